Source: an optimization exercise on an open RTL-to-GDS flow (aim: a short achievable clock period and few clock cycles). Production flows keep margins and buffers that such runs may drop.
At most, simulation tests tie the RTL to the original design; equivalence was not proved.
Order is by start time. A run may have started before the one above it ended, and the first run may already hold edits.
Not every run is shown, and edits may drop behaviour that the tests do not exercise.
No functional check of the RTL was part of run 2.
Power figures rest on the tool's default switching activity, not on a simulated workload.

--- flow/constraint.sdc ---
create_clock -name core_clock -period 6.2 [get_ports {clk}]
set_input_delay 1.2400 -clock core_clock [delete_from_list [all_inputs] [get_ports {clk}]]
set_output_delay 1.2400 -clock core_clock [all_outputs]
set_load 0.01 [all_outputs]
--- flow/config.mk ---
export PLATFORM = sky130hd
export DESIGN_NAME = mips_pipeline
export DESIGN_NICKNAME = mips_pipeline
export VERILOG_FILES = /design/flow/design.v
export SDC_FILE = /design/flow/constraint.sdc
export NUM_CORES = 4
export LEC_CHECK = 0
export CAP_MARGIN = 20
export CORE_MARGIN = 2
export CORE_UTILIZATION = 40
export SLEW_MARGIN = 20
--- flow/design.v ---
`timescale 1ns/1ns
package mips_pkg;
    typedef logic [31:0] word_t;     
    typedef logic [4:0]  reg_idx_t;  
    typedef logic [5:0]  opcode_t;   
    typedef logic [5:0]  funct_t;    
    typedef logic [3:0]  alu_sel_t;  
    typedef logic [1:0]  fwd_sel_t;  
    function automatic word_t fwd_pick(fwd_sel_t sel, word_t reg_val,
                                       word_t exmem_val, word_t wb_val);
        case (sel)
            2'd1: fwd_pick = exmem_val;  
            2'd2:    fwd_pick = wb_val;     
            default:    fwd_pick = reg_val;
        endcase
    endfunction
endpackage
`timescale 1ns/1ns
module pipe_control (
    input  mips_pkg::word_t    ifid_instr,
    input  mips_pkg::reg_idx_t idex_rs,
    input  mips_pkg::reg_idx_t idex_rt,
    input  mips_pkg::reg_idx_t idex_dst,
    input  logic               idex_reg_write,
    input  logic               idex_mem_read,
    input  mips_pkg::reg_idx_t exmem_dst,
    input  logic               exmem_reg_write,
    input  logic               exmem_mem_read,
    input  mips_pkg::reg_idx_t memwb_dst,
    input  logic               memwb_reg_write,
    output logic               reg_dst,
    output logic               alu_src,
    output logic               mem_read,
    output logic               mem_write,
    output logic               mem_to_reg,
    output logic               reg_write,
    output logic               branch,
    output mips_pkg::alu_sel_t alu_sel,
    output mips_pkg::fwd_sel_t fwd_a,
    output mips_pkg::fwd_sel_t fwd_b,
    output mips_pkg::fwd_sel_t br_fwd_a,
    output mips_pkg::fwd_sel_t br_fwd_b,
    output logic               stall
);
    mips_pkg::opcode_t  opcode;
    mips_pkg::funct_t   funct;
    mips_pkg::reg_idx_t ifid_rs;
    mips_pkg::reg_idx_t ifid_rt;
    logic     is_beq;            
    logic     uses_rs;           
    logic     uses_rt;           
    logic     dep_ex;            
    logic     dep_mem;           
    assign opcode  = ifid_instr[31:26];
    assign funct   = ifid_instr[5:0];
    assign ifid_rs = ifid_instr[25:21];
    assign ifid_rt = ifid_instr[20:16];
    always_comb begin
        reg_dst    = 1'b0;
        alu_src    = 1'b0;
        mem_read   = 1'b0;
        mem_write  = 1'b0;
        mem_to_reg = 1'b0;
        reg_write  = 1'b0;
        is_beq     = 1'b0;
        uses_rs    = 1'b0;
        uses_rt    = 1'b0;
        alu_sel    = 4'b0010;               
        case (opcode)
            6'h00: begin
                reg_dst   = 1'b1;             
                reg_write = 1'b1;
                uses_rs   = 1'b1;
                uses_rt   = 1'b1;
                case (funct)
                    6'h22: alu_sel = 4'b0110;
                    6'h24: alu_sel = 4'b0000;
                    6'h25:  alu_sel = 4'b0001;
                    6'h2a: alu_sel = 4'b0111;
                    default: alu_sel = 4'b0010;  
                endcase
            end
            6'h23: begin
                alu_src    = 1'b1;
                mem_read   = 1'b1;
                mem_to_reg = 1'b1;
                reg_write  = 1'b1;
                uses_rs    = 1'b1;            
            end
            6'h2b: begin
                alu_src   = 1'b1;
                mem_write = 1'b1;
                uses_rs   = 1'b1;
                uses_rt   = 1'b1;             
            end
            6'h04: begin
                is_beq  = 1'b1;
                uses_rs = 1'b1;
                uses_rt = 1'b1;
                alu_sel = 4'b0110;
            end
            6'h08: begin
                alu_src   = 1'b1;             
                reg_write = 1'b1;
                uses_rs   = 1'b1;
            end
            default: ;                        
        endcase
    end
    assign dep_ex  = (idex_dst != '0) && ((uses_rs && idex_dst == ifid_rs) ||
                                          (uses_rt && idex_dst == ifid_rt));
    assign dep_mem = (exmem_dst != '0) && ((uses_rs && exmem_dst == ifid_rs) ||
                                           (uses_rt && exmem_dst == ifid_rt));
    assign stall = (idex_mem_read && dep_ex) ||
                   (is_beq && idex_reg_write && dep_ex) ||
                   (is_beq && exmem_mem_read && dep_mem);
    assign branch = is_beq && !stall;         
    function automatic mips_pkg::fwd_sel_t pick_src(mips_pkg::reg_idx_t r);
        if (r == '0)
            pick_src = 2'd0;
        else if (exmem_reg_write && exmem_dst == r)
            pick_src = 2'd1;
        else if (memwb_reg_write && memwb_dst == r)
            pick_src = 2'd2;
        else
            pick_src = 2'd0;
    endfunction
    always_comb begin
        fwd_a    = pick_src(idex_rs);         
        fwd_b    = pick_src(idex_rt);
        br_fwd_a = pick_src(ifid_rs);         
        br_fwd_b = pick_src(ifid_rt);
    end
endmodule
`timescale 1ns/1ns
module fetch_unit (
    input  logic            clk,
    input  logic            rstn,
    input  logic            stall,
    input  logic            branch_taken,
    input  mips_pkg::word_t branch_target,
    input  mips_pkg::word_t imem_instr,
    output mips_pkg::word_t imem_addr,
    output mips_pkg::word_t ifid_instr,
    output mips_pkg::word_t ifid_pc4
);
    mips_pkg::word_t pc;
    mips_pkg::word_t pc4;
    assign imem_addr = pc;                    
    assign pc4       = pc + 32'd4;
    always_ff @(posedge clk) begin
        if (rstn) begin
            pc         <= 32'h0040_0000;
            ifid_instr <= 32'h0000_0000;          
        end else if (!stall) begin
            pc         <= branch_taken ? branch_target : pc4;
            ifid_instr <= imem_instr;         
        end
    end
    always_ff @(posedge clk) begin
        if (!stall)
            ifid_pc4 <= pc4;                  
    end
endmodule
`timescale 1ns/1ns
module reg_file (
    input  logic               clk,
    input  mips_pkg::reg_idx_t rs,
    input  mips_pkg::reg_idx_t rt,
    input  mips_pkg::reg_idx_t wr_idx,
    input  logic               wr_en,
    input  mips_pkg::word_t    wr_data,
    output mips_pkg::word_t    rs_data,
    output mips_pkg::word_t    rt_data
);
    mips_pkg::word_t regs [32];                         
    always_ff @(posedge clk) begin
        if (wr_en && wr_idx != '0)
            regs[wr_idx] <= wr_data;
    end
    assign rs_data = (rs == '0) ? '0 :
                     (wr_en && wr_idx == rs) ? wr_data : regs[rs];
    assign rt_data = (rt == '0) ? '0 :
                     (wr_en && wr_idx == rt) ? wr_data : regs[rt];
endmodule
`timescale 1ns/1ns
module decode_unit (
    input  logic               clk,
    input  logic               rstn,
    input  logic               stall,
    input  mips_pkg::word_t    ifid_instr,
    input  mips_pkg::word_t    ifid_pc4,
    input  mips_pkg::word_t    rs_data,
    input  mips_pkg::word_t    rt_data,
    input  mips_pkg::word_t    exmem_result,
    input  mips_pkg::word_t    wb_data,
    input  mips_pkg::fwd_sel_t br_fwd_a,
    input  mips_pkg::fwd_sel_t br_fwd_b,
    input  logic               reg_dst,
    input  logic               alu_src,
    input  logic               mem_read,
    input  logic               mem_write,
    input  logic               mem_to_reg,
    input  logic               reg_write,
    input  logic               branch,
    input  mips_pkg::alu_sel_t alu_sel,
    output logic               branch_taken,
    output mips_pkg::word_t    branch_target,
    output mips_pkg::word_t    idex_a,
    output mips_pkg::word_t    idex_b,
    output mips_pkg::word_t    idex_imm,
    output mips_pkg::reg_idx_t idex_rs,
    output mips_pkg::reg_idx_t idex_rt,
    output mips_pkg::reg_idx_t idex_dst,
    output logic               idex_alu_src,
    output logic               idex_mem_read,
    output logic               idex_mem_write,
    output logic               idex_mem_to_reg,
    output logic               idex_reg_write,
    output mips_pkg::alu_sel_t idex_alu_sel
);
    mips_pkg::word_t imm;
    mips_pkg::word_t cmp_a;
    mips_pkg::word_t cmp_b;
    assign imm           = {{16{ifid_instr[15]}}, ifid_instr[15:0]};
    assign branch_target = ifid_pc4 + {imm[29:0], 2'b00};  
    assign cmp_a         = mips_pkg::fwd_pick(br_fwd_a, rs_data, exmem_result, wb_data);
    assign cmp_b         = mips_pkg::fwd_pick(br_fwd_b, rt_data, exmem_result, wb_data);
    assign branch_taken  = branch && (cmp_a == cmp_b);
    always_ff @(posedge clk) begin
        if (rstn || stall) begin              
            idex_alu_src    <= 1'b0;
            idex_mem_read   <= 1'b0;
            idex_mem_write  <= 1'b0;
            idex_mem_to_reg <= 1'b0;
            idex_reg_write  <= 1'b0;
            idex_alu_sel    <= '0;
            idex_rs         <= '0;            
            idex_rt         <= '0;
            idex_dst        <= '0;
        end else begin
            idex_alu_src    <= alu_src;
            idex_mem_read   <= mem_read;
            idex_mem_write  <= mem_write;
            idex_mem_to_reg <= mem_to_reg;
            idex_reg_write  <= reg_write;
            idex_alu_sel    <= alu_sel;
            idex_rs         <= ifid_instr[25:21];
            idex_rt         <= ifid_instr[20:16];
            idex_dst        <= reg_dst ? ifid_instr[15:11] : ifid_instr[20:16];
        end
    end
    always_ff @(posedge clk) begin
        idex_a   <= rs_data;
        idex_b   <= rt_data;                  
        idex_imm <= imm;
    end
endmodule
`timescale 1ns/1ns
module execute_unit (
    input  logic               clk,
    input  logic               rstn,
    input  mips_pkg::word_t    idex_a,
    input  mips_pkg::word_t    idex_b,
    input  mips_pkg::word_t    idex_imm,
    input  mips_pkg::reg_idx_t idex_dst,
    input  logic               idex_alu_src,
    input  logic               idex_mem_read,
    input  logic               idex_mem_write,
    input  logic               idex_mem_to_reg,
    input  logic               idex_reg_write,
    input  mips_pkg::alu_sel_t idex_alu_sel,
    input  mips_pkg::fwd_sel_t fwd_a,
    input  mips_pkg::fwd_sel_t fwd_b,
    input  mips_pkg::word_t    wb_data,
    output mips_pkg::word_t    exmem_result,
    output mips_pkg::word_t    exmem_store,
    output mips_pkg::reg_idx_t exmem_dst,
    output logic               exmem_reg_write,
    output logic               exmem_mem_read,
    output logic               exmem_mem_write,
    output logic               exmem_mem_to_reg
);
    mips_pkg::word_t op_a;
    mips_pkg::word_t rt_val;                            
    mips_pkg::word_t op_b;
    mips_pkg::word_t alu_out;
    assign op_a   = mips_pkg::fwd_pick(fwd_a, idex_a, exmem_result, wb_data);
    assign rt_val = mips_pkg::fwd_pick(fwd_b, idex_b, exmem_result, wb_data);
    assign op_b   = idex_alu_src ? idex_imm : rt_val;
    always_comb begin
        case (idex_alu_sel)
            4'b0000: alu_out = op_a & op_b;
            4'b0001:  alu_out = op_a | op_b;
            4'b0110: alu_out = op_a - op_b;
            4'b0111: alu_out = {31'b0, $signed(op_a) < $signed(op_b)};
            default:  alu_out = op_a + op_b;   
        endcase
    end
    always_ff @(posedge clk) begin
        if (rstn) begin
            exmem_reg_write  <= 1'b0;
            exmem_mem_read   <= 1'b0;
            exmem_mem_write  <= 1'b0;
            exmem_mem_to_reg <= 1'b0;
        end else begin
            exmem_reg_write  <= idex_reg_write;
            exmem_mem_read   <= idex_mem_read;
            exmem_mem_write  <= idex_mem_write;
            exmem_mem_to_reg <= idex_mem_to_reg;
        end
    end
    always_ff @(posedge clk) begin
        exmem_result <= alu_out;               
        exmem_store  <= rt_val;
        exmem_dst    <= idex_dst;
    end
endmodule
`timescale 1ns/1ns
module writeback_unit (
    input  logic               clk,
    input  logic               rstn,
    input  mips_pkg::word_t    exmem_result,
    input  mips_pkg::word_t    dmem_rdata,
    input  mips_pkg::reg_idx_t exmem_dst,
    input  logic               exmem_reg_write,
    input  logic               exmem_mem_to_reg,
    output mips_pkg::word_t    wb_data,
    output mips_pkg::reg_idx_t memwb_dst,
    output logic               memwb_reg_write
);
    mips_pkg::word_t memwb_result;
    mips_pkg::word_t memwb_rdata;
    logic  memwb_mem_to_reg;
    always_ff @(posedge clk) begin
        if (rstn) begin
            memwb_reg_write  <= 1'b0;
            memwb_mem_to_reg <= 1'b0;
        end else begin
            memwb_reg_write  <= exmem_reg_write;
            memwb_mem_to_reg <= exmem_mem_to_reg;
        end
    end
    always_ff @(posedge clk) begin
        memwb_result <= exmem_result;
        memwb_rdata  <= dmem_rdata;            
        memwb_dst    <= exmem_dst;
    end
    assign wb_data = memwb_mem_to_reg ? memwb_rdata : memwb_result;
endmodule
`timescale 1ns/1ns
module mips_pipeline (
    input  logic            clk,
    input  logic            rstn,
    output mips_pkg::word_t imem_addr,
    input  mips_pkg::word_t imem_instr,
    output mips_pkg::word_t dmem_addr,
    output mips_pkg::word_t dmem_wdata,
    output logic            dmem_we,
    output logic            dmem_re,
    input  mips_pkg::word_t dmem_rdata
);
    mips_pkg::word_t    ifid_instr;
    mips_pkg::word_t    ifid_pc4;
    mips_pkg::word_t    branch_target;
    mips_pkg::word_t    rs_data;
    mips_pkg::word_t    rt_data;
    mips_pkg::word_t    idex_a;
    mips_pkg::word_t    idex_b;
    mips_pkg::word_t    idex_imm;
    mips_pkg::word_t    exmem_result;
    mips_pkg::word_t    exmem_store;
    mips_pkg::word_t    wb_data;
    mips_pkg::reg_idx_t idex_rs;
    mips_pkg::reg_idx_t idex_rt;
    mips_pkg::reg_idx_t idex_dst;
    mips_pkg::reg_idx_t exmem_dst;
    mips_pkg::reg_idx_t memwb_dst;
    mips_pkg::alu_sel_t alu_sel;
    mips_pkg::alu_sel_t idex_alu_sel;
    mips_pkg::fwd_sel_t fwd_a;
    mips_pkg::fwd_sel_t fwd_b;
    mips_pkg::fwd_sel_t br_fwd_a;
    mips_pkg::fwd_sel_t br_fwd_b;
    logic     stall;
    logic     branch_taken;
    logic     reg_dst;
    logic     alu_src;
    logic     mem_read;
    logic     mem_write;
    logic     mem_to_reg;
    logic     reg_write;
    logic     branch;
    logic     idex_alu_src;
    logic     idex_mem_read;
    logic     idex_mem_write;
    logic     idex_mem_to_reg;
    logic     idex_reg_write;
    logic     exmem_reg_write;
    logic     exmem_mem_read;
    logic     exmem_mem_write;
    logic     exmem_mem_to_reg;
    logic     memwb_reg_write;
    pipe_control u_control (.*);
    fetch_unit u_fetch (.*);
    reg_file u_regs (
        .clk     (clk),
        .rs      (ifid_instr[25:21]),
        .rt      (ifid_instr[20:16]),
        .wr_idx  (memwb_dst),
        .wr_en   (memwb_reg_write),
        .wr_data (wb_data),
        .rs_data (rs_data),
        .rt_data (rt_data)
    );
    decode_unit u_decode (.*);
    execute_unit u_execute (.*);
    writeback_unit u_writeback (.*);
    assign dmem_addr  = exmem_result;         
    assign dmem_wdata = exmem_store;
    assign dmem_we    = exmem_mem_write;
    assign dmem_re    = exmem_mem_read;
endmodule
--- flow/run.sh ---
#!/bin/bash
# synth_recipe.tcl (not shown) runs the flow's synth.tcl, then flattens the netlist and writes it again
# the make line also repeats each setting of config.mk as NAME=value (left out here)
make -C /OpenROAD-flow-scripts/flow DESIGN_CONFIG=/design/flow/config.mk WORK_HOME=/design/flow/orfs CLKGATE_MAP_FILE= SYNTH_SCRIPT=/design/flow/synth_recipe.tcl finish
==> reports/qor.txt, run 1 <==
first-pass GRT wire length = 352,000 µm
clk buf depth = 3
die footprint = 0.174 mm²
slew of the pin with the lowest slew margin = 1.18 ns
fmax = 0.172 GHz
GRT Util Overall = 28.0%
worst-path fanout max = 27
TritonCTS Buffers = 150
cell row count = 151
initial detailed-routing violation count = 7,140
crit path DAT = 6.55 ns
depth of the worst register-to-register path = 20
proportion of netlist area held by the largest area contributor = 46.4%
Chip Width = 418 µm
footprint of the flip-flops and latches = 0.0381 mm²
status = timing/DRC/antenna clean
final count of negative-setup-slack endpoints = 0
number of nets with antenna violations after routing = 0
final critical path time including I/O delays and setup = 5.80 ns
die outline height = 418 µm
Area contributors post-synth = sky130_fd_sc_hd__edfxtp_1, sky130_fd_sc_hd__mux4_2, sky130_fd_sc_hd__dfxtp_1
number of flops mapped to enable cells by yosys = 1,056
worst supply voltage drop on vdd = 0.271 mV
path type of the worst min-delay path = reg2reg
Post-route DRC = 0
netlist area before placement = 0.0684 mm²
synthesized netlist cell count = 5,022
sequential-to-total area share from yosys stat = 55.7%
post-synthesis share of cell area spent on full adders, half adders and majority gates = 2.54%
number of vias after detailed routing = 49.2k
clock tree sinks = 1,375
fill cell total of the finished layout = 14.9k
CP Launch Type = flop
Synth async-reset ratio = 0%
sum of net half-perimeters after detailed placement = 167,000 µm
fraction of the mapped netlist area in compound gates = 11.5%
crit path capture type = flop
final wirelength = 249,000 µm
count of distinct cell types in the synthesized netlist = 85
pin count of the biggest net entering global routing = 81
Final #Nets = 5,489
post-synthesis to final-layout area growth = 15.4%
final clock period utilization by the worst path = 93.5%
source-to-sink clock delay at the later pin of the worst-skew pair = 0.82 ns
leakage = 0.0268 µW
clock root buffer = sky130_fd_sc_hd__clkbuf_16
Req. time, crit path = 6.95 ns
instance area at placement = 0.0740 mm²
CTS tree = built
Hold Path Stages = 0
number of vias per cell = 6.46
Setup TNS = 0 ns
setup repair after global routing missed its margin = no
main combinational cell family by area after synthesis = multiplexers
critical path type = reg2reg
top register by number of flip-flops = u_regs.regs
Mean Syn Cell Area = 13.6 µm²
Power per Cell Area = 325 mW/mm²
YS warnings = 6
clock transition at the registers of the reported paths = 0.06 ns
number of detailed-routing iterations run before antenna repair = 8
Slew Limit Headroom = 21.3%
standard cell core area = 0.170 mm²
Max Slew Vio Count = 0
antenna violations before repair = 7
number of flip-flops under the largest register name = 1,024
clock skew = 0.0577 ns
IO Port Bufs = 163
footprint of the multi-input gates = 0.0283 mm²
mux share of post-synthesis cell area = 17.8%
Final Hold Violating Endpoints = 0
max_cap viols = 0
starting utilization of the core area = 40.3%
most frequently used flop master after synthesis = sky130_fd_sc_hd__edfxtp_1
dominant cell type by area after synthesis = sky130_fd_sc_hd__edfxtp_1
Design Area, Final = 0.0789 mm²
vias in the first global route = 47.7k
fraction of synthesized cell area in xor and xnor cells = 1.57%
per-cell routed wire length = 32.6 µm
Max H-tree Level = 4
leftover overflow at the end of global routing = 0
share of cells above drive strength 1 = 19.4%
post-synthesis share of cell area spent on and, or, nand and nor gates = 7.37%
Synth Register Bits = 1,375
number of placed I/O pins = 164
final weighted congestion in routability-driven placement = 0.958
## final timing paths
| kind | startpoint | endpoint | slack, ns |
|---|---|---|---|
| setup / recovery | u_execute.exmem_dst[3]$_DFF_P_ | u_execute.exmem_result[30]$_DFF_P_ | 0.40 |
| hold / removal | u_fetch.ifid_instr[5]$_SDFFE_PP0P_ | u_decode.idex_imm[5]$_DFF_P_ | 0.40 |
| setup reg to reg | u_execute.exmem_dst[3]$_DFF_P_ | u_execute.exmem_result[30]$_DFF_P_ | 0.40 |
| hold reg to reg | u_fetch.ifid_instr[5]$_SDFFE_PP0P_ | u_decode.idex_imm[5]$_DFF_P_ | 0.40 |
## worst max-delay path: stages, from the launching register on
cell	delay [ns]
sky130_fd_sc_hd__dfxtp_1	0.48
sky130_fd_sc_hd__xor2_1	0.10
sky130_fd_sc_hd__nor4_1	0.27
sky130_fd_sc_hd__and3_1	0.23
sky130_fd_sc_hd__o21a_1	0.20
sky130_fd_sc_hd__inv_1	0.06
sky130_fd_sc_hd__ha_2	0.47
sky130_fd_sc_hd__buf_4	0.31
sky130_fd_sc_hd__nor2_1	0.08
sky130_fd_sc_hd__a21oi_1	0.35
sky130_fd_sc_hd__o21a_1	0.23
sky130_fd_sc_hd__ha_1	0.26
sky130_fd_sc_hd__o21bai_1	0.19
sky130_fd_sc_hd__a211oi_1	0.29
sky130_fd_sc_hd__o21ai_0	0.15
sky130_fd_sc_hd__a21oi_1	0.42
sky130_fd_sc_hd__o21ai_0	0.28
sky130_fd_sc_hd__o31a_1	0.41
sky130_fd_sc_hd__o311a_1	0.37
sky130_fd_sc_hd__or4_1	0.50
sky130_fd_sc_hd__nand3_1	0.09
## cell usage in the layout (no fill, tap or decap), types with 25 or more instances in the layout
master                            instances
sky130_fd_sc_hd__nor4_1                  27
sky130_fd_sc_hd__a22o_1                  72
sky130_fd_sc_hd__mux4_2                 438
sky130_fd_sc_hd__edfxtp_1              1056
sky130_fd_sc_hd__conb_1                  32
sky130_fd_sc_hd__o221ai_1                25
sky130_fd_sc_hd__or4_1                   26
sky130_fd_sc_hd__buf_4                  255
sky130_fd_sc_hd__and3_1                  44
sky130_fd_sc_hd__nand4_1                 33
sky130_fd_sc_hd__nand3_1                 89
sky130_fd_sc_hd__nor2_1                 205
sky130_fd_sc_hd__nor3_1                  53
sky130_fd_sc_hd__dfxtp_1                305
sky130_fd_sc_hd__nand2b_1                32
sky130_fd_sc_hd__clkdlybuf4s50_1        162
sky130_fd_sc_hd__inv_1                  186
sky130_fd_sc_hd__a221oi_1                39
sky130_fd_sc_hd__clkbuf_16              151
sky130_fd_sc_hd__clkinv_1                31
sky130_fd_sc_hd__xnor2_1                 74
sky130_fd_sc_hd__o21a_1                  43
sky130_fd_sc_hd__a22oi_1                229
sky130_fd_sc_hd__o21ai_0                144
sky130_fd_sc_hd__a21o_1                  25
sky130_fd_sc_hd__nor2b_1                 54
sky130_fd_sc_hd__a31oi_1                 27
sky130_fd_sc_hd__mux2i_1                210
sky130_fd_sc_hd__ha_1                   132
sky130_fd_sc_hd__nand2_1                297
sky130_fd_sc_hd__a21oi_1                221
sky130_fd_sc_hd__xor2_1                  47
sky130_fd_sc_hd__o22ai_1                132
## kinds of logic (layout without fill, tap and decap cells)
logic type | count (synthesis) | count (layout)
muxes | 666 | 666
adders and majority gates | 137 | 137
other | 1 | 34
xor gates and xnor gates | 123 | 123
AOI/OAI and AO/OA | 1152 | 1152
buffers and inverters | 554 | 900
and+or+nand+nor | 1014 | 1014
DFF | 1375 | 1375
## where the power goes
group / internal, µW / switching [µW]
combinational: 1690 / 3320
sequential: 11100 / 569
clock: 5110 / 3880
total: 17900 / 7770
## layer usage
| metal | global-route usage [%] | vias to the layer above | part of all wire, % |
|---|---|---|---|
| met5 | 0 | - | 0.015 |
| met4 | 13.1 | 6 | 5.2 |
| met3 | 6.03 | 561 | 9.7 |
| met2 | 43.3 | 2904 | 45 |
| met1 | 37.8 | 25300 | 40 |
| li1 | - | 20400 | - |
## Yosys cell counts, drive strengths merged, types with 25 or more instances
| cell | n |
|---|---|
| mux2i | 210 |
| edfxtp | 1056 |
| nand2 | 297 |
| a22o | 72 |
| nand4 | 33 |
| inv | 190 |
| nand3 | 89 |
| a31oi | 27 |
| xnor2 | 75 |
| nor2b | 55 |
| buf | 163 |
| clkbuf | 196 |
| o22ai | 132 |
| ha | 134 |
| or4 | 26 |
| o21a | 43 |
| a21o | 25 |
| a221oi | 39 |
| nor2 | 230 |
| xor2 | 48 |
| a21oi | 222 |
| mux4 | 438 |
| nor3 | 58 |
| dfxtp | 319 |
| o21ai | 153 |
| o221ai | 25 |
| and3 | 44 |
| nor4 | 34 |
| a22oi | 229 |
| nand2b | 32 |
## timing repair
| action | in CTS | in global routing |
|---|---|---|
| hold buffers | 0 | 0 |
| setup buffers | 0 | 0 |
| resized for setup | 0 | 5 |
| setup endpoints to repair | 0 | 22 |
## area by class of cell
type,count,area share (%)
Sequential cell,1375,48.3
Multi-Input combinational cell,3124,35.9
Clock buffer,186,5.09
Timing Repair Buffer,440,5.06
Tap cell,2218,3.52
Clock inverter,79,1.15
Inverter,195,0.929
Antenna cell,2,0.00634
## per-stage QoR
step	cells	util, %	hold WS, ns	total power, µW	setup WS (ns)
detailed placement	7352	43.6	0.390	16700	0.339
floorplan	5053	-	0.329	14300	0.810
global placement	7350	43.6	0.386	16700	0.348
finish	7619	46.5	0.400	25600	0.402
CTS	7617	46.5	0.399	25600	0.307
global route	7617	46.5	0.410	26400	0.0133
Testbench counts, summed over its fixed seeds: cycles 27,068.
==> inputs of run 2 (changes only) <==
==> flow/design.v (replaced) <==
`timescale 1ns/1ns
package mips_pkg;
    typedef logic [31:0] word_t;     
    typedef logic [4:0]  reg_idx_t;  
    typedef logic [5:0]  opcode_t;   
    typedef logic [5:0]  funct_t;    
    typedef logic [3:0]  alu_sel_t;  
    typedef logic [1:0]  fwd_sel_t;  
    function automatic word_t fwd_pick(fwd_sel_t sel, word_t reg_val,
                                       word_t exmem_val, word_t wb_val);
        case (sel)
            2'd1: fwd_pick = exmem_val;  
            2'd2:    fwd_pick = wb_val;     
            default:    fwd_pick = reg_val;
        endcase
    endfunction
endpackage
`timescale 1ns/1ns
module mips_pipeline (
    input  logic            clk,
    input  logic            rstn,
    output mips_pkg::word_t imem_addr,
    input  mips_pkg::word_t imem_instr,
    output mips_pkg::word_t dmem_addr,
    output mips_pkg::word_t dmem_wdata,
    output logic            dmem_we,
    output logic            dmem_re,
    input  mips_pkg::word_t dmem_rdata
);
    logic [31:0] pc;
    logic [31:0] regs [1:31];
    logic        id_valid;
    logic [31:0] id_instr;
    logic [31:0] id_pc4;
    logic [31:0] id_ra;               
    logic [31:0] id_rb;
    logic [31:0] ex_a;
    logic [31:0] ex_b;                
    logic        ex_fwd_a;            
    logic        ex_fwd_b;
    logic [31:0] ex_maddr;
    logic [31:0] ex_target;
    logic [4:0]  ex_dst;
    logic        ex_we;
    logic        ex_re;
    logic        ex_st;
    logic        ex_late;             
    logic        ex_sub;              
    logic [1:0]  ex_op;               
    logic [31:0] wb_val;
    logic [4:0]  wb_dst;
    logic        wb_we;
    logic [31:0] wb2_val;
    logic [4:0]  wb2_dst;
    logic        wb2_we;
    logic [31:0] pc4;
    logic [31:0] rf_a, rf_b;
    logic [4:0]  f_rs, f_rt;
    assign imem_addr = pc;
    assign pc4       = pc + 32'd4;
    assign f_rs      = imem_instr[25:21];
    assign f_rt      = imem_instr[20:16];
    assign rf_a      = (f_rs == 5'd0) ? 32'd0 : regs[f_rs];
    assign rf_b      = (f_rt == 5'd0) ? 32'd0 : regs[f_rt];
    logic [5:0]  op, fn;
    logic [4:0]  rs, rt, rd;
    logic [31:0] imm;
    logic        is_r, is_addi, is_lw, is_sw, is_beq;
    logic        d_we;
    logic [4:0]  d_dst;
    logic [31:0] a, b;
    logic        dep_a, dep_b;
    logic        stall;
    logic        late;
    logic        early_taken;
    logic [31:0] target;
    logic [31:0] maddr;
    logic        late_taken;
    assign op  = id_instr[31:26];
    assign fn  = id_instr[5:0];
    assign rs  = id_instr[25:21];
    assign rt  = id_instr[20:16];
    assign rd  = id_instr[15:11];
    assign imm = {{16{id_instr[15]}}, id_instr[15:0]};
    assign is_r    = id_valid && op == 6'h00;
    assign is_addi = id_valid && op == 6'h08;
    assign is_lw   = id_valid && op == 6'h23;
    assign is_sw   = id_valid && op == 6'h2b;
    assign is_beq  = id_valid && op == 6'h04;
    assign d_dst = is_r ? rd : rt;
    assign d_we  = (is_r || is_addi || is_lw) && d_dst != 5'd0;
    always_comb begin
        if (wb_we && wb_dst == rs)        a = wb_val;
        else if (wb2_we && wb2_dst == rs) a = wb2_val;
        else                              a = id_ra;
        if (wb_we && wb_dst == rt)        b = wb_val;
        else if (wb2_we && wb2_dst == rt) b = wb2_val;
        else                              b = id_rb;
    end
    assign dep_a = ex_we && ex_dst == rs;
    assign dep_b = ex_we && ex_dst == rt;
    assign late  = is_beq && (dep_a || dep_b);
    assign stall = ((is_lw || is_sw) && dep_a) || (is_beq && ex_late);
    assign target      = id_pc4 + {imm[29:0], 2'b00};
    assign maddr       = a + imm;
    assign early_taken = is_beq && !late && !stall && (a == b);
    logic [31:0] op_a, op_b;
    logic [31:0] sum;
    logic        slt;
    logic [31:0] alu;
    assign op_a = ex_fwd_a ? wb_val : ex_a;
    assign op_b = ex_fwd_b ? wb_val : ex_b;
    assign sum  = op_a + (ex_sub ? ~op_b : op_b) + {31'd0, ex_sub};
    assign slt  = (op_a[31] ^ op_b[31]) ? op_a[31] : sum[31];
    always_comb begin
        case (ex_op)
            2'd1:    alu = op_a & op_b;
            2'd2:    alu = op_a | op_b;
            2'd3:    alu = {31'd0, slt};
            default: alu = sum;
        endcase
    end
    assign late_taken = ex_late && (op_a == op_b);
    assign dmem_addr  = ex_maddr;
    assign dmem_wdata = op_b;
    assign dmem_we    = ex_st;
    assign dmem_re    = ex_re;
    always_ff @(posedge clk) begin
        if (rstn)
            pc <= 32'h0040_0000;
        else if (late_taken)
            pc <= ex_target;
        else if (stall)
            pc <= pc;
        else if (early_taken)
            pc <= target;
        else
            pc <= pc4;
    end
    always_ff @(posedge clk) begin
        if (rstn)
            id_valid <= 1'b0;
        else if (!stall)
            id_valid <= !late_taken;
    end
    always_ff @(posedge clk) begin
        if (stall) begin
            id_ra <= a;                       
            id_rb <= b;
        end else begin
            id_instr <= imem_instr;
            id_pc4   <= pc4;
            id_ra    <= rf_a;
            id_rb    <= rf_b;
        end
    end
    always_ff @(posedge clk) begin
        if (rstn || stall) begin
            ex_we   <= 1'b0;
            ex_re   <= 1'b0;
            ex_st   <= 1'b0;
            ex_late <= 1'b0;
        end else begin
            ex_we   <= d_we;
            ex_re   <= is_lw;
            ex_st   <= is_sw;
            ex_late <= late;
        end
    end
    always_ff @(posedge clk) begin
        ex_a      <= a;
        ex_b      <= is_addi ? imm : b;
        ex_fwd_a  <= dep_a;
        ex_fwd_b  <= dep_b && !is_addi;
        ex_maddr  <= maddr;
        ex_target <= target;
        ex_dst    <= d_dst;
        ex_sub    <= is_beq || (op == 6'h00 && (fn == 6'h22 || fn == 6'h2a));
        if (op == 6'h00 && fn == 6'h24)      ex_op <= 2'd1;
        else if (op == 6'h00 && fn == 6'h25)  ex_op <= 2'd2;
        else if (op == 6'h00 && fn == 6'h2a) ex_op <= 2'd3;
        else                                       ex_op <= 2'd0;
    end
    always_ff @(posedge clk) begin
        if (rstn) begin
            wb_we  <= 1'b0;
            wb2_we <= 1'b0;
        end else begin
            wb_we  <= ex_we;
            wb2_we <= wb_we;
        end
    end
    always_ff @(posedge clk) begin
        wb_val  <= ex_re ? dmem_rdata : alu;
        wb_dst  <= ex_dst;
        wb2_val <= wb_val;
        wb2_dst <= wb_dst;
    end
    always_ff @(posedge clk) begin
        if (wb_we)
            regs[wb_dst] <= wb_val;
    end
endmodule
--- a/flow/config.mk
+++ b/flow/config.mk
@@ -7,2 +7,3 @@
 export LEC_CHECK = 0
+export ABC_CLOCK_PERIOD_IN_PS = 2500
 export CAP_MARGIN = 20
@@ -10,2 +11,3 @@
 export CORE_UTILIZATION = 40
+export SETUP_SLACK_MARGIN = 3.5
 export SLEW_MARGIN = 20
==> run 2 against run 1 <==
Against the previous run:
- core utilization grew 4.3 points
- synthesized cell count shrank 12%
- cell area up 7.5%
- setup slack improved by 1.7 ns
- clock skew decreased by 0.030 ns
- maximum frequency increased by 41%
- hold slack worse by 0.029 ns
- critical endpoint is now pc[24]$_SDFFE_PP0P_
- largest power group unchanged
==> reports/qor.txt, run 2 <==
Post-route DRC = 0
most common cell in the netlist = sky130_fd_sc_hd__edfxtp_1
initial detailed-routing violation count = 5,926
final clock period utilization by the worst path = 66.3%
Area contributors post-synth = sky130_fd_sc_hd__edfxtp_1, sky130_fd_sc_hd__mux4_2, sky130_fd_sc_hd__dfxtp_1
cell row count = 150
top register by number of flip-flops = regs
TritonCTS Buffers = 144
clk buf depth = 3
depth of the worst register-to-register path = 14
netlist area before placement = 0.0670 mm²
number of detailed-routing iterations run before antenna repair = 6
most common cell after layout, fill and taps aside = sky130_fd_sc_hd__edfxtp_1
status = timing/DRC/antenna clean
pin count of the biggest net entering global routing = 63
Synth async-reset ratio = 0%
number of vias after detailed routing = 46.0k
clock root buffer = sky130_fd_sc_hd__clkbuf_16
Final #Nets = 5,184
final count of negative-setup-slack endpoints = 0
leakage = 0.0293 µW
post-route insts no fill = 7,285
Slew Limit Headroom = 26.2%
Max H-tree Level = 4
hold_buf cts = 0
fmax = 0.243 GHz
Hold Path Stages = 0
count of distinct cell types in the synthesized netlist = 84
clock tree sinks = 1,371
number of nets with antenna violations after routing = 0
final wirelength = 239,000 µm
first-pass GRT wire length = 329,000 µm
most frequently used flop master after synthesis = sky130_fd_sc_hd__edfxtp_1
number of placed I/O pins = 164
synthesized netlist cell count = 4,399
crit path capture type = flop
fill cell total of the finished layout = 13.6k
vias in the first global route = 44.4k
GRT Util Overall = 27.1%
dominant cell type by area after synthesis = sky130_fd_sc_hd__edfxtp_1
Synth Register Bits = 1,371
standard cell core area = 0.167 mm²
crit path DAT = 4.83 ns
source-to-sink clock delay at the later pin of the worst-skew pair = 0.82 ns
die footprint = 0.171 mm²
final weighted congestion in routability-driven placement = 0.922
Max Slew Vio Count = 0
commonest non-fill, non-tap cells in the layout = sky130_fd_sc_hd__edfxtp_1, sky130_fd_sc_hd__mux4_2, sky130_fd_sc_hd__buf_4, sky130_fd_sc_hd__dfxtp_1, sky130_fd_sc_hd__nand2_1
worst supply voltage drop on vdd = 0.272 mV
IO Port Bufs = 163
number of vias per cell = 6.31
number of flip-flops under the largest register name = 992
Req. time, crit path = 6.92 ns
CP Launch Type = flop
starting utilization of the core area = 40.2%
path type of the worst min-delay path = reg2reg
proportion of netlist area held by the largest area contributor = 47.3%
footprint of the multi-input gates = 0.0312 mm²
final critical path time including I/O delays and setup = 4.11 ns
Hold Worst Slack = 0.370 ns
per-cell routed wire length = 32.7 µm
crit path cell chain = buf_4 > xnor2_1 > nand4_4 > or2_4 > nor2_4 > buf_4 > a211oi_1 > or4_4 > or4_4 > nor3_4 > buf_12 > buf_8 > nand2_1 > a31oi_1
Power per Cell Area = 316 mW/mm²
Chip Width = 413 µm
clock transition at the registers of the reported paths = 0.06 ns
share of cells above drive strength 1 = 39.0%
max incr delay on CP = 0.62 ns
setup slack of the most critical reg-to-reg path = 2.09 ns
sum of net half-perimeters after detailed placement = 137,000 µm
Mean Syn Cell Area = 15.2 µm²
YS warnings = 1
die outline height = 413 µm
CTS tree = built
Post-Place Cells = 6,613
footprint of the flip-flops and latches = 0.0382 mm²
setup repair after global routing missed its margin = yes
Commonest cells post-synth = sky130_fd_sc_hd__edfxtp_1, sky130_fd_sc_hd__mux4_2, sky130_fd_sc_hd__dfxtp_1
post-layout utilization of the core = 50.8%
highest-delay cell along the critical path = sky130_fd_sc_hd__or4_4
Final Hold Violating Endpoints = 0
worst-path fanout max = 10
max_cap viols = 0
post-synthesis to final-layout area growth = 26.5%
critical path type = reg2reg
sequential-to-total area share from yosys stat = 56.7%
leftover overflow at the end of global routing = 0
Setup TNS = 0 ns
number of flops mapped to enable cells by yosys = 1,056
slew of the pin with the lowest slew margin = 1.10 ns
antenna violations before repair = 12
clock skew = 0.0273 ns
==> run 2: timing repair <==
action                                  4_1_cts  5_1_grt
pin swaps                                   131      129
gates resized for setup                     847      271
hold endpoints to repair                      0        0
endpoints found under the setup margin      924      352
cloned                                       31        7
setup buffers                               282       84
==> run 2: critical path, delay by kind of cell (launching register included) <==
family / cells / cell delay [ns]
simple gates: 7 / 2.30
flops: 1 / 0.48
xor+xnor: 1 / 0.24
buf+inv: 4 / 0.70
compound gates: 2 / 0.28
==> run 2: cells by family (layout without fill, tap and decap cells) <==
group / after synthesis / after routing / share of synthesized area, %
AOI/OAI and AO/OA: 770 / 773 / 7.44
and+or+nand+nor: 688 / 696 / 4.92
muxes: 836 / 836 / 23.2
DFF: 1371 / 1371 / 56.7
xor gates and xnor gates: 186 / 186 / 2.43
other: 0 / 1 / 0
buffers and inverters: 389 / 1059 / 2.26
adders and majority gates: 159 / 159 / 3.00
==> run 2: stage by stage <==
stage / setup WS (ns) / total power [µW] / area [µm²]
finish: 2.09 / 26800 / 84800
global route: 1.98 / 27600 / 84800
CTS: 2.16 / 26300 / 82800
detailed placement: 1.19 / 16800 / 72600
global placement: 1.17 / 16700 / 72600
floorplan: 2.28 / 14800 / 69000
==> run 2: final cells by class <==
cell class / count / share of cell area (%)
antenna: 1 / 0.00295
clock buffer: 180 / 4.49
clock inverter: 87 / 1.19
inverter: 115 / 0.553
multi-input combinational: 2650 / 36.8
sequential: 1371 / 45.0
tap: 2204 / 3.25
timing repair buffer: 677 / 8.70
==> run 2: worst paths after layout <==
check | start | endpoint
hold reg to reg | id_pc4[0]$_DFFE_PN_ | ex_target[0]$_DFF_P_
hold / removal | id_pc4[0]$_DFFE_PN_ | ex_target[0]$_DFF_P_
setup / recovery | id_instr[20]$_DFFE_PN_ | pc[24]$_SDFFE_PP0P_
setup reg to reg | id_instr[20]$_DFFE_PN_ | pc[24]$_SDFFE_PP0P_
==> run 2: routing by layer <==
metal	global-route usage, %	wire, µm
met1	36.0	91400
met2	44.0	113000
met3	4.31	21100
met4	12.2	12600
met5	0	44
==> run 2: where the power goes <==
part	total (µW)	switching, µW	internal (µW)
sequential	12500	1090	11400
clock	8910	3860	5060
combinational	5390	3070	2310
total	26800	8020	18800
==> inputs of run 3 (changes only) <==
--- a/flow/design.v
+++ b/flow/design.v
@@ -18,2 +18,24 @@
 `timescale 1ns/1ns
+module add32 (
+    input  logic [31:0] x,
+    input  logic [31:0] y,
+    output logic [31:0] s
+);
+    assign s = x + y;
+endmodule
+module sub32 (
+    input  logic [31:0] x,
+    input  logic [31:0] y,
+    output logic [31:0] s
+);
+    assign s = x - y;
+endmodule
+module eq32 (
+    input  logic [31:0] x,
+    input  logic [31:0] y,
+    output logic        e
+);
+    assign e = x == y;
+endmodule
+`timescale 1ns/1ns
 module mips_pipeline (
@@ -36,6 +58,7 @@
     logic [31:0] id_rb;
+    logic        id_a_wb, id_a_wb2;   
+    logic        id_b_wb, id_b_wb2;   
+    logic        id_dep_a, id_dep_b;  
     logic [31:0] ex_a;
     logic [31:0] ex_b;                
-    logic        ex_fwd_a;            
-    logic        ex_fwd_b;
     logic [31:0] ex_maddr;
@@ -47,4 +70,5 @@
     logic        ex_late;             
-    logic        ex_sub;              
-    logic [1:0]  ex_op;               
+    logic        ex_add, ex_sub, ex_and, ex_or, ex_slt;    
+    logic        ex_ld;               
+    logic [31:0] st_data;             
     logic [31:0] wb_val;
@@ -71,3 +95,2 @@
     logic [31:0] a, b;
-    logic        dep_a, dep_b;
     logic        stall;
@@ -91,36 +114,53 @@
     assign d_we  = (is_r || is_addi || is_lw) && d_dst != 5'd0;
+    assign a = id_a_wb ? wb_val : id_a_wb2 ? wb2_val : id_ra;
+    assign b = id_b_wb ? wb_val : id_b_wb2 ? wb2_val : id_rb;
+    assign late  = is_beq && rs != rt && (id_dep_a || id_dep_b);
+    assign stall = ((is_lw || is_sw) && id_dep_a) || (is_beq && ex_late);
+    assign target = id_pc4 + {imm[29:0], 2'b00};
+    logic [31:0] maddr_r, maddr_w, maddr_w2;
+    logic        eq_rr, eq_wr, eq_w2r, eq_rw, eq_rw2, eq_ww2;
+    logic        eq;
+    add32 u_ma_r  (.x(id_ra),   .y(imm), .s(maddr_r));
+    add32 u_ma_w  (.x(wb_val),  .y(imm), .s(maddr_w));
+    add32 u_ma_w2 (.x(wb2_val), .y(imm), .s(maddr_w2));
+    assign maddr    = id_a_wb ? maddr_w : id_a_wb2 ? maddr_w2 : maddr_r;
+    eq32 u_eq_rr  (.x(id_ra),   .y(id_rb),   .e(eq_rr));
+    eq32 u_eq_wr  (.x(wb_val),  .y(id_rb),   .e(eq_wr));
+    eq32 u_eq_w2r (.x(wb2_val), .y(id_rb),   .e(eq_w2r));
+    eq32 u_eq_rw  (.x(id_ra),   .y(wb_val),  .e(eq_rw));
+    eq32 u_eq_rw2 (.x(id_ra),   .y(wb2_val), .e(eq_rw2));
+    eq32 u_eq_ww2 (.x(wb_val),  .y(wb2_val), .e(eq_ww2));
     always_comb begin
-        if (wb_we && wb_dst == rs)        a = wb_val;
-        else if (wb2_we && wb2_dst == rs) a = wb2_val;
-        else                              a = id_ra;
-        if (wb_we && wb_dst == rt)        b = wb_val;
-        else if (wb2_we && wb2_dst == rt) b = wb2_val;
-        else                              b = id_rb;
-    end
-    assign dep_a = ex_we && ex_dst == rs;
-    assign dep_b = ex_we && ex_dst == rt;
-    assign late  = is_beq && (dep_a || dep_b);
-    assign stall = ((is_lw || is_sw) && dep_a) || (is_beq && ex_late);
-    assign target      = id_pc4 + {imm[29:0], 2'b00};
-    assign maddr       = a + imm;
-    assign early_taken = is_beq && !late && !stall && (a == b);
+        case ({id_a_wb, id_a_wb2 && !id_a_wb, id_b_wb, id_b_wb2 && !id_b_wb})
+            4'b1010, 4'b0101: eq = 1'b1;
+            4'b1001:          eq = eq_ww2;
+            4'b0110:          eq = eq_ww2;
+            4'b1000:          eq = eq_wr;
+            4'b0100:          eq = eq_w2r;
+            4'b0010:          eq = eq_rw;
+            4'b0001:          eq = eq_rw2;
+            default:          eq = eq_rr;
+        endcase
+    end
+    assign early_taken = is_beq && !late && !stall && (rs == rt || eq);
     logic [31:0] op_a, op_b;
-    logic [31:0] sum;
     logic        slt;
-    logic [31:0] alu;
-    assign op_a = ex_fwd_a ? wb_val : ex_a;
-    assign op_b = ex_fwd_b ? wb_val : ex_b;
-    assign sum  = op_a + (ex_sub ? ~op_b : op_b) + {31'd0, ex_sub};
-    assign slt  = (op_a[31] ^ op_b[31]) ? op_a[31] : sum[31];
-    always_comb begin
-        case (ex_op)
-            2'd1:    alu = op_a & op_b;
-            2'd2:    alu = op_a | op_b;
-            2'd3:    alu = {31'd0, slt};
-            default: alu = sum;
-        endcase
-    end
-    assign late_taken = ex_late && (op_a == op_b);
+    logic [31:0] res;
+    assign op_a = ex_a;
+    assign op_b = ex_b;
+    logic [31:0] add_r, sub_r;
+    add32 u_add (.x(op_a), .y(op_b), .s(add_r));
+    sub32 u_sub (.x(op_a), .y(op_b), .s(sub_r));
+    assign slt   = op_b[31] ? (op_a[31] & sub_r[31]) : (op_a[31] | sub_r[31]);
+    assign res = ({32{ex_and}} & (op_a & op_b)) |
+                 ({32{ex_or}}  & (op_a | op_b)) |
+                 ({32{ex_add}} & add_r) |
+                 ({32{ex_sub}} & sub_r) |
+                 {31'd0, ex_slt & slt} |
+                 ({32{ex_ld}}  & dmem_rdata);
+    logic eq_ab;
+    eq32 u_eq_ab (.x(ex_a), .y(ex_b), .e(eq_ab));
+    assign late_taken = ex_late && eq_ab;
     assign dmem_addr  = ex_maddr;
-    assign dmem_wdata = op_b;
+    assign dmem_wdata = st_data;
     assign dmem_we    = ex_st;
@@ -147,4 +187,10 @@
         if (stall) begin
-            id_ra <= a;                       
-            id_rb <= b;
+            id_ra    <= a;                    
+            id_rb    <= b;
+            id_a_wb  <= id_dep_a;
+            id_b_wb  <= id_dep_b;
+            id_a_wb2 <= 1'b0;
+            id_b_wb2 <= 1'b0;
+            id_dep_a <= 1'b0;                 
+            id_dep_b <= 1'b0;
         end else begin
@@ -154,2 +200,8 @@
             id_rb    <= rf_b;
+            id_a_wb  <= ex_we && ex_dst == f_rs;
+            id_b_wb  <= ex_we && ex_dst == f_rt;
+            id_a_wb2 <= wb_we && wb_dst == f_rs;
+            id_b_wb2 <= wb_we && wb_dst == f_rt;
+            id_dep_a <= d_we && d_dst == f_rs;
+            id_dep_b <= d_we && d_dst == f_rt;
         end
@@ -170,6 +222,4 @@
     always_ff @(posedge clk) begin
-        ex_a      <= a;
-        ex_b      <= is_addi ? imm : b;
-        ex_fwd_a  <= dep_a;
-        ex_fwd_b  <= dep_b && !is_addi;
+        ex_a      <= id_dep_a ? res : a;
+        ex_b      <= is_addi ? imm : id_dep_b ? res : b;
         ex_maddr  <= maddr;
@@ -177,7 +227,9 @@
         ex_dst    <= d_dst;
-        ex_sub    <= is_beq || (op == 6'h00 && (fn == 6'h22 || fn == 6'h2a));
-        if (op == 6'h00 && fn == 6'h24)      ex_op <= 2'd1;
-        else if (op == 6'h00 && fn == 6'h25)  ex_op <= 2'd2;
-        else if (op == 6'h00 && fn == 6'h2a) ex_op <= 2'd3;
-        else                                       ex_op <= 2'd0;
+        ex_ld     <= op == 6'h23;
+        ex_add    <= !(op == 6'h00 && (fn == 6'h22 || fn == 6'h24 || fn == 6'h25 ||
+                                       fn == 6'h2a)) && op != 6'h23;
+        ex_sub    <= op == 6'h00 && fn == 6'h22;
+        ex_and    <= op == 6'h00 && fn == 6'h24;
+        ex_or     <= op == 6'h00 && fn == 6'h25;
+        ex_slt    <= op == 6'h00 && fn == 6'h2a;
     end
@@ -193,3 +245,6 @@
     always_ff @(posedge clk) begin
-        wb_val  <= ex_re ? dmem_rdata : alu;
+        st_data <= !is_sw ? 32'd0 : id_dep_b ? res : b;
+    end
+    always_ff @(posedge clk) begin
+        wb_val  <= res;
         wb_dst  <= ex_dst;
--- a/flow/config.mk
+++ b/flow/config.mk
@@ -11,3 +11,4 @@
 export CORE_UTILIZATION = 40
-export SETUP_SLACK_MARGIN = 3.5
+export SETUP_SLACK_MARGIN = 4
 export SLEW_MARGIN = 20
+export SYNTH_HIERARCHICAL = 1
==> run 3 against run 2 <==
Against the previous run:
- power up 28%
- non-clock buffer count up 275
- clock power rose by 2.6%
- final cell count increased by 23%
- synthesized cell count is 27% higher
- critical path depth grew 1
- core utilization rose by 2.5 points
- clock skew grew 0.015 ns
- highest routed layer unchanged
==> reports/qor.txt, run 3 <==
top register by number of flip-flops = regs
Min-Delay Endpoint = ex_target[1]$_DFF_P_
Post-route DRC = 0
mux share of post-synthesis cell area = 19.1%
Hold Path Stages = 0
endpoint of the worst-slack reg-to-reg timing path = ex_b[28]$_DFF_P_
start point of the worst hold path = id_pc4[1]$_DFFE_PP_
sum of net half-perimeters after detailed placement = 176,000 µm
post-layout utilization of the core = 53.3%
depth of the worst register-to-register path = 15
final critical path time including I/O delays and setup = 3.62 ns
worst supply voltage drop on vdd = 0.312 mV
Max Slew Vio Count = 0
Commonest cells post-synth = sky130_fd_sc_hd__edfxtp_1, sky130_fd_sc_hd__mux4_2, sky130_fd_sc_hd__a21oi_1
setup repair after global routing missed its margin = yes
most common cell in the netlist = sky130_fd_sc_hd__edfxtp_1
source-to-sink clock delay at the later pin of the worst-skew pair = 0.84 ns
number of detailed-routing iterations run before antenna repair = 10
Setup TNS = 0 ns
clock skew = 0.0427 ns
fraction of synthesized cell area in xor and xnor cells = 5.33%
CP Launch Type = flop
post-synthesis to final-layout area growth = 32.7%
per-cell routed wire length = 34.6 µm
main combinational cell family by area after synthesis = multiplexers
Worst setup startpoint = ex_a[0]$_DFF_P_
crit path capture type = flop
sequential-to-total area share from yosys stat = 52.1%
final clock period utilization by the worst path = 58.5%
standard cell core area = 0.185 mm²
leftover overflow at the end of global routing = 0
post-synthesis share of cell area spent on full adders, half adders and majority gates = 3.29%
worst flop-to-flop path startpoint = ex_a[0]$_DFF_P_
proportion of netlist area held by the largest area contributor = 42.7%
leakage = 0.0346 µW
number of vias per cell = 6.51
crit path DAT = 4.29 ns
instance area at placement = 0.0802 mm²
final weighted congestion in routability-driven placement = 0.998
YS warnings = 7
IO Port Bufs = 163
starting utilization of the core area = 40.2%
number of flip-flops under the largest register name = 992
number of vias after detailed routing = 58.2k
Power per Cell Area = 347 mW/mm²
cell row count = 158
dominant cell type by area after synthesis = sky130_fd_sc_hd__edfxtp_1
commonest non-fill, non-tap cells in the layout = sky130_fd_sc_hd__edfxtp_1, sky130_fd_sc_hd__mux4_2, sky130_fd_sc_hd__buf_4, sky130_fd_sc_hd__xor2_1, sky130_fd_sc_hd__nor2_1
initial detailed-routing violation count = 8,474
slew of the pin with the lowest slew margin = 1.10 ns
count of distinct cell types in the synthesized netlist = 97
first-pass GRT wire length = 423,000 µm
most common cell after layout, fill and taps aside = sky130_fd_sc_hd__edfxtp_1
Max H-tree Level = 4
post-synthesis share of cell area spent on and, or, nand and nor gates = 6.73%
fraction of the mapped netlist area in compound gates = 10.9%
clock transition at the registers of the reported paths = 0.06 ns
number of placed I/O pins = 164
worst-path fanout max = 3
clock tree sinks = 1,404
Final Hold Violating Endpoints = 0
TritonCTS Buffers = 151
status = timing/DRC/antenna clean
Area contributors post-synth = sky130_fd_sc_hd__edfxtp_1, sky130_fd_sc_hd__mux4_2, sky130_fd_sc_hd__dfxtp_1
Synth async-reset ratio = 0%
vias in the first global route = 55.5k
Synth Register Bits = 1,404
Slew Limit Headroom = 26.8%
share of cells above drive strength 1 = 41.2%
die footprint = 0.189 mm²
GRT Util Overall = 31.4%
Mean Syn Cell Area = 13.3 µm²
CTS tree = built
clk buf depth = 3
die outline height = 435 µm
Req. time, crit path = 6.87 ns
antenna violations before repair = 35
max_cap viols = 0
setup slack of the most critical reg-to-reg path = 2.58 ns
most frequently used flop master after synthesis = sky130_fd_sc_hd__edfxtp_1
clock root buffer = sky130_fd_sc_hd__clkbuf_16
path type of the worst min-delay path = reg2reg
fmax = 0.276 GHz
Final #Nets = 6,583
critical path type = reg2reg
netlist area before placement = 0.0742 mm²
final wirelength = 310,000 µm
final count of negative-setup-slack endpoints = 0
Chip Width = 435 µm
number of nets with antenna violations after routing = 0
Design Area, Final = 0.0985 mm²
pin count of the biggest net entering global routing = 67
number of flops mapped to enable cells by yosys = 1,056
synthesized netlist cell count = 5,569
## run 3: critical path, stage by stage, from the launching register on
cell                        delay [ns]
sky130_fd_sc_hd__dfxtp_4          0.36
sky130_fd_sc_hd__inv_2            0.04
sky130_fd_sc_hd__ha_4             0.17
sky130_fd_sc_hd__fa_2             0.38
sky130_fd_sc_hd__nor2b_4          0.16
sky130_fd_sc_hd__o2111ai_4        0.16
sky130_fd_sc_hd__a211oi_4         0.33
sky130_fd_sc_hd__o211ai_1         0.20
sky130_fd_sc_hd__nand4_1          0.24
sky130_fd_sc_hd__nand3_1          0.14
sky130_fd_sc_hd__a31oi_2          0.23
sky130_fd_sc_hd__xor2_1           0.09
sky130_fd_sc_hd__a222oi_1         0.44
sky130_fd_sc_hd__nand3_2          0.23
sky130_fd_sc_hd__a21oi_4          0.21
sky130_fd_sc_hd__o21ai_1          0.07
## run 3: cell families (layout without fill, tap and decap cells)
group / count (synthesis) / after routing
muxes: 768 / 768
AOI/OAI and AO/OA: 1251 / 1251
DFF: 1404 / 1404
and+or+nand+nor: 1058 / 1059
other: 0 / 12
xor gates and xnor gates: 452 / 452
buffers and inverters: 444 / 1324
adders and majority gates: 192 / 192
## run 3: timing repair
item,4_1_cts,5_1_grt
setup buffers,445,160
hold buffers,0,0
pin swaps,312,304
resized for setup,1471,449
cloned,55,6
endpoints found under the setup margin,1406,629
## run 3: modules after synthesis, one instance, submodules excluded
module	cells	copies in the design	flip-flops and latches	cell area [µm²]
mips_pipeline	4039	1	1404	63000
add32	241	4	0	1740
eq32	43	7	0	347
sub32	265	1	0	1820
## run 3: metrics by stage
stage / cells / worst slack, ns / hold slack, ns / power (µW)
2_1_floorplan: 5569 / 2.58 / 0.349 / 17800
3_3_place_gp: 7985 / 1.48 / 0.357 / 20800
3_5_place_dp: 7985 / 1.46 / 0.361 / 20900
4_1_cts: 8762 / 2.64 / 0.375 / 32600
5_1_grt: 8930 / 2.49 / 0.379 / 35000
6_report: 8942 / 2.58 / 0.372 / 34200
## run 3: how the worst max path moves through the flow
stage                                 to  slack (ns)  cells past startpoint
floorplan           ex_maddr[31]$_DFF_P_        2.58                      9
detailed placement     id_rb[26]$_DFF_P_        1.46                      7
finish                  ex_b[28]$_DFF_P_        2.58                     15
global placement       id_rb[26]$_DFF_P_        1.48                      7
global route            ex_b[28]$_DFF_P_        2.49                     15
CTS                     ex_a[22]$_DFF_P_        2.64                     15
## run 3: layout make-up
type | instances | area (µm²)
fillers | 14900 | 86300
flip-flops and latches | 1404 | 39300
multi-input cells | 3722 | 39200
repair buffers | 952 | 11600
clock buffers | 199 | 4190
well taps | 2480 | 3100
clock inverters | 78 | 761
inverters | 94 | 375
diodes | 12 | 30.0
repair inverters | 1 | 8.76
## run 3: metal layers
metal | global-route usage (%) | share of wire (%) | vias to the layer above
met4 | 18.5 | 7.2 | 24
li1 | - | - | 23600
met1 | 40.4 | 37 | 29700
met3 | 7.24 | 11 | 995
met5 | 0 | 0.054 | -
met2 | 48.5 | 45 | 3938
## run 3: power breakdown
part / total (µW) / switching [µW] / internal, µW / leakage, µW
sequential: 13000 / 1380 / 11600 / 0.0126
combinational: 12100 / 6940 / 5110 / 0.0196
clock: 9140 / 3980 / 5160 / 0.00242
Testbench counts for the RTL of run 3, summed over its fixed seeds: cycles 23,491.
==> inputs of run 4 (changes only) <==
--- a/flow/design.v
+++ b/flow/design.v
@@ -39,2 +39,39 @@
 endmodule
+module alu_fwd (
+    input  logic [31:0] x,           
+    input  logic [31:0] y,
+    input  logic        s_add,       
+    input  logic        s_sub,
+    input  logic        s_and,
+    input  logic        s_or,
+    input  logic        s_slt,
+    input  logic        s_ld,
+    input  logic [31:0] rdata,       
+    input  logic [31:0] a_id,        
+    input  logic [31:0] b_id,
+    input  logic [31:0] imm,
+    input  logic        fwd_a,       
+    input  logic        fwd_b,
+    input  logic        use_imm,
+    input  logic        is_sw,
+    output logic [31:0] res,
+    output logic [31:0] next_a,
+    output logic [31:0] next_b,
+    output logic [31:0] next_sd      
+);
+    logic [31:0] add_r, sub_r;
+    logic        slt;
+    assign add_r = x + y;
+    assign sub_r = x - y;
+    assign slt   = y[31] ? (x[31] & sub_r[31]) : (x[31] | sub_r[31]);
+    assign res = ({32{s_and}} & (x & y)) |
+                 ({32{s_or}}  & (x | y)) |
+                 ({32{s_add}} & add_r) |
+                 ({32{s_sub}} & sub_r) |
+                 {31'd0, s_slt & slt} |
+                 ({32{s_ld}}  & rdata);
+    assign next_a  = fwd_a ? res : a_id;
+    assign next_b  = use_imm ? imm : fwd_b ? res : b_id;
+    assign next_sd = !is_sw ? 32'd0 : fwd_b ? res : b_id;
+endmodule
 `timescale 1ns/1ns
@@ -53,5 +90,8 @@
     logic [31:0] regs [1:31];
+    logic        pend;                
+    logic [31:0] pend_target;
     logic        id_valid;
     logic [31:0] id_instr;
-    logic [31:0] id_pc4;
+    logic [31:0] id_pc;
+    logic [31:0] id_t0;               
     logic [31:0] id_ra;               
@@ -61,3 +101,3 @@
     logic        id_dep_a, id_dep_b;  
-    logic [31:0] ex_a;
+    logic [31:0] ex_a;                
     logic [31:0] ex_b;                
@@ -70,4 +110,3 @@
     logic        ex_late;             
-    logic        ex_add, ex_sub, ex_and, ex_or, ex_slt;    
-    logic        ex_ld;               
+    logic        ex_add, ex_sub, ex_and, ex_or, ex_slt, ex_ld;   
     logic [31:0] st_data;             
@@ -80,2 +119,4 @@
     logic [31:0] pc4;
+    logic [31:0] f_imm;
+    logic [31:0] f_t0;
     logic [31:0] rf_a, rf_b;
@@ -84,2 +125,4 @@
     assign pc4       = pc + 32'd4;
+    assign f_imm     = {{16{imem_instr[15]}}, imem_instr[15:0]};
+    add32 u_target (.x(pc), .y({f_imm[29:0], 2'b00}), .s(f_t0));
     assign f_rs      = imem_instr[25:21];
@@ -95,8 +138,10 @@
     logic [31:0] a, b;
-    logic        stall;
+    logic        replay;
+    logic        go;                  
     logic        late;
     logic        early_taken;
-    logic [31:0] target;
     logic [31:0] maddr;
     logic        late_taken;
+    logic [31:0] id_target;
+    assign id_target = id_t0 + 32'd4;
     assign op  = id_instr[31:26];
@@ -116,5 +161,5 @@
     assign b = id_b_wb ? wb_val : id_b_wb2 ? wb2_val : id_rb;
-    assign late  = is_beq && rs != rt && (id_dep_a || id_dep_b);
-    assign stall = ((is_lw || is_sw) && id_dep_a) || (is_beq && ex_late);
-    assign target = id_pc4 + {imm[29:0], 2'b00};
+    assign late   = is_beq && rs != rt && (id_dep_a || id_dep_b);
+    assign replay = (is_lw || is_sw) && id_dep_a;
+    assign go     = !replay;
     logic [31:0] maddr_r, maddr_w, maddr_w2;
@@ -125,3 +170,3 @@
     add32 u_ma_w2 (.x(wb2_val), .y(imm), .s(maddr_w2));
-    assign maddr    = id_a_wb ? maddr_w : id_a_wb2 ? maddr_w2 : maddr_r;
+    assign maddr = id_a_wb ? maddr_w : id_a_wb2 ? maddr_w2 : maddr_r;
     eq32 u_eq_rr  (.x(id_ra),   .y(id_rb),   .e(eq_rr));
@@ -144,19 +189,14 @@
     end
-    assign early_taken = is_beq && !late && !stall && (rs == rt || eq);
-    logic [31:0] op_a, op_b;
-    logic        slt;
+    assign early_taken = is_beq && !late && (rs == rt || eq);
     logic [31:0] res;
-    assign op_a = ex_a;
-    assign op_b = ex_b;
-    logic [31:0] add_r, sub_r;
-    add32 u_add (.x(op_a), .y(op_b), .s(add_r));
-    sub32 u_sub (.x(op_a), .y(op_b), .s(sub_r));
-    assign slt   = op_b[31] ? (op_a[31] & sub_r[31]) : (op_a[31] | sub_r[31]);
-    assign res = ({32{ex_and}} & (op_a & op_b)) |
-                 ({32{ex_or}}  & (op_a | op_b)) |
-                 ({32{ex_add}} & add_r) |
-                 ({32{ex_sub}} & sub_r) |
-                 {31'd0, ex_slt & slt} |
-                 ({32{ex_ld}}  & dmem_rdata);
-    logic eq_ab;
+    logic [31:0] next_a, next_b, next_sd;
+    logic        eq_ab;
+    alu_fwd u_alu (
+        .x(ex_a), .y(ex_b),
+        .s_add(ex_add), .s_sub(ex_sub), .s_and(ex_and), .s_or(ex_or), .s_slt(ex_slt),
+        .s_ld(ex_ld), .rdata(dmem_rdata),
+        .a_id(a), .b_id(b), .imm(imm),
+        .fwd_a(id_dep_a), .fwd_b(id_dep_b), .use_imm(is_addi), .is_sw(is_sw),
+        .res(res), .next_a(next_a), .next_b(next_b), .next_sd(next_sd)
+    );
     eq32 u_eq_ab (.x(ex_a), .y(ex_b), .e(eq_ab));
@@ -172,6 +212,8 @@
             pc <= ex_target;
-        else if (stall)
-            pc <= pc;
+        else if (replay)
+            pc <= id_pc;
+        else if (pend)
+            pc <= pend_target;
         else if (early_taken)
-            pc <= target;
+            pc <= id_target;
         else
@@ -181,31 +223,28 @@
         if (rstn)
+            pend <= 1'b0;
+        else
+            pend <= late_taken && early_taken;
+        pend_target <= id_target;
+    end
+    always_ff @(posedge clk) begin
+        if (rstn)
             id_valid <= 1'b0;
-        else if (!stall)
-            id_valid <= !late_taken;
-    end
-    always_ff @(posedge clk) begin
-        if (stall) begin
-            id_ra    <= a;                    
-            id_rb    <= b;
-            id_a_wb  <= id_dep_a;
-            id_b_wb  <= id_dep_b;
-            id_a_wb2 <= 1'b0;
-            id_b_wb2 <= 1'b0;
-            id_dep_a <= 1'b0;                 
-            id_dep_b <= 1'b0;
-        end else begin
-            id_instr <= imem_instr;
-            id_pc4   <= pc4;
-            id_ra    <= rf_a;
-            id_rb    <= rf_b;
-            id_a_wb  <= ex_we && ex_dst == f_rs;
-            id_b_wb  <= ex_we && ex_dst == f_rt;
-            id_a_wb2 <= wb_we && wb_dst == f_rs;
-            id_b_wb2 <= wb_we && wb_dst == f_rt;
-            id_dep_a <= d_we && d_dst == f_rs;
-            id_dep_b <= d_we && d_dst == f_rt;
-        end
-    end
-    always_ff @(posedge clk) begin
-        if (rstn || stall) begin
+        else
+            id_valid <= !late_taken && !replay;
+    end
+    always_ff @(posedge clk) begin
+        id_instr  <= imem_instr;
+        id_pc     <= pc;
+        id_t0     <= f_t0;
+        id_ra     <= rf_a;
+        id_rb     <= rf_b;
+        id_a_wb   <= ex_we && ex_dst == f_rs;
+        id_b_wb   <= ex_we && ex_dst == f_rt;
+        id_a_wb2  <= wb_we && wb_dst == f_rs;
+        id_b_wb2  <= wb_we && wb_dst == f_rt;
+        id_dep_a  <= d_we && d_dst == f_rs;
+        id_dep_b  <= d_we && d_dst == f_rt;
+    end
+    always_ff @(posedge clk) begin
+        if (rstn || !go) begin
             ex_we   <= 1'b0;
@@ -222,6 +261,7 @@
     always_ff @(posedge clk) begin
-        ex_a      <= id_dep_a ? res : a;
-        ex_b      <= is_addi ? imm : id_dep_b ? res : b;
+        ex_a      <= next_a;
+        ex_b      <= next_b;
+        st_data   <= next_sd;
         ex_maddr  <= maddr;
-        ex_target <= target;
+        ex_target <= id_target;
         ex_dst    <= d_dst;
@@ -245,5 +285,2 @@
     always_ff @(posedge clk) begin
-        st_data <= !is_sw ? 32'd0 : id_dep_b ? res : b;
-    end
-    always_ff @(posedge clk) begin
         wb_val  <= res;
==> flow/flow/run.sh (new file) <==
#!/bin/bash
# The standard layout (standard.sh, the standard flow's own ORFS run on this design),
# with one change: synthesis does not lift half and full adders into the
# library's adder cells (ADDER_MAP_FILE left empty), so the gate-level
# optimiser keeps the adders' carry logic and maps it for speed.
# make's full output goes to flow_make.log here; each ORFS step also keeps
# its own log under orfs/logs/.
set -euo pipefail
bash standard.sh ADDER_MAP_FILE= finish > flow_make.log 2>&1
==> flow/standard.sh (new file) <==
#!/bin/bash
# synth_recipe.tcl (not shown) runs the flow's synth.tcl, then flattens the netlist and writes it again
# the make line also repeats each setting of config.mk as NAME=value (left out here)
make -C /OpenROAD-flow-scripts/flow DESIGN_CONFIG=/design/flow/config.mk WORK_HOME=/design/flow/orfs CLKGATE_MAP_FILE= SYNTH_SCRIPT=/design/flow/synth_recipe.tcl "${@:-finish}"
removed: flow/run.sh
==> run 4 against run 3 <==
Against the previous run:
- critical path depth shrank 2
- hold slack worse by 0.0069 ns
- cell area increased by 1.9%
- synthesized cell count is 5.9% higher
- sequential power is essentially flat
- sequential share of layout area down 0.54 points
- sequential cell count up 33
- wire length down 0.75%
- global-route usage shrank 1.2 points
- clock skew up 0.0021 ns
- setup slack better by 0.50 ns
- highest routed layer unchanged
==> reports/qor.txt, run 4 <==
crit path DAT = 3.86 ns
final clock period utilization by the worst path = 50.3%
max_cap viols = 0
source-to-sink clock delay at the later pin of the worst-skew pair = 0.84 ns
per-cell routed wire length = 33.3 µm
final count of negative-setup-slack endpoints = 0
setup repair after global routing missed its margin = yes
sequential-to-total area share from yosys stat = 51.2%
crit path capture type = flop
highest-delay cell along the critical path = sky130_fd_sc_hd__dfxtp_4
Slew Limit Headroom = 28.9%
number of detailed-routing iterations run before antenna repair = 22
clock skew = 0.0448 ns
GRT Util Overall = 30.2%
top register by number of flip-flops = regs
YS warnings = 7
fmax = 0.321 GHz
crit path cell chain = buf_6 > buf_12 > buf_16 > xnor2_1 > or2_2 > nor3_4 > a31oi_4 > nor2_4 > buf_4 > a2111oi_4 > nor3_2 > mux2i_2 > o21ai_2
vias in the first global route = 56.6k
number of flops mapped to enable cells by yosys = 992
Chip Width = 439 µm
Setup TNS = 0 ns
starting utilization of the core area = 40.3%
Area contributors post-synth = sky130_fd_sc_hd__edfxtp_1, sky130_fd_sc_hd__mux4_2, sky130_fd_sc_hd__dfxtp_1
worst-path fanout max = 14
clock root buffer = sky130_fd_sc_hd__clkbuf_16
post-route insts no fill = 9,233
max incr delay on CP = 0.47 ns
Final Hold Violating Endpoints = 0
worst supply voltage drop on vdd = 0.326 mV
commonest non-fill, non-tap cells in the layout = sky130_fd_sc_hd__edfxtp_1, sky130_fd_sc_hd__mux4_2, sky130_fd_sc_hd__buf_4, sky130_fd_sc_hd__xor2_1, sky130_fd_sc_hd__nor2_1
Synth Register Bits = 1,437
Req. time, crit path = 6.94 ns
Final #Nets = 6,672
clock tree sinks = 1,437
synthesized netlist cell count = 5,900
final critical path time including I/O delays and setup = 3.12 ns
Mean Syn Cell Area = 12.8 µm²
fill cell total of the finished layout = 15.1k
sum of net half-perimeters after detailed placement = 165,000 µm
delay-heaviest family, CP = simple AND/OR/NAND/NOR gates
path type of the worst min-delay path = reg2reg
Commonest cells post-synth = sky130_fd_sc_hd__edfxtp_1, sky130_fd_sc_hd__mux4_2, sky130_fd_sc_hd__dfxtp_1
main combinational cell family by area after synthesis = multiplexers
status = timing/DRC/antenna clean
number of nets with antenna violations after routing = 0
Power per Cell Area = 334 mW/mm²
final weighted congestion in routability-driven placement = 0.918
pin count of the biggest net entering global routing = 95
slew of the pin with the lowest slew margin = 1.06 ns
Post-Place Cells = 8,315
most common cell in the netlist = sky130_fd_sc_hd__edfxtp_1
critical path type = reg2reg
clk buf depth = 3
Post-route DRC = 0
TritonCTS Buffers = 150
clock transition at the registers of the reported paths = 0.06 ns
mux share of post-synthesis cell area = 18.7%
fraction of synthesized cell area in xor and xnor cells = 7.76%
final wirelength = 307,000 µm
first-pass GRT wire length = 418,000 µm
IO Port Bufs = 163
post-synthesis share of cell area spent on and, or, nand and nor gates = 7.57%
number of flip-flops under the largest register name = 992
proportion of netlist area held by the largest area contributor = 39.4%
dominant cell type by area after synthesis = sky130_fd_sc_hd__edfxtp_1
post-synthesis share of cell area spent on full adders, half adders and majority gates = 1.45%
CP Launch Type = flop
standard cell core area = 0.188 mm²
number of vias after detailed routing = 59.5k
buffers plus inverters on the worst setup path = 4
post-synthesis to final-layout area growth = 32.7%
Synth async-reset ratio = 0%
fraction of the mapped netlist area in compound gates = 10.6%
antenna violations before repair = 11
number of vias per cell = 6.45
CTS tree = built
leftover overflow at the end of global routing = 0
die footprint = 0.193 mm²
number of placed I/O pins = 164
cell row count = 159
netlist area before placement = 0.0756 mm²
initial detailed-routing violation count = 7,829
most frequently used flop master after synthesis = sky130_fd_sc_hd__edfxtp_1
most common cell after layout, fill and taps aside = sky130_fd_sc_hd__edfxtp_1
die outline height = 439 µm
count of distinct cell types in the synthesized netlist = 110
Max H-tree Level = 4
leakage = 0.0347 µW
hold_buf cts = 0
share of cells above drive strength 1 = 40.9%
Max Slew Vio Count = 0
[run 4: per-module statistics from Yosys, one instance, submodules excluded]
module / flops+latches / cells inside / copies in the design / cell area (µm²)
add32: 0 / 269 / 4 / 1760
eq32: 0 / 43 / 7 / 347
mips_pipeline: 1437 / 3487 / 1 / 59600
alu_fwd: 0 / 1036 / 1 / 6630
[run 4: worst paths after layout]
path,start,end,slack [ns],cells past startpoint
worst max-delay path,id_instr[15]$_DFF_P_,ex_maddr[29]$_DFF_P_,3.08,13
worst min-delay path,ex_dst[0]$_DFF_P_,wb_dst[0]$_DFF_P_,0.37,0
worst max register to register,id_instr[15]$_DFF_P_,ex_maddr[29]$_DFF_P_,3.08,13
worst min register to register,ex_dst[0]$_DFF_P_,wb_dst[0]$_DFF_P_,0.37,0
[run 4: metal layers]
| metal | track usage, % | routed length, µm | vias up |
|---|---|---|---|
| met2 | 48.1 | 141000 | 3814 |
| li1 | - | - | 24500 |
| met5 | 0 | 54 | - |
| met4 | 16.9 | 22200 | 8 |
| met1 | 38.7 | 113000 | 30200 |
| met3 | 6.03 | 30800 | 924 |
[run 4: timing repair]
action	4_1_cts	5_1_grt
gates cloned	86	30
setup endpoints to repair	1337	497
gates resized for setup	1665	525
pin swaps	255	259
setup buffers	332	186
[run 4: report_power, final]
| group | switching [µW] | total, µW | internal (µW) |
|---|---|---|---|
| Sequential | 1350 | 13100 | 11700 |
| Clock | 4050 | 9320 | 5260 |
| Combinational | 6190 | 11200 | 5000 |
| Total | 11600 | 33600 | 22000 |
[run 4: area by class of cell]
cell class,instances,area (µm²),share of cell area (%)
antenna,7,17.5,0.0175
clock inverter,73,840,0.837
inverter,95,367,0.365
multi-input combinational,3993,40500,40.3
timing repair buffer,928,11800,11.8
clock buffer,204,4260,4.24
timing repair inverter,1,5.00,0.00499
tap,2495,3120,3.11
sequential,1437,39500,39.3
[run 4: per-stage QoR]
| stage | total power [µW] | area [µm²] | hold WS, ns | utilization (%) | setup WS (ns) |
|---|---|---|---|---|---|
| final | 33600 | 100000 | 0.365 | 53.4 | 3.08 |
| after global routing | 34400 | 100000 | 0.374 | 53.4 | 3.01 |
| after CTS | 31700 | 95500 | 0.355 | 50.9 | 3.11 |
| after detailed placement | 20000 | 81200 | 0.343 | 43.3 | 1.99 |
| after global placement | 19900 | 81200 | 0.337 | 43.2 | 2.03 |
| after floorplan | 17300 | 77300 | 0.330 | - | 2.84 |
[run 4: cell families (layout without fill, tap and decap cells)]
family / after synthesis / in the layout
compound gates: 1198 / 1201
xor+xnor: 662 / 662
fa+ha+maj: 108 / 108
buf+inv: 483 / 1301
flops: 1437 / 1437
mux: 817 / 817
other cells: 1 / 13
simple gates: 1194 / 1199
[run 4: worst reg2reg max path: cells and delay by family, from the launching register on]
family	cells	cell delay [ns]
buffers and inverters	4	0.68
muxes	1	0.14
DFF	1	0.47
AOI/OAI and AO/OA	3	0.34
xor gates and xnor gates	1	0.15
and+or+nand+nor	4	1.27
Testbench counts for the RTL of run 4, summed over its fixed seeds: cycles 23,491.
==> inputs of run 5 (changes only) <==
--- a/flow/design.v
+++ b/flow/design.v
@@ -18,2 +18,71 @@
 `timescale 1ns/1ns
+module br_decide (
+    input  logic [6:0] eq_sel,        
+    input  logic [6:0] eqs,           
+    input  logic       br_early,
+    input  logic       ex_late,
+    input  logic       ex_pred,
+    input  logic       ex_eq,
+    output logic       early_taken,
+    output logic       mispredict
+);
+    assign early_taken = br_early && |(eq_sel & eqs);
+    assign mispredict  = ex_late && (ex_eq != ex_pred);
+endmodule
+module pc_mux8 (
+    input  logic       mispredict,
+    input  logic       early_taken,
+    input  logic [7:0] ex_redir,
+    input  logic [7:0] id_target,
+    input  logic [7:0] other,
+    output logic [7:0] y
+);
+    assign y = mispredict ? ex_redir : early_taken ? id_target : other;
+endmodule
+module next_pc (
+    input  logic [31:0] id_ra,         
+    input  logic [31:0] id_rb,
+    input  logic [31:0] wb_val,
+    input  logic [31:0] wb2_val,
+    input  logic [6:0]  eq_sel,        
+    input  logic        br_early,      
+    input  logic [31:0] ex_a,          
+    input  logic [31:0] ex_b,
+    input  logic        ex_late,
+    input  logic        ex_pred,
+    input  logic [31:0] ex_redir,      
+    input  logic [31:0] id_target,
+    input  logic [31:0] other,         
+    output logic [31:0] pc_next,
+    output logic        early_taken,
+    output logic        mispredict,    
+    output logic        ex_taken
+);
+    logic [6:0] eqs;
+    assign eqs[0] = 1'b1;
+    eq32 u_eq1 (.x(id_ra),  .y(id_rb),   .e(eqs[1]));
+    eq32 u_eq2 (.x(wb_val), .y(id_rb),   .e(eqs[2]));
+    eq32 u_eq3 (.x(wb2_val), .y(id_rb),  .e(eqs[3]));
+    eq32 u_eq4 (.x(id_ra),  .y(wb_val),  .e(eqs[4]));
+    eq32 u_eq5 (.x(id_ra),  .y(wb2_val), .e(eqs[5]));
+    eq32 u_eq6 (.x(wb_val), .y(wb2_val), .e(eqs[6]));
+    eq32 u_eqx (.x(ex_a),   .y(ex_b),    .e(ex_taken));
+    genvar k;
+    generate
+        for (k = 0; k < 4; k++) begin : byte_
+            logic et, mp;
+            br_decide u_d (.eq_sel(eq_sel), .eqs(eqs), .br_early(br_early),
+                           .ex_late(ex_late), .ex_pred(ex_pred), .ex_eq(ex_taken),
+                           .early_taken(et), .mispredict(mp));
+            pc_mux8 u_m (.mispredict(mp), .early_taken(et),
+                         .ex_redir(ex_redir[8*k +: 8]), .id_target(id_target[8*k +: 8]),
+                         .other(other[8*k +: 8]), .y(pc_next[8*k +: 8]));
+            if (k == 0) begin : ctl
+                assign early_taken = et;
+                assign mispredict  = mp;
+            end
+        end
+    endgenerate
+endmodule
+`timescale 1ns/1ns
 module add32 (
@@ -25,8 +94,83 @@
 endmodule
-module sub32 (
+module ks_nand  (input logic a, input logic b, output logic y); assign y = ~(a & b);  endmodule
+module ks_nor   (input logic a, input logic b, output logic y); assign y = ~(a | b);  endmodule
+module ks_nandb (input logic a, input logic b, output logic y); assign y = ~(a & ~b); endmodule
+module ks_norb  (input logic a, input logic b, output logic y); assign y = ~(a | ~b); endmodule
+module ks_inv   (input logic a, output logic y);                assign y = ~a;        endmodule
+module ks_xor   (input logic a, input logic b, output logic y); assign y = a ^ b;     endmodule
+module ks_xnor  (input logic a, input logic b, output logic y); assign y = ~(a ^ b);  endmodule
+module ks_majn  (input logic a, input logic b, input logic c, output logic y);
+    assign y = ~((a & b) | ((a | b) & c));
+endmodule
+module ks_majnb (input logic a, input logic b, input logic c, output logic y);
+    assign y = ~((a & ~b) | ((a | ~b) & c));
+endmodule
+module ks_aoi   (input logic g1, input logic p1, input logic g0, output logic y);
+    assign y = ~(g1 | (p1 & g0));
+endmodule
+module ks_oai   (input logic g1, input logic p1, input logic g0, output logic y);
+    assign y = ~(g1 & (p1 | g0));
+endmodule
+module ks_ao22o (input logic a1, input logic b1, input logic a2, input logic b2,
+                 input logic c, output logic y);
+    assign y = (a1 & b1) | (a2 & b2) | c;
+endmodule
+module ks_ao222o (input logic a1, input logic b1, input logic a2, input logic b2,
+                  input logic a3, input logic b3, input logic c, output logic y);
+    assign y = (a1 & b1) | (a2 & b2) | (a3 & b3) | c;
+endmodule
+module fast_add32 #(parameter bit SUB = 1'b0) (
     input  logic [31:0] x,
     input  logic [31:0] y,
+    input  logic        ci,
     output logic [31:0] s
 );
-    assign s = x - y;
+    logic [31:0] h;
+    logic [31:0] g [0:5];
+    logic [31:0] p [0:5];
+    genvar l, i;
+    generate
+        for (i = 0; i < 32; i++) begin : pg
+            if (SUB) begin : s1
+                ks_xnor u_h (.a(x[i]), .b(y[i]), .y(h[i]));
+                ks_norb u_p (.a(x[i]), .b(y[i]), .y(p[0][i]));
+                if (i == 0) begin : b0
+                    ks_majnb u_g (.a(x[i]), .b(y[i]), .c(ci), .y(g[0][i]));
+                end else begin : bn
+                    ks_nandb u_g (.a(x[i]), .b(y[i]), .y(g[0][i]));
+                end
+            end else begin : s0
+                ks_xor u_h (.a(x[i]), .b(y[i]), .y(h[i]));
+                ks_nor u_p (.a(x[i]), .b(y[i]), .y(p[0][i]));
+                if (i == 0) begin : b0
+                    ks_majn u_g (.a(x[i]), .b(y[i]), .c(ci), .y(g[0][i]));
+                end else begin : bn
+                    ks_nand u_g (.a(x[i]), .b(y[i]), .y(g[0][i]));
+                end
+            end
+        end
+        for (l = 0; l < 5; l++) begin : lvl
+            for (i = 0; i < 32; i++) begin : bit_
+                if (i >= (1 << l)) begin : comb
+                    if (l % 2 == 0) begin : inv_in
+                        ks_oai u_g (.g1(g[l][i]), .p1(p[l][i]), .g0(g[l][i-(1<<l)]), .y(g[l+1][i]));
+                        ks_nor u_p (.a(p[l][i]), .b(p[l][i-(1<<l)]), .y(p[l+1][i]));
+                    end else begin : true_in
+                        ks_aoi  u_g (.g1(g[l][i]), .p1(p[l][i]), .g0(g[l][i-(1<<l)]), .y(g[l+1][i]));
+                        ks_nand u_p (.a(p[l][i]), .b(p[l][i-(1<<l)]), .y(p[l+1][i]));
+                    end
+                end else begin : pass
+                    ks_inv u_g (.a(g[l][i]), .y(g[l+1][i]));
+                    assign p[l+1][i] = 1'b0;       
+                end
+            end
+        end
+        for (i = 0; i < 32; i++) begin : sum
+            if (i == 0) begin : b0
+                ks_xor u_s (.a(h[i]), .b(ci), .y(s[i]));
+            end else begin : bn
+                ks_xor u_s (.a(h[i]), .b(g[5][i-1]), .y(s[i]));
+            end
+        end
+    endgenerate
 endmodule
@@ -39,2 +183,24 @@
 endmodule
+module late_sel (
+    input  logic [31:0] add_r,
+    input  logic [31:0] sub_r,
+    input  logic        f_add,
+    input  logic        f_sub,
+    input  logic        f_slt,       
+    input  logic [31:0] early,
+    output logic [31:0] y
+);
+    genvar i;
+    generate
+        for (i = 0; i < 32; i++) begin : b
+            if (i == 0) begin : b0
+                ks_ao222o u (.a1(add_r[i]), .b1(f_add), .a2(sub_r[i]), .b2(f_sub),
+                             .a3(sub_r[31]), .b3(f_slt), .c(early[i]), .y(y[i]));
+            end else begin : bn
+                ks_ao22o u (.a1(add_r[i]), .b1(f_add), .a2(sub_r[i]), .b2(f_sub),
+                            .c(early[i]), .y(y[i]));
+            end
+        end
+    endgenerate
+endmodule
 module alu_fwd (
@@ -62,15 +228,31 @@
     logic [31:0] add_r, sub_r;
-    logic        slt;
-    assign add_r = x + y;
-    assign sub_r = x - y;
-    assign slt   = y[31] ? (x[31] & sub_r[31]) : (x[31] | sub_r[31]);
-    assign res = ({32{s_and}} & (x & y)) |
-                 ({32{s_or}}  & (x | y)) |
-                 ({32{s_add}} & add_r) |
-                 ({32{s_sub}} & sub_r) |
-                 {31'd0, s_slt & slt} |
-                 ({32{s_ld}}  & rdata);
-    assign next_a  = fwd_a ? res : a_id;
-    assign next_b  = use_imm ? imm : fwd_b ? res : b_id;
-    assign next_sd = !is_sw ? 32'd0 : fwd_b ? res : b_id;
+    logic        slt_k1, slt_k2;     
+    logic [31:0] res_e;              
+    fast_add32 #(.SUB(1'b0)) u_add (.x(x), .y(y), .ci(1'b0), .s(add_r));
+    fast_add32 #(.SUB(1'b1)) u_sub (.x(x), .y(y), .ci(1'b1), .s(sub_r));
+    assign slt_k1 = x[31] & ~y[31];
+    assign slt_k2 = x[31] ~^ y[31];
+    assign res_e = ({32{s_and}} & (x & y)) |
+                   ({32{s_or}}  & (x | y)) |
+                   {31'd0, s_slt & slt_k1} |
+                   ({32{s_ld}}  & rdata);
+    logic        b_fwd;
+    logic        sd_fwd;
+    logic [31:0] a_e, b_e, sd_e;
+    assign b_fwd  = fwd_b && !use_imm;
+    assign sd_fwd = fwd_b && is_sw;
+    assign a_e    = fwd_a ? res_e : a_id;
+    assign b_e    = use_imm ? imm : fwd_b ? res_e : b_id;
+    assign sd_e   = !is_sw ? 32'd0 : fwd_b ? res_e : b_id;
+    late_sel u_res (.add_r(add_r), .sub_r(sub_r), .f_add(s_add), .f_sub(s_sub),
+                    .f_slt(s_slt && slt_k2), .early(res_e), .y(res));
+    late_sel u_na  (.add_r(add_r), .sub_r(sub_r), .f_add(fwd_a && s_add),
+                    .f_sub(fwd_a && s_sub), .f_slt(fwd_a && s_slt && slt_k2),
+                    .early(a_e), .y(next_a));
+    late_sel u_nb  (.add_r(add_r), .sub_r(sub_r), .f_add(b_fwd && s_add),
+                    .f_sub(b_fwd && s_sub), .f_slt(b_fwd && s_slt && slt_k2),
+                    .early(b_e), .y(next_b));
+    late_sel u_nsd (.add_r(add_r), .sub_r(sub_r), .f_add(sd_fwd && s_add),
+                    .f_sub(sd_fwd && s_sub), .f_slt(sd_fwd && s_slt && slt_k2),
+                    .early(sd_e), .y(next_sd));
 endmodule
@@ -92,3 +274,5 @@
     logic [31:0] pend_target;
+    logic [63:0] bht;                 
     logic        id_valid;
+    logic        id_pred;             
     logic [31:0] id_instr;
@@ -96,2 +280,3 @@
     logic [31:0] id_t0;               
+    logic [15:0] id_moff;             
     logic [31:0] id_ra;               
@@ -101,2 +286,4 @@
     logic        id_dep_a, id_dep_b;  
+    logic [6:0]  id_eq_sel;           
+    logic        id_br_early;         
     logic [31:0] ex_a;                
@@ -104,3 +291,5 @@
     logic [31:0] ex_maddr;
-    logic [31:0] ex_target;
+    logic [31:0] ex_redir;            
+    logic        ex_pred;
+    logic [5:0]  ex_bidx;
     logic [4:0]  ex_dst;
@@ -126,3 +315,3 @@
     assign f_imm     = {{16{imem_instr[15]}}, imem_instr[15:0]};
-    add32 u_target (.x(pc), .y({f_imm[29:0], 2'b00}), .s(f_t0));
+    fast_add32 u_target (.x(pc), .y({f_imm[29:0], 2'b00}), .ci(1'b0), .s(f_t0));
     assign f_rs      = imem_instr[25:21];
@@ -131,2 +320,25 @@
     assign rf_b      = (f_rt == 5'd0) ? 32'd0 : regs[f_rt];
+    logic       n_a_wb, n_a_wb2, n_b_wb, n_b_wb2, n_dep_a, n_dep_b;
+    logic [6:0] n_eq_sel;
+    assign n_a_wb  = ex_we && ex_dst == f_rs;
+    assign n_b_wb  = ex_we && ex_dst == f_rt;
+    assign n_a_wb2 = wb_we && wb_dst == f_rs;
+    assign n_b_wb2 = wb_we && wb_dst == f_rt;
+    assign n_dep_a = d_we && d_dst == f_rs;
+    assign n_dep_b = d_we && d_dst == f_rt;
+    always_comb begin
+        n_eq_sel = '0;
+        if (f_rs == f_rt)
+            n_eq_sel[0] = 1'b1;
+        else
+            case ({n_a_wb, n_a_wb2 && !n_a_wb, n_b_wb, n_b_wb2 && !n_b_wb})
+                4'b1010, 4'b0101: n_eq_sel[0] = 1'b1;
+                4'b1000:          n_eq_sel[2] = 1'b1;
+                4'b0100:          n_eq_sel[3] = 1'b1;
+                4'b0010:          n_eq_sel[4] = 1'b1;
+                4'b0001:          n_eq_sel[5] = 1'b1;
+                4'b1001, 4'b0110: n_eq_sel[6] = 1'b1;
+                default:          n_eq_sel[1] = 1'b1;
+            endcase
+    end
     logic [5:0]  op, fn;
@@ -143,3 +355,2 @@
     logic [31:0] maddr;
-    logic        late_taken;
     logic [31:0] id_target;
@@ -165,30 +376,10 @@
     logic [31:0] maddr_r, maddr_w, maddr_w2;
-    logic        eq_rr, eq_wr, eq_w2r, eq_rw, eq_rw2, eq_ww2;
-    logic        eq;
-    add32 u_ma_r  (.x(id_ra),   .y(imm), .s(maddr_r));
-    add32 u_ma_w  (.x(wb_val),  .y(imm), .s(maddr_w));
-    add32 u_ma_w2 (.x(wb2_val), .y(imm), .s(maddr_w2));
+    logic [31:0] moff;
+    assign moff = {{16{id_moff[15]}}, id_moff};
+    fast_add32 u_ma_r  (.x(id_ra),   .y(moff), .ci(1'b0), .s(maddr_r));
+    fast_add32 u_ma_w  (.x(wb_val),  .y(moff), .ci(1'b0), .s(maddr_w));
+    fast_add32 u_ma_w2 (.x(wb2_val), .y(moff), .ci(1'b0), .s(maddr_w2));
     assign maddr = id_a_wb ? maddr_w : id_a_wb2 ? maddr_w2 : maddr_r;
-    eq32 u_eq_rr  (.x(id_ra),   .y(id_rb),   .e(eq_rr));
-    eq32 u_eq_wr  (.x(wb_val),  .y(id_rb),   .e(eq_wr));
-    eq32 u_eq_w2r (.x(wb2_val), .y(id_rb),   .e(eq_w2r));
-    eq32 u_eq_rw  (.x(id_ra),   .y(wb_val),  .e(eq_rw));
-    eq32 u_eq_rw2 (.x(id_ra),   .y(wb2_val), .e(eq_rw2));
-    eq32 u_eq_ww2 (.x(wb_val),  .y(wb2_val), .e(eq_ww2));
-    always_comb begin
-        case ({id_a_wb, id_a_wb2 && !id_a_wb, id_b_wb, id_b_wb2 && !id_b_wb})
-            4'b1010, 4'b0101: eq = 1'b1;
-            4'b1001:          eq = eq_ww2;
-            4'b0110:          eq = eq_ww2;
-            4'b1000:          eq = eq_wr;
-            4'b0100:          eq = eq_w2r;
-            4'b0010:          eq = eq_rw;
-            4'b0001:          eq = eq_rw2;
-            default:          eq = eq_rr;
-        endcase
-    end
-    assign early_taken = is_beq && !late && (rs == rt || eq);
     logic [31:0] res;
     logic [31:0] next_a, next_b, next_sd;
-    logic        eq_ab;
     alu_fwd u_alu (
@@ -201,4 +392,15 @@
     );
-    eq32 u_eq_ab (.x(ex_a), .y(ex_b), .e(eq_ab));
-    assign late_taken = ex_late && eq_ab;
+    logic [31:0] pc_next;
+    logic        mispredict;
+    logic        ex_taken;
+    logic [31:0] other;
+    assign other = replay ? id_pc : pend ? pend_target : (late && id_pred) ? id_target : pc4;
+    next_pc u_next_pc (
+        .id_ra(id_ra), .id_rb(id_rb), .wb_val(wb_val), .wb2_val(wb2_val),
+        .eq_sel(id_eq_sel), .br_early(id_valid && id_br_early),
+        .ex_a(ex_a), .ex_b(ex_b), .ex_late(ex_late), .ex_pred(ex_pred), .ex_redir(ex_redir),
+        .id_target(id_target), .other(other),
+        .pc_next(pc_next), .early_taken(early_taken), .mispredict(mispredict),
+        .ex_taken(ex_taken)
+    );
     assign dmem_addr  = ex_maddr;
@@ -210,12 +412,4 @@
             pc <= 32'h0040_0000;
-        else if (late_taken)
-            pc <= ex_target;
-        else if (replay)
-            pc <= id_pc;
-        else if (pend)
-            pc <= pend_target;
-        else if (early_taken)
-            pc <= id_target;
         else
-            pc <= pc4;
+            pc <= pc_next;
     end
@@ -225,3 +419,3 @@
         else
-            pend <= late_taken && early_taken;
+            pend <= mispredict && early_taken;
         pend_target <= id_target;
@@ -230,5 +424,11 @@
         if (rstn)
+            bht <= '0;
+        else if (ex_late)
+            bht[ex_bidx] <= ex_taken;
+    end
+    always_ff @(posedge clk) begin
+        if (rstn)
             id_valid <= 1'b0;
         else
-            id_valid <= !late_taken && !replay;
+            id_valid <= !mispredict && !replay;
     end
@@ -236,3 +436,6 @@
         id_instr  <= imem_instr;
+        id_moff   <= (imem_instr[31:26] == 6'h23 || imem_instr[31:26] == 6'h2b) ?
+                     imem_instr[15:0] : 16'd0;
         id_pc     <= pc;
+        id_pred   <= bht[pc[7:2]];
         id_t0     <= f_t0;
@@ -240,8 +443,10 @@
         id_rb     <= rf_b;
-        id_a_wb   <= ex_we && ex_dst == f_rs;
-        id_b_wb   <= ex_we && ex_dst == f_rt;
-        id_a_wb2  <= wb_we && wb_dst == f_rs;
-        id_b_wb2  <= wb_we && wb_dst == f_rt;
-        id_dep_a  <= d_we && d_dst == f_rs;
-        id_dep_b  <= d_we && d_dst == f_rt;
+        id_a_wb   <= n_a_wb;
+        id_b_wb   <= n_b_wb;
+        id_a_wb2  <= n_a_wb2;
+        id_b_wb2  <= n_b_wb2;
+        id_dep_a  <= n_dep_a;
+        id_dep_b  <= n_dep_b;
+        id_eq_sel <= n_eq_sel;
+        id_br_early <= imem_instr[31:26] == 6'h04 && (f_rs == f_rt || !(n_dep_a || n_dep_b));
     end
@@ -265,3 +470,5 @@
         ex_maddr  <= maddr;
-        ex_target <= id_target;
+        ex_redir  <= id_pred ? id_pc + 32'd8 : id_target;
+        ex_pred   <= id_pred;
+        ex_bidx   <= id_pc[7:2];
         ex_dst    <= d_dst;
==> run 5 against run 4 <==
Against the previous run:
- power increased by 6.9%
- wire length up 22%
- maximum frequency grew 14%
- setup slack improved by 0.38 ns
- synthesized area increased by 13%
- sequential share of layout area decreased by 1.6 points
- clock skew fell by 0.0026 ns
- via count rose by 19%
- first-iteration DRC count is 21% higher
- cell area grew 11%
- final cell count rose by 21%
- largest power group unchanged
==> reports/qor.txt, run 5 <==
die outline height = 466 µm
sum of net half-perimeters after detailed placement = 206,000 µm
total number of cells along the worst setup path = 11
GRT Util Overall = 32.7%
CTS tree = built
Chip Width = 466 µm
max_cap viols = 0
standard cell core area = 0.212 mm²
most frequently used flop master after synthesis = sky130_fd_sc_hd__edfxtp_1
number of flip-flops under the largest register name = 992
count of distinct cell types in the synthesized netlist = 68
Synth Register Bits = 1,565
max incr delay on CP = 0.47 ns
most common cell after layout, fill and taps aside = sky130_fd_sc_hd__edfxtp_1
proportion of netlist area held by the largest area contributor = 34.9%
status = timing/DRC/antenna clean
netlist area before placement = 0.0852 mm²
clock root buffer = sky130_fd_sc_hd__clkbuf_16
most common cell in the netlist = sky130_fd_sc_hd__edfxtp_1
top flop regs = regs (992), bht (64)
number of flops mapped to enable cells by yosys = 992
final clock period utilization by the worst path = 44.1%
Post-route DRC = 0
proportion of power drawn by the clock network = 29.9%
final weighted congestion in routability-driven placement = 0.972
Final #Nets = 8,243
commonest non-fill, non-tap cells in the layout = sky130_fd_sc_hd__edfxtp_1, sky130_fd_sc_hd__nand2_1, sky130_fd_sc_hd__xor2_1, sky130_fd_sc_hd__mux4_2, sky130_fd_sc_hd__buf_4
final count of negative-setup-slack endpoints = 0
source-to-sink clock delay at the later pin of the worst-skew pair = 0.86 ns
Worst setup startpoint = id_ra[17]$_SDFF_PN0_
top register by number of flip-flops = regs
clock transition at the registers of the reported paths = 0.07 ns
leakage = 0.0397 µW
CP Launch Type = flop
number of vias after detailed routing = 70.9k
cell row count = 169
Req. time, crit path = 6.95 ns
highest-delay cell along the critical path = sky130_fd_sc_hd__dfxtp_4
Setup TNS = 0 ns
number of placed I/O pins = 164
pin count of the biggest net entering global routing = 103
endpoint of the worst-slack reg-to-reg timing path = pc[22]$_SDFF_PP1_
die footprint = 0.217 mm²
initial detailed-routing violation count = 9,491
Max H-tree Level = 4
number of nets with antenna violations after routing = 0
slew of the pin with the lowest slew margin = 1.22 ns
vias in the first global route = 67.1k
Max Slew Vio Count = 0
final critical path time including I/O delays and setup = 2.74 ns
crit path DAT = 3.48 ns
Synth async-reset ratio = 0%
post-synthesis to final-layout area growth = 31.2%
switching fraction of total power = 36.7%
path type of the worst min-delay path = reg2reg
combinational power share = 30.6%
Area contributors post-synth = sky130_fd_sc_hd__edfxtp_1, sky130_fd_sc_hd__dfxtp_1, sky130_fd_sc_hd__mux4_2
synthesized netlist cell count = 7,421
worst supply voltage drop on vdd = 0.622 mV
fill cell total of the finished layout = 17.8k
final wirelength = 375,000 µm
depth of the worst register-to-register path = 11
sequential-to-total area share from yosys stat = 48.4%
share of cells above drive strength 1 = 41.1%
hold_buf cts = 0
Mean Syn Cell Area = 11.5 µm²
last element of the critical path = pc[22]$_SDFF_PP1_
switching power = 13,100 µW
IO Port Bufs = 163
per-cell routed wire length = 33.6 µm
worst flop-to-flop path startpoint = id_ra[17]$_SDFF_PN0_
leftover overflow at the end of global routing = 0
critical path type = reg2reg
worst-path fanout max = 8
clock skew = 0.0422 ns
Seq pwr share = 39.5%
Final Hold Violating Endpoints = 0
buffers plus inverters on the worst setup path = 2
crit path capture type = flop
YS warnings = 19
number of vias per cell = 6.36
Internal = 22,700 µW
delay-heaviest family, CP = simple AND/OR/NAND/NOR gates
first-pass GRT wire length = 505,000 µm
Hold Worst Slack = 0.381 ns
crit path cell chain = xor2_1 > nor4_2 > nand4_1 > nor2_4 > buf_6 > a22oi_2 > a31oi_4 > buf_12 > mux2i_1 > o21ai_1 > or2_4
clk buf depth = 3
setup slack of the most critical reg-to-reg path = 3.46 ns
clock tree sinks = 1,565
antenna violations before repair = 19
TritonCTS Buffers = 169
starting utilization of the core area = 40.2%
Worst Slack Setup Final = 3.46 ns
Slew Limit Headroom = 18.1%
setup repair after global routing missed its margin = yes
number of detailed-routing iterations run before antenna repair = 8
worst slack, placed = 2.01 ns
dominant cell type by area after synthesis = sky130_fd_sc_hd__edfxtp_1
Commonest cells post-synth = sky130_fd_sc_hd__edfxtp_1, sky130_fd_sc_hd__nand2_1, sky130_fd_sc_hd__xor2_1
Power per Cell Area = 321 mW/mm²
fmax = 0.366 GHz
## run 5: how the worst min path moves through the flow
| stage | from | slack, ns | cells after the start | to |
|---|---|---|---|---|
| CTS | id_pc[2]$_DFF_P_ | 0.36 | 0 | ex_bidx[0]$_DFF_P_ |
| global placement | id_t0[0]$_DFF_P_ | 0.37 | 0 | pend_target[0]$_DFF_P_ |
| floorplan | id_pc[2]$_DFF_P_ | 0.35 | 0 | ex_bidx[0]$_DFF_P_ |
| global route | id_pc[2]$_DFF_P_ | 0.39 | 0 | ex_bidx[0]$_DFF_P_ |
| finish | id_t0[0]$_DFF_P_ | 0.38 | 0 | pend_target[0]$_DFF_P_ |
| detailed placement | id_t0[1]$_DFF_P_ | 0.37 | 0 | pend_target[1]$_DFF_P_ |
## run 5: what timing repair did
| action | 4_1_cts | 5_1_grt |
|---|---|---|
| setup endpoints to repair | 1455 | 568 |
| pin swaps | 151 | 318 |
| cloned | 57 | 31 |
| setup buffers | 323 | 204 |
| gates resized for setup | 1571 | 858 |
## run 5: logic make-up after synthesis
kind of cell,synth area share [%]
compound gates,12.9
xor+xnor,7.62
buf+inv,3.12
flops,48.4
mux,17.4
other cells,0.0176
simple gates,10.6
## run 5: final cells by class
class                      count  area [µm²]  share of cell area [%]
antenna                       16        40.0                  0.0358
multi-input combinational   5258       47900                    42.8
tap                         2821        3530                    3.16
inverter                     286        1090                   0.974
timing repair buffer         897       11300                    10.1
clock inverter                89        1050                   0.940
sequential                  1565       42100                    37.7
clock buffer                 226        4810                    4.30
## run 5: Yosys stat by module, one instance, submodules excluded, excerpt
module | flops+latches | times used | cells inside
mips_pipeline | 1565 | 1 | 4162
alu_fwd | 0 | 1 | 438
eq32 | 0 | 7 | 43
pc_mux8 | 0 | 4 | 26
br_decide | 0 | 4 | 7
ks_ao222o | 0 | 4 | 3
ks_norb | 0 | 30 | 1
ks_majn | 0 | 5 | 2
ks_aoi | 0 | 312 | 1
ks_xor | 0 | 352 | 1
ks_xnor | 0 | 32 | 1
ks_oai | 0 | 432 | 1
ks_nor | 0 | 462 | 1
ks_nand | 0 | 402 | 1
ks_inv | 0 | 186 | 1
next_pc | 0 | 1 | 1
## run 5: per-layer routing
| metal | part of all wire [%] | up-vias | GRT usage (%) |
|---|---|---|---|
| met5 | 0.026 | - | 0 |
| met4 | 7.5 | 14 | 20.3 |
| met3 | 12 | 1261 | 8.87 |
| met2 | 44 | 4897 | 50.4 |
| met1 | 36 | 35400 | 40.8 |
| li1 | - | 29300 | - |
## run 5: metrics by stage
stage | total power (µW) | cell area, µm² | std cells | utilization, %
floorplan | 17900 | 87700 | 7444 | -
global placement | 20800 | 91800 | 10200 | 43.3
detailed placement | 20900 | 91900 | 10200 | 43.4
CTS | 34300 | 106000 | 10900 | 50.0
global route | 36500 | 112000 | 11100 | 52.8
finish | 35900 | 112000 | 11200 | 52.8
## run 5: power groups by stage
stage / Clock (µW) / Sequential (µW) / Combinational [µW]
6_report: 10700 / 14200 / 11000
5_1_grt: 11200 / 14100 / 11200
4_1_cts: 10800 / 14100 / 9520
3_5_place_dp: 0 / 15400 / 5530
3_3_place_gp: 0 / 15300 / 5480
2_1_floorplan: 0 / 14000 / 3860
Testbench counts for the RTL of run 5, summed over its fixed seeds: cycles 23,235.
==> inputs of run 6 (changes only) <==
--- a/flow/design.v
+++ b/flow/design.v
@@ -31,9 +31,9 @@
 endmodule
-module pc_mux8 (
+module pc_mux4 (
     input  logic       mispredict,
     input  logic       early_taken,
-    input  logic [7:0] ex_redir,
-    input  logic [7:0] id_target,
-    input  logic [7:0] other,
-    output logic [7:0] y
+    input  logic [3:0] ex_redir,
+    input  logic [3:0] id_target,
+    input  logic [3:0] other,
+    output logic [3:0] y
 );
@@ -71,3 +71,3 @@
     generate
-        for (k = 0; k < 4; k++) begin : byte_
+        for (k = 0; k < 8; k++) begin : nib
             logic et, mp;
@@ -76,5 +76,5 @@
                            .early_taken(et), .mispredict(mp));
-            pc_mux8 u_m (.mispredict(mp), .early_taken(et),
-                         .ex_redir(ex_redir[8*k +: 8]), .id_target(id_target[8*k +: 8]),
-                         .other(other[8*k +: 8]), .y(pc_next[8*k +: 8]));
+            pc_mux4 u_m (.mispredict(mp), .early_taken(et),
+                         .ex_redir(ex_redir[4*k +: 4]), .id_target(id_target[4*k +: 4]),
+                         .other(other[4*k +: 4]), .y(pc_next[4*k +: 4]));
             if (k == 0) begin : ctl
@@ -288,2 +288,7 @@
     logic        id_br_early;         
+    logic        id_is_r, id_is_addi, id_is_lw, id_is_sw, id_is_beq;
+    logic        id_writes;           
+    logic [4:0]  id_dst;
+    logic        id_late;             
+    logic        id_agi;              
     logic [31:0] ex_a;                
@@ -320,2 +325,10 @@
     assign rf_b      = (f_rt == 5'd0) ? 32'd0 : regs[f_rt];
+    logic       f_is_r, f_is_addi, f_is_lw, f_is_sw, f_is_beq;
+    logic [4:0] f_dst;
+    assign f_is_r    = imem_instr[31:26] == 6'h00;
+    assign f_is_addi = imem_instr[31:26] == 6'h08;
+    assign f_is_lw   = imem_instr[31:26] == 6'h23;
+    assign f_is_sw   = imem_instr[31:26] == 6'h2b;
+    assign f_is_beq  = imem_instr[31:26] == 6'h04;
+    assign f_dst     = f_is_r ? imem_instr[15:11] : imem_instr[20:16];
     logic       n_a_wb, n_a_wb2, n_b_wb, n_b_wb2, n_dep_a, n_dep_b;
@@ -363,13 +376,13 @@
     assign imm = {{16{id_instr[15]}}, id_instr[15:0]};
-    assign is_r    = id_valid && op == 6'h00;
-    assign is_addi = id_valid && op == 6'h08;
-    assign is_lw   = id_valid && op == 6'h23;
-    assign is_sw   = id_valid && op == 6'h2b;
-    assign is_beq  = id_valid && op == 6'h04;
-    assign d_dst = is_r ? rd : rt;
-    assign d_we  = (is_r || is_addi || is_lw) && d_dst != 5'd0;
+    assign is_r    = id_valid && id_is_r;
+    assign is_addi = id_valid && id_is_addi;
+    assign is_lw   = id_valid && id_is_lw;
+    assign is_sw   = id_valid && id_is_sw;
+    assign is_beq  = id_valid && id_is_beq;
+    assign d_dst = id_dst;
+    assign d_we  = id_valid && id_writes;
     assign a = id_a_wb ? wb_val : id_a_wb2 ? wb2_val : id_ra;
     assign b = id_b_wb ? wb_val : id_b_wb2 ? wb2_val : id_rb;
-    assign late   = is_beq && rs != rt && (id_dep_a || id_dep_b);
-    assign replay = (is_lw || is_sw) && id_dep_a;
+    assign late   = id_valid && id_late;
+    assign replay = id_valid && id_agi;
     assign go     = !replay;
@@ -396,3 +409,4 @@
     logic [31:0] other;
-    assign other = replay ? id_pc : pend ? pend_target : (late && id_pred) ? id_target : pc4;
+    assign other = rstn ? 32'h0040_0000 : replay ? id_pc : pend ? pend_target :
+                   (late && id_pred) ? id_target : pc4;
     next_pc u_next_pc (
@@ -410,6 +424,3 @@
     always_ff @(posedge clk) begin
-        if (rstn)
-            pc <= 32'h0040_0000;
-        else
-            pc <= pc_next;
+        pc <= pc_next;
     end
@@ -450,3 +461,12 @@
         id_eq_sel <= n_eq_sel;
-        id_br_early <= imem_instr[31:26] == 6'h04 && (f_rs == f_rt || !(n_dep_a || n_dep_b));
+        id_br_early <= f_is_beq && (f_rs == f_rt || !(n_dep_a || n_dep_b));
+        id_late     <= f_is_beq && f_rs != f_rt && (n_dep_a || n_dep_b);
+        id_agi      <= (f_is_lw || f_is_sw) && n_dep_a;
+        id_is_r     <= f_is_r;
+        id_is_addi  <= f_is_addi;
+        id_is_lw    <= f_is_lw;
+        id_is_sw    <= f_is_sw;
+        id_is_beq   <= f_is_beq;
+        id_writes   <= (f_is_r || f_is_addi || f_is_lw) && f_dst != 5'd0;
+        id_dst      <= f_dst;
     end
==> run 6 against run 5 <==
Against the previous run:
- still clean on timing, DRC and antenna
- synthesized area up 0.12%
- hold slack worse by 0.0030 ns
- cell area down 0.40%
- global-route usage up 1.2 points
- die area up 0.12%
- via count up 1.5%
- combinational power up 7%
- synthesized cell count about the same
- critical path depth unchanged
- maximum frequency about the same
==> reports/qor.txt, run 6 <==
post-layout utilization of the core = 52.5%
Req. time, crit path = 6.89 ns
clock root buffer = sky130_fd_sc_hd__clkbuf_16
slew of the pin with the lowest slew margin = 0.955 ns
CTS tree = built
Slew Limit Headroom = 35.7%
number of vias per cell = 6.47
status = timing/DRC/antenna clean
most frequently used flop master after synthesis = sky130_fd_sc_hd__edfxtp_1
Design Area, Final = 0.111 mm²
Area contributors post-synth = sky130_fd_sc_hd__edfxtp_1, sky130_fd_sc_hd__dfxtp_1, sky130_fd_sc_hd__mux4_2
buffers plus inverters on the worst setup path = 3
Seq pwr share = 39.0%
top register by number of flip-flops = regs
final count of negative-setup-slack endpoints = 0
TritonCTS Buffers = 163
depth of the worst register-to-register path = 11
synthesized netlist cell count = 7,416
initial detailed-routing violation count = 11.1k
Post-route DRC = 0
pin count of the biggest net entering global routing = 114
clock transition at the registers of the reported paths = 0.06 ns
switching power = 13,600 µW
Max Slew Vio Count = 0
final clock period utilization by the worst path = 44.1%
delay-heaviest family, CP = simple AND/OR/NAND/NOR gates
proportion of power drawn by the clock network = 28.3%
crit path capture type = flop
post-synthesis to final-layout area growth = 30.6%
footprint of the multi-input gates = 0.0483 mm²
number of flops mapped to enable cells by yosys = 992
fill cell total of the finished layout = 17.9k
crit path DAT = 3.43 ns
final weighted congestion in routability-driven placement = 0.981
starting utilization of the core area = 40.2%
worst supply voltage drop on vdd = 0.317 mV
Post-Place Cells = 10.2k
vias in the first global route = 68.1k
source-to-sink clock delay at the later pin of the worst-skew pair = 0.88 ns
switching fraction of total power = 37.5%
YS warnings = 19
clock tree sinks = 1,566
standard cell core area = 0.212 mm²
critical path type = reg2reg
netlist area before placement = 0.0853 mm²
GRT Util Overall = 33.9%
sequential-to-total area share from yosys stat = 48.4%
count of distinct cell types in the synthesized netlist = 76
final critical path time including I/O delays and setup = 2.74 ns
Synth async-reset ratio = 0%
Final #Nets = 8,208
Internal = 22,600 µW
share of cells above drive strength 1 = 41.7%
fmax = 0.365 GHz
post-route insts no fill = 11.1k
total number of cells along the worst setup path = 11
clk buf depth = 3
number of vias after detailed routing = 72.0k
leftover overflow at the end of global routing = 0
die outline height = 466 µm
Commonest cells post-synth = sky130_fd_sc_hd__edfxtp_1, sky130_fd_sc_hd__nand2_1, sky130_fd_sc_hd__nor2_1
footprint of the flip-flops and latches = 0.0421 mm²
highest-delay cell along the critical path = sky130_fd_sc_hd__nor4_1
Final Hold Violating Endpoints = 0
worst-path fanout max = 5
commonest non-fill, non-tap cells in the layout = sky130_fd_sc_hd__edfxtp_1, sky130_fd_sc_hd__nand2_1, sky130_fd_sc_hd__xor2_1, sky130_fd_sc_hd__mux4_2, sky130_fd_sc_hd__buf_4
first-pass GRT wire length = 521,000 µm
clock skew = 0.0889 ns
IO Port Bufs = 163
Setup TNS = 0 ns
Max H-tree Level = 4
most common cell after layout, fill and taps aside = sky130_fd_sc_hd__edfxtp_1
final wirelength = 387,000 µm
combinational power share = 32.7%
Synth Register Bits = 1,566
setup repair after global routing missed its margin = yes
number of detailed-routing iterations run before antenna repair = 8
most common cell in the netlist = sky130_fd_sc_hd__edfxtp_1
path type of the worst min-delay path = reg2reg
top flop regs = regs (992), bht (64)
Power per Cell Area = 324 mW/mm²
antenna violations before repair = 37
crit path cell chain = xor2_1 > nor4_1 > nand4_1 > nor2_4 > buf_12 > buf_8 > a22oi_2 > a31oi_4 > buf_12 > mux2i_1 > o21ai_1
cell row count = 169
CP Launch Type = flop
die footprint = 0.217 mm²
Hold Path Stages = 0
max_cap viols = 0
proportion of netlist area held by the largest area contributor = 34.9%
critical path's most frequent cell = sky130_fd_sc_hd__buf_12
number of placed I/O pins = 164
Chip Width = 466 µm
max incr delay on CP = 0.48 ns
instance area at placement = 0.0917 mm²
sum of net half-perimeters after detailed placement = 216,000 µm
Mean Syn Cell Area = 11.5 µm²
hold_buf cts = 0
number of flip-flops under the largest register name = 992
leakage = 0.0394 µW
number of nets with antenna violations after routing = 0
per-cell routed wire length = 34.8 µm
dominant cell type by area after synthesis = sky130_fd_sc_hd__edfxtp_1
[run 6: cell types whose count changed in the layout (fill, tap and decap cells not counted), moves of 18 or more]
cell                       change
sky130_fd_sc_hd__nor2b_1      -20
sky130_fd_sc_hd__mux2_2       +26
sky130_fd_sc_hd__mux2i_1      -37
sky130_fd_sc_hd__xor2_2       +20
sky130_fd_sc_hd__o21ai_2      +37
sky130_fd_sc_hd__clkbuf_1     +21
sky130_fd_sc_hd__nor2_4       +29
sky130_fd_sc_hd__nand2_1      -18
sky130_fd_sc_hd__buf_16       -20
sky130_fd_sc_hd__o21ai_1      -37
sky130_fd_sc_hd__mux2_4       -28
sky130_fd_sc_hd__buf_6        -22
sky130_fd_sc_hd__dfxtp_1      +21
sky130_fd_sc_hd__xor2_1       -23
[run 6: power groups by stage]
stage	clock, µW	combinational [µW]	sequential, µW
after floorplan	0	3860	14000
after global placement	0	5710	15300
after detailed placement	0	5730	15300
after CTS	10300	10000	14000
after global routing	10700	12000	14000
final	10200	11800	14100
[run 6: worst register-to-register path, cell delays in order, from the launching register on]
cell                      delay [ns]
sky130_fd_sc_hd__dfxtp_4        0.42
sky130_fd_sc_hd__xor2_1         0.18
sky130_fd_sc_hd__nor4_1         0.48
sky130_fd_sc_hd__nand4_1        0.30
sky130_fd_sc_hd__nor2_4         0.20
sky130_fd_sc_hd__buf_12         0.14
sky130_fd_sc_hd__buf_8          0.12
sky130_fd_sc_hd__a22oi_2        0.08
sky130_fd_sc_hd__a31oi_4        0.22
sky130_fd_sc_hd__buf_12         0.15
sky130_fd_sc_hd__mux2i_1        0.20
sky130_fd_sc_hd__o21ai_1        0.07
[run 6: timing repair]
action / 4_1_cts / 5_1_grt
cloned: 48 / 30
resized for setup: 1611 / 831
endpoints found under the setup margin: 1485 / 663
pin swaps: 205 / 361
setup buffers: 345 / 155
[run 6: modules after synthesis (local to each module, per instance), excerpt]
| module | cell area [µm²] | times used |
|---|---|---|
| br_decide | 50.0 | 8 |
| eq32 | 347 | 7 |
| ks_majn | 12.5 | 5 |
| ks_majnb | 15.0 | 1 |
| ks_nand | 3.75 | 402 |
| ks_norb | 13.8 | 30 |
| ks_oai | 5.00 | 432 |
| ks_xor | 8.76 | 352 |
| mips_pipeline | 65100 | 1 |
| next_pc | 3.75 | 1 |
| pc_mux4 | 86.3 | 8 |
[run 6: worst paths after layout]
check	to	from	slack, ns
worst max-delay path	pc[7]$_DFF_P_	id_rb[11]$_SDFF_PN0_	3.46
worst min-delay path	ex_dst[1]$_DFF_P_	id_dst[1]$_DFF_P_	0.38
worst max register to register	pc[7]$_DFF_P_	id_rb[11]$_SDFF_PN0_	3.46
worst min register to register	ex_dst[1]$_DFF_P_	id_dst[1]$_DFF_P_	0.38
[run 6: final cells by class]
cell class              count  area share, %
well taps                2821           3.17
clock inverters            78          0.892
inverters                 277          0.958
clock buffers             228           4.05
repair buffers            871           9.73
flip-flops and latches   1566           37.8
diodes                     21         0.0472
multi-input cells        5263           43.3
[run 6: kinds of logic after synthesis]
group | share of synthesized area (%)
AOI/OAI and AO/OA | 13.4
xor gates and xnor gates | 7.57
buffers and inverters | 3.32
DFF | 48.4
muxes | 16.9
other | 0.0176
and+or+nand+nor | 10.4
[run 6: through the flow]
stage | hold WS [ns] | power, µW | setup WS, ns
final | 0.378 | 36100 | 3.46
after floorplan | 0.342 | 17900 | 3.38
after detailed placement | 0.365 | 21100 | 1.90
after CTS | 0.373 | 34300 | 3.48
after global placement | 0.365 | 21000 | 1.44
after global routing | 0.390 | 36600 | 3.49
[run 6: layer usage]
metal,up-vias,GRT usage [%],part of all wire [%]
met2,5366,51.8,44
met4,16,20.7,7.5
met3,1406,10.8,13
li1,29300,-,-
met1,35900,41.7,35
met5,-,0,0.077
Testbench counts for the RTL of run 6, summed over its fixed seeds: cycles 23,235.
==> inputs of run 7 (changes only) <==
--- a/flow/design.v
+++ b/flow/design.v
@@ -86,2 +86,11 @@
 endmodule
+module pc_port (
+    input  logic        clk,
+    input  logic [31:0] d,
+    output logic [31:0] q
+);
+    always_ff @(posedge clk) begin
+        q <= d;
+    end
+endmodule
 `timescale 1ns/1ns
@@ -271,2 +280,5 @@
     logic [31:0] pc;
+    logic [31:0] pc_next;
+    logic        d_we;                
+    logic [4:0]  d_dst;
     logic [31:0] regs [1:31];
@@ -317,3 +329,3 @@
     logic [4:0]  f_rs, f_rt;
-    assign imem_addr = pc;
+    pc_port u_pc_port (.clk(clk), .d(pc_next), .q(imem_addr));    
     assign pc4       = pc + 32'd4;
@@ -360,4 +372,2 @@
     logic        is_r, is_addi, is_lw, is_sw, is_beq;
-    logic        d_we;
-    logic [4:0]  d_dst;
     logic [31:0] a, b;
@@ -405,3 +415,2 @@
     );
-    logic [31:0] pc_next;
     logic        mispredict;
==> run 7 against run 6 <==
Against the previous run:
- critical path type is now reg2out
- power decreased by 0.72%
- critical path depth decreased by 10
- combinational power decreased by 8%
- hold slack got worse by 0.031 ns
- maximum frequency increased by 4.5%
==> reports/qor.txt, run 7 <==
status = timing/DRC/antenna clean
YS warnings = 20
CTS tree = built
setup slack of the most critical reg-to-reg path = 3.61 ns
switching power = 13,100 µW
Chip Width = 468 µm
TritonCTS Buffers = 168
crit path capture type = output pin
die outline height = 468 µm
proportion of netlist area held by the largest area contributor = 34.6%
worst flop-to-flop path startpoint = wb_val[3]$_DFF_P_
synthesized netlist cell count = 7,448
Req. time, crit path = 4.96 ns
crit path cell chain = buf_6
clock tree sinks = 1,598
critical path type = reg2out
most frequently used flop master after synthesis = sky130_fd_sc_hd__edfxtp_1
count of distinct cell types in the synthesized netlist = 76
number of placed I/O pins = 164
sequential-to-total area share from yosys stat = 48.8%
number of vias per cell = 6.45
power after layout = 35,900 µW
Setup TNS = 0 ns
die footprint = 0.219 mm²
depth of the worst register-to-register path = 9
final clock period utilization by the worst path = 42.3%
setup repair after global routing missed its margin = yes
final critical path time including I/O delays and setup = 2.62 ns
CP Launch Type = flop
combinational power share = 30.2%
Synth Register Bits = 1,598
highest-delay cell along the critical path = sky130_fd_sc_hd__dfxtp_4
proportion of power drawn by the clock network = 29.6%
Post-route DRC = 0
Area contributors post-synth = sky130_fd_sc_hd__edfxtp_1, sky130_fd_sc_hd__dfxtp_1, sky130_fd_sc_hd__mux4_2
leakage = 0.0397 µW
Commonest cells post-synth = sky130_fd_sc_hd__edfxtp_1, sky130_fd_sc_hd__nand2_1, sky130_fd_sc_hd__nor2_1
Hold Path Stages = 0
sum of net half-perimeters after detailed placement = 221,000 µm
endpoint of the worst-slack reg-to-reg timing path = u_pc_port.q[25]$_DFF_P_
post-synthesis to final-layout area growth = 31.0%
clk buf depth = 3
number of detailed-routing iterations run before antenna repair = 10
worst supply voltage drop on vdd = 0.318 mV
dominant cell type by area after synthesis = sky130_fd_sc_hd__edfxtp_1
top flop regs = regs (992), bht (64)
commonest non-fill, non-tap cells in the layout = sky130_fd_sc_hd__edfxtp_1, sky130_fd_sc_hd__nand2_1, sky130_fd_sc_hd__xor2_1, sky130_fd_sc_hd__mux4_2, sky130_fd_sc_hd__buf_4
number of flip-flops under the largest register name = 992
Final Hold Violating Endpoints = 0
buffers plus inverters on the worst setup path = 1
fmax = 0.382 GHz
per-cell routed wire length = 34.3 µm
delay-heaviest family, CP = flip-flops
vias in the first global route = 67.2k
clock root buffer = sky130_fd_sc_hd__clkbuf_16
standard cell core area = 0.214 mm²
cell row count = 170
netlist area before placement = 0.0860 mm²
first-pass GRT wire length = 514,000 µm
GRT Util Overall = 33.3%
Max H-tree Level = 4
number of nets with antenna violations after routing = 0
share of cells above drive strength 1 = 42.0%
source-to-sink clock delay at the later pin of the worst-skew pair = 0.88 ns
start point of the worst hold path = ex_dst[3]$_DFF_P_
antenna violations before repair = 60
switching fraction of total power = 36.6%
Min-Delay Endpoint = wb_dst[3]$_DFF_P_
slew of the pin with the lowest slew margin = 0.993 ns
Synth async-reset ratio = 0%
final weighted congestion in routability-driven placement = 1.02
pin count of the biggest net entering global routing = 81
Max Slew Vio Count = 0
leftover overflow at the end of global routing = 0
IO Port Bufs = 163
Mean Syn Cell Area = 11.5 µm²
initial detailed-routing violation count = 10.2k
path type of the worst min-delay path = reg2reg
clock skew = 0.0942 ns
Power per Cell Area = 318 mW/mm²
worst-path fanout max = 1
Internal = 22,700 µW
crit path DAT = 1.38 ns
Slew Limit Headroom = 33.1%
max_cap viols = 0
number of vias after detailed routing = 71.9k
clock transition at the registers of the reported paths = 0.06 ns
Seq pwr share = 40.2%
final count of negative-setup-slack endpoints = 0
final wirelength = 382,000 µm
number of flops mapped to enable cells by yosys = 992
top register by number of flip-flops = regs
most common cell after layout, fill and taps aside = sky130_fd_sc_hd__edfxtp_1
Final #Nets = 8,216
max incr delay on CP = 0.40 ns
most common cell in the netlist = sky130_fd_sc_hd__edfxtp_1
starting utilization of the core area = 40.1%
run 7: changes by cell type in the layout (fill, tap and decap cells not counted), moves of 21 or more:
cell,before,now
sky130_fd_sc_hd__a221oi_2,115,90
sky130_fd_sc_hd__a221oi_4,18,43
sky130_fd_sc_hd__buf_4,384,357
sky130_fd_sc_hd__dfxtp_2,87,156
sky130_fd_sc_hd__dfxtp_4,196,158
sky130_fd_sc_hd__nor2_2,168,189
sky130_fd_sc_hd__nor2_4,207,173
sky130_fd_sc_hd__nor3_1,109,83
sky130_fd_sc_hd__o21ai_1,234,279
sky130_fd_sc_hd__o21ai_2,201,176
run 7: worst max path at each step:
stage | end | start | cells past startpoint | slack (ns)
floorplan | id_ra[31]$_SDFF_PN0_ | imem_instr[21] | 7 | 3.38
global placement | id_rb[7]$_SDFF_PN0_ | imem_instr[17] | 7 | 1.24
detailed placement | id_rb[17]$_SDFF_PN0_ | imem_instr[16] | 6 | 1.79
CTS | pc[29]$_DFF_P_ | id_ra[24]$_SDFF_PN0_ | 9 | 3.50
global route | imem_addr[15] | u_pc_port.q[15]$_DFF_P_ | 1 | 3.54
finish | imem_addr[15] | u_pc_port.q[15]$_DFF_P_ | 1 | 3.58
run 7: routing by layer:
metal / track usage, % / vias to the layer above / wire length [µm]
met5: 0 / - / 177
met2: 50.6 / 5298 / 167000
li1: - / 29300 / -
met4: 19.3 / 28 / 27800
met3: 9.47 / 1308 / 49900
met1: 42.3 / 35900 / 137000
run 7: through the flow:
step	setup WS (ns)	cells	cell area (µm²)	hold slack [ns]	utilization, %
final	3.58	11100	113000	0.347	52.6
after global routing	3.54	11100	113000	0.349	52.6
after global placement	1.24	10300	92100	0.379	43.0
after CTS	3.50	10900	107000	0.349	49.8
after floorplan	3.38	7475	88200	0.342	-
after detailed placement	1.79	10300	92200	0.381	43.1
run 7: power groups by stage:
stage | Combinational, µW | Clock [µW] | Sequential, µW
3_3_place_gp | 5640 | 0 | 15400
2_1_floorplan | 3860 | 0 | 14200
6_report | 10800 | 10600 | 14400
3_5_place_dp | 5600 | 0 | 15500
4_1_cts | 8310 | 10700 | 14700
5_1_grt | 11100 | 11000 | 14400
run 7: worst reg2reg max path, stage by stage, from the launching register on:
cell and delay, ns:
sky130_fd_sc_hd__dfxtp_4 0.54, sky130_fd_sc_hd__xor2_1 0.12, sky130_fd_sc_hd__nor4_1 0.32, sky130_fd_sc_hd__nand4_1 0.26, sky130_fd_sc_hd__nor2_4 0.20, sky130_fd_sc_hd__buf_12 0.15, sky130_fd_sc_hd__a222oi_1 0.17, sky130_fd_sc_hd__a31oi_4 0.33
sky130_fd_sc_hd__mux2i_1 0.24, sky130_fd_sc_hd__o21ai_1 0.13
run 7: per-module statistics from Yosys, one instance, submodules excluded, a selection:
module	area [µm²]	copies in the design	cells inside	flip-flops and latches
ks_nor	3.75	462	1	0
pc_mux4	86.3	8	13	0
ks_nandb	6.26	30	1	0
ks_xnor	8.76	32	1	0
br_decide	50.0	8	7	0
ks_aoi	8.76	312	1	0
eq32	347	7	43	0
ks_majnb	15.0	1	3	0
run 7: final cells by class:
cell class,count,area (µm²)
antenna,16,40.0
clock buffer,231,4680
clock inverter,80,1060
fill,17900,102000
inverter,277,1050
multi-input combinational,5263,48900
sequential,1598,42700
tap,2838,3550
timing repair buffer,842,10700
run 7: cell families (layout without fill, tap and decap cells):
group           after synthesis  after routing  share of synthesized area, %
mux                         859            859                          16.7
xor+xnor                    737            737                          7.52
compound gates             1687           1688                          13.3
buf+inv                     624           1430                          3.30
other cells                   4             47                        0.0175
flops                      1598           1598                          48.8
simple gates               1939           1948                          10.4
run 7: timing repair:
| item | 4_1_cts | 5_1_grt |
|---|---|---|
| setup buffers | 265 | 223 |
| gates resized for setup | 1699 | 850 |
| hold buffers | 0 | 0 |
| gates cloned | 60 | 15 |
| pin swaps | 182 | 334 |
| setup endpoints to repair | 1510 | 721 |
Testbench counts for the RTL of run 7, summed over its fixed seeds: cycles 23,235.
==> inputs of run 8 (changes only) <==
--- a/flow/design.v
+++ b/flow/design.v
@@ -41,11 +41,18 @@
 endmodule
+module zero32 (
+    input  logic [31:0] d,
+    output logic        z
+);
+    assign z = ~|d;
+endmodule
 module next_pc (
-    input  logic [31:0] id_ra,         
-    input  logic [31:0] id_rb,
-    input  logic [31:0] wb_val,
-    input  logic [31:0] wb2_val,
+    input  logic [31:0] d_rr,          
+    input  logic [31:0] d_wr,          
+    input  logic [31:0] d_w2r,
+    input  logic [31:0] d_rw,
+    input  logic [31:0] d_rw2,
+    input  logic [31:0] d_ww2,
     input  logic [6:0]  eq_sel,        
     input  logic        br_early,      
-    input  logic [31:0] ex_a,          
-    input  logic [31:0] ex_b,
+    input  logic [31:0] ex_d,          
     input  logic        ex_late,
@@ -62,9 +69,9 @@
     assign eqs[0] = 1'b1;
-    eq32 u_eq1 (.x(id_ra),  .y(id_rb),   .e(eqs[1]));
-    eq32 u_eq2 (.x(wb_val), .y(id_rb),   .e(eqs[2]));
-    eq32 u_eq3 (.x(wb2_val), .y(id_rb),  .e(eqs[3]));
-    eq32 u_eq4 (.x(id_ra),  .y(wb_val),  .e(eqs[4]));
-    eq32 u_eq5 (.x(id_ra),  .y(wb2_val), .e(eqs[5]));
-    eq32 u_eq6 (.x(wb_val), .y(wb2_val), .e(eqs[6]));
-    eq32 u_eqx (.x(ex_a),   .y(ex_b),    .e(ex_taken));
+    zero32 u_eq1 (.d(d_rr),  .z(eqs[1]));
+    zero32 u_eq2 (.d(d_wr),  .z(eqs[2]));
+    zero32 u_eq3 (.d(d_w2r), .z(eqs[3]));
+    zero32 u_eq4 (.d(d_rw),  .z(eqs[4]));
+    zero32 u_eq5 (.d(d_rw2), .z(eqs[5]));
+    zero32 u_eq6 (.d(d_ww2), .z(eqs[6]));
+    zero32 u_eqx (.d(ex_d),  .z(ex_taken));
     genvar k;
@@ -295,2 +302,3 @@
     logic [31:0] id_rb;
+    logic [31:0] id_d_rr, id_d_wr, id_d_w2r, id_d_rw, id_d_rw2, id_d_ww2;
     logic        id_a_wb, id_a_wb2;   
@@ -309,2 +317,3 @@
     logic [31:0] ex_redir;            
+    logic [31:0] ex_d;                
     logic        ex_pred;
@@ -421,5 +430,5 @@
     next_pc u_next_pc (
-        .id_ra(id_ra), .id_rb(id_rb), .wb_val(wb_val), .wb2_val(wb2_val),
-        .eq_sel(id_eq_sel), .br_early(id_valid && id_br_early),
-        .ex_a(ex_a), .ex_b(ex_b), .ex_late(ex_late), .ex_pred(ex_pred), .ex_redir(ex_redir),
+        .d_rr(id_d_rr), .d_wr(id_d_wr), .d_w2r(id_d_w2r), .d_rw(id_d_rw), .d_rw2(id_d_rw2),
+        .d_ww2(id_d_ww2), .eq_sel(id_eq_sel), .br_early(id_valid && id_br_early),
+        .ex_d(ex_d), .ex_late(ex_late), .ex_pred(ex_pred), .ex_redir(ex_redir),
         .id_target(id_target), .other(other),
@@ -463,2 +472,8 @@
         id_rb     <= rf_b;
+        id_d_rr   <= rf_a ^ rf_b;
+        id_d_wr   <= res ^ rf_b;
+        id_d_w2r  <= wb_val ^ rf_b;
+        id_d_rw   <= rf_a ^ res;
+        id_d_rw2  <= rf_a ^ wb_val;
+        id_d_ww2  <= res ^ wb_val;
         id_a_wb   <= n_a_wb;
@@ -500,2 +515,3 @@
         ex_redir  <= id_pred ? id_pc + 32'd8 : id_target;
+        ex_d      <= (id_dep_a && id_dep_b) ? 32'd0 : res ^ (id_dep_a ? b : a);
         ex_pred   <= id_pred;
==> run 8 against run 7 <==
Against the previous run:
- core utilization up 1.2 points
- global-route usage down 3.3 points
- power up 9.9%
- sequential power up 15%
- sequential share of layout area up 0.19 points
- register-to-register slack worse by 0.098 ns
==> reports/qor.txt, run 8 <==
initial detailed-routing violation count = 8,552
clock transition at the registers of the reported paths = 0.06 ns
clk buf depth = 3
most common cell in the netlist = sky130_fd_sc_hd__edfxtp_1
share of cells above drive strength 1 = 45.1%
worst supply voltage drop on vdd = 0.324 mV
setup slack of the most critical reg-to-reg path = 3.51 ns
most common cell after layout, fill and taps aside = sky130_fd_sc_hd__edfxtp_1
final critical path time including I/O delays and setup = 2.69 ns
final clock period utilization by the worst path = 43.4%
per-cell routed wire length = 31.0 µm
Req. time, crit path = 6.91 ns
Post-Place Cells = 10.9k
CP Launch Type = flop
Synth Register Bits = 1,822
Hold Worst Slack = 0.363 ns
Setup TNS = 0 ns
pin count of the biggest net entering global routing = 75
Final #Nets = 8,736
YS warnings = 20
clock root buffer = sky130_fd_sc_hd__clkbuf_16
vias in the first global route = 71.0k
top register by number of flip-flops = regs
sum of net half-perimeters after detailed placement = 228,000 µm
source-to-sink clock delay at the later pin of the worst-skew pair = 0.89 ns
Max Slew Vio Count = 0
synthesized netlist cell count = 7,931
worst slack, placed = 1.90 ns
Commonest cells post-synth = sky130_fd_sc_hd__edfxtp_1, sky130_fd_sc_hd__dfxtp_1, sky130_fd_sc_hd__nand2_1
die footprint = 0.234 mm²
final wirelength = 367,000 µm
final count of negative-setup-slack endpoints = 0
first-pass GRT wire length = 511,000 µm
detailed-routing wirelength on met1 = 144,000 µm
Mean Syn Cell Area = 11.6 µm²
Chip Width = 483 µm
cell row count = 176
top metal layer carrying routed signals = met5
dominant cell type by area after synthesis = sky130_fd_sc_hd__edfxtp_1
critical path type = reg2reg
fill cell total of the finished layout = 18.7k
fmax = 0.372 GHz
netlist area before placement = 0.0920 mm²
Max H-tree Level = 4
setup repair after global routing missed its margin = yes
Slew Limit Headroom = 28.6%
number of flip-flops under the largest register name = 992
number of nets with antenna violations after routing = 0
final weighted congestion in routability-driven placement = 1.00
Area contributors post-synth = sky130_fd_sc_hd__edfxtp_1, sky130_fd_sc_hd__dfxtp_1, sky130_fd_sc_hd__mux4_2
crit path capture type = flop
post-route insts no fill = 11.8k
post-synthesis to final-layout area growth = 34.0%
Power per Cell Area = 320 mW/mm²
status = timing/DRC/antenna clean
Synth async-reset ratio = 0%
antenna violations before repair = 14
most frequently used flop master after synthesis = sky130_fd_sc_hd__edfxtp_1
clock skew = 0.0762 ns
worst-path fanout max = 4
leftover overflow at the end of global routing = 0
crit path DAT = 3.39 ns
proportion of netlist area held by the largest area contributor = 32.4%
length of routed met3 wiring = 33,400 µm
standard cell core area = 0.229 mm²
count of distinct cell types in the synthesized netlist = 83
sequential-to-total area share from yosys stat = 50.5%
slew of the pin with the lowest slew margin = 1.06 ns
IO Port Bufs = 163
number of placed I/O pins = 164
number of vias per cell = 6.15
Post-route DRC = 0
number of flops mapped to enable cells by yosys = 992
number of detailed-routing iterations run before antenna repair = 6
GRT Util Overall = 29.9%
Final Hold Violating Endpoints = 0
clock tree sinks = 1,822
max_cap viols = 0
top flop regs = regs (992), bht (64)
starting utilization of the core area = 40.1%
CTS tree = built
number of vias after detailed routing = 72.9k
Worst Slack Setup Final = 3.51 ns
die outline height = 483 µm
leakage = 0.0439 µW
DR WL met2 = 166,000 µm
TritonCTS Buffers = 185
commonest non-fill, non-tap cells in the layout = sky130_fd_sc_hd__edfxtp_1, sky130_fd_sc_hd__dfxtp_1, sky130_fd_sc_hd__nand2_1, sky130_fd_sc_hd__xor2_1, sky130_fd_sc_hd__mux4_2
path type of the worst min-delay path = reg2reg
[run 8: report_power, final]
part           leakage, µW  internal, µW  switching, µW
Sequential          0.0159         15000           1520
Combinational       0.0250          4370           7080
Clock              0.00302          6450           5050
[run 8: worst max-delay path, cell delays in order, from the launching register on]
cell and delay, ns:
sky130_fd_sc_hd__dfxtp_4 0.38, sky130_fd_sc_hd__buf_12 0.14, sky130_fd_sc_hd__nor2_4 0.16, sky130_fd_sc_hd__nor2_4 0.05, sky130_fd_sc_hd__buf_4 0.16, sky130_fd_sc_hd__nand2_4 0.12
sky130_fd_sc_hd__nor2_4 0.07, sky130_fd_sc_hd__a21oi_4 0.27, sky130_fd_sc_hd__o21ai_4 0.12, sky130_fd_sc_hd__xor2_2 0.18, sky130_fd_sc_hd__a221o_2 0.50, sky130_fd_sc_hd__buf_12 0.18
sky130_fd_sc_hd__xor2_1 0.16
[run 8: modules after synthesis, one instance, submodules excluded, excerpt]
module | flip-flops and latches | cell area, µm² | cells inside
ks_majnb | 0 | 15.0 | 3
ks_nandb | 0 | 6.26 | 1
ks_nand | 0 | 3.75 | 1
br_decide | 0 | 50.0 | 7
ks_ao222o | 0 | 16.3 | 3
zero32 | 0 | 72.6 | 11
ks_xnor | 0 | 8.76 | 1
[run 8: logic make-up after synthesis]
kind of cell | Yosys count | share of synthesized area [%]
simple gates | 1991 | 9.93
flops | 1822 | 50.5
compound gates | 1757 | 13.3
mux | 874 | 15.4
xor+xnor | 763 | 7.27
buf+inv | 720 | 3.66
other cells | 4 | 0.0163
[run 8: final timing paths]
kind	from	to	cells past startpoint
max	ex_b[8]$_DFF_P_	id_d_rw[26]$_DFF_P_	12
max reg2reg	ex_b[8]$_DFF_P_	id_d_rw[26]$_DFF_P_	12
min reg2reg	id_pc[2]$_DFF_P_	ex_bidx[0]$_DFF_P_	0
min	id_pc[2]$_DFF_P_	ex_bidx[0]$_DFF_P_	0
[run 8: final cells by class]
type	count	area, µm²	area share, %
Tap cell	3026	3790	3.07
Antenna cell	7	17.5	0.0142
Clock buffer	241	5160	4.19
Timing Repair Buffer	945	12300	10.0
Clock inverter	91	1070	0.866
Multi-Input combinational cell	5427	52800	42.8
Sequential cell	1822	46900	38.1
Inverter	289	1140	0.928
[run 8: what timing repair did]
item                       in CTS  in global routing
setup buffers                 374                159
pin swaps                     444                382
resized for setup            2285                681
cloned                         84                 19
hold buffers                    0                  0
setup endpoints to repair    1716                776
[run 8: routing by layer]
metal / global-route usage [%] / vias up
met5: 0 / -
met4: 15.3 / 2
met3: 5.39 / 879
li1: - / 31000
met1: 39.8 / 37000
met2: 47.0 / 4056
[run 8: per-stage QoR]
stage	area [µm²]	util [%]	power, µW
final	123000	53.8	39400
after global routing	123000	53.8	40500
after floorplan	95200	-	21400
after CTS	118000	51.5	38200
after global placement	98900	43.1	24400
after detailed placement	98900	43.1	24600
Testbench counts for the RTL of run 8, summed over its fixed seeds: cycles 23,235.
==> inputs of run 9 (changes only) <==
--- a/flow/design.v
+++ b/flow/design.v
@@ -41,18 +41,11 @@
 endmodule
-module zero32 (
-    input  logic [31:0] d,
-    output logic        z
-);
-    assign z = ~|d;
-endmodule
 module next_pc (
-    input  logic [31:0] d_rr,          
-    input  logic [31:0] d_wr,          
-    input  logic [31:0] d_w2r,
-    input  logic [31:0] d_rw,
-    input  logic [31:0] d_rw2,
-    input  logic [31:0] d_ww2,
+    input  logic [31:0] id_ra,         
+    input  logic [31:0] id_rb,
+    input  logic [31:0] wb_val,
+    input  logic [31:0] wb2_val,
     input  logic [6:0]  eq_sel,        
     input  logic        br_early,      
-    input  logic [31:0] ex_d,          
+    input  logic [31:0] ex_a,          
+    input  logic [31:0] ex_b,
     input  logic        ex_late,
@@ -69,9 +62,9 @@
     assign eqs[0] = 1'b1;
-    zero32 u_eq1 (.d(d_rr),  .z(eqs[1]));
-    zero32 u_eq2 (.d(d_wr),  .z(eqs[2]));
-    zero32 u_eq3 (.d(d_w2r), .z(eqs[3]));
-    zero32 u_eq4 (.d(d_rw),  .z(eqs[4]));
-    zero32 u_eq5 (.d(d_rw2), .z(eqs[5]));
-    zero32 u_eq6 (.d(d_ww2), .z(eqs[6]));
-    zero32 u_eqx (.d(ex_d),  .z(ex_taken));
+    eq32 u_eq1 (.x(id_ra),  .y(id_rb),   .e(eqs[1]));
+    eq32 u_eq2 (.x(wb_val), .y(id_rb),   .e(eqs[2]));
+    eq32 u_eq3 (.x(wb2_val), .y(id_rb),  .e(eqs[3]));
+    eq32 u_eq4 (.x(id_ra),  .y(wb_val),  .e(eqs[4]));
+    eq32 u_eq5 (.x(id_ra),  .y(wb2_val), .e(eqs[5]));
+    eq32 u_eq6 (.x(wb_val), .y(wb2_val), .e(eqs[6]));
+    eq32 u_eqx (.x(ex_a),   .y(ex_b),    .e(ex_taken));
     genvar k;
@@ -102,2 +95,40 @@
 endmodule
+module fast_inc30 (
+    input  logic [29:0] x,
+    output logic [29:0] s
+);
+    logic [29:0] a [0:5];           
+    assign a[0] = x;
+    genvar l, i;
+    generate
+        for (l = 0; l < 5; l++) begin : lvl
+            for (i = 0; i < 30; i++) begin : bit_
+                if (i >= (1 << l)) begin : comb
+                    if (l % 2 == 0) begin : true_in
+                        ks_nand u (.a(a[l][i]), .b(a[l][i-(1<<l)]), .y(a[l+1][i]));
+                    end else begin : inv_in
+                        ks_nor u (.a(a[l][i]), .b(a[l][i-(1<<l)]), .y(a[l+1][i]));
+                    end
+                end else begin : pass
+                    ks_inv u (.a(a[l][i]), .y(a[l+1][i]));
+                end
+            end
+        end
+        for (i = 0; i < 30; i++) begin : sum
+            if (i == 0) begin : b0
+                ks_inv u (.a(x[i]), .y(s[i]));
+            end else begin : bn
+                ks_xnor u (.a(x[i]), .b(a[5][i-1]), .y(s[i]));
+            end
+        end
+    endgenerate
+endmodule
+module mux32 (
+    input  logic        s,
+    input  logic [31:0] a,          
+    input  logic [31:0] b,
+    output logic [31:0] y
+);
+    assign y = s ? a : b;
+endmodule
 `timescale 1ns/1ns
@@ -302,3 +333,2 @@
     logic [31:0] id_rb;
-    logic [31:0] id_d_rr, id_d_wr, id_d_w2r, id_d_rw, id_d_rw2, id_d_ww2;
     logic        id_a_wb, id_a_wb2;   
@@ -317,3 +347,2 @@
     logic [31:0] ex_redir;            
-    logic [31:0] ex_d;                
     logic        ex_pred;
@@ -339,3 +368,5 @@
     pc_port u_pc_port (.clk(clk), .d(pc_next), .q(imem_addr));    
-    assign pc4       = pc + 32'd4;
+    logic [29:0] pc_inc;
+    fast_inc30 u_pc4 (.x(pc[31:2]), .s(pc_inc));
+    assign pc4       = {pc_inc, pc[1:0]};
     assign f_imm     = {{16{imem_instr[15]}}, imem_instr[15:0]};
@@ -360,4 +391,4 @@
     assign n_b_wb2 = wb_we && wb_dst == f_rt;
-    assign n_dep_a = d_we && d_dst == f_rs;
-    assign n_dep_b = d_we && d_dst == f_rt;
+    assign n_dep_a = d_we && !rstn && d_dst == f_rs;
+    assign n_dep_b = d_we && !rstn && d_dst == f_rt;
     always_comb begin
@@ -427,8 +458,15 @@
     logic [31:0] other;
-    assign other = rstn ? 32'h0040_0000 : replay ? id_pc : pend ? pend_target :
-                   (late && id_pred) ? id_target : pc4;
+    logic        at_reset_pc;
+    logic        seq;                 
+    logic [31:0] other2;
+    assign at_reset_pc = pc == 32'h0040_0000;
+    assign seq    = !rstn && !replay && !pend && !(late && id_pred);
+    assign other2 = rstn ? (at_reset_pc ? 32'h0040_0000 + 32'd4 : 32'h0040_0000) :
+                    replay ? id_pc : pend ? pend_target : id_target;
+    mux32 u_other (.s(seq), .a(pc4), .b(other2), .y(other));
     next_pc u_next_pc (
-        .d_rr(id_d_rr), .d_wr(id_d_wr), .d_w2r(id_d_w2r), .d_rw(id_d_rw), .d_rw2(id_d_rw2),
-        .d_ww2(id_d_ww2), .eq_sel(id_eq_sel), .br_early(id_valid && id_br_early),
-        .ex_d(ex_d), .ex_late(ex_late), .ex_pred(ex_pred), .ex_redir(ex_redir),
+        .id_ra(id_ra), .id_rb(id_rb), .wb_val(wb_val), .wb2_val(wb2_val),
+        .eq_sel(id_eq_sel), .br_early(id_valid && id_br_early && !rstn),
+        .ex_a(ex_a), .ex_b(ex_b), .ex_late(ex_late && !rstn), .ex_pred(ex_pred),
+        .ex_redir(ex_redir),
         .id_target(id_target), .other(other),
@@ -459,3 +497,3 @@
         if (rstn)
-            id_valid <= 1'b0;
+            id_valid <= at_reset_pc;          
         else
@@ -472,8 +510,2 @@
         id_rb     <= rf_b;
-        id_d_rr   <= rf_a ^ rf_b;
-        id_d_wr   <= res ^ rf_b;
-        id_d_w2r  <= wb_val ^ rf_b;
-        id_d_rw   <= rf_a ^ res;
-        id_d_rw2  <= rf_a ^ wb_val;
-        id_d_ww2  <= res ^ wb_val;
         id_a_wb   <= n_a_wb;
@@ -515,3 +547,2 @@
         ex_redir  <= id_pred ? id_pc + 32'd8 : id_target;
-        ex_d      <= (id_dep_a && id_dep_b) ? 32'd0 : res ^ (id_dep_a ? b : a);
         ex_pred   <= id_pred;
==> run 9 against run 8 <==
Against the previous run:
- setup slack got worse by 0.063 ns
- via count decreased by 2.6%
- cell area decreased by 8.0%
- final cell count decreased by 5.1%
- sequential share of layout area decreased by 0.37 points
- clock skew increased by 0.057 ns
- still clean on timing, DRC and antenna
- clock-buffer cell count decreased by 8
- sequential cell count decreased by 224
- power increased by 0.36%
==> reports/qor.txt, run 9 <==
status = timing/DRC/antenna clean
worst slack, placed = 1.91 ns
max_cap viols = 0
top flop regs = regs (992), bht (64)
Req. time, crit path = 6.85 ns
Max Slew Vio Count = 0
number of vias per cell = 6.32
most frequently used flop master after synthesis = sky130_fd_sc_hd__edfxtp_1
slew of the pin with the lowest slew margin = 1.06 ns
switching power = 14,900 µW
clock tree sinks = 1,598
fmax = 0.364 GHz
cell row count = 170
CTS tree = built
footprint of the flip-flops and latches = 0.0428 mm²
TritonCTS Buffers = 172
proportion of netlist area held by the largest area contributor = 34.3%
fill cell total of the finished layout = 18.0k
final clock period utilization by the worst path = 44.4%
share of cells above drive strength 1 = 41.4%
proportion of power drawn by the clock network = 27.7%
sum of net half-perimeters after detailed placement = 219,000 µm
most common cell in the netlist = sky130_fd_sc_hd__edfxtp_1
Design Area, Final = 0.113 mm²
final critical path time including I/O delays and setup = 2.75 ns
top register by number of flip-flops = regs
count of distinct cell types in the synthesized netlist = 79
worst supply voltage drop on vdd = 0.279 mV
clock root buffer = sky130_fd_sc_hd__clkbuf_16
depth of the worst register-to-register path = 12
GRT Util Overall = 31.3%
YS warnings = 23
switching fraction of total power = 37.7%
clk buf depth = 3
worst-path fanout max = 5
post-synthesis to final-layout area growth = 30.7%
footprint of the multi-input gates = 0.0492 mm²
power after layout = 39,600 µW
source-to-sink clock delay at the later pin of the worst-skew pair = 0.90 ns
setup slack of the most critical reg-to-reg path = 3.45 ns
last element of the critical path = u_pc_port.q[23]$_DFF_P_
Area contributors post-synth = sky130_fd_sc_hd__edfxtp_1, sky130_fd_sc_hd__dfxtp_1, sky130_fd_sc_hd__mux4_2
per-cell routed wire length = 32.4 µm
path type of the worst min-delay path = reg2reg
vias in the first global route = 67.2k
leftover overflow at the end of global routing = 0
Mean Syn Cell Area = 11.5 µm²
combinational power share = 32.7%
Commonest cells post-synth = sky130_fd_sc_hd__edfxtp_1, sky130_fd_sc_hd__nand2_1, sky130_fd_sc_hd__nor2_1
CP Launch Type = flop
Worst setup startpoint = id_ra[31]$_SDFF_PN0_
clock transition at the registers of the reported paths = 0.06 ns
Slew Limit Headroom = 29.6%
leakage = 0.0402 µW
Setup TNS = 0 ns
endpoint of the worst-slack reg-to-reg timing path = u_pc_port.q[23]$_DFF_P_
initial detailed-routing violation count = 10.2k
Seq pwr share = 39.7%
instance area at placement = 0.0931 mm²
number of flip-flops under the largest register name = 992
pin count of the biggest net entering global routing = 83
Post-route DRC = 0
Synth Register Bits = 1,598
Final Hold Violating Endpoints = 0
starting utilization of the core area = 40.3%
sequential-to-total area share from yosys stat = 48.3%
first-pass GRT wire length = 499,000 µm
Internal = 24,700 µW
number of detailed-routing iterations run before antenna repair = 9
worst flop-to-flop path startpoint = id_ra[31]$_SDFF_PN0_
dominant cell type by area after synthesis = sky130_fd_sc_hd__edfxtp_1
number of nets with antenna violations after routing = 0
Max H-tree Level = 4
final wirelength = 364,000 µm
standard cell core area = 0.215 mm²
commonest non-fill, non-tap cells in the layout = sky130_fd_sc_hd__edfxtp_1, sky130_fd_sc_hd__nand2_1, sky130_fd_sc_hd__xor2_1, sky130_fd_sc_hd__mux4_2, sky130_fd_sc_hd__buf_4
critical path type = reg2reg
netlist area before placement = 0.0868 mm²
crit path capture type = flop
number of vias after detailed routing = 71.0k
final count of negative-setup-slack endpoints = 0
die outline height = 470 µm
number of flops mapped to enable cells by yosys = 992
crit path DAT = 3.40 ns
number of placed I/O pins = 164
synthesized netlist cell count = 7,544
Chip Width = 470 µm
antenna violations before repair = 19
IO Port Bufs = 163
post-layout utilization of the core = 52.7%
clock skew = 0.133 ns
Synth async-reset ratio = 0%
setup repair after global routing missed its margin = yes
final weighted congestion in routability-driven placement = 0.984
Final #Nets = 8,317
Worst Slack Setup Final = 3.45 ns
Power per Cell Area = 349 mW/mm²
most common cell after layout, fill and taps aside = sky130_fd_sc_hd__edfxtp_1
die footprint = 0.221 mm²
## run 9: cell types whose count changed in the layout (fill, tap and decap cells not counted), sizes merged, moves of 44 or more
cell	before	now
buf	848	752
dfxtp	830	606
nand3	125	75
nor3	75	141
o21ai	691	735
xnor2	186	100
xor2	577	625
## run 9: logic make-up (layout without fill, tap and decap cells)
logic type	after synthesis	in the layout	share of synthesized area, %
simple gates	1975	1982	10.5
compound gates	1678	1678	13.3
flops	1598	1598	48.3
mux	906	906	17.2
xor+xnor	725	725	7.32
buf+inv	658	1477	3.41
other cells	4	35	0.0173
## run 9: per-stage QoR
stage | cells | hold slack, ns
detailed placement | 10400 | 0.370
floorplan | 7571 | 0.346
CTS | 11000 | 0.360
global route | 11200 | 0.370
global placement | 10400 | 0.371
finish | 11200 | 0.354
## run 9: final cells by class
cell class                 instances  area share [%]
clock inverter                    87            1.16
inverter                         308            1.07
tap                             2838            3.13
multi-input combinational       5322            43.4
antenna                            4         0.00883
sequential                      1598            37.7
timing repair buffer             849            9.38
clock buffer                     233            4.15
## run 9: repair_timing
action,CTS,global route
hold buffers,0,0
pin swaps,247,339
cloned,57,24
resized for setup,1785,738
setup buffers,310,167
endpoints found under the hold margin,0,0
setup endpoints to repair,1502,708
## run 9: worst min-delay path by stage
| stage | from | end | slack, ns | cells past startpoint |
|---|---|---|---|---|
| global route | ex_dst[3]$_DFF_P_ | wb_dst[3]$_DFF_P_ | 0.37 | 0 |
| CTS | ex_dst[1]$_DFF_P_ | wb_dst[1]$_DFF_P_ | 0.36 | 0 |
| finish | ex_dst[1]$_DFF_P_ | wb_dst[1]$_DFF_P_ | 0.35 | 0 |
| global placement | id_t0[0]$_DFF_P_ | pend_target[0]$_DFF_P_ | 0.37 | 0 |
| floorplan | id_pc[2]$_DFF_P_ | ex_bidx[0]$_DFF_P_ | 0.35 | 0 |
| detailed placement | id_pc[2]$_DFF_P_ | ex_bidx[0]$_DFF_P_ | 0.37 | 0 |
## run 9: per-module statistics from Yosys, one instance, submodules excluded, excerpt
module         copies in the design  area [µm²]  cells  flip-flops and latches
ks_nandb                         30        6.26      1                       0
ks_xnor                          61        8.76      1                       0
pc_mux4                           8        86.3     13                       0
ks_oai                          432        5.00      1                       0
mips_pipeline                     1       64600   4014                    1566
br_decide                         8        50.0      7                       0
ks_norb                          30        13.8      1                       0
next_pc                           1        3.75      1                       0
ks_majn                           5        12.5      2                       0
ks_majnb                          1        15.0      3                       0
ks_ao222o                         4        16.3      3                       0
ks_nand                         468        3.75      1                       0
ks_xor                          352        8.76      1                       0
ks_ao22o                        124        10.0      1                       0
pc_port                           1         641     32                      32
## run 9: power groups by stage
| stage | Clock, µW | Combinational, µW | Sequential, µW |
|---|---|---|---|
| 4_1_cts | 11000 | 11300 | 15500 |
| 3_5_place_dp | 0 | 8470 | 16100 |
| 5_1_grt | 11500 | 13500 | 15700 |
| 2_1_floorplan | 0 | 5470 | 15100 |
| 3_3_place_gp | 0 | 8410 | 16100 |
| 6_report | 11000 | 12900 | 15700 |
## run 9: worst max-delay path, stage by stage, from the launching register on
cell and delay, ns:
sky130_fd_sc_hd__dfxtp_4 0.40, sky130_fd_sc_hd__xor2_1 0.19, sky130_fd_sc_hd__nor4_4 0.43, sky130_fd_sc_hd__nand4_1 0.20, sky130_fd_sc_hd__nor2_4 0.16, sky130_fd_sc_hd__buf_12 0.14, sky130_fd_sc_hd__buf_6 0.11, sky130_fd_sc_hd__buf_6 0.09
sky130_fd_sc_hd__a22oi_2 0.06, sky130_fd_sc_hd__a31oi_4 0.24, sky130_fd_sc_hd__buf_12 0.16, sky130_fd_sc_hd__mux2i_1 0.19, sky130_fd_sc_hd__o21ai_1 0.09
## run 9: routing by layer
layer  track usage, %  part of all wire, %
met3             7.46                   11
met2             47.7                   44
met5                0                0.019
met4             15.3                  5.7
met1             41.8                   39
Testbench counts for the RTL of run 9, summed over its fixed seeds: cycles 23,115.
==> inputs of run 10 (changes only) <==
--- a/flow/design.v
+++ b/flow/design.v
@@ -47,2 +47,3 @@
     input  logic [6:0]  eq_sel,        
+    input  logic        eq0,           
     input  logic        br_early,      
@@ -61,3 +62,3 @@
     logic [6:0] eqs;
-    assign eqs[0] = 1'b1;
+    assign eqs[0] = eq0;
     eq32 u_eq1 (.x(id_ra),  .y(id_rb),   .e(eqs[1]));
@@ -305,2 +306,12 @@
 endmodule
+module sum_is_zero (
+    input  logic [31:0] x,
+    input  logic [31:0] y,
+    output logic        z
+);
+    logic [31:0] h, o;
+    assign h = x ^ y;
+    assign o = x | y;
+    assign z = !h[0] && (h[31:1] == o[30:0]);
+endmodule
 `timescale 1ns/1ns
@@ -320,2 +331,4 @@
     logic        d_we;                
+    logic        zero_ok;             
+    logic        zero_val;            
     logic [4:0]  d_dst;
@@ -337,2 +350,3 @@
     logic [6:0]  id_eq_sel;           
+    logic        id_eq_always;        
     logic        id_br_early;         
@@ -354,2 +368,3 @@
     logic        ex_late;             
+    logic        ex_zero;             
     logic        ex_add, ex_sub, ex_and, ex_or, ex_slt, ex_ld;   
@@ -387,2 +402,3 @@
     logic [6:0] n_eq_sel;
+    logic       n_late_z;             
     assign n_a_wb  = ex_we && ex_dst == f_rs;
@@ -393,5 +409,9 @@
     assign n_dep_b = d_we && !rstn && d_dst == f_rt;
+    assign n_late_z = f_is_beq && ((f_rs == 5'd0) != (f_rt == 5'd0)) &&
+                      (n_dep_a || n_dep_b) && zero_ok;
     always_comb begin
         n_eq_sel = '0;
-        if (f_rs == f_rt)
+        if (n_late_z)
+            n_eq_sel[0] = 1'b1;
+        else if (f_rs == f_rt)
             n_eq_sel[0] = 1'b1;
@@ -419,3 +439,5 @@
     logic [31:0] id_target;
-    assign id_target = id_t0 + 32'd4;
+    logic [29:0] t0_inc;
+    fast_inc30 u_target4 (.x(id_t0[31:2]), .s(t0_inc));
+    assign id_target = {t0_inc, id_t0[1:0]};
     assign op  = id_instr[31:26];
@@ -436,2 +458,8 @@
     assign late   = id_valid && id_late;
+    logic zr_r, zr_w, zr_w2;
+    sum_is_zero u_zr_r  (.x(id_ra),   .y(imm), .z(zr_r));
+    sum_is_zero u_zr_w  (.x(wb_val),  .y(imm), .z(zr_w));
+    sum_is_zero u_zr_w2 (.x(wb2_val), .y(imm), .z(zr_w2));
+    assign zero_ok  = is_addi && !id_dep_a;
+    assign zero_val = id_a_wb ? zr_w : id_a_wb2 ? zr_w2 : zr_r;
     assign replay = id_valid && id_agi;
@@ -468,3 +496,4 @@
         .id_ra(id_ra), .id_rb(id_rb), .wb_val(wb_val), .wb2_val(wb2_val),
-        .eq_sel(id_eq_sel), .br_early(id_valid && id_br_early && !rstn),
+        .eq_sel(id_eq_sel), .eq0(id_eq_always || ex_zero),
+        .br_early(id_valid && id_br_early && !rstn),
         .ex_a(ex_a), .ex_b(ex_b), .ex_late(ex_late && !rstn), .ex_pred(ex_pred),
@@ -517,4 +546,5 @@
         id_eq_sel <= n_eq_sel;
-        id_br_early <= f_is_beq && (f_rs == f_rt || !(n_dep_a || n_dep_b));
-        id_late     <= f_is_beq && f_rs != f_rt && (n_dep_a || n_dep_b);
+        id_br_early <= f_is_beq && (f_rs == f_rt || !(n_dep_a || n_dep_b) || n_late_z);
+        id_late     <= f_is_beq && f_rs != f_rt && (n_dep_a || n_dep_b) && !n_late_z;
+        id_eq_always <= !n_late_z;
         id_agi      <= (f_is_lw || f_is_sw) && n_dep_a;
@@ -550,2 +580,3 @@
         ex_dst    <= d_dst;
+        ex_zero   <= zero_val;
         ex_ld     <= op == 6'h23;
==> run 10 against run 9 <==
Against the previous run:
- combinational power increased by about 10%
- still clean
- non-clock buffer count decreased by 55
- die area increased by 2.7%
- synthesized area increased by 2.8%
- critical path depth decreased by 1
- largest cell class unchanged
- global-route usage about the same
- highest routed layer unchanged
- core utilization decreased by 0.94 points
- first-iteration DRC count increased by 1.3%
- cell area increased by 1.3%
- critical endpoint is now u_pc_port.q[31]$_DFF_P_
- hold slack improved by 0.028 ns
==> reports/qor.txt, run 10 <==
Area contributors post-synth = sky130_fd_sc_hd__edfxtp_1, sky130_fd_sc_hd__mux4_2, sky130_fd_sc_hd__dfxtp_1
clock transition at the registers of the reported paths = 0.06 ns
final wirelength = 376,000 µm
top flop regs = regs (992), bht (64)
pin count of the biggest net entering global routing = 98
buffers plus inverters on the worst setup path = 3
fill cell total of the finished layout = 18.7k
Setup TNS = 0 ns
most common cell after layout, fill and taps aside = sky130_fd_sc_hd__edfxtp_1
status = timing/DRC/antenna clean
crit path capture type = flop
first-pass GRT wire length = 511,000 µm
Mean Syn Cell Area = 11.5 µm²
source-to-sink clock delay at the later pin of the worst-skew pair = 0.85 ns
final weighted congestion in routability-driven placement = 1.04
number of flops mapped to enable cells by yosys = 992
number of placed I/O pins = 164
worst-path fanout max = 8
commonest non-fill, non-tap cells in the layout = sky130_fd_sc_hd__edfxtp_1, sky130_fd_sc_hd__nand2_1, sky130_fd_sc_hd__mux4_2, sky130_fd_sc_hd__xor2_1, sky130_fd_sc_hd__nor2_1
YS warnings = 23
leftover overflow at the end of global routing = 0
final count of negative-setup-slack endpoints = 0
sequential-to-total area share from yosys stat = 47.1%
max incr delay on CP = 0.47 ns
CP Launch Type = flop
number of flip-flops under the largest register name = 992
synthesized netlist cell count = 7,729
Max H-tree Level = 4
top register by number of flip-flops = regs
Post-Place Cells = 10.7k
sum of net half-perimeters after detailed placement = 220,000 µm
clock tree sinks = 1,600
leakage = 0.0402 µW
power after layout = 40,900 µW
final clock period utilization by the worst path = 42.2%
cell row count = 173
per-cell routed wire length = 32.6 µm
IO Port Bufs = 163
count of distinct cell types in the synthesized netlist = 73
Hold Worst Slack = 0.381 ns
proportion of netlist area held by the largest area contributor = 33.4%
share of cells above drive strength 1 = 39.1%
vias in the first global route = 69.0k
Final Hold Violating Endpoints = 0
starting utilization of the core area = 40.2%
number of detailed-routing iterations run before antenna repair = 8
critical path's most frequent cell = sky130_fd_sc_hd__buf_12
clock skew = 0.0341 ns
delay-heaviest family, CP = simple AND/OR/NAND/NOR gates
hold_buf cts = 0
clock root buffer = sky130_fd_sc_hd__clkbuf_16
max_cap viols = 0
Post-route DRC = 0
number of nets with antenna violations after routing = 0
Power per Cell Area = 356 mW/mm²
most frequently used flop master after synthesis = sky130_fd_sc_hd__edfxtp_1
clk buf depth = 3
Synth async-reset ratio = 0%
post-route insts no fill = 11.5k
crit path cell chain = buf_8 > xor2_1 > nor4_2 > nand4_1 > nor2_4 > buf_12 > a22oi_1 > a31oi_4 > buf_12 > mux2i_1 > o21ai_1
crit path DAT = 3.35 ns
setup repair after global routing missed its margin = yes
die outline height = 476 µm
Max Slew Vio Count = 0
Final #Nets = 8,464
critical path type = reg2reg
GRT Util Overall = 31.3%
netlist area before placement = 0.0892 mm²
highest-delay cell along the critical path = sky130_fd_sc_hd__nor4_2
Slew Limit Headroom = 30.6%
Req. time, crit path = 6.93 ns
slew of the pin with the lowest slew margin = 1.03 ns
post-synthesis to final-layout area growth = 28.9%
number of vias per cell = 6.32
die footprint = 0.227 mm²
initial detailed-routing violation count = 10.4k
fmax = 0.382 GHz
Commonest cells post-synth = sky130_fd_sc_hd__edfxtp_1, sky130_fd_sc_hd__nor2_1, sky130_fd_sc_hd__nand2_1
dominant cell type by area after synthesis = sky130_fd_sc_hd__edfxtp_1
worst supply voltage drop on vdd = 0.257 mV
path type of the worst min-delay path = reg2reg
standard cell core area = 0.222 mm²
antenna violations before repair = 25
number of vias after detailed routing = 72.9k
final critical path time including I/O delays and setup = 2.62 ns
most common cell in the netlist = sky130_fd_sc_hd__edfxtp_1
CTS tree = built
TritonCTS Buffers = 169
Chip Width = 476 µm
Synth Register Bits = 1,600
-- run 10: cell count changes after synthesis, moves of 63 or more --
cell / previous run / this run
sky130_fd_sc_hd__a221oi_1: 108 / 4
sky130_fd_sc_hd__a22o_1: 1 / 64
sky130_fd_sc_hd__mux2_2: 130 / 10
sky130_fd_sc_hd__mux4_2: 444 / 592
sky130_fd_sc_hd__nand2_1: 717 / 781
sky130_fd_sc_hd__nor2_1: 642 / 866
sky130_fd_sc_hd__nor3_1: 139 / 59
sky130_fd_sc_hd__xnor2_1: 100 / 259
-- run 10: metrics by stage --
| stage | area (µm²) | utilization [%] | worst slack (ns) |
|---|---|---|---|
| 2_1_floorplan | 90500 | - | 3.29 |
| 3_3_place_gp | 95000 | 42.8 | 2.11 |
| 3_5_place_dp | 95000 | 42.8 | 2.09 |
| 4_1_cts | 110000 | 49.6 | 3.56 |
| 5_1_grt | 115000 | 51.8 | 3.55 |
| 6_report | 115000 | 51.8 | 3.58 |
-- run 10: kinds of logic after synthesis --
logic type	count (synthesis)	synth area share, %
AND/OR/NAND/NOR	2140	10.7
buffers and inverters	658	3.31
other	3	0.0126
AO/OA/AOI/OAI	1548	11.7
multiplexers	900	18.6
XOR/XNOR	880	8.64
flip-flops	1600	47.1
-- run 10: per-module statistics from Yosys (local to each module, per instance), excerpt --
module	flip-flops and latches	times used	cell area, µm²	cells
pc_port	32	1	641	32
ks_nandb	0	30	6.26	1
mux32	0	1	544	36
ks_nand	0	534	3.75	1
eq32	0	7	347	43
ks_inv	0	250	3.75	1
ks_norb	0	30	13.8	1
ks_ao222o	0	4	16.3	3
sum_is_zero	0	3	782	114
ks_oai	0	432	5.00	1
ks_ao22o	0	124	10.0	1
ks_xnor	0	90	8.76	1
-- run 10: area by class of cell --
class / count / area [µm²] / area share (%)
Antenna cell: 16 / 40.0 / 0.0349
Clock buffer: 224 / 4640 / 4.04
Clock inverter: 93 / 1260 / 1.10
Inverter: 337 / 1290 / 1.12
Multi-Input combinational cell: 5496 / 50600 / 44.0
Sequential cell: 1600 / 42800 / 37.2
Tap cell: 2975 / 3720 / 3.24
Timing Repair Buffer: 794 / 10600 / 9.21
-- run 10: path summary, 6_finish.rpt --
path,startpoint,slack [ns],cells after the start,endpoint
setup / recovery,id_ra[31]$_SDFF_PP0_,3.58,11,u_pc_port.q[31]$_DFF_P_
hold / removal,id_t0[0]$_DFF_P_,0.38,0,pend_target[0]$_DFF_P_
setup reg to reg,id_ra[31]$_SDFF_PP0_,3.58,11,u_pc_port.q[31]$_DFF_P_
hold reg to reg,id_t0[0]$_DFF_P_,0.38,0,pend_target[0]$_DFF_P_
-- run 10: timing repair --
item | in CTS | in global routing
resized for setup | 1807 | 714
pin swaps | 267 | 345
setup buffers | 267 | 137
hold endpoints to repair | 0 | 0
cloned | 64 | 28
endpoints found under the setup margin | 1390 | 682
-- run 10: where the power goes --
part	leakage (µW)	switching, µW	internal [µW]
Combinational	0.0232	8770	5400
Clock	0.00288	4580	6250
Sequential	0.0141	2420	13400
-- run 10: layer usage --
| metal | track usage (%) | vias up | part of all wire [%] |
|---|---|---|---|
| met5 | 0 | - | 0.022 |
| met4 | 18.8 | 14 | 7.7 |
| li1 | - | 30000 | - |
| met3 | 7.64 | 1289 | 12 |
| met1 | 40.5 | 36400 | 37 |
| met2 | 47.5 | 5190 | 44 |
Testbench counts for the RTL of run 10, summed over its fixed seeds: cycles 22,987.
==> inputs of run 11 (changes only) <==
--- a/flow/design.v
+++ b/flow/design.v
@@ -134,2 +134,20 @@
 endmodule
+module cmp_copy (
+    input  logic        clk,
+    input  logic [31:0] rf_a,
+    input  logic [31:0] rf_b,
+    input  logic [31:0] res,            
+    input  logic [31:0] wb_val,         
+    output logic [31:0] ra,
+    output logic [31:0] rb,
+    output logic [31:0] w,
+    output logic [31:0] w2
+);
+    always_ff @(posedge clk) begin
+        ra <= rf_a;
+        rb <= rf_b;
+        w  <= res;
+        w2 <= wb_val;
+    end
+endmodule
 `timescale 1ns/1ns
@@ -494,4 +512,7 @@
     mux32 u_other (.s(seq), .a(pc4), .b(other2), .y(other));
+    logic [31:0] c_ra, c_rb, c_w, c_w2;   
+    cmp_copy u_cmp_copy (.clk(clk), .rf_a(rf_a), .rf_b(rf_b), .res(res), .wb_val(wb_val),
+                         .ra(c_ra), .rb(c_rb), .w(c_w), .w2(c_w2));
     next_pc u_next_pc (
-        .id_ra(id_ra), .id_rb(id_rb), .wb_val(wb_val), .wb2_val(wb2_val),
+        .id_ra(c_ra), .id_rb(c_rb), .wb_val(c_w), .wb2_val(c_w2),
         .eq_sel(id_eq_sel), .eq0(id_eq_always || ex_zero),
==> run 11 against run 10 <==
Against the previous run:
- first-iteration DRC count grew 1.3%
- largest power group unchanged
- sequential power rose by 7%
- global-route usage rose by 0.73 points
- setup slack worse by 0.025 ns
- die area is 3.4% higher
- combinational power is 3% higher
- critical endpoint is now imem_addr[30]
- final cell count up 4.5%
- largest cell class unchanged
- synthesized area rose by 3.4%
- still clean
- via count up 2.9%
==> reports/qor.txt, run 11 <==
max incr delay on CP = 0.42 ns
sequential-to-total area share from yosys stat = 48.3%
crit path capture type = output pin
Synth async-reset ratio = 0%
clock transition at the registers of the reported paths = 0.06 ns
final clock period utilization by the worst path = 42.6%
status = timing/DRC/antenna clean
IO Port Bufs = 163
final critical path time including I/O delays and setup = 2.64 ns
pin count of the biggest net entering global routing = 74
clock root buffer = sky130_fd_sc_hd__clkbuf_16
count of distinct cell types in the synthesized netlist = 79
netlist area before placement = 0.0922 mm²
commonest non-fill, non-tap cells in the layout = sky130_fd_sc_hd__edfxtp_1, sky130_fd_sc_hd__nand2_1, sky130_fd_sc_hd__xor2_1, sky130_fd_sc_hd__nor2_1
setup slack of the most critical reg-to-reg path = 3.65 ns
most common cell after layout, fill and taps aside = sky130_fd_sc_hd__edfxtp_1
die footprint = 0.234 mm²
Seq pwr share = 39.6%
starting utilization of the core area = 40.2%
YS warnings = 24
Setup TNS = 0 ns
number of vias after detailed routing = 75.0k
cell row count = 176
post-route insts no fill = 12.1k
top register by number of flip-flops = regs
Final Hold Violating Endpoints = 0
number of nets with antenna violations after routing = 0
final count of negative-setup-slack endpoints = 0
switching fraction of total power = 39.0%
most common cell in the netlist = sky130_fd_sc_hd__edfxtp_1
post-synthesis to final-layout area growth = 29.8%
final weighted congestion in routability-driven placement = 0.991
worst-path fanout max = 1
Area contributors post-synth = sky130_fd_sc_hd__edfxtp_1, sky130_fd_sc_hd__dfxtp_1, sky130_fd_sc_hd__mux4_2
CP Launch Type = flop
GRT Util Overall = 32.0%
Synth Register Bits = 1,728
Final #Nets = 8,925
TritonCTS Buffers = 183
Hold Path Stages = 0
initial detailed-routing violation count = 10.5k
first-pass GRT wire length = 539,000 µm
Post-route DRC = 0
clock tree sinks = 1,728
most frequently used flop master after synthesis = sky130_fd_sc_hd__edfxtp_1
Slew Limit Headroom = 23.7%
top flop regs = regs (992), bht (64)
Internal = 26,100 µW
number of flip-flops under the largest register name = 992
depth of the worst register-to-register path = 12
Chip Width = 484 µm
standard cell core area = 0.229 mm²
number of vias per cell = 6.23
share of cells above drive strength 1 = 40.4%
delay-heaviest family, CP = flip-flops
slew of the pin with the lowest slew margin = 1.14 ns
worst supply voltage drop on vdd = 0.340 mV
fmax = 0.379 GHz
setup repair after global routing missed its margin = yes
clk buf depth = 3
number of placed I/O pins = 164
leakage = 0.0423 µW
die outline height = 484 µm
post-layout utilization of the core = 52.2%
power after layout = 42,800 µW
critical path type = reg2out
proportion of power drawn by the clock network = 26.3%
source-to-sink clock delay at the later pin of the worst-skew pair = 0.91 ns
start point of the worst hold path = id_t0[0]$_DFF_P_
vias in the first global route = 71.5k
Worst Slack Setup Final = 3.56 ns
dominant cell type by area after synthesis = sky130_fd_sc_hd__edfxtp_1
highest-delay cell along the critical path = sky130_fd_sc_hd__dfxtp_4
Mean Syn Cell Area = 11.3 µm²
worst slack, placed = 1.76 ns
antenna violations before repair = 34
Commonest cells post-synth = sky130_fd_sc_hd__edfxtp_1, sky130_fd_sc_hd__nor2_1, sky130_fd_sc_hd__nand2_1
crit path DAT = 1.40 ns
per-cell routed wire length = 32.7 µm
sum of net half-perimeters after detailed placement = 253,000 µm
proportion of netlist area held by the largest area contributor = 32.3%
total number of cells along the worst setup path = 1
Post-Place Cells = 11.2k
number of flops mapped to enable cells by yosys = 992
hold_buf cts = 0
crit path cell chain = buf_6
Worst setup startpoint = u_pc_port.q[30]$_DFF_P_
number of detailed-routing iterations run before antenna repair = 8
worst flop-to-flop path startpoint = ex_b[6]$_DFF_P_
Power per Cell Area = 357 mW/mm²
Max Slew Vio Count = 0
max_cap viols = 0
synthesized netlist cell count = 8,187
combinational power share = 34.1%
buffers plus inverters on the worst setup path = 1
Max H-tree Level = 4
switching power = 16,700 µW
path type of the worst min-delay path = reg2reg
final wirelength = 394,000 µm
Req. time, crit path = 4.96 ns
CTS tree = built
clock skew = 0.102 ns
leftover overflow at the end of global routing = 0
==> run 11: changes by cell type in the layout (fill, tap and decap cells not counted), moves of 46 or more <==
cell / delta
sky130_fd_sc_hd__mux2_4: +58
sky130_fd_sc_hd__a22o_1: -54
sky130_fd_sc_hd__mux2_2: +114
sky130_fd_sc_hd__mux2i_1: +46
sky130_fd_sc_hd__dfxtp_2: +109
sky130_fd_sc_hd__a221oi_1: +50
sky130_fd_sc_hd__mux4_2: -173
sky130_fd_sc_hd__dfxtp_4: -80
sky130_fd_sc_hd__buf_6: +54
sky130_fd_sc_hd__dfxtp_1: +99
sky130_fd_sc_hd__a221oi_2: +50
sky130_fd_sc_hd__nand2_1: +48
==> run 11: final cells by class <==
cell class / count / area, µm²
fill: 19500 / 110000
multi-input combinational: 5802 / 52700
sequential: 1728 / 45200
timing repair buffer: 803 / 10500
clock buffer: 243 / 4990
tap: 3026 / 3790
inverter: 341 / 1360
clock inverter: 96 / 1120
antenna: 14 / 35.0
==> run 11: power groups by stage <==
stage          registers (µW)  clock network, µW  logic, µW
2_1_floorplan           16400                  0       6070
3_3_place_gp            16700                  0      10700
3_5_place_dp            16700                  0      10800
4_1_cts                 16700              11300      12900
5_1_grt                 16900              11800      15200
6_report                16900              11200      14600
==> run 11: stage by stage <==
stage               hold slack [ns]  instance area, µm²
floorplan                     0.329               93700
global placement              0.381               98700
detailed placement            0.377               98700
CTS                           0.329              114000
global route                  0.384              120000
finish                        0.366              120000
==> run 11: worst paths after layout <==
check,end
setup / recovery,imem_addr[30]
hold / removal,pend_target[0]$_DFF_P_
setup reg to reg,bht[30]$_SDFFE_PP0P_
hold reg to reg,pend_target[0]$_DFF_P_
==> run 11: modules after synthesis, one instance, submodules excluded, excerpt <==
module    cells  times used  area [µm²]
ks_nandb      1          30        6.26
pc_port      32           1         641
eq32         43           7         347
ks_norb       1          30        13.8
ks_inv        1         250        3.75
cmp_copy    128           1        2560
mux32        36           1         544
==> run 11: repair_timing <==
| action | 4_1_cts | 5_1_grt |
|---|---|---|
| pin swaps | 312 | 355 |
| setup endpoints to repair | 1482 | 715 |
| setup buffers | 226 | 144 |
| gates cloned | 66 | 23 |
| gates resized for setup | 1912 | 900 |
==> run 11: cell families after synthesis <==
logic type,Yosys count,synth area share [%]
AO/OA/AOI/OAI,1684,12.6
XOR/XNOR,875,8.31
buffers and inverters,684,3.35
flip-flops,1728,48.3
multiplexers,978,16.7
other,3,0.0122
AND/OR/NAND/NOR,2235,10.7
==> run 11: routing by layer <==
layer | GRT usage, % | share of wire (%) | up-vias
li1 | - | - | 31500
met1 | 43.1 | 39 | 37700
met2 | 47.3 | 43 | 4804
met3 | 8.22 | 12 | 1046
met4 | 17.3 | 6.4 | 12
met5 | 0 | 0.020 | -
Testbench counts for the RTL of run 11, summed over its fixed seeds: cycles 22,987.
==> inputs of run 12 (changes only) <==
--- a/flow/design.v
+++ b/flow/design.v
@@ -63,9 +63,9 @@
     assign eqs[0] = eq0;
-    eq32 u_eq1 (.x(id_ra),  .y(id_rb),   .e(eqs[1]));
-    eq32 u_eq2 (.x(wb_val), .y(id_rb),   .e(eqs[2]));
-    eq32 u_eq3 (.x(wb2_val), .y(id_rb),  .e(eqs[3]));
-    eq32 u_eq4 (.x(id_ra),  .y(wb_val),  .e(eqs[4]));
-    eq32 u_eq5 (.x(id_ra),  .y(wb2_val), .e(eqs[5]));
-    eq32 u_eq6 (.x(wb_val), .y(wb2_val), .e(eqs[6]));
-    eq32 u_eqx (.x(ex_a),   .y(ex_b),    .e(ex_taken));
+    fast_eq32 u_eq1 (.x(id_ra),  .y(id_rb),   .e(eqs[1]));
+    fast_eq32 u_eq2 (.x(wb_val), .y(id_rb),   .e(eqs[2]));
+    fast_eq32 u_eq3 (.x(wb2_val), .y(id_rb),  .e(eqs[3]));
+    fast_eq32 u_eq4 (.x(id_ra),  .y(wb_val),  .e(eqs[4]));
+    fast_eq32 u_eq5 (.x(id_ra),  .y(wb2_val), .e(eqs[5]));
+    fast_eq32 u_eq6 (.x(wb_val), .y(wb2_val), .e(eqs[6]));
+    fast_eq32 u_eqx (.x(ex_a),   .y(ex_b),    .e(ex_taken));
     genvar k;
@@ -334,2 +334,32 @@
 endmodule
+module fast_eq32 (
+    input  logic [31:0] x,
+    input  logic [31:0] y,
+    output logic        e
+);
+    logic [31:0] d;
+    logic [15:0] l1;                
+    logic [7:0]  l2;                
+    logic [3:0]  l3;
+    logic [1:0]  l4;                
+    genvar i;
+    generate
+        for (i = 0; i < 32; i++) begin : x_
+            ks_xor u (.a(x[i]), .b(y[i]), .y(d[i]));
+        end
+        for (i = 0; i < 16; i++) begin : a1
+            ks_nor u (.a(d[2*i]), .b(d[2*i+1]), .y(l1[i]));
+        end
+        for (i = 0; i < 8; i++) begin : a2
+            ks_nand u (.a(l1[2*i]), .b(l1[2*i+1]), .y(l2[i]));
+        end
+        for (i = 0; i < 4; i++) begin : a3
+            ks_nor u (.a(l2[2*i]), .b(l2[2*i+1]), .y(l3[i]));
+        end
+        for (i = 0; i < 2; i++) begin : a4
+            ks_nand u (.a(l3[2*i]), .b(l3[2*i+1]), .y(l4[i]));
+        end
+    endgenerate
+    ks_nor u5 (.a(l4[0]), .b(l4[1]), .y(e));
+endmodule
 `timescale 1ns/1ns
==> run 12 against run 11 <==
Against the previous run:
- setup slack better by 0.015 ns
- sequential share of layout area up 0.69 points
- final cell count up 0.85%
- cell area down 1.8%
- critical path depth up 10
- synthesized cell count up 1.7%
- maximum frequency up 0.57%
- clock-buffer cell count up 18
- critical path type is now reg2reg
- critical endpoint is now u_pc_port.q[31]$_DFF_P_
- largest cell class unchanged
==> reports/qor.txt, run 12 <==
count of distinct cell types in the synthesized netlist = 79
number of placed I/O pins = 164
max incr delay on CP = 0.70 ns
power after layout = 41,600 µW
Max Slew Vio Count = 0
number of detailed-routing iterations run before antenna repair = 7
synthesized netlist cell count = 8,327
most common cell in the netlist = sky130_fd_sc_hd__nor2_1
final wirelength = 385,000 µm
status = timing/DRC/antenna clean
sum of net half-perimeters after detailed placement = 245,000 µm
commonest non-fill, non-tap cells in the layout = sky130_fd_sc_hd__edfxtp_1, sky130_fd_sc_hd__nand2_1, sky130_fd_sc_hd__nor2_1, sky130_fd_sc_hd__xor2_1, sky130_fd_sc_hd__dfxtp_1
crit path capture type = flop
most common cell after layout, fill and taps aside = sky130_fd_sc_hd__edfxtp_1
highest-delay cell along the critical path = sky130_fd_sc_hd__a222oi_1
netlist area before placement = 0.0925 mm²
standard cell core area = 0.230 mm²
clock skew = 0.0423 ns
per-cell routed wire length = 31.7 µm
die outline height = 485 µm
Synth Register Bits = 1,728
post-synthesis to final-layout area growth = 27.1%
slew of the pin with the lowest slew margin = 1.05 ns
Max H-tree Level = 4
CP Launch Type = flop
number of vias after detailed routing = 75.0k
pin count of the biggest net entering global routing = 112
Final Hold Violating Endpoints = 0
max_cap viols = 0
die footprint = 0.235 mm²
starting utilization of the core area = 40.2%
number of flops mapped to enable cells by yosys = 992
proportion of netlist area held by the largest area contributor = 32.2%
setup repair after global routing missed its margin = yes
leftover overflow at the end of global routing = 0
worst supply voltage drop on vdd = 0.275 mV
top register by number of flip-flops = regs
delay-heaviest family, CP = compound AO/OA/AOI/OAI gates
clock root buffer = sky130_fd_sc_hd__clkbuf_16
leakage = 0.0419 µW
number of flip-flops under the largest register name = 992
number of vias per cell = 6.17
Chip Width = 485 µm
share of cells above drive strength 1 = 37.0%
IO Port Bufs = 163
antenna violations before repair = 24
Area contributors post-synth = sky130_fd_sc_hd__edfxtp_1, sky130_fd_sc_hd__dfxtp_1, sky130_fd_sc_hd__mux4_2
Mean Syn Cell Area = 11.1 µm²
buffers plus inverters on the worst setup path = 1
TritonCTS Buffers = 180
final count of negative-setup-slack endpoints = 0
Post-route DRC = 0
cell row count = 176
GRT Util Overall = 30.9%
critical path type = reg2reg
top flop regs = regs (992), bht (64)
most frequently used flop master after synthesis = sky130_fd_sc_hd__edfxtp_1
clock tree sinks = 1,728
YS warnings = 24
Req. time, crit path = 6.94 ns
final clock period utilization by the worst path = 42.4%
final critical path time including I/O delays and setup = 2.63 ns
dominant cell type by area after synthesis = sky130_fd_sc_hd__edfxtp_1
Setup TNS = 0 ns
Power per Cell Area = 354 mW/mm²
crit path cell chain = xor2_1 > nor2_1 > nand2_1 > nor2_1 > nand2_1 > nor2_4 > a222oi_1 > a31oi_4 > buf_12 > mux2i_1 > o21ai_1
number of nets with antenna violations after routing = 0
first-pass GRT wire length = 523,000 µm
vias in the first global route = 70.8k
clk buf depth = 3
clock transition at the registers of the reported paths = 0.06 ns
final weighted congestion in routability-driven placement = 0.997
worst-path fanout max = 7
initial detailed-routing violation count = 10.2k
path type of the worst min-delay path = reg2reg
Final #Nets = 9,033
Commonest cells post-synth = sky130_fd_sc_hd__nor2_1, sky130_fd_sc_hd__edfxtp_1, sky130_fd_sc_hd__nand2_1
CTS tree = built
fmax = 0.381 GHz
crit path DAT = 3.36 ns
source-to-sink clock delay at the later pin of the worst-skew pair = 0.86 ns
Synth async-reset ratio = 0%
Slew Limit Headroom = 29.9%
sequential-to-total area share from yosys stat = 48.1%
[run 12: kinds of logic (layout without fill, tap and decap cells)]
| group | count (synthesis) | after routing | share of synthesized area [%] |
|---|---|---|---|
| AND/OR/NAND/NOR | 2375 | 2389 | 11.0 |
| flip-flops | 1728 | 1728 | 48.1 |
| AO/OA/AOI/OAI | 1684 | 1684 | 12.5 |
| multiplexers | 978 | 978 | 16.7 |
| XOR/XNOR | 875 | 875 | 8.28 |
| buffers and inverters | 684 | 1444 | 3.34 |
| other | 3 | 31 | 0.0122 |
[run 12: per-module statistics from Yosys, one instance, submodules excluded, excerpt]
module,area [µm²],copies in the design,cells
mips_pipeline,64300,1,4013
ks_majn,12.5,5,2
pc_port,641,1,32
ks_ao22o,10.0,124,1
ks_ao222o,16.3,4,3
cmp_copy,2560,1,128
ks_majnb,15.0,1,3
ks_oai,5.00,432,1
ks_xnor,8.76,90,1
alu_fwd,2500,1,438
ks_norb,13.8,30,1
ks_aoi,8.76,312,1
ks_inv,3.75,250,1
ks_nand,3.75,604,1
br_decide,50.0,8,7
[run 12: routing by layer]
layer	up-vias	wire length, µm	part of all wire [%]	global-route usage (%)
met5	-	82	0.021	0
met4	12	26300	6.8	16.3
met3	1047	41700	11	6.43
met2	4788	171000	44	47.5
met1	37400	146000	38	41.1
li1	31700	-	-	-
[run 12: area by class of cell]
| class | count | area (µm²) |
|---|---|---|
| Sequential cell | 1728 | 45200 |
| Antenna cell | 8 | 20.0 |
| Clock inverter | 75 | 982 |
| Multi-Input combinational cell | 5949 | 51600 |
| Tap cell | 3026 | 3790 |
| Clock buffer | 261 | 5210 |
| Timing Repair Buffer | 767 | 9440 |
| Inverter | 341 | 1290 |
| Fill cell | 19800 | 112000 |
[run 12: worst paths after layout]
kind	from	endpoint	slack, ns	depth (start not counted)
max reg2reg	u_cmp_copy.rb[12]$_DFF_P_	u_pc_port.q[31]$_DFF_P_	3.57	11
min reg2reg	wb_val[29]$_DFF_P_	wb2_val[29]$_DFF_P_	0.38	0
max	u_cmp_copy.rb[12]$_DFF_P_	u_pc_port.q[31]$_DFF_P_	3.57	11
min	wb_val[29]$_DFF_P_	wb2_val[29]$_DFF_P_	0.38	0
[run 12: repair_timing]
action                                   CTS  global route
resized for setup                       1580           835
gates cloned                              44            33
setup buffers                            181           178
endpoints found under the setup margin  1597           579
pin swaps                                162           335
hold buffers                               0             0
[run 12: worst register-to-register path: cells and delay by family (launching register included)]
| kind | cells | cell delay, ns |
|---|---|---|
| buffers and inverters | 1 | 0.20 |
| AO/OA/AOI/OAI | 3 | 1.15 |
| AND/OR/NAND/NOR | 5 | 0.39 |
| XOR/XNOR | 1 | 0.20 |
| multiplexers | 1 | 0.13 |
| flip-flops | 1 | 0.44 |
[run 12: power breakdown]
| group | internal (µW) | leakage (µW) | switching (µW) |
|---|---|---|---|
| sequential | 14500 | 0.0151 | 2440 |
| clock | 6580 | 0.00303 | 4840 |
| combinational | 4880 | 0.0237 | 8370 |
| total | 25900 | 0.0419 | 15600 |
[run 12: metrics by stage]
step	std cells	area (µm²)	utilization, %	worst slack, ns	hold slack [ns]
2_1_floorplan	8347	94100	-	3.29	0.329
3_3_place_gp	11400	99000	43.1	2.10	0.359
3_5_place_dp	11400	99100	43.1	2.09	0.364
4_1_cts	11900	112000	48.7	3.55	0.378
5_1_grt	12200	118000	51.1	3.58	0.391
6_report	12200	118000	51.1	3.57	0.384
Testbench counts for the RTL of run 12, summed over its fixed seeds: cycles 22,987.

[what the ideal ports hide]
The flow's constraints put no driver on any port. The routed layouts listed below were extracted and timed again, unchanged, in two steps.
Step 1 assumes that a clkbuf_16 drives the clock port and a buf_2 every other input.
Step 2 adds t to the input delays and takes it off the output delays; t is the mean of the earliest and latest rising clock arrival at the registers after step 1. Input paths then give back, and output paths get back, about the clock's delay inside the block.
Slacks: no drivers / after step 1 / after step 2; pairs: no drivers / after step 1.
run | t (ns) | slack for setup (ns) | worst setup path after step 2 | slew at the worst register clock pin (ns)
run 1 | 0.872 | 0.402 / 0.402 / 0.402 | register to register | 0.07 / 0.07
run 2 | 0.893 | 2.088 / 2.088 / 2.088 | register to register | 0.07 / 0.07
run 3 | 0.895 | 2.576 / 2.576 / 2.003 | input to register | 0.07 / 0.07
run 4 | 0.907 | 3.080 / 3.080 / 2.718 | input to register | 0.07 / 0.07
run 5 | 0.925 | 3.465 / 3.425 / 2.581 | input to register | 0.07 / 0.07
run 6 | 0.921 | 3.463 / 3.455 / 2.680 | input to register | 0.07 / 0.07
run 7 | 0.916 | 3.580 / 3.403 / 2.487 | input to register | 0.07 / 0.07
run 8 | 0.949 | 3.512 / 3.294 / 2.345 | input to register | 0.07 / 0.07
run 9 | 0.916 | 3.449 / 3.449 / 2.642 | input to register | 0.07 / 0.07
run 10 | 0.926 | 3.584 / 3.523 / 2.625 | input to register | 0.07 / 0.07
run 11 | 0.967 | 3.559 / 3.452 / 2.641 | input to register | 0.07 / 0.07
run 12 | 0.933 | 3.574 / 3.509 / 2.576 | input to register | 0.07 / 0.07
After both steps every run listed still meets setup and hold. For run 8, which loses most, drivers alone change the setup slack by -0.218 ns; drivers and shift together by -1.167 ns.
